Background: an optimization exercise with open tools, aiming at small area, a short achievable clock period and few clock cycles per item. Do not read the settings as production practice.
Only simulation tests tie the RTL to the original design; equivalence was not proved.
The runs stand in the order in which they began. Some may have run side by side, so a run need not build on the results above it, and the first need not be the original design.
Not every run is shown, and edits may drop behaviour that the tests do not exercise.
No activity file was given, so power comes from the tool's default toggle rates.

### flow/config.mk
export PLATFORM = sky130hd
export DESIGN_NAME = depth_to_point_cloud
export DESIGN_NICKNAME = depth_to_point_cloud
export VERILOG_FILES = /design/flow/design.v
export SDC_FILE = /design/flow/constraint.sdc
export NUM_CORES = 4
export LEC_CHECK = 0
export CAP_MARGIN = 20
export CORE_MARGIN = 2
export CORE_UTILIZATION = 45
export PLACE_DENSITY = 0.6
export SLEW_MARGIN = 20
### flow/constraint.sdc
create_clock -name core_clock -period 9.0 [get_ports {clk}]
set_input_delay 1.8000 -clock core_clock [delete_from_list [all_inputs] [get_ports {clk}]]
set_output_delay 1.8000 -clock core_clock [all_outputs]
set_load 0.01 [all_outputs]
### flow/design.v
package d2pc_pkg;
  localparam int DEPTH_W  = 20;
  localparam int COLOR_W  = 8;
  localparam int COORD_W  = 28;
  localparam int FOCAL_W  = 24;
  localparam int SIZE_W   = 13;
  localparam int CFG_IDX_W = 3;
  localparam int CFG_DATA_W = 24;
  localparam int MAG_W    = 15;
  localparam int PROD_W   = DEPTH_W + MAG_W;
  localparam int SPLIT_W  = 18;
  localparam int LO_W     = SPLIT_W + FOCAL_W;
  localparam int HI_W     = PROD_W - SPLIT_W + FOCAL_W;
  localparam int FULL_W   = PROD_W + FOCAL_W;
  localparam int FRAC_SH  = 25;
  localparam int QUO_W    = FULL_W - FRAC_SH;
  localparam int DEFAULT_MAX_COLS = 4096;
  localparam int DEFAULT_MAX_ROWS = 4096;
  localparam int QDEPTH  = 4;
  localparam int QPTR_W  = 2;
  localparam int QCNT_W  = 3;
  localparam logic [SIZE_W-1:0]  RST_FRAME_COLS = SIZE_W'(640);
  localparam logic [SIZE_W-1:0]  RST_FRAME_ROWS = SIZE_W'(480);
  localparam logic [FOCAL_W-1:0] RST_INV_FOCAL  = FOCAL_W'(30268);
  localparam logic [DEPTH_W-1:0] RST_CUTOFF     = DEPTH_W'(6400);
  localparam logic [CFG_IDX_W-1:0] REG_FRAME_COLS   = 3'd0;
  localparam logic [CFG_IDX_W-1:0] REG_FRAME_ROWS   = 3'd1;
  localparam logic [CFG_IDX_W-1:0] REG_INV_FOCAL    = 3'd2;
  localparam logic [CFG_IDX_W-1:0] REG_CUTOFF_DEPTH = 3'd3;
  localparam logic [CFG_IDX_W-1:0] REG_COLOR_MODE   = 3'd4;
  localparam logic [1:0] COLOR_NONE = 2'd0;
  localparam logic [1:0] COLOR_MONO = 2'd1;
  localparam logic [1:0] COLOR_RGB  = 2'd2;
  localparam int REC_DENSE = 0;
  localparam int REC_END   = 1;
  localparam int REC_BLUE  = 2;
  localparam int REC_GREEN = REC_BLUE + COLOR_W;
  localparam int REC_RED   = REC_GREEN + COLOR_W;
  localparam int REC_YMAG  = REC_RED + COLOR_W;
  localparam int REC_YNEG  = REC_YMAG + MAG_W;
  localparam int REC_XMAG  = REC_YNEG + 1;
  localparam int REC_XNEG  = REC_XMAG + MAG_W;
  localparam int REC_VALID = REC_XNEG + 1;
  localparam int REC_DEPTH = REC_VALID + 1;
  localparam int REC_W     = REC_DEPTH + DEPTH_W;
endpackage
import d2pc_pkg::*;
module d2pc_front #(
  parameter int MAX_COLS = 4096,
  parameter int MAX_ROWS = 4096
) (
  input  logic                          clk,
  input  logic                          rst,
  input  logic [d2pc_pkg::SIZE_W-1:0]   cfg_frame_cols,
  input  logic [d2pc_pkg::SIZE_W-1:0]   cfg_frame_rows,
  input  logic [d2pc_pkg::DEPTH_W-1:0]  cfg_cutoff_depth,
  input  logic [1:0]                    cfg_color_mode,
  input  logic                          in_valid,
  output logic                          in_stall,
  input  logic [d2pc_pkg::DEPTH_W-1:0]  depth_value,
  input  logic [d2pc_pkg::COLOR_W-1:0]  red_or_grey,
  input  logic [d2pc_pkg::COLOR_W-1:0]  green_byte,
  input  logic [d2pc_pkg::COLOR_W-1:0]  blue_byte,
  input  logic                          q_full,
  output logic                          q_push,
  output logic [d2pc_pkg::REC_W-1:0]   q_rec
);
  localparam int CW = $clog2(MAX_COLS);
  localparam int RW = $clog2(MAX_ROWS);
  localparam int EW = MAG_W + 1;
  logic [CW-1:0] col_count;
  logic [RW-1:0] row_count;
  logic          dense_so_far;
  logic [EW-1:0] cols_eff;
  logic [EW-1:0] rows_eff;
  logic          row_last;
  logic          frame_last;
  logic          pix_valid;
  logic          dense;
  logic signed [EW:0] x_off;
  logic signed [EW:0] y_off;
  logic signed [EW:0] x_abs;
  logic signed [EW:0] y_abs;
  logic          accept;
  always_comb begin
    if (cfg_frame_cols == '0) begin
      cols_eff = EW'(1);
    end else if (EW'(cfg_frame_cols) > EW'(MAX_COLS)) begin
      cols_eff = EW'(MAX_COLS);
    end else begin
      cols_eff = EW'(cfg_frame_cols);
    end
    if (cfg_frame_rows == '0) begin
      rows_eff = EW'(1);
    end else if (EW'(cfg_frame_rows) > EW'(MAX_ROWS)) begin
      rows_eff = EW'(MAX_ROWS);
    end else begin
      rows_eff = EW'(cfg_frame_rows);
    end
  end
  assign row_last   = (EW'(col_count) + EW'(1)) >= cols_eff;
  assign frame_last = row_last && ((EW'(row_count) + EW'(1)) >= rows_eff);
  assign pix_valid  = depth_value > cfg_cutoff_depth;
  assign dense      = pix_valid & dense_so_far;
  assign x_off = $signed({1'b0, EW'({col_count, 1'b0})}) - $signed({1'b0, cols_eff - EW'(1)});
  assign y_off = $signed({1'b0, EW'({row_count, 1'b0})}) - $signed({1'b0, rows_eff - EW'(1)});
  assign x_abs = x_off[EW] ? -x_off : x_off;
  assign y_abs = y_off[EW] ? -y_off : y_off;
  assign accept   = in_valid & ~q_full;
  assign in_stall = q_full;
  assign q_push   = accept;
  always_comb begin
    q_rec[REC_DEPTH+:DEPTH_W] = depth_value;
    q_rec[REC_VALID] = pix_valid;
    q_rec[REC_XNEG] = x_off[EW];
    q_rec[REC_XMAG+:MAG_W] = x_abs[MAG_W-1:0];
    q_rec[REC_YNEG] = y_off[EW];
    q_rec[REC_YMAG+:MAG_W] = y_abs[MAG_W-1:0];
    q_rec[REC_END] = frame_last;
    q_rec[REC_DENSE] = frame_last & dense;
    case (cfg_color_mode)
      COLOR_MONO: begin
        q_rec[REC_RED+:COLOR_W]   = red_or_grey;
        q_rec[REC_GREEN+:COLOR_W] = red_or_grey;
        q_rec[REC_BLUE+:COLOR_W]  = red_or_grey;
      end
      COLOR_RGB: begin
        q_rec[REC_RED+:COLOR_W]   = red_or_grey;
        q_rec[REC_GREEN+:COLOR_W] = green_byte;
        q_rec[REC_BLUE+:COLOR_W]  = blue_byte;
      end
      default: begin
        q_rec[REC_RED+:COLOR_W]   = '0;
        q_rec[REC_GREEN+:COLOR_W] = '0;
        q_rec[REC_BLUE+:COLOR_W]  = '0;
      end
    endcase
  end
  always_ff @(posedge clk) begin
    if (rst) begin
      col_count    <= '0;
      row_count    <= '0;
      dense_so_far <= 1'b1;
    end else if (accept) begin
      if (frame_last) begin
        col_count    <= '0;
        row_count    <= '0;
        dense_so_far <= 1'b1;
      end else if (row_last) begin
        col_count    <= '0;
        row_count    <= row_count + RW'(1);
        dense_so_far <= dense;
      end else begin
        col_count    <= col_count + CW'(1);
        dense_so_far <= dense;
      end
    end
  end
endmodule
import d2pc_pkg::*;
module d2pc_queue (
  input  logic                 clk,
  input  logic                 rst,
  input  logic                 push,
  input  logic [d2pc_pkg::REC_W-1:0] push_rec,
  output logic                 full,
  input  logic                 pop,
  output logic                 not_empty,
  output logic [d2pc_pkg::REC_W-1:0] pop_rec
);
  logic [REC_W-1:0]  entries [0:QDEPTH-1];
  logic [QPTR_W-1:0] wr_ptr;
  logic [QPTR_W-1:0] rd_ptr;
  logic [QCNT_W-1:0] count;
  logic              do_push;
  logic              do_pop;
  assign full      = count == QCNT_W'(QDEPTH);
  assign not_empty = count != '0;
  assign do_push   = push & ~full;
  assign do_pop    = pop & not_empty;
  assign pop_rec   = entries[rd_ptr];
  always_ff @(posedge clk) begin
    if (do_push) begin
      entries[wr_ptr] <= push_rec;
    end
  end
  always_ff @(posedge clk) begin
    if (rst) begin
      wr_ptr <= '0;
      rd_ptr <= '0;
      count  <= '0;
    end else begin
      if (do_push) begin
        wr_ptr <= wr_ptr + QPTR_W'(1);
      end
      if (do_pop) begin
        rd_ptr <= rd_ptr + QPTR_W'(1);
      end
      if (do_push && !do_pop) begin
        count <= count + QCNT_W'(1);
      end else if (do_pop && !do_push) begin
        count <= count - QCNT_W'(1);
      end
    end
  end
endmodule
import d2pc_pkg::*;
module d2pc_back (
  input  logic                                clk,
  input  logic                                rst,
  input  logic [d2pc_pkg::FOCAL_W-1:0]        inv_focal,
  input  logic                                q_not_empty,
  input  logic [d2pc_pkg::REC_W-1:0]         q_rec,
  output logic                                q_pop,
  output logic                                out_valid,
  input  logic                                out_stall,
  output logic signed [d2pc_pkg::COORD_W-1:0] point_x,
  output logic signed [d2pc_pkg::COORD_W-1:0] point_y,
  output logic [d2pc_pkg::DEPTH_W-1:0]        point_z,
  output logic                                point_valid,
  output logic [d2pc_pkg::COLOR_W-1:0]        out_red,
  output logic [d2pc_pkg::COLOR_W-1:0]        out_green,
  output logic [d2pc_pkg::COLOR_W-1:0]        out_blue,
  output logic                                frame_end,
  output logic                                frame_dense
);
  localparam logic [QUO_W-1:0] SAT_MAG_POS = QUO_W'((64'd1 << (COORD_W - 1)) - 64'd1);
  localparam logic [QUO_W-1:0] SAT_MAG_NEG = QUO_W'(64'd1 << (COORD_W - 1));
  function automatic logic signed [COORD_W-1:0] round_sat(
    input logic [LO_W-1:0] lo,
    input logic [HI_W-1:0] hi,
    input logic            neg
  );
    logic [FULL_W-1:0]        sum;
    logic [QUO_W-1:0]         quo;
    logic signed [COORD_W-1:0] res;
    sum = FULL_W'(lo) + (FULL_W'(hi) << SPLIT_W) + (FULL_W'(1) << (FRAC_SH - 1));
    quo = sum[FULL_W-1:FRAC_SH];
    if (neg) begin
      if (quo > SAT_MAG_NEG) begin
        res = {1'b1, {(COORD_W-1){1'b0}}};
      end else begin
        res = -$signed(quo[COORD_W-1:0]);
      end
    end else begin
      if (quo > SAT_MAG_POS) begin
        res = {1'b0, {(COORD_W-1){1'b1}}};
      end else begin
        res = $signed(quo[COORD_W-1:0]);
      end
    end
    round_sat = res;
  endfunction
  logic              advance;
  logic              s1_valid;
  logic [REC_W-1:0]  s1_rec;
  logic [PROD_W-1:0] s1_px;
  logic [PROD_W-1:0] s1_py;
  logic              s2_valid;
  logic [REC_W-1:0]  s2_rec;
  logic [LO_W-1:0]   s2_x_lo;
  logic [HI_W-1:0]   s2_x_hi;
  logic [LO_W-1:0]   s2_y_lo;
  logic [HI_W-1:0]   s2_y_hi;
  logic signed [COORD_W-1:0] x_res;
  logic signed [COORD_W-1:0] y_res;
  assign advance = ~(out_valid & out_stall);
  assign q_pop   = advance & q_not_empty;
  assign x_res = round_sat(s2_x_lo, s2_x_hi, s2_rec[REC_XNEG]);
  assign y_res = round_sat(s2_y_lo, s2_y_hi, s2_rec[REC_YNEG]);
  always_ff @(posedge clk) begin
    if (rst) begin
      s1_valid  <= 1'b0;
      s2_valid  <= 1'b0;
      out_valid <= 1'b0;
    end else if (advance) begin
      s1_valid  <= q_not_empty;
      s2_valid  <= s1_valid;
      out_valid <= s2_valid;
    end
  end
  always_ff @(posedge clk) begin
    if (advance) begin
      s1_rec <= q_rec;
      s1_px  <= PROD_W'(q_rec[REC_DEPTH+:DEPTH_W]) * PROD_W'(q_rec[REC_XMAG+:MAG_W]);
      s1_py  <= PROD_W'(q_rec[REC_DEPTH+:DEPTH_W]) * PROD_W'(q_rec[REC_YMAG+:MAG_W]);
    end
  end
  always_ff @(posedge clk) begin
    if (advance) begin
      s2_rec  <= s1_rec;
      s2_x_lo <= LO_W'(s1_px[SPLIT_W-1:0]) * LO_W'(inv_focal);
      s2_x_hi <= HI_W'(s1_px[PROD_W-1:SPLIT_W]) * HI_W'(inv_focal);
      s2_y_lo <= LO_W'(s1_py[SPLIT_W-1:0]) * LO_W'(inv_focal);
      s2_y_hi <= HI_W'(s1_py[PROD_W-1:SPLIT_W]) * HI_W'(inv_focal);
    end
  end
  always_ff @(posedge clk) begin
    if (advance) begin
      point_x     <= s2_rec[REC_VALID] ? x_res : '0;
      point_y     <= s2_rec[REC_VALID] ? y_res : '0;
      point_z     <= s2_rec[REC_VALID] ? s2_rec[REC_DEPTH+:DEPTH_W] : '0;
      point_valid <= s2_rec[REC_VALID];
      out_red     <= s2_rec[REC_RED+:COLOR_W];
      out_green   <= s2_rec[REC_GREEN+:COLOR_W];
      out_blue    <= s2_rec[REC_BLUE+:COLOR_W];
      frame_end   <= s2_rec[REC_END];
      frame_dense <= s2_rec[REC_DENSE];
    end
  end
endmodule
import d2pc_pkg::*;
module depth_to_point_cloud #(
  parameter int MAX_COLS = d2pc_pkg::DEFAULT_MAX_COLS,
  parameter int MAX_ROWS = d2pc_pkg::DEFAULT_MAX_ROWS
) (
  input  logic                                clk,
  input  logic                                rst,
  input  logic                                in_valid,
  output logic                                in_stall,
  input  logic [d2pc_pkg::DEPTH_W-1:0]        depth_value,
  input  logic [d2pc_pkg::COLOR_W-1:0]        red_or_grey,
  input  logic [d2pc_pkg::COLOR_W-1:0]        green_byte,
  input  logic [d2pc_pkg::COLOR_W-1:0]        blue_byte,
  output logic                                out_valid,
  input  logic                                out_stall,
  output logic signed [d2pc_pkg::COORD_W-1:0] point_x,
  output logic signed [d2pc_pkg::COORD_W-1:0] point_y,
  output logic [d2pc_pkg::DEPTH_W-1:0]        point_z,
  output logic                                point_valid,
  output logic [d2pc_pkg::COLOR_W-1:0]        out_red,
  output logic [d2pc_pkg::COLOR_W-1:0]        out_green,
  output logic [d2pc_pkg::COLOR_W-1:0]        out_blue,
  output logic                                frame_end,
  output logic                                frame_dense,
  input  logic                                cfg_valid,
  output logic                                cfg_ready,
  input  logic [d2pc_pkg::CFG_IDX_W-1:0]      cfg_index,
  input  logic [d2pc_pkg::CFG_DATA_W-1:0]     cfg_data
);
  logic [SIZE_W-1:0]  cfg_frame_cols;
  logic [SIZE_W-1:0]  cfg_frame_rows;
  logic [FOCAL_W-1:0] cfg_inv_focal;
  logic [DEPTH_W-1:0] cfg_cutoff_depth;
  logic [1:0]         cfg_color_mode;
  logic       q_full;
  logic       q_push;
  logic [REC_W-1:0] q_in_rec;
  logic       q_pop;
  logic       q_not_empty;
  logic [REC_W-1:0] q_out_rec;
  assign cfg_ready = 1'b1;
  always_ff @(posedge clk) begin
    if (rst) begin
      cfg_frame_cols   <= RST_FRAME_COLS;
      cfg_frame_rows   <= RST_FRAME_ROWS;
      cfg_inv_focal    <= RST_INV_FOCAL;
      cfg_cutoff_depth <= RST_CUTOFF;
      cfg_color_mode   <= COLOR_NONE;
    end else if (cfg_valid && cfg_ready) begin
      case (cfg_index)
        REG_FRAME_COLS:   cfg_frame_cols   <= cfg_data[SIZE_W-1:0];
        REG_FRAME_ROWS:   cfg_frame_rows   <= cfg_data[SIZE_W-1:0];
        REG_INV_FOCAL:    cfg_inv_focal    <= cfg_data[FOCAL_W-1:0];
        REG_CUTOFF_DEPTH: cfg_cutoff_depth <= cfg_data[DEPTH_W-1:0];
        REG_COLOR_MODE:   cfg_color_mode   <= cfg_data[1:0];
        default: ;
      endcase
    end
  end
  d2pc_front #(
    .MAX_COLS (MAX_COLS),
    .MAX_ROWS (MAX_ROWS)
  ) u_front (
    .clk         (clk),
    .rst         (rst),
    .cfg_frame_cols   (cfg_frame_cols),
    .cfg_frame_rows   (cfg_frame_rows),
    .cfg_cutoff_depth (cfg_cutoff_depth),
    .cfg_color_mode   (cfg_color_mode),
    .in_valid    (in_valid),
    .in_stall    (in_stall),
    .depth_value (depth_value),
    .red_or_grey (red_or_grey),
    .green_byte  (green_byte),
    .blue_byte   (blue_byte),
    .q_full      (q_full),
    .q_push      (q_push),
    .q_rec       (q_in_rec)
  );
  d2pc_queue u_queue (
    .clk       (clk),
    .rst       (rst),
    .push      (q_push),
    .push_rec  (q_in_rec),
    .full      (q_full),
    .pop       (q_pop),
    .not_empty (q_not_empty),
    .pop_rec   (q_out_rec)
  );
  d2pc_back u_back (
    .clk         (clk),
    .rst         (rst),
    .inv_focal   (cfg_inv_focal),
    .q_not_empty (q_not_empty),
    .q_rec       (q_out_rec),
    .q_pop       (q_pop),
    .out_valid   (out_valid),
    .out_stall   (out_stall),
    .point_x     (point_x),
    .point_y     (point_y),
    .point_z     (point_z),
    .point_valid (point_valid),
    .out_red     (out_red),
    .out_green   (out_green),
    .out_blue    (out_blue),
    .frame_end   (frame_end),
    .frame_dense (frame_dense)
  );
endmodule
### flow/run.sh
#!/bin/bash
# synth_recipe.tcl (not shown) runs the flow's synth.tcl, then flattens the netlist and writes it again
# the make line also repeats each setting of config.mk as NAME=value (left out here)
make -C /OpenROAD-flow-scripts/flow DESIGN_CONFIG=/design/flow/config.mk WORK_HOME=/design/flow/orfs CLKGATE_MAP_FILE= SYNTH_SCRIPT=/design/flow/synth_recipe.tcl finish
==> metrics.md, run 1 <==
| Metric | Value |
|---|---|
| Chip Height | 497 microns |
| Area Overhead vs Synth | 8.51% |
| Mapped Nets | 14100 |
| RSZ-0062 raised after global routing | no |
| DR WL met3 | 21200 microns |
| Clock insertion delay at the later pin of the skew report | 0.78 ns |
| Crit-path leading delay family | compound AO/OA/AOI/OAI gates |
| Post-CTS setup buffers | 0 |
| R2R Path Start | u_back.s1_px[10]$_DFFE_PN_ |
| Row cnt | 180 |
| Clock sink total | 826 |
| Cts repair resizes | 0 |
| Slowest CP cell | edfxtp_1 |
| Max-Cap Viols | 0 |
| Cells after synthesis | 11300 |
| Post-route minimum period | 8.36 ns |
| Ys flop type | edfxtp_1 |
| Fraction of layout cells with a size suffix above 1 | 5.09% |
| Hold Path Origin | u_back.s1_rec[60]$_DFFE_PN_ |
| Routed len/inst | 20.7 microns |
| Arrival time worst endpoint | 8.87 ns |
| Fin nets | 14000 |
| Initial antenna violation count | 13 |
| Leading area contributor after synthesis | fa_1 |
| Post-synth EDFFs | 717 |
| # port buffers | 180 |
| Routed length on met2 | 142000 microns |
| Width of the die | 497 microns |
| Top cells by count, synth | inv_1, fa_1, nand2_1 |
| Hold_ws | 0.393 ns |
| Top-count cell post-synth | inv_1 |
| Crit start category | flip-flop |
| Crit path max fanout | 24 |
| Critical path type | reg -> reg |
| Yosys top cell area share | 33.4% |
| ANT nets after route | 0 |
| DP HPWL | 230000 microns |
| Largest net degree at the start of global routing | 132 |
| Clock Tree Root | clkbuf_16 |
| Top Metal Used | met5 |
| Post-Route WL | 301000 microns |
| Mapped cell area | 109000 sq um |
| I/O pin count | 182 |
| Vias after detailed routing | 78400 |
| Drt drc | 0 |
| Bufs and invs on worst path | 3 |
| Hold Path Class | reg -> reg |
| Synthesized area per cell | 9.64 sq um |
| Setup TNS Final | 0 ns |
| First-pass GRT wire length | 477000 microns |
| Critical path, cell by cell | nand2_1, fa_1, inv_1, fa_1, ha_1, fa_1, fa_1, inv_1, fa_1, inv_1, ha_1, or2_2, a211o_1, a21oi_1, nor4_1, a221o_1, o31ai_1, a21oi_1, a221oi_1, o21ai_0, o41ai_1, xnor2_1 |
| Final Setup Violations | 0 |
| Asr flop ratio synth | 0% |
| Slowest stage delay, CP | 1.13 ns |
| Final hold violations | 0 |
| GRT Total Usage | 24.6% |
| Measured slew at the worst slew-check pin | 1.20 ns |
| Vias per cell | 5.38 |
| Clock skew | 0.0513 ns |
| Yosys cell types | 119 |
| Max Root-Sink Buffers | 3 |
| Critical Path RT | 9.51 ns |
| Yosys warns | 4 |
| Initial DRC count | 5641 |
| DR pass1 iterations | 6 |
| Gr ovfl total | 0 |
| Starting Density | 45.4% |
| Count of final max-slew check failures | 0 |
| Fillers | 22300 |
| Fin crit share | 92.8% |
| Most frequent cell on the critical path | fa_1 |
| Top cells by area, synth | fa_1, edfxtp_1, ha_1 |
| M1 wire length | 128000 microns |
| Seq/Total Area, Yosys | 21.7% |
| Vias in the first global route | 83700 |
| H-tree Lvls | 3 |
| Hold_buf cts | 0 |
| Gpl congestion | 0.929 |
| Core area | 241000 sq um |
| Outcome | timing/DRC/antenna clean |
| Setup crit start | u_back.s1_px[10]$_DFFE_PN_ |
| Crit path capture type | flip-flop |
| TritonCTS clock tree | built |
| DIE AREA | 247000 sq um |
| Max transition margin | 20.3% |
| CTS Buf Count | 99 |
| Synth Register Bits | 826 |
| Fmax | 120 MHz |
| Worst-path clk slew | 0.06 ns |
-- cell usage in the layout, fill, tap and decap left out, types with 17 or more instances in the layout --
cell type	count
o21a_1	50
a31oi_1	49
nand3_1	124
xnor2_1	201
nand2b_1	56
inv_1	2279
dfxtp_1	83
mux4_2	42
clkdlybuf4s50_1	179
or2_2	28
mux2_2	42
or3_1	25
ha_1	833
o21ai_0	144
o31ai_1	21
buf_4	178
nand4_1	34
and2_1	745
o21bai_1	19
and3_1	62
clkbuf_16	99
fa_1	1823
bufinv_16	20
a21oi_1	301
nor4_1	23
dfxtp_2	23
o211ai_1	31
nand2_1	1737
a211oi_1	31
nor2b_1	49
o21ai_1	36
a21o_1	128
mux2i_1	57
xor2_1	96
nor2_1	533
edfxtp_1	717
nor3_1	81
nor3b_1	17
-- cells by family (layout without fill, tap and decap cells) --
| logic type | after synthesis | in the layout | synth area share, % |
|---|---|---|---|
| AO/OA/AOI/OAI | 1001 | 1001 | 6.11 |
| flip-flops | 826 | 826 | 21.7 |
| AND/OR/NAND/NOR | 3577 | 3577 | 15.2 |
| adder cells (fa/ha/maj) | 2656 | 2656 | 42.9 |
| multiplexers | 142 | 142 | 1.83 |
| buffers and inverters | 2838 | 2859 | 9.78 |
| XOR/XNOR | 302 | 302 | 2.47 |
| other | 1 | 9 | 0.00343 |
-- metal layers --
metal / track usage [%] / vias up
met5: 0 / -
met4: 7.01 / 4
met3: 3.63 / 502
met2: 41.3 / 2685
met1: 33.1 / 40200
li1: - / 35000
-- area by class of cell --
| type | instances | area (sq um) | area share, % |
|---|---|---|---|
| Multi-Input combinational cell | 7679 | 75000 | 63.2 |
| Tap cell | 3185 | 3990 | 3.36 |
| Clock buffer | 118 | 2600 | 2.19 |
| Timing Repair Buffer | 385 | 3630 | 3.06 |
| Inverter | 2288 | 8590 | 7.24 |
| Clock inverter | 68 | 1070 | 0.906 |
| Sequential cell | 826 | 23800 | 20.0 |
| Antenna cell | 8 | 20.0 | 0.0169 |
-- sequential cells by signal, indices dropped and copies added, names as in the netlist, 8 cells and up, named ones only --
signal	flops
cfg_cutoff_depth	20
u_back.point_z	20
u_back.s1_rec	49
cfg_inv_focal	24
cfg_frame_cols	13
u_back.out_blue	8
u_back.point_x	28
u_back.s2_rec	49
u_front.col_count	12
u_back.point_y	28
u_back.out_red	8
u_back.s2_y_lo	24
u_front.row_count	12
u_back.s1_px	35
u_queue.entries	316
u_back.s2_y_hi	41
cfg_frame_rows	13
u_back.s2_x_lo	24
u_back.out_green	8
u_back.s2_x_hi	41
u_back.s1_py	35
-- path summary, 6_finish.rpt --
path	endpoint	slack, ns	cells after the start
max	u_back.s2_x_lo[41]$_DFFE_PN_	0.64	22
min reg2reg	u_back.s2_rec[60]$_DFFE_PN_	0.39	0
min	u_back.s2_rec[60]$_DFFE_PN_	0.39	0
max reg2reg	u_back.s2_x_lo[41]$_DFFE_PN_	0.64	22
-- metrics by stage --
stage                     cell area, sq um  utilization, %  cells  setup WS [ns]
after floorplan                     109000               -  11300          0.215
final                               119000            49.2  14600          0.644
after CTS                           118000            49.2  14500          0.612
after global routing                119000            49.2  14600          0.180
after detailed placement            115000            47.6  14400          0.637
after global placement              115000            47.6  14300          0.770
Testbench counts, summed over its fixed seeds: cycles 24,608, items 24,576.
Power of run 1 is left out: the tool's default activity adds up to more than one toggle a clock period on the data nets, which glitch-free logic cannot reach.
==> run 2, diff against run 1 <==
==> flow/design.v (replaced) <==
package d2pc_pkg;
  localparam int DEPTH_W  = 20;
  localparam int COLOR_W  = 8;
  localparam int COORD_W  = 28;
  localparam int FOCAL_W  = 24;
  localparam int SIZE_W   = 13;
  localparam int CFG_IDX_W = 3;
  localparam int CFG_DATA_W = 24;
  localparam int POS_W    = 12;
  localparam int MAG_W    = 13;
  localparam int SCALE_W  = MAG_W + FOCAL_W + 1;
  localparam int PROD_W   = DEPTH_W + SCALE_W;
  localparam int FRAC_SH  = 25;
  localparam int DEFAULT_MAX_COLS = 4096;
  localparam int DEFAULT_MAX_ROWS = 4096;
  localparam int QUO_W    = PROD_W - FRAC_SH;
  localparam logic [SIZE_W-1:0]  RST_FRAME_COLS = SIZE_W'(640);
  localparam logic [SIZE_W-1:0]  RST_FRAME_ROWS = SIZE_W'(480);
  localparam logic [FOCAL_W-1:0] RST_INV_FOCAL  = FOCAL_W'(30268);
  localparam logic [DEPTH_W-1:0] RST_CUTOFF     = DEPTH_W'(6400);
  localparam logic [CFG_IDX_W-1:0] REG_FRAME_COLS   = 3'd0;
  localparam logic [CFG_IDX_W-1:0] REG_FRAME_ROWS   = 3'd1;
  localparam logic [CFG_IDX_W-1:0] REG_INV_FOCAL    = 3'd2;
  localparam logic [CFG_IDX_W-1:0] REG_CUTOFF_DEPTH = 3'd3;
  localparam logic [CFG_IDX_W-1:0] REG_COLOR_MODE   = 3'd4;
  localparam logic [1:0] COLOR_NONE = 2'd0;
  localparam logic [1:0] COLOR_MONO = 2'd1;
  localparam logic [1:0] COLOR_RGB  = 2'd2;
endpackage
import d2pc_pkg::*;
module d2pc_front (
  input  logic                          clk,
  input  logic                          rst,
  input  logic [d2pc_pkg::POS_W-1:0]    cols_m1,
  input  logic [d2pc_pkg::POS_W-1:0]    rows_m1,
  input  logic [d2pc_pkg::FOCAL_W-1:0]  inv_focal,
  input  logic [d2pc_pkg::DEPTH_W-1:0]  cfg_cutoff_depth,
  input  logic [1:0]                    cfg_color_mode,
  input  logic                          recalc,
  input  logic                          accept,
  input  logic                          s1_valid,
  output logic                          busy_any,
  input  logic [d2pc_pkg::DEPTH_W-1:0]  depth_value,
  input  logic [d2pc_pkg::COLOR_W-1:0]  red_or_grey,
  input  logic [d2pc_pkg::COLOR_W-1:0]  green_byte,
  input  logic [d2pc_pkg::COLOR_W-1:0]  blue_byte,
  output logic                          pix_valid,
  output logic                          frame_last,
  output logic                          frame_dense,
  output logic [d2pc_pkg::COLOR_W-1:0]  sel_red,
  output logic [d2pc_pkg::COLOR_W-1:0]  sel_green,
  output logic [d2pc_pkg::COLOR_W-1:0]  sel_blue,
  output logic [d2pc_pkg::SCALE_W-1:0]  scale_x,
  output logic [d2pc_pkg::SCALE_W-1:0]  scale_y
);
  localparam logic [SCALE_W-1:0] RST_SCALE_X = SCALE_W'(-64'sd639 * 64'sd30268);
  localparam logic [SCALE_W-1:0] RST_SCALE_Y = SCALE_W'(-64'sd479 * 64'sd30268);
  logic [POS_W-1:0] col_count;
  logic [POS_W-1:0] row_count;
  logic             dense_so_far;
  logic             row_last;
  logic             anomaly;
  logic             fresh;
  logic             req;
  logic             busy;
  logic             fin;
  logic [3:0]       bit_idx;
  logic signed [MAG_W:0] x_off;
  logic signed [MAG_W:0] y_off;
  logic [MAG_W-1:0] x_mag;
  logic [MAG_W-1:0] y_mag;
  logic x_step, x_flip, y_step, y_flip;
  assign row_last    = col_count >= cols_m1;
  assign frame_last  = row_last && (row_count >= rows_m1);
  assign pix_valid   = depth_value > cfg_cutoff_depth;
  assign frame_dense = frame_last & pix_valid & dense_so_far;
  assign anomaly     = accept & row_last & ((col_count > cols_m1) | (row_count > rows_m1));
  always_comb begin
    case (cfg_color_mode)
      COLOR_MONO: begin
        sel_red   = red_or_grey;
        sel_green = red_or_grey;
        sel_blue  = red_or_grey;
      end
      COLOR_RGB: begin
        sel_red   = red_or_grey;
        sel_green = green_byte;
        sel_blue  = blue_byte;
      end
      default: begin
        sel_red   = '0;
        sel_green = '0;
        sel_blue  = '0;
      end
    endcase
  end
  always_ff @(posedge clk) begin
    if (rst) begin
      col_count    <= '0;
      row_count    <= '0;
      dense_so_far <= 1'b1;
    end else if (accept) begin
      if (frame_last) begin
        col_count    <= '0;
        row_count    <= '0;
        dense_so_far <= 1'b1;
      end else if (row_last) begin
        col_count    <= '0;
        row_count    <= row_count + POS_W'(1);
        dense_so_far <= pix_valid & dense_so_far;
      end else begin
        col_count    <= col_count + POS_W'(1);
        dense_so_far <= pix_valid & dense_so_far;
      end
    end
  end
  assign x_off = $signed({1'b0, col_count, 1'b0}) - $signed({2'b0, cols_m1});
  assign y_off = $signed({1'b0, row_count, 1'b0}) - $signed({2'b0, rows_m1});
  assign x_mag = x_off[MAG_W] ? MAG_W'(-x_off) : MAG_W'(x_off);
  assign y_mag = y_off[MAG_W] ? MAG_W'(-y_off) : MAG_W'(y_off);
  always_ff @(posedge clk) begin
    if (rst) begin
      req     <= 1'b0;
      busy    <= 1'b0;
      fin     <= 1'b0;
      fresh   <= 1'b1;
      bit_idx <= '0;
    end else begin
      if (recalc || anomaly) begin
        req  <= 1'b1;
        busy <= 1'b0;
        fin  <= 1'b0;
      end else if (req) begin
        if (!s1_valid) begin
          req     <= 1'b0;
          busy    <= 1'b1;
          bit_idx <= 4'(MAG_W - 1);
        end
      end else if (busy) begin
        if (bit_idx == '0) begin
          busy <= 1'b0;
          fin  <= 1'b1;
        end
        bit_idx <= bit_idx - 4'd1;
      end else begin
        fin <= 1'b0;
      end
      if (fin) begin
        fresh <= 1'b1;
      end else if (accept) begin
        fresh <= 1'b0;
      end
    end
  end
  assign busy_any = req | busy | fin;
  assign x_step = accept & ~fresh & (col_count != '0);
  assign x_flip = (accept & ~fresh & (col_count == '0)) | (fin & x_off[MAG_W]);
  assign y_step = accept & ~fresh & (col_count == '0) & (row_count != '0);
  assign y_flip = (accept & ~fresh & (col_count == '0) & (row_count == '0)) | (fin & y_off[MAG_W]);
  d2pc_queue u_track_x (
    .clk       (clk),
    .rst       (rst),
    .rst_value (RST_SCALE_X),
    .inv_focal (inv_focal),
    .step      (x_step),
    .flip      (x_flip),
    .clear     (busy && bit_idx == 4'(MAG_W - 1)),
    .shift     (busy && bit_idx != 4'(MAG_W - 1)),
    .bit_in    (x_mag[bit_idx]),
    .scale     (scale_x)
  );
  d2pc_queue u_track_y (
    .clk       (clk),
    .rst       (rst),
    .rst_value (RST_SCALE_Y),
    .inv_focal (inv_focal),
    .step      (y_step),
    .flip      (y_flip),
    .clear     (busy && bit_idx == 4'(MAG_W - 1)),
    .shift     (busy && bit_idx != 4'(MAG_W - 1)),
    .bit_in    (y_mag[bit_idx]),
    .scale     (scale_y)
  );
endmodule
import d2pc_pkg::*;
module d2pc_queue (
  input  logic                         clk,
  input  logic                         rst,
  input  logic [d2pc_pkg::SCALE_W-1:0] rst_value,
  input  logic [d2pc_pkg::FOCAL_W-1:0] inv_focal,
  input  logic                         step,      
  input  logic                         flip,      
  input  logic                         clear,     
  input  logic                         shift,     
  input  logic                         bit_in,
  output logic [d2pc_pkg::SCALE_W-1:0] scale
);
  logic [SCALE_W-1:0] a;
  logic [SCALE_W-1:0] b;
  logic               cin;
  always_comb begin
    a   = scale;
    b   = '0;
    cin = 1'b0;
    if (clear) begin
      a = '0;
      b = bit_in ? SCALE_W'(inv_focal) : '0;
    end else if (shift) begin
      a = {scale[SCALE_W-2:0], 1'b0};
      b = bit_in ? SCALE_W'(inv_focal) : '0;
    end else if (flip) begin
      a   = ~scale;
      cin = 1'b1;
    end else begin
      b = {SCALE_W'(inv_focal), 1'b0};
    end
  end
  always_ff @(posedge clk) begin
    if (rst) begin
      scale <= rst_value;
    end else if (clear || shift || flip || step) begin
      scale <= a + b + SCALE_W'(cin);
    end
  end
endmodule
import d2pc_pkg::*;
module d2pc_back (
  input  logic                                clk,
  input  logic                                rst,
  input  logic                                accept,
  input  logic [d2pc_pkg::DEPTH_W-1:0]        depth_value,
  input  logic                                pix_valid,
  input  logic                                frame_last,
  input  logic                                frame_dense_in,
  input  logic [d2pc_pkg::COLOR_W-1:0]        sel_red,
  input  logic [d2pc_pkg::COLOR_W-1:0]        sel_green,
  input  logic [d2pc_pkg::COLOR_W-1:0]        sel_blue,
  input  logic [d2pc_pkg::SCALE_W-1:0]        scale_x,
  input  logic [d2pc_pkg::SCALE_W-1:0]        scale_y,
  output logic                                s1_valid,
  output logic                                advance,
  output logic                                out_valid,
  input  logic                                out_stall,
  output logic signed [d2pc_pkg::COORD_W-1:0] point_x,
  output logic signed [d2pc_pkg::COORD_W-1:0] point_y,
  output logic [d2pc_pkg::DEPTH_W-1:0]        point_z,
  output logic                                point_valid,
  output logic [d2pc_pkg::COLOR_W-1:0]        out_red,
  output logic [d2pc_pkg::COLOR_W-1:0]        out_green,
  output logic [d2pc_pkg::COLOR_W-1:0]        out_blue,
  output logic                                frame_end,
  output logic                                frame_dense
);
  function automatic logic [COORD_W-1:0] project(
    input logic [DEPTH_W-1:0] depth,
    input logic [SCALE_W-1:0] scale
  );
    logic signed [PROD_W-1:0] prod;
    logic signed [QUO_W-1:0]  quo;
    prod = $signed({1'b0, depth}) * $signed(scale)
         + $signed(PROD_W'((64'd1 << (FRAC_SH - 1)) - {63'd0, scale[SCALE_W-1]}));
    quo = prod[PROD_W-1:FRAC_SH];
    if (quo[QUO_W-1:COORD_W-1] == '0 || quo[QUO_W-1:COORD_W-1] == '1) begin
      project = quo[COORD_W-1:0];
    end else begin
      project = {quo[QUO_W-1], {(COORD_W-1){~quo[QUO_W-1]}}};
    end
  endfunction
  logic [DEPTH_W-1:0] s1_depth;
  logic               s1_pvalid;
  logic               s1_end;
  logic               s1_dense;
  logic [COLOR_W-1:0] s1_red;
  logic [COLOR_W-1:0] s1_green;
  logic [COLOR_W-1:0] s1_blue;
  assign advance = ~(out_valid & out_stall);
  always_ff @(posedge clk) begin
    if (rst) begin
      s1_valid  <= 1'b0;
      out_valid <= 1'b0;
    end else begin
      s1_valid <= accept | (s1_valid & ~advance);
      if (advance) begin
        out_valid <= s1_valid;
      end
    end
  end
  always_ff @(posedge clk) begin
    if (accept) begin
      s1_depth  <= depth_value;
      s1_pvalid <= pix_valid;
      s1_end    <= frame_last;
      s1_dense  <= frame_dense_in;
      s1_red    <= sel_red;
      s1_green  <= sel_green;
      s1_blue   <= sel_blue;
    end
  end
  always_ff @(posedge clk) begin
    if (advance && s1_valid) begin
      point_x     <= s1_pvalid ? project(s1_depth, scale_x) : '0;
      point_y     <= s1_pvalid ? project(s1_depth, scale_y) : '0;
      point_z     <= s1_pvalid ? s1_depth : '0;
      point_valid <= s1_pvalid;
      out_red     <= s1_red;
      out_green   <= s1_green;
      out_blue    <= s1_blue;
      frame_end   <= s1_end;
      frame_dense <= s1_dense;
    end
  end
endmodule
import d2pc_pkg::*;
module depth_to_point_cloud #(
  parameter int MAX_COLS = d2pc_pkg::DEFAULT_MAX_COLS,
  parameter int MAX_ROWS = d2pc_pkg::DEFAULT_MAX_ROWS
) (
  input  logic                                clk,
  input  logic                                rst,
  input  logic                                in_valid,
  output logic                                in_stall,
  input  logic [d2pc_pkg::DEPTH_W-1:0]        depth_value,
  input  logic [d2pc_pkg::COLOR_W-1:0]        red_or_grey,
  input  logic [d2pc_pkg::COLOR_W-1:0]        green_byte,
  input  logic [d2pc_pkg::COLOR_W-1:0]        blue_byte,
  output logic                                out_valid,
  input  logic                                out_stall,
  output logic signed [d2pc_pkg::COORD_W-1:0] point_x,
  output logic signed [d2pc_pkg::COORD_W-1:0] point_y,
  output logic [d2pc_pkg::DEPTH_W-1:0]        point_z,
  output logic                                point_valid,
  output logic [d2pc_pkg::COLOR_W-1:0]        out_red,
  output logic [d2pc_pkg::COLOR_W-1:0]        out_green,
  output logic [d2pc_pkg::COLOR_W-1:0]        out_blue,
  output logic                                frame_end,
  output logic                                frame_dense,
  input  logic                                cfg_valid,
  output logic                                cfg_ready,
  input  logic [d2pc_pkg::CFG_IDX_W-1:0]      cfg_index,
  input  logic [d2pc_pkg::CFG_DATA_W-1:0]     cfg_data
);
  logic [POS_W-1:0]   cols_m1;
  logic [POS_W-1:0]   rows_m1;
  logic [FOCAL_W-1:0] cfg_inv_focal;
  logic [DEPTH_W-1:0] cfg_cutoff_depth;
  logic [1:0]         cfg_color_mode;
  logic               cfg_write;
  logic               recalc;
  logic               accept;
  logic               busy_any;
  logic               s1_valid;
  logic               advance;
  logic               pix_valid;
  logic               frame_last;
  logic               frame_dense_in;
  logic [COLOR_W-1:0] sel_red;
  logic [COLOR_W-1:0] sel_green;
  logic [COLOR_W-1:0] sel_blue;
  logic [SCALE_W-1:0] scale_x;
  logic [SCALE_W-1:0] scale_y;
  function automatic logic [POS_W-1:0] size_m1(input logic [SIZE_W-1:0] v);
    if (v == '0) begin
      size_m1 = '0;
    end else if (v > SIZE_W'(1 << POS_W)) begin
      size_m1 = '1;
    end else begin
      size_m1 = POS_W'(v - SIZE_W'(1));
    end
  endfunction
  assign cfg_ready = 1'b1;
  assign cfg_write = cfg_valid && cfg_ready;
  assign recalc    = cfg_write && (cfg_index == REG_FRAME_COLS || cfg_index == REG_FRAME_ROWS ||
                                   cfg_index == REG_INV_FOCAL);
  always_ff @(posedge clk) begin
    if (rst) begin
      cols_m1          <= size_m1(RST_FRAME_COLS);
      rows_m1          <= size_m1(RST_FRAME_ROWS);
      cfg_inv_focal    <= RST_INV_FOCAL;
      cfg_cutoff_depth <= RST_CUTOFF;
      cfg_color_mode   <= COLOR_NONE;
    end else if (cfg_write) begin
      case (cfg_index)
        REG_FRAME_COLS:   cols_m1          <= size_m1(cfg_data[SIZE_W-1:0]);
        REG_FRAME_ROWS:   rows_m1          <= size_m1(cfg_data[SIZE_W-1:0]);
        REG_INV_FOCAL:    cfg_inv_focal    <= cfg_data[FOCAL_W-1:0];
        REG_CUTOFF_DEPTH: cfg_cutoff_depth <= cfg_data[DEPTH_W-1:0];
        REG_COLOR_MODE:   cfg_color_mode   <= cfg_data[1:0];
        default: ;
      endcase
    end
  end
  assign in_stall = busy_any | (s1_valid & ~advance);
  assign accept   = in_valid & ~in_stall;
  d2pc_front u_front (
    .clk              (clk),
    .rst              (rst),
    .cols_m1          (cols_m1),
    .rows_m1          (rows_m1),
    .inv_focal        (cfg_inv_focal),
    .cfg_cutoff_depth (cfg_cutoff_depth),
    .cfg_color_mode   (cfg_color_mode),
    .recalc           (recalc),
    .accept           (accept),
    .s1_valid         (s1_valid),
    .busy_any         (busy_any),
    .depth_value      (depth_value),
    .red_or_grey      (red_or_grey),
    .green_byte       (green_byte),
    .blue_byte        (blue_byte),
    .pix_valid        (pix_valid),
    .frame_last       (frame_last),
    .frame_dense      (frame_dense_in),
    .sel_red          (sel_red),
    .sel_green        (sel_green),
    .sel_blue         (sel_blue),
    .scale_x          (scale_x),
    .scale_y          (scale_y)
  );
  d2pc_back u_back (
    .clk            (clk),
    .rst            (rst),
    .accept         (accept),
    .depth_value    (depth_value),
    .pix_valid      (pix_valid),
    .frame_last     (frame_last),
    .frame_dense_in (frame_dense_in),
    .sel_red        (sel_red),
    .sel_green      (sel_green),
    .sel_blue       (sel_blue),
    .scale_x        (scale_x),
    .scale_y        (scale_y),
    .s1_valid       (s1_valid),
    .advance        (advance),
    .out_valid      (out_valid),
    .out_stall      (out_stall),
    .point_x        (point_x),
    .point_y        (point_y),
    .point_z        (point_z),
    .point_valid    (point_valid),
    .out_red        (out_red),
    .out_green      (out_green),
    .out_blue       (out_blue),
    .frame_end      (frame_end),
    .frame_dense    (frame_dense)
  );
endmodule
==> run 2 against run 1 <==
Critical path depth rose by 3. Critical endpoint is now u_back.point_x[2]$_SDFFCE_PN0P_. Fmax fell by 3.1%. First-iteration DRC count fell by 30%.
==> metrics.md, run 2 <==
| Metric | Value |
|---|---|
| ANT nets after route | 0 |
| Commonest non-fill, non-tap cell in the layout | inv_1 |
| Clock sink total | 331 |
| Asr flop ratio synth | 0% |
| Max-Cap Viols | 0 |
| Post-route minimum period | 8.62 ns |
| Top cells by count, synth | inv_1, fa_1, nand2_1 |
| Synthesized area per cell | 8.87 sq um |
| R2R Path Start | u_front.u_track_x.scale[26]$_SDFFE_PP1P_ |
| Clock insertion delay at the later pin of the skew report | 0.68 ns |
| Gr ovfl total | 0 |
| DP HPWL | 169000 microns |
| Top-count cell post-synth | inv_1 |
| Critical Path RT | 9.46 ns |
| Simple-gate share of the synthesized area | 17.1% |
| Grt peak-use layer | met2 |
| Yosys top cell area share | 40.7% |
| Cells after synthesis | 8458 |
| TritonCTS clock tree | built |
| Final Setup Violations | 0 |
| Largest family of logic cells by synthesized area | adder cells |
| Compound-Gate Fraction of Synth Area | 9.43% |
| Most frequent cell on the critical path | fa_1 |
| Crit path max fanout | 27 |
| Post-Route WL | 216000 microns |
| Fraction of layout cells with a size suffix above 1 | 3.87% |
| Post-CTS setup buffers | 0 |
| Critical path type | reg -> reg |
| Post-synth EDFFs | 150 |
| Measured slew at the worst slew-check pin | 1.08 ns |
| Max transition margin | 27.7% |
| Drt drc | 0 |
| Row cnt | 149 |
| Clock skew | 0.0328 ns |
| Yosys cell types | 105 |
| Mapped cell area | 75000 sq um |
| Global routing usage on met1 | 36.0% |
| Leading area contributor after synthesis | fa_1 |
| Met2 global-route usage | 43.0% |
| # port buffers | 180 |
| Initial antenna violation count | 10 |
| Largest registers | u_front.u_track_x.scale x38, u_front.u_track_y.scale x38 |
| Crit start category | flip-flop |
| Clock Tree Root | clkbuf_16 |
| Yosys warns | 4 |
| Vias after detailed routing | 57300 |
| Routed len/inst | 20.4 microns |
| CTS Buf Count | 44 |
| Fin crit share | 95.8% |
| Hold Path Origin | u_back.s1_blue[6]$_DFFE_PP_ |
| Adder-Cell Fraction of Synth Area | 48.2% |
| DR pass1 iterations | 6 |
| Ys flop type | dfxtp_1 |
| Vias in the first global route | 61700 |
| Slowest stage delay, CP | 0.91 ns |
| Fmax | 116 MHz |
| Mapped Nets | 10500 |
| Initial DRC count | 3973 |
| Reg2Reg Depth | 25 |
| Area Overhead vs Synth | 7.58% |
| Setup TNS Final | 0 ns |
| Slowest CP cell | dfxtp_1 |
| Crit path capture type | flip-flop |
| Setup crit start | u_front.u_track_x.scale[26]$_SDFFE_PP1P_ |
| Seq/Total Area, Yosys | 10.8% |
| RSZ-0062 raised after global routing | no |
| Largest net degree at the start of global routing | 105 |
| H-tree Lvls | 2 |
| Worst-path clk slew | 0.06 ns |
| Vias per cell | 5.42 |
| Met3 usage | 4.23% |
| Gpl congestion | 0.898 |
| Fillers | 15700 |
| Mux cell area share after synthesis | 0.162% |
| Core area | 165000 sq um |
| WHS Path Cells | 0 |
| Arrival time worst endpoint | 9.08 ns |
| Width of the die | 412 microns |
| Hold Path Class | reg -> reg |
| Top cells by area, synth | fa_1, inv_1, ha_1 |
| Fin nets | 10400 |
| Final hold violations | 0 |
| Count of final max-slew check failures | 0 |
| Outcome | timing/DRC/antenna clean |
| I/O pin count | 182 |
| Starting Density | 45.4% |
| Xor-xnor portion of the synthesized cell area | 3.14% |
| DIE AREA | 170000 sq um |
| Chip Height | 412 microns |
| Synth Register Bits | 331 |
| Most frequent cells in the layout | inv_1, fa_1, nand2_1, and2_1, ha_1 |
| Max Root-Sink Buffers | 3 |
| First-pass GRT wire length | 350000 microns |
| GRT Total Usage | 26.2% |
[run 2: cell types whose count changed after synthesis, sizes merged, moves of 46 or more]
cell    previous run  this run
and2             751       801
dfxtp            109       181
edfxtp           717       150
fa              1823      1524
ha               833       447
inv             2281      1697
mux2i             57        11
nand2           1739      1130
nor2             535       194
o211ai            32        80
[run 2: kinds of logic (layout without fill, tap and decap cells)]
group,after synthesis,in the layout
XOR/XNOR,268,268
adder cells (fa/ha/maj),1972,1972
AO/OA/AOI/OAI,1074,1074
AND/OR/NAND/NOR,2593,2593
buffers and inverters,2207,2128
other,1,3
multiplexers,12,12
flip-flops,331,331
[run 2: critical path: cells and delay by family (launching register included)]
family	cells	cell delay (ns)
fa+ha+maj	8	3.81
compound gates	6	1.90
flops	1	0.91
buf+inv	6	0.85
simple gates	4	0.75
xor+xnor	1	0.17
[run 2: per-layer routing]
| layer | part of all wire, % | vias to the layer above | routed length, microns |
|---|---|---|---|
| met5 | 0.035 | - | 75 |
| met1 | 43 | 29300 | 93400 |
| li1 | - | 25800 | - |
| met3 | 6.9 | 317 | 14900 |
| met2 | 47 | 1846 | 101000 |
| met4 | 2.9 | 12 | 6350 |
[run 2: through the flow]
step	hold WS (ns)	setup WS, ns	cell area (sq um)	std cells	utilization, %
floorplan	0.400	0.0857	75000	8458	-
global placement	0.400	0.183	79200	10500	47.9
detailed placement	0.405	0.225	79200	10500	47.9
CTS	0.419	0.248	80600	10600	48.8
global route	0.425	0.0262	80700	10600	48.8
finish	0.418	0.378	80700	10600	48.8
[run 2: final timing paths]
check	to	slack [ns]
worst min register to register	u_back.out_blue[6]$_DFFE_PP_	0.42
worst max-delay path	u_back.point_x[2]$_SDFFCE_PN0P_	0.38
worst min-delay path	u_back.out_blue[6]$_DFFE_PP_	0.42
worst max register to register	u_back.point_x[2]$_SDFFCE_PN0P_	0.38
[run 2: layout make-up]
type | instances | area, sq um | area share, %
flip-flops and latches | 331 | 8160 | 10.1
clock buffers | 52 | 1160 | 1.43
well taps | 2189 | 2740 | 3.40
clock inverters | 30 | 292 | 0.361
multi-input cells | 5920 | 58600 | 72.6
diodes | 2 | 5.00 | 0.00620
repair buffers | 346 | 3380 | 4.19
inverters | 1700 | 6380 | 7.91
[run 2: repair_timing]
action / 4_1_cts / 5_1_grt
hold buffers: 0 / 0
gates resized for setup: 0 / 19
endpoints found under the setup margin: 0 / 47
Testbench counts for the RTL of run 2, summed over its fixed seeds: cycles 24,688, items 24,576.
Power of run 2 is left out for the same reason.
==> run 3, diff against run 2 <==
--- a/flow/design.v
+++ b/flow/design.v
@@ -64,11 +64,13 @@
   logic             req;
   logic             busy;
-  logic             fin;
   logic [3:0]       bit_idx;
-  logic signed [MAG_W:0] x_off;
-  logic signed [MAG_W:0] y_off;
-  logic [MAG_W-1:0] x_mag;
-  logic [MAG_W-1:0] y_mag;
-  logic x_step, x_flip, y_step, y_flip;
+  logic [MAG_W:0]   x_off;
+  logic [MAG_W:0]   y_off;
+  logic             x_bit;
+  logic             y_bit;
+  logic             eng_first;
+  logic             eng_shift;
+  logic             col_zero;
+  logic             row_zero;
   assign row_last    = col_count >= cols_m1;
   assign frame_last  = row_last && (row_count >= rows_m1);
@@ -115,36 +117,36 @@
     end
   end
-  assign x_off = $signed({1'b0, col_count, 1'b0}) - $signed({2'b0, cols_m1});
-  assign y_off = $signed({1'b0, row_count, 1'b0}) - $signed({2'b0, rows_m1});
-  assign x_mag = x_off[MAG_W] ? MAG_W'(-x_off) : MAG_W'(x_off);
-  assign y_mag = y_off[MAG_W] ? MAG_W'(-y_off) : MAG_W'(y_off);
+  assign x_off = {1'b0, col_count, 1'b0} - {2'b0, cols_m1};
+  assign y_off = {1'b0, row_count, 1'b0} - {2'b0, rows_m1};
   always_ff @(posedge clk) begin
     if (rst) begin
       req     <= 1'b0;
       busy    <= 1'b0;
-      fin     <= 1'b0;
       fresh   <= 1'b1;
       bit_idx <= '0;
+      x_bit   <= 1'b0;
+      y_bit   <= 1'b0;
     end else begin
       if (recalc || anomaly) begin
         req  <= 1'b1;
         busy <= 1'b0;
-        fin  <= 1'b0;
       end else if (req) begin
         if (!s1_valid) begin
           req     <= 1'b0;
           busy    <= 1'b1;
-          bit_idx <= 4'(MAG_W - 1);
+          bit_idx <= 4'(MAG_W);
+          x_bit   <= x_off[MAG_W];
+          y_bit   <= y_off[MAG_W];
         end
       end else if (busy) begin
         if (bit_idx == '0) begin
           busy <= 1'b0;
-          fin  <= 1'b1;
+        end else begin
+          x_bit <= x_off[bit_idx - 4'd1];
+          y_bit <= y_off[bit_idx - 4'd1];
         end
         bit_idx <= bit_idx - 4'd1;
-      end else begin
-        fin <= 1'b0;
       end
-      if (fin) begin
+      if (busy && bit_idx == '0) begin
         fresh <= 1'b1;
       end else if (accept) begin
@@ -153,9 +155,9 @@
     end
   end
-  assign busy_any = req | busy | fin;
-  assign x_step = accept & ~fresh & (col_count != '0);
-  assign x_flip = (accept & ~fresh & (col_count == '0)) | (fin & x_off[MAG_W]);
-  assign y_step = accept & ~fresh & (col_count == '0) & (row_count != '0);
-  assign y_flip = (accept & ~fresh & (col_count == '0) & (row_count == '0)) | (fin & y_off[MAG_W]);
+  assign busy_any  = req | busy;
+  assign eng_first = busy && bit_idx == 4'(MAG_W);
+  assign eng_shift = busy && bit_idx != 4'(MAG_W);
+  assign col_zero  = col_count == '0;
+  assign row_zero  = row_count == '0;
   d2pc_queue u_track_x (
     .clk       (clk),
@@ -163,9 +165,9 @@
     .rst_value (RST_SCALE_X),
     .inv_focal (inv_focal),
-    .step      (x_step),
-    .flip      (x_flip),
-    .clear     (busy && bit_idx == 4'(MAG_W - 1)),
-    .shift     (busy && bit_idx != 4'(MAG_W - 1)),
-    .bit_in    (x_mag[bit_idx]),
+    .load      (busy | (accept & ~fresh)),
+    .flip      (col_zero),
+    .first     (eng_first),
+    .shift     (eng_shift),
+    .bit_in    (x_bit),
     .scale     (scale_x)
   );
@@ -175,9 +177,9 @@
     .rst_value (RST_SCALE_Y),
     .inv_focal (inv_focal),
-    .step      (y_step),
-    .flip      (y_flip),
-    .clear     (busy && bit_idx == 4'(MAG_W - 1)),
-    .shift     (busy && bit_idx != 4'(MAG_W - 1)),
-    .bit_in    (y_mag[bit_idx]),
+    .load      (busy | (accept & ~fresh & col_zero)),
+    .flip      (row_zero),
+    .first     (eng_first),
+    .shift     (eng_shift),
+    .bit_in    (y_bit),
     .scale     (scale_y)
   );
@@ -189,7 +191,7 @@
   input  logic [d2pc_pkg::SCALE_W-1:0] rst_value,
   input  logic [d2pc_pkg::FOCAL_W-1:0] inv_focal,
-  input  logic                         step,      
+  input  logic                         load,
   input  logic                         flip,      
-  input  logic                         clear,     
+  input  logic                         first,     
   input  logic                         shift,     
   input  logic                         bit_in,
@@ -199,19 +201,23 @@
   logic [SCALE_W-1:0] b;
   logic               cin;
+  logic [SCALE_W-1:0] f_ext;
+  assign f_ext = SCALE_W'(inv_focal);
   always_comb begin
-    a   = scale;
-    b   = '0;
-    cin = 1'b0;
-    if (clear) begin
-      a = '0;
-      b = bit_in ? SCALE_W'(inv_focal) : '0;
+    if (first) begin
+      a   = '0;
+      b   = bit_in ? ~f_ext : '0;
+      cin = bit_in;
     end else if (shift) begin
-      a = {scale[SCALE_W-2:0], 1'b0};
-      b = bit_in ? SCALE_W'(inv_focal) : '0;
+      a   = {scale[SCALE_W-2:0], 1'b0};
+      b   = bit_in ? f_ext : '0;
+      cin = 1'b0;
     end else if (flip) begin
       a   = ~scale;
+      b   = '0;
       cin = 1'b1;
     end else begin
-      b = {SCALE_W'(inv_focal), 1'b0};
+      a   = scale;
+      b   = {f_ext[SCALE_W-2:0], 1'b0};
+      cin = 1'b0;
     end
   end
@@ -219,5 +225,5 @@
     if (rst) begin
       scale <= rst_value;
-    end else if (clear || shift || flip || step) begin
+    end else if (load) begin
       scale <= a + b + SCALE_W'(cin);
     end
@@ -252,20 +258,84 @@
   output logic                                frame_dense
 );
-  function automatic logic [COORD_W-1:0] project(
-    input logic [DEPTH_W-1:0] depth,
+  localparam int NDIG  = DEPTH_W / 2 + 1;    
+  localparam int PP_W  = SCALE_W + 1;        
+  localparam int NV    = NDIG + 1;           
+  function automatic logic [PROD_W-1:0] booth_const();
+    logic [PROD_W-1:0] c;
+    c = PROD_W'((64'd1 << (FRAC_SH - 1)) - 64'd1);
+    for (int k = 0; k < NDIG; k++) begin
+      c = c - (PROD_W'(1) << (PP_W - 1 + 2 * k));
+    end
+    booth_const = c;
+  endfunction
+  localparam logic [PROD_W-1:0] BOOTH_C = booth_const();
+  function automatic logic [NV*PROD_W-1:0] booth_rows(
+    input logic [NDIG-1:0]    one,
+    input logic [NDIG-1:0]    two,
+    input logic [NDIG-1:0]    neg,
     input logic [SCALE_W-1:0] scale
   );
-    logic signed [PROD_W-1:0] prod;
+    logic [PP_W:0]            ext;    
+    logic [PP_W-1:0]          pp;
+    logic [NV*PROD_W-1:0]     rows;
+    ext = {scale[SCALE_W-1], scale, 1'b0};
+    for (int k = 0; k < NDIG; k++) begin
+      for (int i = 0; i < PP_W; i++) begin
+        pp[i] = ((one[k] & ext[i + 1]) | (two[k] & ext[i])) ^ neg[k];
+      end
+      pp[PP_W-1] = ~pp[PP_W-1];
+      rows[k*PROD_W +: PROD_W] = PROD_W'(pp) << (2 * k);
+    end
+    for (int k = 1; k < NDIG; k++) begin
+      rows[k*PROD_W + 2*k - 2] = neg[k - 1];
+    end
+    rows[2*PROD_W] = ~scale[SCALE_W-1];
+    rows[NDIG*PROD_W +: PROD_W] = BOOTH_C;
+    booth_rows = rows;
+  endfunction
+  function automatic logic [2*PROD_W-1:0] csa(
+    input logic [PROD_W-1:0] a,
+    input logic [PROD_W-1:0] b,
+    input logic [PROD_W-1:0] c
+  );
+    csa = {((a & b) | (a & c) | (b & c)) << 1, a ^ b ^ c};
+  endfunction
+  function automatic logic [2*PROD_W-1:0] reduce(input logic [NV*PROD_W-1:0] v);
+    logic [8*PROD_W-1:0] l1;
+    logic [6*PROD_W-1:0] l2;
+    logic [4*PROD_W-1:0] l3;
+    logic [3*PROD_W-1:0] l4;
+    l1[0*PROD_W +: 2*PROD_W] = csa(v[0*PROD_W +: PROD_W], v[1*PROD_W +: PROD_W], v[2*PROD_W +: PROD_W]);
+    l1[2*PROD_W +: 2*PROD_W] = csa(v[3*PROD_W +: PROD_W], v[4*PROD_W +: PROD_W], v[5*PROD_W +: PROD_W]);
+    l1[4*PROD_W +: 2*PROD_W] = csa(v[6*PROD_W +: PROD_W], v[7*PROD_W +: PROD_W], v[8*PROD_W +: PROD_W]);
+    l1[6*PROD_W +: 2*PROD_W] = csa(v[9*PROD_W +: PROD_W], v[10*PROD_W +: PROD_W], v[11*PROD_W +: PROD_W]);
+    l2[0*PROD_W +: 2*PROD_W] = csa(l1[0*PROD_W +: PROD_W], l1[1*PROD_W +: PROD_W], l1[2*PROD_W +: PROD_W]);
+    l2[2*PROD_W +: 2*PROD_W] = csa(l1[3*PROD_W +: PROD_W], l1[4*PROD_W +: PROD_W], l1[5*PROD_W +: PROD_W]);
+    l2[4*PROD_W +: 2*PROD_W] = l1[6*PROD_W +: 2*PROD_W];
+    l3[0*PROD_W +: 2*PROD_W] = csa(l2[0*PROD_W +: PROD_W], l2[1*PROD_W +: PROD_W], l2[2*PROD_W +: PROD_W]);
+    l3[2*PROD_W +: 2*PROD_W] = csa(l2[3*PROD_W +: PROD_W], l2[4*PROD_W +: PROD_W], l2[5*PROD_W +: PROD_W]);
+    l4[0*PROD_W +: 2*PROD_W] = csa(l3[0*PROD_W +: PROD_W], l3[1*PROD_W +: PROD_W], l3[2*PROD_W +: PROD_W]);
+    l4[2*PROD_W +: PROD_W]   = l3[3*PROD_W +: PROD_W];
+    reduce = csa(l4[0*PROD_W +: PROD_W], l4[1*PROD_W +: PROD_W], l4[2*PROD_W +: PROD_W]);
+  endfunction
+  function automatic logic [COORD_W-1:0] finish(input logic [2*PROD_W-1:0] sc);
+    logic [PROD_W-1:0]        sum;
     logic signed [QUO_W-1:0]  quo;
-    prod = $signed({1'b0, depth}) * $signed(scale)
-         + $signed(PROD_W'((64'd1 << (FRAC_SH - 1)) - {63'd0, scale[SCALE_W-1]}));
-    quo = prod[PROD_W-1:FRAC_SH];
+    sum = sc[PROD_W-1:0] + sc[2*PROD_W-1:PROD_W];
+    quo = sum[PROD_W-1:FRAC_SH];
     if (quo[QUO_W-1:COORD_W-1] == '0 || quo[QUO_W-1:COORD_W-1] == '1) begin
-      project = quo[COORD_W-1:0];
+      finish = quo[COORD_W-1:0];
     end else begin
-      project = {quo[QUO_W-1], {(COORD_W-1){~quo[QUO_W-1]}}};
+      finish = {quo[QUO_W-1], {(COORD_W-1){~quo[QUO_W-1]}}};
     end
   endfunction
+  logic [NDIG-1:0]        in_one;
+  logic [NDIG-1:0]        in_two;
+  logic [NDIG-1:0]        in_neg;
+  logic [2*NDIG:0]        d_ext;
   logic [DEPTH_W-1:0] s1_depth;
+  logic [NDIG-1:0]    s1_one;
+  logic [NDIG-1:0]    s1_two;
+  logic [NDIG-1:0]    s1_neg;
   logic               s1_pvalid;
   logic               s1_end;
@@ -274,19 +344,43 @@
   logic [COLOR_W-1:0] s1_green;
   logic [COLOR_W-1:0] s1_blue;
+  logic                     s2_valid;
+  logic [2*PROD_W-1:0]     s2_x;
+  logic [2*PROD_W-1:0]     s2_y;
+  logic [DEPTH_W-1:0]       s2_depth;
+  logic                     s2_pvalid;
+  logic                     s2_end;
+  logic                     s2_dense;
+  logic [COLOR_W-1:0]       s2_red;
+  logic [COLOR_W-1:0]       s2_green;
+  logic [COLOR_W-1:0]       s2_blue;
   assign advance = ~(out_valid & out_stall);
   always_ff @(posedge clk) begin
     if (rst) begin
       s1_valid  <= 1'b0;
+      s2_valid  <= 1'b0;
       out_valid <= 1'b0;
     end else begin
       s1_valid <= accept | (s1_valid & ~advance);
       if (advance) begin
-        out_valid <= s1_valid;
+        s2_valid  <= s1_valid;
+        out_valid <= s2_valid;
       end
     end
   end
+  assign d_ext = {(2*NDIG+1-DEPTH_W-1)'(0), depth_value, 1'b0};
+  always_comb begin
+    for (int k = 0; k < NDIG; k++) begin
+      in_one[k] = d_ext[2*k+1] ^ d_ext[2*k];
+      in_two[k] = (d_ext[2*k+2] & ~d_ext[2*k+1] & ~d_ext[2*k]) |
+                  (~d_ext[2*k+2] & d_ext[2*k+1] & d_ext[2*k]);
+      in_neg[k] = d_ext[2*k+2];
+    end
+  end
   always_ff @(posedge clk) begin
     if (accept) begin
       s1_depth  <= depth_value;
+      s1_one    <= in_one;
+      s1_two    <= in_two;
+      s1_neg    <= in_neg;
       s1_pvalid <= pix_valid;
       s1_end    <= frame_last;
@@ -299,13 +393,26 @@
   always_ff @(posedge clk) begin
     if (advance && s1_valid) begin
-      point_x     <= s1_pvalid ? project(s1_depth, scale_x) : '0;
-      point_y     <= s1_pvalid ? project(s1_depth, scale_y) : '0;
-      point_z     <= s1_pvalid ? s1_depth : '0;
-      point_valid <= s1_pvalid;
-      out_red     <= s1_red;
-      out_green   <= s1_green;
-      out_blue    <= s1_blue;
-      frame_end   <= s1_end;
-      frame_dense <= s1_dense;
+      s2_x      <= reduce(booth_rows(s1_one, s1_two, s1_neg, scale_x));
+      s2_y      <= reduce(booth_rows(s1_one, s1_two, s1_neg, scale_y));
+      s2_depth  <= s1_depth;
+      s2_pvalid <= s1_pvalid;
+      s2_end    <= s1_end;
+      s2_dense  <= s1_dense;
+      s2_red    <= s1_red;
+      s2_green  <= s1_green;
+      s2_blue   <= s1_blue;
+    end
+  end
+  always_ff @(posedge clk) begin
+    if (advance && s2_valid) begin
+      point_x     <= s2_pvalid ? finish(s2_x) : '0;
+      point_y     <= s2_pvalid ? finish(s2_y) : '0;
+      point_z     <= s2_pvalid ? s2_depth : '0;
+      point_valid <= s2_pvalid;
+      out_red     <= s2_red;
+      out_green   <= s2_green;
+      out_blue    <= s2_blue;
+      frame_end   <= s2_end;
+      frame_dense <= s2_dense;
     end
   end
==> run 3 against run 2 <==
Fmax grew 47%. Largest cell class unchanged. Synthesized cell count fell by 16%. Wire length down 6.8%. Clock skew up 0.031 ns. Still clean. Flip-flop and latch count rose by 292.
==> metrics.md, run 3 <==
| Metric | Value |
|---|---|
| Leakage power | 30.0 nW |
| Yosys warns | 4 |
| DP HPWL | 138000 microns |
| Mapped cell area | 67700 sq um |
| Top cells by count, synth | inv_1, a22oi_1, xnor2_1 |
| RSZ-0062 raised after global routing | no |
| Ys flop type | edfxtp_1 |
| Synthesized area per cell | 9.50 sq um |
| I/O pin count | 182 |
| Hold_ws | 0.406 ns |
| Fmax | 170 MHz |
| Pwr Total | 28.8 mW |
| Top cells by area, synth | fa_1, edfxtp_1, xnor2_1 |
| Mapped Nets | 8298 |
| Yosys cell types | 103 |
| GRT Total Usage | 26.2% |
| Clock insertion delay at the later pin of the skew report | 0.72 ns |
| Commonest non-fill, non-tap cell in the layout | inv_1 |
| Seq/Total Area, Yosys | 24.9% |
| Area of the multi-input gates | 45400 sq um |
| Count of final max-slew check failures | 0 |
| Post-route minimum period | 5.87 ns |
| First-pass GRT wire length | 315000 microns |
| Vias after detailed routing | 52800 |
| Clock Tree Root | clkbuf_16 |
| Crit start category | flip-flop |
| Arrival time worst endpoint | 6.39 ns |
| Yosys top cell area share | 19.6% |
| Final hold violations | 0 |
| Drt drc | 0 |
| Flop-to-flop setup slack | 3.13 ns |
| Post-synth EDFFs | 440 |
| Util after Layout | 49.1% |
| Vias in the first global route | 54100 |
| Fillers | 14000 |
| FF/Latch Area | 16900 sq um |
| Post-CTS setup buffers | 0 |
| Measured slew at the worst slew-check pin | 1.26 ns |
| Clock skew | 0.0637 ns |
| Worst-path clk slew | 0.06 ns |
| Top-count cell post-synth | inv_1 |
| Width of the die | 392 microns |
| Final Setup Violations | 0 |
| Crit path capture type | flip-flop |
| Setup TNS Final | 0 ns |
| Critical Path RT | 9.53 ns |
| Largest net degree at the start of global routing | 132 |
| ANT nets after route | 0 |
| TritonCTS clock tree | built |
| DIE AREA | 153000 sq um |
| CTS Buf Count | 80 |
| Synth Register Bits | 623 |
| Outcome | timing/DRC/antenna clean |
| Hold_buf cts | 0 |
| Max Root-Sink Buffers | 3 |
| Initial antenna violation count | 1 |
| Initial DRC count | 4742 |
| Clock sink total | 623 |
| Gr ovfl total | 0 |
| H-tree Lvls | 3 |
| DR pass1 iterations | 6 |
| Cells after synthesis | 7122 |
| Vias per cell | 5.87 |
| Most frequent cells in the layout | inv_1, a22oi_1, xnor2_1, fa_1, nand2_1 |
| Fraction of layout cells with a size suffix above 1 | 4.99% |
| Gpl congestion | 0.913 |
| Leading area contributor after synthesis | fa_1 |
| # port buffers | 180 |
| Row cnt | 142 |
| Routed len/inst | 22.4 microns |
| Chip Height | 392 microns |
| Max-Cap Viols | 0 |
| Max transition margin | 15.9% |
| Post-Route WL | 201000 microns |
| Core area | 150000 sq um |
| Asr flop ratio synth | 0% |
| Cts repair resizes | 0 |
| Largest registers | u_back.s2_x x112, u_back.s2_y x112 |
| Max IR drop VDD | 0.000234 V |
| Starting Density | 45.2% |
| Fin nets | 8091 |
| Critical path type | reg -> reg |
| Final Cell Area | 73400 sq um |
| PwrDens | 392 nW/um^2 |
| Hold Path Class | reg -> reg |
| Post-DP Area | 70700 sq um |
| Area Overhead vs Synth | 8.49% |
| Crit path max fanout | 19 |
| Fin crit share | 65.2% |
run 3: cell types whose count changed after synthesis, sizes merged, moves of 23 or more:
cell    previous run  this run
a22o              26         3
buf               40       139
nand2           1130       479
xnor2            185       683
xor2              83       375
a21o              97        69
fa              1524       664
a31oi             47        24
a21oi            306       283
a22oi             30       742
and2             801        75
inv             1697       840
edfxtp           150       440
o21ai            218       319
run 3: critical path: stages, from the launching register on:
cell and delay (ns):
dfxtp_1 0.65, ha_1 0.27, and3_2 0.53, buf_4 0.37
nand3_1 0.24, o21ai_0 0.20, fa_1 0.26, inv_1 0.07
fa_1 0.43, nor2b_1 0.17, o21a_1 0.15, o21ai_1 0.09
a21oi_1 0.23, o211ai_1 0.16, a211oi_1 0.54, a21oi_1 0.24
o2111a_1 0.41, nor4b_1 0.39, xor2_1 0.17, o211ai_1 0.09
run 3: where the power goes:
part / total [mW] / internal, mW / switching [mW]
Clock: 3.21 / 1.82 / 1.40
Combinational: 19.8 / 8.23 / 11.6
Sequential: 5.77 / 5.38 / 0.393
Total: 28.8 / 15.4 / 13.3
run 3: cell families after synthesis:
group                    synth area share (%)
AO/OA/AOI/OAI                            17.0
XOR/XNOR                                 13.7
adder cells (fa/ha/maj)                  27.7
buffers and inverters                    8.08
flip-flops                               24.9
multiplexers                            0.300
other                                 0.00554
AND/OR/NAND/NOR                          8.24
run 3: path summary, 6_finish.rpt:
| check | start | endpoint | cells after the start |
|---|---|---|---|
| max | u_front.bit_idx[0]$_SDFFE_PP0P_ | u_front.u_track_y.scale[30]$_SDFFE_PP1P_ | 19 |
| max reg2reg | u_front.bit_idx[0]$_SDFFE_PP0P_ | u_front.u_track_y.scale[30]$_SDFFE_PP1P_ | 19 |
| min reg2reg | u_back.s2_end$_DFFE_PP_ | u_back.frame_end$_DFFE_PP_ | 0 |
| min | u_back.s2_end$_DFFE_PP_ | u_back.frame_end$_DFFE_PP_ | 0 |
run 3: area by class of cell:
type,instances,area share [%]
Clock buffer,96,2.83
Sequential cell,623,23.0
Clock inverter,49,0.755
Tap cell,2016,3.44
Multi-Input combinational cell,5059,61.8
Timing Repair Buffer,310,3.83
Antenna cell,1,0.00341
Inverter,841,4.31
run 3: routing by layer:
metal	global-route usage [%]	wire length, microns	up-vias
met1	35.2	84800	26300
li1	-	-	23800
met3	5.86	18400	440
met2	41.1	90800	2349
met5	0	11	-
met4	9.73	7080	2
run 3: per-stage QoR:
| step | setup WS (ns) | std cells |
|---|---|---|
| CTS | 3.23 | 8992 |
| floorplan | 1.21 | 7122 |
| global placement | 3.40 | 8847 |
| detailed placement | 3.28 | 8847 |
| global route | 2.54 | 8994 |
| finish | 3.13 | 8995 |
Testbench counts for the RTL of run 3, summed over its fixed seeds: cycles 24,696, items 24,576.
==> run 4, diff against run 3 <==
--- a/flow/config.mk
+++ b/flow/config.mk
@@ -6,7 +6,9 @@
 export NUM_CORES = 4
 export LEC_CHECK = 0
+export ABC_CLOCK_PERIOD_IN_PS = 4500
 export CAP_MARGIN = 20
 export CORE_MARGIN = 2
 export CORE_UTILIZATION = 45
 export PLACE_DENSITY = 0.6
+export SETUP_SLACK_MARGIN = 4.5
 export SLEW_MARGIN = 20
==> run 4 against run 3 <==
Clock skew increased by 0.017 ns. Die area stayed put. Design area rose by 2.8%. Largest cell class unchanged. Clock power increased by 4%. Via count up 0.85%. Critical endpoint is now u_back.s2_y[16]$_DFFE_PP_. Count of clock-buffer cells in the layout rose by 3. Synthesized area did not move. Still clean. Fmax up 34%.
==> metrics.md, run 4 <==
| Metric | Value |
|---|---|
| Cells after synthesis | 7122 |
| Fraction of layout cells with a size suffix above 1 | 7.27% |
| Largest registers | u_back.s2_x x112, u_back.s2_y x112 |
| Mapped Nets | 8298 |
| Leading area contributor after synthesis | fa_1 |
| Simple-gate share of the synthesized area | 8.24% |
| Vias after detailed routing | 53300 |
| Max-Cap Viols | 0 |
| DR pass1 iterations | 7 |
| Top-count cell post-synth | inv_1 |
| Max Root-Sink Buffers | 3 |
| Yosys cell types | 103 |
| Ys flop type | edfxtp_1 |
| Width of the die | 392 microns |
| First-pass GRT wire length | 325000 microns |
| Adder-Cell Fraction of Synth Area | 27.7% |
| Initial DRC count | 5050 |
| Fillers | 13900 |
| PwrDens | 382 nW/um^2 |
| Fmax | 228 MHz |
| Crit path capture type | flip-flop |
| Synth Register Bits | 623 |
| Vias per cell | 5.87 |
| Clock insertion delay at the later pin of the skew report | 0.74 ns |
| Area Overhead vs Synth | 11.5% |
| Gpl congestion | 0.905 |
| Max IR drop VDD | 0.000223 V |
| Final hold violations | 0 |
| Area of the multi-input gates | 46000 sq um |
| Clock skew | 0.0803 ns |
| Crit start category | flip-flop |
| Worst-path clk slew | 0.07 ns |
| Top cells by area, synth | fa_1, edfxtp_1, xnor2_1 |
| Final Setup Violations | 0 |
| Routed len/inst | 23.0 microns |
| Crit path max fanout | 76 |
| Mux cell area share after synthesis | 0.300% |
| H-tree Lvls | 3 |
| FF/Latch Area | 16900 sq um |
| TritonCTS clock tree | built |
| Chip Height | 392 microns |
| Drt drc | 0 |
| Compound-Gate Fraction of Synth Area | 17.0% |
| RSZ-0062 raised after global routing | yes |
| Most frequent cells in the layout | inv_1, a22oi_1, xnor2_1, fa_1, nand2_1 |
| Yosys warns | 4 |
| Outcome | timing/DRC/antenna clean |
| CTS Buf Count | 79 |
| Ant. Diodes | 0 |
| Critical path type | reg -> reg |
| Arrival time worst endpoint | 4.82 ns |
| Synthesized area per cell | 9.50 sq um |
| # port buffers | 180 |
| Setup TNS Final | 0 ns |
| Count of final max-slew check failures | 0 |
| Final WS setup | 4.62 ns |
| Critical Path RT | 9.44 ns |
| Fin nets | 8171 |
| Leakage power | 30.8 nW |
| ANT nets after route | 0 |
| Hold Path Class | reg -> reg |
| GRT Total Usage | 27.1% |
| Largest family of logic cells by synthesized area | adder cells |
| Worst slack, placed | 3.60 ns |
| Seq/Total Area, Yosys | 24.9% |
| I/O pin count | 182 |
| Max transition margin | 20.5% |
| Clock sink total | 623 |
| Row cnt | 142 |
| Asr flop ratio synth | 0% |
| Initial antenna violation count | 1 |
| Post-synth EDFFs | 440 |
| Clock Tree Root | clkbuf_16 |
| Vias in the first global route | 55000 |
| Commonest non-fill, non-tap cell in the layout | inv_1 |
| Top cells by count, synth | inv_1, a22oi_1, xnor2_1 |
| Starting Density | 45.2% |
| Gr ovfl total | 0 |
| DP HPWL | 140000 microns |
| Mapped cell area | 67700 sq um |
| Core area | 150000 sq um |
| Yosys top cell area share | 19.6% |
| Post-Route WL | 208000 microns |
| Fin crit share | 48.7% |
| Measured slew at the worst slew-check pin | 1.19 ns |
| Largest net degree at the start of global routing | 124 |
| DIE AREA | 153000 sq um |
| Xor-xnor portion of the synthesized cell area | 13.7% |
| Post-route minimum period | 4.38 ns |
-- run 4: cell counts after synthesis --
No cell type changed its count.
-- run 4: cell families (layout without fill, tap and decap cells) --
| group | count (synthesis) | after routing |
|---|---|---|
| XOR/XNOR | 1058 | 1058 |
| other | 1 | 1 |
| multiplexers | 16 | 16 |
| AND/OR/NAND/NOR | 1194 | 1195 |
| adder cells (fa/ha/maj) | 1101 | 1101 |
| buffers and inverters | 1440 | 1373 |
| flip-flops | 623 | 623 |
| AO/OA/AOI/OAI | 1689 | 1692 |
-- run 4: final cells by class --
| type | instances | area share [%] |
|---|---|---|
| Clock buffer | 99 | 2.86 |
| Clock inverter | 46 | 0.801 |
| Inverter | 841 | 4.20 |
| Multi-Input combinational cell | 5063 | 60.9 |
| Sequential cell | 623 | 22.4 |
| Tap cell | 2016 | 3.34 |
| Timing Repair Buffer | 387 | 5.44 |
-- run 4: critical path: stages (launching register included) --
cell,delay [ns]
edfxtp_1,0.35
buf_6,0.56
a22oi_1,0.18
xnor2_1,0.19
fa_1,0.53
inv_1,0.06
fa_1,0.44
fa_1,0.51
inv_1,0.06
fa_1,0.48
inv_1,0.05
fa_1,0.49
inv_1,0.03
-- run 4: repair_timing --
item | CTS | global route
gates resized for setup | 141 | 103
setup buffers | 43 | 25
pin swaps | 21 | 35
setup endpoints to repair | 255 | 171
hold buffers | 0 | 0
cloned | 8 | 2
-- run 4: worst paths after layout --
kind / cells after the start / to / slack [ns] / from
worst max-delay path: 12 / u_back.s2_y[16]$_DFFE_PP_ / 4.62 / u_back.s1_two[0]$_DFFE_PP_
worst min-delay path: 0 / u_back.s2_blue[3]$_DFFE_PP_ / 0.41 / u_back.s1_blue[3]$_DFFE_PP_
worst max register to register: 12 / u_back.s2_y[16]$_DFFE_PP_ / 4.62 / u_back.s1_two[0]$_DFFE_PP_
worst min register to register: 0 / u_back.s2_blue[3]$_DFFE_PP_ / 0.41 / u_back.s1_blue[3]$_DFFE_PP_
-- run 4: routing by layer --
| layer | track usage, % | vias up | routed length (microns) |
|---|---|---|---|
| met5 | 0 | - | 0 |
| met4 | 10.1 | 0 | 7350 |
| met3 | 5.97 | 406 | 19400 |
| met2 | 42.9 | 2405 | 94400 |
| met1 | 36.3 | 26500 | 87300 |
| li1 | - | 24000 | - |
-- run 4: stage by stage --
step	std cells	util [%]	power [mW]	area [sq um]	hold slack, ns
2_1_floorplan	7122	-	19.5	67900	0.400
3_3_place_gp	8852	47.4	24.6	70800	0.400
3_5_place_dp	8852	47.4	25.2	70800	0.405
4_1_cts	9048	50.0	29.0	74800	0.390
5_1_grt	9075	50.4	32.3	75500	0.414
6_report	9075	50.4	28.8	75500	0.407
-- run 4: report_power, final --
group	switching, mW	internal, mW
Combinational	11.4	8.22
Sequential	0.413	5.38
Clock	1.42	1.93
Total	13.3	15.5
==> run 5, diff against run 4 <==
--- a/flow/design.v
+++ b/flow/design.v
@@ -101,4 +101,6 @@
       col_count    <= '0;
       row_count    <= '0;
+      col_zero     <= 1'b1;
+      row_zero     <= 1'b1;
       dense_so_far <= 1'b1;
     end else if (accept) begin
@@ -106,11 +108,16 @@
         col_count    <= '0;
         row_count    <= '0;
+        col_zero     <= 1'b1;
+        row_zero     <= 1'b1;
         dense_so_far <= 1'b1;
       end else if (row_last) begin
         col_count    <= '0;
         row_count    <= row_count + POS_W'(1);
+        col_zero     <= 1'b1;
+        row_zero     <= 1'b0;
         dense_so_far <= pix_valid & dense_so_far;
       end else begin
         col_count    <= col_count + POS_W'(1);
+        col_zero     <= 1'b0;
         dense_so_far <= pix_valid & dense_so_far;
       end
@@ -121,7 +128,8 @@
   always_ff @(posedge clk) begin
     if (rst) begin
-      req     <= 1'b0;
-      busy    <= 1'b0;
-      fresh   <= 1'b1;
+      req       <= 1'b0;
+      busy      <= 1'b0;
+      eng_first <= 1'b0;
+      fresh     <= 1'b1;
       bit_idx <= '0;
       x_bit   <= 1'b0;
@@ -129,10 +137,12 @@
     end else begin
       if (recalc || anomaly) begin
-        req  <= 1'b1;
-        busy <= 1'b0;
+        req       <= 1'b1;
+        busy      <= 1'b0;
+        eng_first <= 1'b0;
       end else if (req) begin
         if (!s1_valid) begin
-          req     <= 1'b0;
-          busy    <= 1'b1;
+          req       <= 1'b0;
+          busy      <= 1'b1;
+          eng_first <= 1'b1;
           bit_idx <= 4'(MAG_W);
           x_bit   <= x_off[MAG_W];
@@ -140,4 +150,5 @@
         end
       end else if (busy) begin
+        eng_first <= 1'b0;
         if (bit_idx == '0) begin
           busy <= 1'b0;
@@ -156,8 +167,5 @@
   end
   assign busy_any  = req | busy;
-  assign eng_first = busy && bit_idx == 4'(MAG_W);
-  assign eng_shift = busy && bit_idx != 4'(MAG_W);
-  assign col_zero  = col_count == '0;
-  assign row_zero  = row_count == '0;
+  assign eng_shift = busy & ~eng_first;
   d2pc_queue u_track_x (
     .clk       (clk),
@@ -203,4 +211,32 @@
   logic [SCALE_W-1:0] f_ext;
   assign f_ext = SCALE_W'(inv_focal);
+  function automatic logic [SCALE_W-1:0] add_c(
+    input logic [SCALE_W-1:0] x,
+    input logic [SCALE_W-1:0] y,
+    input logic           cin
+  );
+    logic [SCALE_W-1:0] g;
+    logic [SCALE_W-1:0] p;
+    logic [SCALE_W-1:0] gg;
+    logic [SCALE_W-1:0] pp;
+    g  = x & y;
+    p  = x ^ y;
+    gg = g;
+    pp = p;
+    gg[0] = g[0] | (p[0] & cin);
+    for (int d = 1; d < SCALE_W; d = d * 2) begin
+      for (int i = 2 * d - 1; i < SCALE_W; i = i + 2 * d) begin
+        gg[i] = gg[i] | (pp[i] & gg[i - d]);
+        pp[i] = pp[i] & pp[i - d];
+      end
+    end
+    for (int d = 32; d >= 1; d = d / 2) begin
+      for (int i = 3 * d - 1; i < SCALE_W; i = i + 2 * d) begin
+        gg[i] = gg[i] | (pp[i] & gg[i - d]);
+        pp[i] = pp[i] & pp[i - d];
+      end
+    end
+    add_c = p ^ {gg[SCALE_W-2:0], cin};
+  endfunction
   always_comb begin
     if (first) begin
@@ -226,5 +262,5 @@
       scale <= rst_value;
     end else if (load) begin
-      scale <= a + b + SCALE_W'(cin);
+      scale <= add_c(a, b, cin);
     end
   end
@@ -319,8 +355,36 @@
     reduce = csa(l4[0*PROD_W +: PROD_W], l4[1*PROD_W +: PROD_W], l4[2*PROD_W +: PROD_W]);
   endfunction
+  function automatic logic [PROD_W-1:0] cpa(
+    input logic [PROD_W-1:0] x,
+    input logic [PROD_W-1:0] y,
+    input logic           cin
+  );
+    logic [PROD_W-1:0] g;
+    logic [PROD_W-1:0] p;
+    logic [PROD_W-1:0] gg;
+    logic [PROD_W-1:0] pp;
+    g  = x & y;
+    p  = x ^ y;
+    gg = g;
+    pp = p;
+    gg[0] = g[0] | (p[0] & cin);
+    for (int d = 1; d < PROD_W; d = d * 2) begin
+      for (int i = 2 * d - 1; i < PROD_W; i = i + 2 * d) begin
+        gg[i] = gg[i] | (pp[i] & gg[i - d]);
+        pp[i] = pp[i] & pp[i - d];
+      end
+    end
+    for (int d = 32; d >= 1; d = d / 2) begin
+      for (int i = 3 * d - 1; i < PROD_W; i = i + 2 * d) begin
+        gg[i] = gg[i] | (pp[i] & gg[i - d]);
+        pp[i] = pp[i] & pp[i - d];
+      end
+    end
+    cpa = p ^ {gg[PROD_W-2:0], cin};
+  endfunction
   function automatic logic [COORD_W-1:0] finish(input logic [2*PROD_W-1:0] sc);
     logic [PROD_W-1:0]        sum;
     logic signed [QUO_W-1:0]  quo;
-    sum = sc[PROD_W-1:0] + sc[2*PROD_W-1:PROD_W];
+    sum = cpa(sc[PROD_W-1:0], sc[2*PROD_W-1:PROD_W], 1'b0);
     quo = sum[PROD_W-1:FRAC_SH];
     if (quo[QUO_W-1:COORD_W-1] == '0 || quo[QUO_W-1:COORD_W-1] == '1) begin
--- a/flow/config.mk
+++ b/flow/config.mk
@@ -6,5 +6,4 @@
 export NUM_CORES = 4
 export LEC_CHECK = 0
-export ABC_CLOCK_PERIOD_IN_PS = 4500
 export CAP_MARGIN = 20
 export CORE_MARGIN = 2
==> run 5 against run 4 <==
Clock skew shrank 0.024 ns. Largest cell class unchanged. Clock power is essentially flat. Highest routed layer is now met5. Count of clock-buffer cells in the layout shrank 9. Total power shrank 5.2%. Still clean on timing, DRC and antenna. Non-clock buffer count shrank 13. Register-to-register slack lost 0.14 ns. Critical path type unchanged.
==> metrics.md, run 5 <==
| Metric | Value |
|---|---|
| Outcome | timing/DRC/antenna clean |
| Post-synth EDFFs | 440 |
| First-pass GRT wire length | 313000 microns |
| Fmax | 221 MHz |
| Largest registers | u_back.s2_x x112, u_back.s2_y x112 |
| Initial antenna violation count | 2 |
| I/O pin count | 182 |
| TritonCTS clock tree | built |
| Setup TNS Final | 0 ns |
| H-tree Lvls | 3 |
| Count of final max-slew check failures | 0 |
| Mapped Nets | 8029 |
| Most frequent cells in the layout | inv_1, a22oi_1, fa_1, xnor2_1, edfxtp_1 |
| Area Overhead vs Synth | 11.7% |
| DR pass1 iterations | 6 |
| Yosys cell types | 84 |
| Clock insertion delay at the later pin of the skew report | 0.74 ns |
| Setup crit start | u_back.s1_one[6]$_DFFE_PP_ |
| CTS Buf Count | 79 |
| Hold Path Class | reg -> reg |
| Width of the die | 388 microns |
| Max-Cap Viols | 0 |
| Arrival time worst endpoint | 4.96 ns |
| R2R Path Start | u_back.s1_one[6]$_DFFE_PP_ |
| Core area | 147000 sq um |
| Vias after detailed routing | 50600 |
| DIE AREA | 151000 sq um |
| Critical path type | reg -> reg |
| Clock Tree Root | clkbuf_16 |
| Row cnt | 141 |
| GRT Total Usage | 26.6% |
| Seq/Total Area, Yosys | 25.5% |
| Post-Route WL | 205000 microns |
| Leakage power | 31.1 nW |
| Mapped cell area | 66500 sq um |
| Fin nets | 7871 |
| Crit start category | flip-flop |
| Max transition margin | 34.4% |
| Synthesized area per cell | 9.79 sq um |
| Cells after synthesis | 6792 |
| Gpl congestion | 0.873 |
| Starting Density | 45.2% |
| Fin crit share | 50.3% |
| DP HPWL | 130000 microns |
| Drt drc | 0 |
| Post-route minimum period | 4.53 ns |
| Critical Path RT | 9.43 ns |
| Chip Height | 388 microns |
| Yosys top cell area share | 21.7% |
| Top-count cell post-synth | inv_1 |
| Asr flop ratio synth | 0% |
| Ys flop type | edfxtp_1 |
| Final Setup Violations | 0 |
| Leading area contributor after synthesis | fa_1 |
| Yosys warns | 4 |
| ANT nets after route | 0 |
| Commonest non-fill, non-tap cell in the layout | inv_1 |
| Fraction of layout cells with a size suffix above 1 | 7.72% |
| Vias per cell | 5.86 |
| Clock sink total | 626 |
| Top cells by count, synth | inv_1, a22oi_1, fa_1 |
| Clock skew | 0.0564 ns |
| Routed len/inst | 23.8 microns |
| Vias in the first global route | 52400 |
| PwrDens | 368 nW/um^2 |
| Gr ovfl total | 0 |
| # port buffers | 180 |
| Util after Layout | 50.5% |
| Final hold violations | 0 |
| Worst-path clk slew | 0.06 ns |
| Synth Register Bits | 626 |
| Top cells by area, synth | fa_1, edfxtp_1, xnor2_1 |
| Max IR drop VDD | 0.000234 V |
| Initial DRC count | 4701 |
| Largest net degree at the start of global routing | 125 |
| RSZ-0062 raised after global routing | yes |
| Hold Path Origin | u_back.s1_green[4]$_DFFE_PP_ |
| Max Root-Sink Buffers | 3 |
| Crit path capture type | flip-flop |
| Crit path max fanout | 60 |
| Measured slew at the worst slew-check pin | 0.980 ns |
## run 5: cell types whose count changed in the layout (fill, tap and decap cells not counted), sizes merged, moves of 41 or more
cell,previous run,this run
nand3,135,23
a22o,3,46
a211o,5,46
o211ai,60,9
a21oi,283,235
inv,841,949
fa,664,720
o21ai,319,156
nand2,479,339
nor2,213,290
xor2,375,273
## run 5: layout make-up
cell class	instances	area, sq um
Antenna cell	1	2.50
Clock buffer	90	2050
Clock inverter	55	699
Fill cell	13400	72900
Inverter	949	3590
Multi-Input combinational cell	4604	44300
Sequential cell	626	17000
Tap cell	1930	2410
Timing Repair Buffer	374	4180
## run 5: worst max-delay path, cell delays in order (launching register included)
cell and delay [ns]:
edfxtp_1 0.49, clkbuf_16 0.26, a22oi_1 0.37, xor2_1 0.13
fa_1 0.58, inv_1 0.06, fa_1 0.49, inv_1 0.05
fa_1 0.47, fa_1 0.54, inv_1 0.05, fa_1 0.51
## run 5: per-stage QoR
step	instance area, sq um	total power [mW]	cells	setup slack [ns]	hold slack, ns
after floorplan	66500	18.4	6792	2.64	0.400
after global placement	69400	22.9	8410	3.26	0.401
after detailed placement	69400	23.6	8411	3.34	0.405
after CTS	73200	27.3	8597	4.51	0.415
after global routing	74200	30.7	8628	4.35	0.421
final	74200	27.3	8629	4.47	0.417
## run 5: worst paths after layout
path                                   to  slack, ns  cells past startpoint
max             u_back.s2_x[27]$_DFFE_PP_       4.47                     11
min          u_back.s2_green[4]$_DFFE_PP_       0.42                      0
max reg2reg     u_back.s2_x[27]$_DFFE_PP_       4.47                     11
min reg2reg  u_back.s2_green[4]$_DFFE_PP_       0.42                      0
## run 5: timing repair
item,CTS,global route
gates cloned,5,16
resized for setup,146,171
endpoints found under the setup margin,271,191
pin swaps,19,53
hold buffers,0,0
setup buffers,36,15
## run 5: kinds of logic (layout without fill, tap and decap cells)
| group | after synthesis | count (layout) | synth area share (%) |
|---|---|---|---|
| other | 1 | 2 | 0.00564 |
| adder cells (fa/ha/maj) | 1163 | 1163 | 30.0 |
| multiplexers | 49 | 49 | 0.800 |
| buffers and inverters | 1568 | 1468 | 8.95 |
| AO/OA/AOI/OAI | 1410 | 1410 | 14.8 |
| AND/OR/NAND/NOR | 991 | 997 | 7.05 |
| XOR/XNOR | 984 | 984 | 13.0 |
| flip-flops | 626 | 626 | 25.5 |
## run 5: power by group
group	switching (mW)	internal, mW	total [mW]
Clock	1.45	1.91	3.36
Sequential	0.459	5.36	5.82
Combinational	10.4	7.70	18.1
Total	12.3	15.0	27.3
## run 5: layer usage
metal,part of all wire [%],vias up,global-route usage (%)
li1,-,22200,-
met1,40,25300,35.1
met2,46,2528,43.3
met3,9.4,518,5.24
met4,4.4,4,10.2
met5,0.011,-,0
Testbench counts for the RTL of run 5, summed over its fixed seeds: cycles 24,696, items 24,576.
==> run 6, diff against run 5 <==
--- a/flow/config.mk
+++ b/flow/config.mk
@@ -8,6 +8,6 @@
 export CAP_MARGIN = 20
 export CORE_MARGIN = 2
-export CORE_UTILIZATION = 45
-export PLACE_DENSITY = 0.6
+export CORE_UTILIZATION = 65
+export PLACE_DENSITY = 0.8
 export SETUP_SLACK_MARGIN = 4.5
 export SLEW_MARGIN = 20
==> run 6 against run 5 <==
Still clean on timing, DRC and antenna. Combinational power is essentially flat. Global-route usage grew 11 points. Via count grew 2.9%. Critical path type unchanged. Highest routed layer unchanged.
==> metrics.md, run 6 <==
| Metric | Value |
|---|---|
| Flop-to-flop setup slack | 4.50 ns |
| Row cnt | 117 |
| Vias after detailed routing | 52100 |
| R2R Path Start | u_back.s2_x[19]$_DFFE_PP_ |
| Drt drc | 0 |
| Synthesized area per cell | 9.79 sq um |
| Reg2Reg Depth | 16 |
| Fmax | 222 MHz |
| Synth Register Bits | 626 |
| Post-synth EDFFs | 440 |
| Fin crit share | 50.0% |
| Crit path max fanout | 5 |
| Cells after synthesis | 6792 |
| Gpl congestion | 0.959 |
| TritonCTS clock tree | built |
| Met3 usage | 9.42% |
| Most frequent cells in the layout | inv_1, a22oi_1, fa_1, xnor2_1, edfxtp_1 |
| Mapped Nets | 8029 |
| Post-route minimum period | 4.50 ns |
| Post-Route WL | 197000 microns |
| Initial DRC count | 7038 |
| Crit start category | flip-flop |
| Crit-path leading delay family | compound AO/OA/AOI/OAI gates |
| Clock insertion delay at the later pin of the skew report | 0.71 ns |
| Gr ovfl total | 0 |
| Crit path capture type | flip-flop |
| Seq/Total Area, Yosys | 25.5% |
| # port buffers | 180 |
| Leading area contributor after synthesis | fa_1 |
| Max Root-Sink Buffers | 3 |
| DP HPWL | 126000 microns |
| Worst slack, placed | 3.53 ns |
| Mapped cell area | 66500 sq um |
| Met2 global-route usage | 60.1% |
| Hold Path Origin | u_back.s1_depth[18]$_DFFE_PP_ |
| Fin nets | 7823 |
| Fraction of layout cells with a size suffix above 1 | 7.21% |
| Final Setup Violations | 0 |
| Yosys top cell area share | 21.7% |
| Worst-path clk slew | 0.07 ns |
| Clock Tree Root | clkbuf_16 |
| Core area | 102000 sq um |
| Fillers | 7337 |
| Critical Path RT | 9.45 ns |
| Leakage power | 30.6 nW |
| ANT nets after route | 0 |
| Max IR drop VDD | 0.000259 V |
| Critical path type | reg -> reg |
| Slowest stage delay, CP | 0.54 ns |
| WHS Path Cells | 0 |
| Yosys warns | 4 |
| Global routing usage on met1 | 46.5% |
| RSZ-0062 raised after global routing | yes |
| Worst hold endpoint | u_back.s2_depth[18]$_DFFE_PP_ |
| Slowest CP cell | fa_1 |
| PwrDens | 374 nW/um^2 |
| Ys flop type | edfxtp_1 |
| Top cells by area, synth | fa_1, edfxtp_1, xnor2_1 |
| Routed len/inst | 24.5 microns |
| Max-Cap Viols | 0 |
| Vias per cell | 6.50 |
| Count of final max-slew check failures | 0 |
| Setup TNS Final | 0 ns |
| Largest net degree at the start of global routing | 121 |
| Area Overhead vs Synth | 9.07% |
| Yosys cell types | 84 |
| I/O pin count | 182 |
| Arrival time worst endpoint | 4.96 ns |
| First-pass GRT wire length | 302000 microns |
| Clock sink total | 626 |
| Top cells by count, synth | inv_1, a22oi_1, fa_1 |
| Initial antenna violation count | 7 |
| Width of the die | 324 microns |
| Critical path, cell by cell | ha_4, nand4_1, nor4_4, o211ai_1, o22ai_2, a41oi_4, o31ai_4, a31oi_2, o21a_1, o21a_1, fa_1, nand2_2, nor4_4, or2_4, o21ai_2, and2_1 |
| Pwr Total | 27.2 mW |
| Largest registers | u_back.s2_x x112, u_back.s2_y x112 |
| GRT Total Usage | 37.4% |
| Starting Density | 65.4% |
| Measured slew at the worst slew-check pin | 1.13 ns |
| Max transition margin | 24.8% |
| Final WS setup | 4.50 ns |
| Top-count cell post-synth | inv_1 |
| DR pass1 iterations | 10 |
| CTS Buf Count | 72 |
| H-tree Lvls | 3 |
| DIE AREA | 105000 sq um |
| Vias in the first global route | 53800 |
| Hold Path Class | reg -> reg |
| Bufs and invs on worst path | 0 |
| Final hold violations | 0 |
| Asr flop ratio synth | 0% |
| Commonest non-fill, non-tap cell in the layout | inv_1 |
| Outcome | timing/DRC/antenna clean |
| Grt peak-use layer | met2 |
| Clock skew | 0.0751 ns |
| Worst r2r dst | u_back.point_x[15]$_SDFFCE_PN0P_ |
| Chip Height | 324 microns |
## run 6: power by group
group	total (mW)	internal (mW)	switching (mW)
sequential	5.87	5.36	0.512
clock	3.05	1.67	1.38
combinational	18.2	7.66	10.6
## run 6: metal layers
metal  vias up  wire length, microns
li1      22100                     -
met1     25400                 70100
met2      3684                 90500
met3       902                 24300
met4         4                 11700
met5         -                    26
## run 6: worst max-delay path by stage
stage | startpoint | to | depth (start not counted)
global route | u_back.s2_x[19]$_DFFE_PP_ | u_back.point_x[25]$_SDFFCE_PN0P_ | 16
global placement | u_back.s2_x[23]$_DFFE_PP_ | u_back.point_x[25]$_SDFFCE_PN0P_ | 15
detailed placement | u_back.s2_x[23]$_DFFE_PP_ | u_back.point_x[8]$_SDFFCE_PN0P_ | 15
CTS | u_back.s2_x[19]$_DFFE_PP_ | u_back.point_x[25]$_SDFFCE_PN0P_ | 16
finish | u_back.s2_x[19]$_DFFE_PP_ | u_back.point_x[15]$_SDFFCE_PN0P_ | 16
floorplan | out_stall | u_back.s2_blue[0]$_DFFE_PP_ | 3
## run 6: area by class of cell
cell class / count / area [sq um] / area share [%]
Antenna cell: 2 / 5.00 / 0.00690
Inverter: 949 / 3580 / 4.94
Clock inverter: 51 / 517 / 0.713
Sequential cell: 626 / 17000 / 23.5
Tap cell: 1368 / 1710 / 2.36
Clock buffer: 82 / 1900 / 2.62
Multi-Input combinational cell: 4606 / 44300 / 61.1
Timing Repair Buffer: 331 / 3500 / 4.82
## run 6: through the flow
step                      util (%)  hold WS [ns]  instances  cell area (sq um)
after global routing          71.4         0.407       8014              72500
after CTS                     70.5         0.395       7982              71600
after global placement        67.4         0.400       7827              68500
after detailed placement      67.4         0.405       7827              68500
after floorplan                  -         0.400       6792              66500
final                         71.4         0.401       8015              72500
## run 6: cell families (layout without fill, tap and decap cells)
kind of cell / after synthesis / count (layout) / share of synthesized area [%]
other cells: 1 / 3 / 0.00564
simple gates: 991 / 999 / 7.05
compound gates: 1410 / 1410 / 14.8
flops: 626 / 626 / 25.5
mux: 49 / 49 / 0.800
buf+inv: 1568 / 1413 / 8.95
xor+xnor: 984 / 984 / 13.0
fa+ha+maj: 1163 / 1163 / 30.0
## run 6: what timing repair did
item                                    in CTS  in global routing
endpoints found under the setup margin     269                193
pin swaps                                   15                 32
cloned                                       3                 10
resized for setup                          142                169
hold buffers                                 0                  0
setup buffers                               19                 20
==> run 7, diff against run 6 <==
--- a/flow/design.v
+++ b/flow/design.v
@@ -355,13 +355,21 @@
     reduce = csa(l4[0*PROD_W +: PROD_W], l4[1*PROD_W +: PROD_W], l4[2*PROD_W +: PROD_W]);
   endfunction
-  function automatic logic [PROD_W-1:0] cpa(
-    input logic [PROD_W-1:0] x,
-    input logic [PROD_W-1:0] y,
+  localparam int LOW_W = 10;
+  localparam int HI_W  = PROD_W - LOW_W;
+  localparam int CS_W  = 2 * HI_W + 1;
+  function automatic logic [CS_W-1:0] fold(input logic [2*PROD_W-1:0] sc);
+    logic [LOW_W:0] low;
+    low  = {1'b0, sc[LOW_W-1:0]} + {1'b0, sc[PROD_W +: LOW_W]};
+    fold = {sc[2*PROD_W-1 -: HI_W], sc[PROD_W-1 -: HI_W], low[LOW_W]};
+  endfunction
+  function automatic logic [HI_W-1:0] cpa(
+    input logic [HI_W-1:0] x,
+    input logic [HI_W-1:0] y,
     input logic           cin
   );
-    logic [PROD_W-1:0] g;
-    logic [PROD_W-1:0] p;
-    logic [PROD_W-1:0] gg;
-    logic [PROD_W-1:0] pp;
+    logic [HI_W-1:0] g;
+    logic [HI_W-1:0] p;
+    logic [HI_W-1:0] gg;
+    logic [HI_W-1:0] pp;
     g  = x & y;
     p  = x ^ y;
@@ -369,6 +377,6 @@
     pp = p;
     gg[0] = g[0] | (p[0] & cin);
-    for (int d = 1; d < PROD_W; d = d * 2) begin
-      for (int i = 2 * d - 1; i < PROD_W; i = i + 2 * d) begin
+    for (int d = 1; d < HI_W; d = d * 2) begin
+      for (int i = 2 * d - 1; i < HI_W; i = i + 2 * d) begin
         gg[i] = gg[i] | (pp[i] & gg[i - d]);
         pp[i] = pp[i] & pp[i - d];
@@ -376,16 +384,16 @@
     end
     for (int d = 32; d >= 1; d = d / 2) begin
-      for (int i = 3 * d - 1; i < PROD_W; i = i + 2 * d) begin
+      for (int i = 3 * d - 1; i < HI_W; i = i + 2 * d) begin
         gg[i] = gg[i] | (pp[i] & gg[i - d]);
         pp[i] = pp[i] & pp[i - d];
       end
     end
-    cpa = p ^ {gg[PROD_W-2:0], cin};
+    cpa = p ^ {gg[HI_W-2:0], cin};
   endfunction
-  function automatic logic [COORD_W-1:0] finish(input logic [2*PROD_W-1:0] sc);
-    logic [PROD_W-1:0]        sum;
+  function automatic logic [COORD_W-1:0] finish(input logic [CS_W-1:0] sc);
+    logic [HI_W-1:0]          sum;
     logic signed [QUO_W-1:0]  quo;
-    sum = cpa(sc[PROD_W-1:0], sc[2*PROD_W-1:PROD_W], 1'b0);
-    quo = sum[PROD_W-1:FRAC_SH];
+    sum = cpa(sc[HI_W:1], sc[CS_W-1 -: HI_W], sc[0]);
+    quo = sum[HI_W-1:FRAC_SH-LOW_W];
     if (quo[QUO_W-1:COORD_W-1] == '0 || quo[QUO_W-1:COORD_W-1] == '1) begin
       finish = quo[COORD_W-1:0];
@@ -398,4 +406,5 @@
   logic [NDIG-1:0]        in_neg;
   logic [2*NDIG:0]        d_ext;
+  logic [DEPTH_W-1:0]     in_depth;
   logic [DEPTH_W-1:0] s1_depth;
   logic [NDIG-1:0]    s1_one;
@@ -409,6 +418,6 @@
   logic [COLOR_W-1:0] s1_blue;
   logic                     s2_valid;
-  logic [2*PROD_W-1:0]     s2_x;
-  logic [2*PROD_W-1:0]     s2_y;
+  logic [CS_W-1:0]         s2_x;
+  logic [CS_W-1:0]         s2_y;
   logic [DEPTH_W-1:0]       s2_depth;
   logic                     s2_pvalid;
@@ -432,5 +441,6 @@
     end
   end
-  assign d_ext = {(2*NDIG+1-DEPTH_W-1)'(0), depth_value, 1'b0};
+  assign in_depth = pix_valid ? depth_value : '0;
+  assign d_ext    = {(2*NDIG+1-DEPTH_W-1)'(0), in_depth, 1'b0};
   always_comb begin
     for (int k = 0; k < NDIG; k++) begin
@@ -443,5 +453,5 @@
   always_ff @(posedge clk) begin
     if (accept) begin
-      s1_depth  <= depth_value;
+      s1_depth  <= in_depth;
       s1_one    <= in_one;
       s1_two    <= in_two;
@@ -457,6 +467,6 @@
   always_ff @(posedge clk) begin
     if (advance && s1_valid) begin
-      s2_x      <= reduce(booth_rows(s1_one, s1_two, s1_neg, scale_x));
-      s2_y      <= reduce(booth_rows(s1_one, s1_two, s1_neg, scale_y));
+      s2_x      <= fold(reduce(booth_rows(s1_one, s1_two, s1_neg, scale_x)));
+      s2_y      <= fold(reduce(booth_rows(s1_one, s1_two, s1_neg, scale_y)));
       s2_depth  <= s1_depth;
       s2_pvalid <= s1_pvalid;
@@ -470,7 +480,7 @@
   always_ff @(posedge clk) begin
     if (advance && s2_valid) begin
-      point_x     <= s2_pvalid ? finish(s2_x) : '0;
-      point_y     <= s2_pvalid ? finish(s2_y) : '0;
-      point_z     <= s2_pvalid ? s2_depth : '0;
+      point_x     <= finish(s2_x);
+      point_y     <= finish(s2_y);
+      point_z     <= s2_depth;
       point_valid <= s2_pvalid;
       out_red     <= s2_red;
==> run 7 against run 6 <==
Flip-flop and latch count decreased by 30. Design area decreased by 1.5%. Clock skew is 0.029 ns lower. Clock power barely moved. Sequential power fell by 2%. Critical path type unchanged. Largest power group unchanged. Highest routed layer unchanged.
==> metrics.md, run 7 <==
| Metric | Value |
|---|---|
| Mapped Nets | 7964 |
| Setup TNS Final | 0 ns |
| Asr flop ratio synth | 0% |
| Cells after synthesis | 6727 |
| Critical path type | reg -> reg |
| Mapped cell area | 65300 sq um |
| Max-Cap Viols | 0 |
| Leakage power | 30.5 nW |
| Vias per cell | 6.47 |
| TritonCTS clock tree | built |
| Starting Density | 65.3% |
| DP HPWL | 117000 microns |
| Post-Route WL | 185000 microns |
| DIE AREA | 103000 sq um |
| Most frequent cell on the critical path | fa_1 |
| Hold Path Class | reg -> reg |
| Largest registers | u_back.s2_x x97, u_back.s2_y x97 |
| Clock skew | 0.0457 ns |
| Top cells by count, synth | inv_1, a22oi_1, xnor2_1 |
| Width of the die | 321 microns |
| Row cnt | 116 |
| Post-DP Area | 67100 sq um |
| Vias in the first global route | 51700 |
| Yosys cell types | 83 |
| Commonest non-fill, non-tap cell in the layout | inv_1 |
| Core area | 99900 sq um |
| Seq/Total Area, Yosys | 24.6% |
| Crit start category | flip-flop |
| Fmax | 220 MHz |
| Critical path, cell by cell | clkbuf_8, buf_12, nand2_1, xnor2_1, fa_1, inv_1, fa_1, fa_1, inv_1, fa_1, fa_1 |
| ANT nets after route | 0 |
| Arrival time worst endpoint | 4.97 ns |
| First-pass GRT wire length | 283000 microns |
| Max Root-Sink Buffers | 3 |
| Crit path capture type | flip-flop |
| DR pass1 iterations | 8 |
| Flop-to-flop setup slack | 4.46 ns |
| Outcome | timing/DRC/antenna clean |
| Clock insertion delay at the later pin of the skew report | 0.70 ns |
| Fraction of layout cells with a size suffix above 1 | 6.72% |
| Most frequent cells in the layout | inv_1, a22oi_1, xnor2_1, fa_1, ha_1 |
| Ant. Diodes | 0 |
| R2R Path Start | u_back.s1_one[8]$_DFFE_PP_ |
| Gpl congestion | 0.936 |
| Top-count cell post-synth | inv_1 |
| Leading area contributor after synthesis | fa_1 |
| Top cells by area, synth | fa_1, edfxtp_1, xnor2_1 |
| GRT Total Usage | 34.8% |
| H-tree Lvls | 3 |
| Area Overhead vs Synth | 9.43% |
| Chip Height | 321 microns |
| Max IR drop VDD | 0.000271 V |
| Final Setup Violations | 0 |
| Yosys top cell area share | 22.1% |
| Initial antenna violation count | 1 |
| Slowest CP cell | fa_1 |
| Final hold violations | 0 |
| Worst-path clk slew | 0.07 ns |
| Fin nets | 7755 |
| Util after Layout | 71.5% |
| Post-synth EDFFs | 410 |
| Reg2Reg Depth | 11 |
| Final Cell Area | 71400 sq um |
| Gr ovfl total | 0 |
| Fillers | 7005 |
| PwrDens | 390 nW/um^2 |
| Worst r2r dst | u_back.s2_x[7]$_DFFE_PP_ |
| Clock sink total | 596 |
| Routed len/inst | 23.5 microns |
| Fin crit share | 50.4% |
| CTS Buf Count | 71 |
| Crit path max fanout | 40 |
| Critical Path RT | 9.43 ns |
| Initial DRC count | 6529 |
| RSZ-0062 raised after global routing | yes |
| Vias after detailed routing | 50900 |
| Slowest stage delay, CP | 0.63 ns |
| I/O pin count | 182 |
| Synthesized area per cell | 9.70 sq um |
| Post-route minimum period | 4.54 ns |
| Yosys warns | 4 |
| Drt drc | 0 |
| Measured slew at the worst slew-check pin | 1.01 ns |
| Ys flop type | edfxtp_1 |
| Clock Tree Root | clkbuf_16 |
| Hold_ws | 0.414 ns |
| Largest net degree at the start of global routing | 126 |
| Worst setup path endpoint | u_back.s2_x[7]$_DFFE_PP_ |
| Setup crit start | u_back.s1_one[8]$_DFFE_PP_ |
| Max transition margin | 32.9% |
| Count of final max-slew check failures | 0 |
| Synth Register Bits | 596 |
| # port buffers | 180 |
-- run 7: cell type report --
| class | instances | area, sq um | area share [%] |
|---|---|---|---|
| multi-input combinational | 4589 | 43800 | 61.4 |
| sequential | 596 | 16100 | 22.6 |
| timing repair buffer | 336 | 3870 | 5.42 |
| inverter | 923 | 3500 | 4.90 |
| clock buffer | 89 | 1890 | 2.65 |
| tap | 1298 | 1620 | 2.27 |
| clock inverter | 42 | 553 | 0.774 |
| timing repair inverter | 1 | 7.51 | 0.0105 |
-- run 7: through the flow --
| step | total power [mW] | setup WS (ns) | std cells |
|---|---|---|---|
| after floorplan | 19.2 | 3.10 | 6727 |
| after global placement | 23.2 | 3.34 | 7683 |
| after detailed placement | 24.3 | 3.52 | 7683 |
| after CTS | 27.7 | 4.49 | 7840 |
| after global routing | 31.2 | 4.39 | 7874 |
| final | 27.9 | 4.46 | 7874 |
-- run 7: worst min-delay path by stage --
stage / from / endpoint / slack (ns) / depth (start not counted)
floorplan: u_back.s2_dense$_DFFE_PP_ / u_back.frame_dense$_DFFE_PP_ / 0.40 / 0
global placement: u_back.s2_pvalid$_DFFE_PP_ / u_back.point_valid$_DFFE_PP_ / 0.40 / 0
detailed placement: u_back.s2_blue[6]$_DFFE_PP_ / u_back.out_blue[6]$_DFFE_PP_ / 0.40 / 0
CTS: u_back.s2_depth[2]$_DFFE_PP_ / u_back.point_z[2]$_DFFE_PP_ / 0.41 / 0
global route: u_back.s1_blue[6]$_DFFE_PP_ / u_back.s2_blue[6]$_DFFE_PP_ / 0.42 / 0
finish: u_back.s1_blue[3]$_DFFE_PP_ / u_back.s2_blue[3]$_DFFE_PP_ / 0.41 / 0
-- run 7: kinds of logic (layout without fill, tap and decap cells) --
group / after synthesis / in the layout / synth area share [%]
buffers and inverters: 1543 / 1391 / 8.94
AOI/OAI and AO/OA: 1424 / 1424 / 15.1
adders and majority gates: 1162 / 1162 / 30.6
xor gates and xnor gates: 986 / 986 / 13.2
and+or+nand+nor: 975 / 975 / 6.84
DFF: 596 / 596 / 24.6
muxes: 40 / 41 / 0.723
other: 1 / 1 / 0.00575
-- run 7: critical path: cells and delay by family (launching register included) --
family                     cells  cell delay, ns
adders and majority gates      5            2.52
buffers and inverters          4            0.83
xor gates and xnor gates       1            0.48
DFF                            1            0.35
and+or+nand+nor                1            0.10
-- run 7: timing repair --
item | 4_1_cts | 5_1_grt
endpoints found under the hold margin | 0 | 0
hold buffers | 0 | 0
gates resized for setup | 155 | 144
endpoints found under the setup margin | 297 | 207
pin swaps | 5 | 42
setup buffers | 20 | 23
gates cloned | 6 | 11
-- run 7: routing by layer --
metal	vias to the layer above	global-route usage, %	wire [microns]
li1	21900	-	-
met1	24800	45.4	68300
met2	3483	55.4	84800
met3	780	7.06	20900
met4	2	17.7	10800
met5	-	0.189	64
-- run 7: power breakdown --
group          internal (mW)  total [mW]  switching [mW]  leakage [nW]
Combinational           8.13        19.1            11.0          23.9
Clock                   1.71        3.02            1.31          1.17
Sequential              5.24        5.75           0.509          5.38
Total                   15.1        27.9            12.8          30.5
Testbench counts for the RTL of run 7, summed over its fixed seeds: cycles 24,696, items 24,576.
==> run 8, diff against run 7 <==
==> flow/flow/run.sh (new file) <==
#!/bin/bash
# Standard layout, with the port buffers inserted at placement made from the platform's
# plain buffer instead of the delay buffer the resizer would otherwise pick.
set -euo pipefail
bash standard.sh BUFFER_PORTS_ARGS="-buffer_cell sky130_fd_sc_hd__buf_2" finish > standard_flow.log 2>&1
==> flow/standard.sh (new file) <==
#!/bin/bash
# synth_recipe.tcl (not shown) runs the flow's synth.tcl, then flattens the netlist and writes it again
# the make line also repeats each setting of config.mk as NAME=value (left out here)
make -C /OpenROAD-flow-scripts/flow DESIGN_CONFIG=/design/flow/config.mk WORK_HOME=/design/flow/orfs CLKGATE_MAP_FILE= SYNTH_SCRIPT=/design/flow/synth_recipe.tcl "${@:-finish}"
--- a/flow/config.mk
+++ b/flow/config.mk
@@ -9,4 +9,5 @@
 export CORE_MARGIN = 2
 export CORE_UTILIZATION = 65
+export CTS_BUF_LIST = sky130_fd_sc_hd__clkbuf_4 sky130_fd_sc_hd__clkbuf_8
 export PLACE_DENSITY = 0.8
 export SETUP_SLACK_MARGIN = 4.5
removed: flow/run.sh
==> run 8 against run 7 <==
Utilization is 0.82 points lower. Still clean. Sequential share of layout area up 0.26 points. Register-to-register slack got worse by 0.13 ns. Setup slack got worse by 0.13 ns. Largest cell class unchanged.
==> metrics.md, run 8 <==
| Metric | Value |
|---|---|
| DIE AREA | 103000 sq um |
| Top cells by count, synth | inv_1, a22oi_1, xnor2_1 |
| Count of final max-slew check failures | 0 |
| GRT Total Usage | 34.7% |
| Drt drc | 0 |
| Yosys warns | 4 |
| Critical Path RT | 9.57 ns |
| Max transition margin | 21.4% |
| DR pass1 iterations | 9 |
| H-tree Lvls | 3 |
| Synth Register Bits | 596 |
| Seq/Total Area, Yosys | 24.6% |
| # port buffers | 180 |
| I/O pin count | 182 |
| Mapped cell area | 65300 sq um |
| Commonest non-fill, non-tap cell in the layout | inv_1 |
| Area of the multi-input gates | 43900 sq um |
| Cells after synthesis | 6727 |
| RSZ-0062 raised after global routing | yes |
| Yosys cell types | 83 |
| Synthesized area per cell | 9.70 sq um |
| Crit path capture type | flip-flop |
| CTS Buf Count | 103 |
| Clock skew | 0.0963 ns |
| Vias after detailed routing | 50800 |
| First-pass GRT wire length | 282000 microns |
| Width of the die | 321 microns |
| Arrival time worst endpoint | 5.24 ns |
| Critical path type | reg -> reg |
| WHS Path Cells | 0 |
| Hold Path Origin | u_back.s2_depth[12]$_DFFE_PP_ |
| Flop-to-flop setup slack | 4.34 ns |
| Post-route minimum period | 4.66 ns |
| Clock Tree Root | clkbuf_8 |
| Reg2Reg Depth | 14 |
| Final hold violations | 0 |
| Starting Density | 65.3% |
| Gr ovfl total | 0 |
| Hold Path Class | reg -> reg |
| Measured slew at the worst slew-check pin | 1.18 ns |
| Core area | 99900 sq um |
| Top-count cell post-synth | inv_1 |
| ANT nets after route | 0 |
| Final Setup Violations | 0 |
| Chip Height | 321 microns |
| Fmax | 214 MHz |
| Initial DRC count | 6450 |
| Worst hold endpoint | u_back.point_z[12]$_DFFE_PP_ |
| Crit start category | flip-flop |
| Ys flop type | edfxtp_1 |
| Fraction of layout cells with a size suffix above 1 | 10.4% |
| Outcome | timing/DRC/antenna clean |
| Vias per cell | 6.40 |
| Asr flop ratio synth | 0% |
| Crit path max fanout | 14 |
| Max-Cap Viols | 0 |
| Row cnt | 116 |
| DP HPWL | 115000 microns |
| Largest net degree at the start of global routing | 128 |
| Fillers | 7141 |
| Largest registers | u_back.s2_x x97, u_back.s2_y x97 |
| Fin crit share | 51.8% |
| TritonCTS clock tree | built |
| Routed len/inst | 23.1 microns |
| Setup TNS Final | 0 ns |
| Vias in the first global route | 51700 |
| Most frequent cells in the layout | inv_1, a22oi_1, xnor2_1, fa_1, ha_1 |
| Worst-path clk slew | 0.06 ns |
| Fin nets | 7788 |
| Max Root-Sink Buffers | 3 |
| Leading area contributor after synthesis | fa_1 |
| Area Overhead vs Synth | 8.17% |
| Gpl congestion | 0.900 |
| Worst r2r dst | u_back.point_y[11]$_DFFE_PP_ |
| Top cells by area, synth | fa_1, edfxtp_1, xnor2_1 |
| Post-Route WL | 184000 microns |
| Initial antenna violation count | 1 |
| Hold_buf cts | 0 |
| Yosys top cell area share | 22.1% |
| Mapped Nets | 7964 |
| Clock insertion delay at the later pin of the skew report | 0.85 ns |
| Post-synth EDFFs | 410 |
| R2R Path Start | u_back.s2_y[31]$_DFFE_PP_ |
| FF/Latch Area | 16100 sq um |
| Clock sink total | 596 |
[run 8: cell counts after synthesis]
Identical to the previous run, type by type.
[run 8: worst max path at each step]
| stage | startpoint | slack (ns) | depth (start not counted) | end |
|---|---|---|---|---|
| 2_1_floorplan | out_stall | 3.10 | 3 | u_back.s2_blue[0]$_DFFE_PP_ |
| 4_1_cts | u_back.s1_depth[15]$_DFFE_PP_ | 4.51 | 11 | u_back.s2_y[17]$_DFFE_PP_ |
| 3_3_place_gp | u_front.eng_first$_SDFFE_PP0P_ | 3.61 | 20 | u_front.u_track_y.scale[33]$_SDFFE_PP1P_ |
| 6_report | u_back.s2_y[31]$_DFFE_PP_ | 4.34 | 14 | u_back.point_y[11]$_DFFE_PP_ |
| 3_5_place_dp | u_front.eng_first$_SDFFE_PP0P_ | 3.59 | 20 | u_front.u_track_y.scale[33]$_SDFFE_PP1P_ |
| 5_1_grt | u_back.s2_y[31]$_DFFE_PP_ | 4.28 | 14 | u_back.point_y[11]$_DFFE_PP_ |
[run 8: critical path: stages (launching register included)]
cell and delay [ns]:
edfxtp_1 0.46, ha_1 0.36, and4_1 0.27, a221o_1 0.43, a2111oi_2 0.40, nor4b_1 0.16, a41oi_1 0.27, buf_4 0.17
nand2b_1 0.09, fa_1 0.47, xor2_1 0.41, and4_2 0.40, mux2i_4 0.12, buf_12 0.17, o21ai_0 0.22
[run 8: cell type report]
cell class / count / area share (%)
multi-input cells: 4590 / 62.2
diodes: 1 / 0.00355
flip-flops and latches: 596 / 22.8
clock inverters: 46 / 0.837
repair buffers: 337 / 4.39
well taps: 1298 / 2.30
clock buffers: 145 / 2.53
inverters: 923 / 4.92
[run 8: logic make-up (layout without fill, tap and decap cells)]
logic type               after synthesis  in the layout  share of synthesized area, %
adder cells (fa/ha/maj)             1162           1162                          30.6
XOR/XNOR                             986            986                          13.2
AND/OR/NAND/NOR                      975            976                          6.84
other                                  1              2                       0.00575
AO/OA/AOI/OAI                       1424           1424                          15.1
buffers and inverters               1543           1451                          8.94
flip-flops                           596            596                          24.6
multiplexers                          40             41                         0.723
[run 8: routing by layer]
layer / track usage (%) / part of all wire, % / wire (microns)
met1: 44.9 / 37 / 67300
met2: 55.7 / 46 / 84100
met3: 7.33 / 12 / 21200
met4: 17.0 / 6.0 / 11000
met5: 0 / 0 / 0
[run 8: repair_timing]
action / CTS / global route
setup buffers: 24 / 17
endpoints found under the setup margin: 285 / 188
cloned: 6 / 13
hold endpoints to repair: 0 / 0
pin swaps: 7 / 38
gates resized for setup: 158 / 144
[run 8: through the flow]
stage / worst slack, ns / cell area, sq um / hold WS [ns] / util, % / std cells
3_3_place_gp: 3.61 / 66300 / 0.401 / 66.4 / 7684
3_5_place_dp: 3.59 / 66300 / 0.405 / 66.4 / 7684
2_1_floorplan: 3.10 / 65400 / 0.400 / - / 6727
5_1_grt: 4.28 / 70600 / 0.421 / 70.7 / 7936
6_report: 4.34 / 70600 / 0.410 / 70.7 / 7936
4_1_cts: 4.51 / 69600 / 0.412 / 69.7 / 7905
Power of run 8 is not shown: the default activity estimate is doubtful for this run.
==> run 9, diff against run 8 <==
--- a/flow/design.v
+++ b/flow/design.v
@@ -391,15 +391,18 @@
     cpa = p ^ {gg[HI_W-2:0], cin};
   endfunction
-  function automatic logic [COORD_W-1:0] finish(input logic [CS_W-1:0] sc);
-    logic [HI_W-1:0]          sum;
-    logic signed [QUO_W-1:0]  quo;
-    sum = cpa(sc[HI_W:1], sc[CS_W-1 -: HI_W], sc[0]);
-    quo = sum[HI_W-1:FRAC_SH-LOW_W];
+  function automatic logic [QUO_W-1:0] finish(input logic [CS_W-1:0] sc);
+    logic [HI_W-1:0] sum;
+    sum    = cpa(sc[HI_W:1], sc[CS_W-1 -: HI_W], sc[0]);
+    finish = sum[HI_W-1:FRAC_SH-LOW_W];
+  endfunction
+  function automatic logic [COORD_W-1:0] saturate(input logic [QUO_W-1:0] quo);
     if (quo[QUO_W-1:COORD_W-1] == '0 || quo[QUO_W-1:COORD_W-1] == '1) begin
-      finish = quo[COORD_W-1:0];
+      saturate = quo[COORD_W-1:0];
     end else begin
-      finish = {quo[QUO_W-1], {(COORD_W-1){~quo[QUO_W-1]}}};
+      saturate = {quo[QUO_W-1], {(COORD_W-1){~quo[QUO_W-1]}}};
     end
   endfunction
+  logic [QUO_W-1:0]       out_qx;
+  logic [QUO_W-1:0]       out_qy;
   logic [NDIG-1:0]        in_one;
   logic [NDIG-1:0]        in_two;
@@ -478,8 +481,10 @@
     end
   end
+  assign point_x = saturate(out_qx);
+  assign point_y = saturate(out_qy);
   always_ff @(posedge clk) begin
     if (advance && s2_valid) begin
-      point_x     <= finish(s2_x);
-      point_y     <= finish(s2_y);
+      out_qx      <= finish(s2_x);
+      out_qy      <= finish(s2_y);
       point_z     <= s2_depth;
       point_valid <= s2_pvalid;
==> run 9 against run 8 <==
Synthesized cell count increased by 0.61%. Clock skew decreased by 0.018 ns. Non-clock buffer count decreased by 20. Global-route usage decreased by 0.10 points. Via count decreased by 0.69%. Cell count increased by 0.42%. Count of clock-buffer cells in the layout decreased by 7. Fmax increased by 4.6%. Critical path depth unchanged. Design area decreased by 0.65%. Flip-flop and latch count increased by 10. Register-to-register slack improved by 0.20 ns. Critical path type unchanged. Largest cell class unchanged.
==> metrics.md, run 9 <==
| Metric | Value |
|---|---|
| Outcome | timing/DRC/antenna clean |
| I/O pin count | 182 |
| Hold Path Class | reg -> reg |
| Width of the die | 322 microns |
| Adder-Cell Fraction of Synth Area | 30.4% |
| Grt peak-use layer | met2 |
| Slowest stage delay, CP | 0.55 ns |
| WHS Path Cells | 0 |
| Synthesized area per cell | 9.69 sq um |
| Fraction of layout cells with a size suffix above 1 | 9.52% |
| Mapped Nets | 8005 |
| Asr flop ratio synth | 0% |
| Setup TNS Final | 0 ns |
| Met3 usage | 7.01% |
| # port buffers | 180 |
| Ys flop type | edfxtp_1 |
| Clock insertion delay at the later pin of the skew report | 0.84 ns |
| Measured slew at the worst slew-check pin | 1.10 ns |
| Seq/Total Area, Yosys | 24.9% |
| Clock skew | 0.0783 ns |
| Critical path type | reg -> reg |
| TritonCTS clock tree | built |
| Commonest non-fill, non-tap cell in the layout | inv_1 |
| Chip Height | 322 microns |
| Largest registers | u_back.s2_x x97, u_back.s2_y x97 |
| Initial antenna violation count | 2 |
| Worst r2r dst | u_back.s2_y[0]$_DFFE_PP_ |
| Final WS setup | 4.54 ns |
| Flop-to-flop setup slack | 4.54 ns |
| Post-Route WL | 179000 microns |
| Top cells by count, synth | inv_1, a22oi_1, fa_1 |
| Final hold violations | 0 |
| Mapped cell area | 65600 sq um |
| Vias after detailed routing | 50500 |
| Top-count cell post-synth | inv_1 |
| ANT nets after route | 0 |
| Largest net degree at the start of global routing | 142 |
| Critical Path RT | 9.58 ns |
| Cells after synthesis | 6768 |
| Crit path max fanout | 38 |
| Met2 global-route usage | 55.2% |
| Yosys top cell area share | 22.0% |
| PwrDens | 384 nW/um^2 |
| CTS Buf Count | 103 |
| RSZ-0062 raised after global routing | yes |
| Count of final max-slew check failures | 0 |
| Drt drc | 0 |
| Fmax | 224 MHz |
| Initial DRC count | 6060 |
| Simple-gate share of the synthesized area | 6.62% |
| Xor-xnor portion of the synthesized cell area | 13.1% |
| Vias in the first global route | 51800 |
| Max Root-Sink Buffers | 3 |
| Top cells by area, synth | fa_1, edfxtp_1, xnor2_1 |
| H-tree Lvls | 3 |
| DIE AREA | 103000 sq um |
| Final Setup Violations | 0 |
| Yosys cell types | 66 |
| Area Overhead vs Synth | 6.96% |
| Starting Density | 65.6% |
| DP HPWL | 117000 microns |
| Arrival time worst endpoint | 5.04 ns |
| Max transition margin | 27.0% |
| Compound-Gate Fraction of Synth Area | 15.2% |
| Worst-path clk slew | 0.06 ns |
| GRT Total Usage | 34.6% |
| Worst hold endpoint | u_back.out_green[6]$_DFFE_PP_ |
| Largest family of logic cells by synthesized area | adder cells |
| Leakage power | 30.2 nW |
| Routed len/inst | 22.5 microns |
| R2R Path Start | u_back.s1_depth[5]$_DFFE_PP_ |
| Max IR drop VDD | 0.000307 V |
| Yosys warns | 4 |
| Worst slack, placed | 3.72 ns |
| Post-route minimum period | 4.46 ns |
| Reg2Reg Depth | 14 |
| First-pass GRT wire length | 283000 microns |
| Hold Path Origin | u_back.s2_green[6]$_DFFE_PP_ |
| Slowest CP cell | fa_1 |
| Fin crit share | 49.6% |
| Clock sink total | 606 |
| Core area | 100000 sq um |
| Final Cell Area | 70100 sq um |
| Synth Register Bits | 606 |
| Gpl congestion | 0.917 |
| Max-Cap Viols | 0 |
| Global routing usage on met1 | 45.0% |
| Clock Tree Root | clkbuf_8 |
| Post-synth EDFFs | 420 |
| Crit start category | flip-flop |
| Fin nets | 7820 |
| Post-DP Area | 66600 sq um |
| Vias per cell | 6.33 |
| DR pass1 iterations | 9 |
| Crit path capture type | flip-flop |
| Gr ovfl total | 0 |
| Most frequent cells in the layout | inv_1, a22oi_1, fa_1, xnor2_1, ha_1 |
| Leading area contributor after synthesis | fa_1 |
| Mux cell area share after synthesis | 0.572% |
| Pwr Total | 26.9 mW |
| Critical path, cell by cell | buf_6, inv_4, xnor2_1, fa_1, inv_1, fa_1, inv_1, fa_1, ha_1, inv_1, ha_1, ha_1, a21oi_1, o21ai_0 |
| Row cnt | 116 |
-- run 9: cell types whose count changed in the layout (fill, tap and decap cells not counted), moves of 47 or more --
cell / before / now
nor2_1: 319 / 227
nand2_1: 342 / 424
inv_1: 917 / 973
xor2_1: 247 / 301
xnor2_1: 735 / 683
a21oi_1: 254 / 301
-- run 9: worst max path at each step --
stage | cells past startpoint | slack (ns) | from | to
finish | 14 | 4.54 | u_back.s1_depth[5]$_DFFE_PP_ | u_back.s2_y[0]$_DFFE_PP_
global route | 14 | 4.40 | u_back.s1_depth[5]$_DFFE_PP_ | u_back.s2_y[0]$_DFFE_PP_
CTS | 12 | 4.45 | u_back.s2_x[58]$_DFFE_PP_ | u_back.out_qx[32]$_DFFE_PP_
detailed placement | 11 | 3.72 | u_back.s1_two[6]$_DFFE_PP_ | u_back.s2_x[24]$_DFFE_PP_
global placement | 19 | 3.78 | u_front.eng_first$_SDFFE_PP0P_ | u_front.u_track_y.scale[37]$_SDFFE_PP1P_
floorplan | 3 | 3.10 | out_stall | u_back.s2_blue[0]$_DFFE_PP_
-- run 9: cell families (layout without fill, tap and decap cells) --
group | Yosys count | after routing
other cells | 1 | 3
flops | 606 | 606
fa+ha+maj | 1163 | 1163
simple gates | 951 | 952
xor+xnor | 984 | 984
compound gates | 1441 | 1442
buf+inv | 1589 | 1488
mux | 33 | 33
-- run 9: per-stage QoR --
stage	util [%]	instances	hold slack (ns)
2_1_floorplan	-	6768	0.400
3_3_place_gp	66.6	7731	0.400
3_5_place_dp	66.6	7731	0.405
4_1_cts	69.4	7941	0.374
5_1_grt	70.1	7969	0.401
6_report	70.1	7969	0.389
-- run 9: cell type report --
| class | count | area (sq um) |
|---|---|---|
| diodes | 2 | 5.00 |
| multi-input cells | 4575 | 43500 |
| repair buffers | 317 | 2640 |
| well taps | 1298 | 1620 |
| flip-flops and latches | 606 | 16400 |
| clock buffers | 138 | 1720 |
| clock inverters | 53 | 488 |
| fillers | 7347 | 29900 |
| inverters | 980 | 3700 |
-- run 9: routing by layer --
metal	vias to the layer above	wire [microns]
li1	22000	-
met4	0	9180
met2	3246	83100
met1	24600	66100
met5	-	0
met3	624	21000
-- run 9: worst max-delay path, delay by kind of cell, from the launching register on --
family / cells / cell delay (ns)
buffers and inverters: 5 / 0.90
flip-flops: 1 / 0.39
AO/OA/AOI/OAI: 2 / 0.24
XOR/XNOR: 1 / 0.24
adder cells (fa/ha/maj): 6 / 2.40
-- run 9: what timing repair did --
| item | 4_1_cts | 5_1_grt |
|---|---|---|
| resized for setup | 107 | 94 |
| cloned | 3 | 9 |
| setup buffers | 16 | 15 |
| setup endpoints to repair | 264 | 180 |
| pin swaps | 9 | 17 |
| hold buffers | 0 | 0 |
-- run 9: power by group --
group / switching (mW) / total (mW) / internal, mW
logic: 10.5 / 18.2 / 7.73
registers: 0.516 / 5.94 / 5.42
clock network: 1.26 / 2.72 / 1.46
Testbench counts for the RTL of run 9, summed over its fixed seeds: cycles 24,696, items 24,576.
==> run 10, diff against run 9 <==
--- a/flow/design.v
+++ b/flow/design.v
@@ -296,15 +296,5 @@
   localparam int NDIG  = DEPTH_W / 2 + 1;    
   localparam int PP_W  = SCALE_W + 1;        
-  localparam int NV    = NDIG + 1;           
-  function automatic logic [PROD_W-1:0] booth_const();
-    logic [PROD_W-1:0] c;
-    c = PROD_W'((64'd1 << (FRAC_SH - 1)) - 64'd1);
-    for (int k = 0; k < NDIG; k++) begin
-      c = c - (PROD_W'(1) << (PP_W - 1 + 2 * k));
-    end
-    booth_const = c;
-  endfunction
-  localparam logic [PROD_W-1:0] BOOTH_C = booth_const();
-  function automatic logic [NV*PROD_W-1:0] booth_rows(
+  function automatic logic [NDIG*PP_W-1:0] booth_pp(
     input logic [NDIG-1:0]    one,
     input logic [NDIG-1:0]    two,
@@ -312,46 +302,14 @@
     input logic [SCALE_W-1:0] scale
   );
-    logic [PP_W:0]            ext;    
-    logic [PP_W-1:0]          pp;
-    logic [NV*PROD_W-1:0]     rows;
+    logic [PP_W:0]         ext;    
+    logic [NDIG*PP_W-1:0]  rows;
     ext = {scale[SCALE_W-1], scale, 1'b0};
     for (int k = 0; k < NDIG; k++) begin
       for (int i = 0; i < PP_W; i++) begin
-        pp[i] = ((one[k] & ext[i + 1]) | (two[k] & ext[i])) ^ neg[k];
+        rows[k*PP_W + i] = ((one[k] & ext[i + 1]) | (two[k] & ext[i])) ^ neg[k];
       end
-      pp[PP_W-1] = ~pp[PP_W-1];
-      rows[k*PROD_W +: PROD_W] = PROD_W'(pp) << (2 * k);
+      rows[k*PP_W + PP_W - 1] = ~rows[k*PP_W + PP_W - 1];
     end
-    for (int k = 1; k < NDIG; k++) begin
-      rows[k*PROD_W + 2*k - 2] = neg[k - 1];
-    end
-    rows[2*PROD_W] = ~scale[SCALE_W-1];
-    rows[NDIG*PROD_W +: PROD_W] = BOOTH_C;
-    booth_rows = rows;
-  endfunction
-  function automatic logic [2*PROD_W-1:0] csa(
-    input logic [PROD_W-1:0] a,
-    input logic [PROD_W-1:0] b,
-    input logic [PROD_W-1:0] c
-  );
-    csa = {((a & b) | (a & c) | (b & c)) << 1, a ^ b ^ c};
-  endfunction
-  function automatic logic [2*PROD_W-1:0] reduce(input logic [NV*PROD_W-1:0] v);
-    logic [8*PROD_W-1:0] l1;
-    logic [6*PROD_W-1:0] l2;
-    logic [4*PROD_W-1:0] l3;
-    logic [3*PROD_W-1:0] l4;
-    l1[0*PROD_W +: 2*PROD_W] = csa(v[0*PROD_W +: PROD_W], v[1*PROD_W +: PROD_W], v[2*PROD_W +: PROD_W]);
-    l1[2*PROD_W +: 2*PROD_W] = csa(v[3*PROD_W +: PROD_W], v[4*PROD_W +: PROD_W], v[5*PROD_W +: PROD_W]);
-    l1[4*PROD_W +: 2*PROD_W] = csa(v[6*PROD_W +: PROD_W], v[7*PROD_W +: PROD_W], v[8*PROD_W +: PROD_W]);
-    l1[6*PROD_W +: 2*PROD_W] = csa(v[9*PROD_W +: PROD_W], v[10*PROD_W +: PROD_W], v[11*PROD_W +: PROD_W]);
-    l2[0*PROD_W +: 2*PROD_W] = csa(l1[0*PROD_W +: PROD_W], l1[1*PROD_W +: PROD_W], l1[2*PROD_W +: PROD_W]);
-    l2[2*PROD_W +: 2*PROD_W] = csa(l1[3*PROD_W +: PROD_W], l1[4*PROD_W +: PROD_W], l1[5*PROD_W +: PROD_W]);
-    l2[4*PROD_W +: 2*PROD_W] = l1[6*PROD_W +: 2*PROD_W];
-    l3[0*PROD_W +: 2*PROD_W] = csa(l2[0*PROD_W +: PROD_W], l2[1*PROD_W +: PROD_W], l2[2*PROD_W +: PROD_W]);
-    l3[2*PROD_W +: 2*PROD_W] = csa(l2[3*PROD_W +: PROD_W], l2[4*PROD_W +: PROD_W], l2[5*PROD_W +: PROD_W]);
-    l4[0*PROD_W +: 2*PROD_W] = csa(l3[0*PROD_W +: PROD_W], l3[1*PROD_W +: PROD_W], l3[2*PROD_W +: PROD_W]);
-    l4[2*PROD_W +: PROD_W]   = l3[3*PROD_W +: PROD_W];
-    reduce = csa(l4[0*PROD_W +: PROD_W], l4[1*PROD_W +: PROD_W], l4[2*PROD_W +: PROD_W]);
+    booth_pp = rows;
   endfunction
   localparam int LOW_W = 10;
@@ -403,4 +361,10 @@
     end
   endfunction
+  logic [NDIG*PP_W-1:0]   pp_x;
+  logic [NDIG*PP_W-1:0]   pp_y;
+  logic [PROD_W-1:0]      tx_sum;
+  logic [PROD_W-1:0]      tx_carry;
+  logic [PROD_W-1:0]      ty_sum;
+  logic [PROD_W-1:0]      ty_carry;
   logic [QUO_W-1:0]       out_qx;
   logic [QUO_W-1:0]       out_qy;
@@ -468,8 +432,24 @@
     end
   end
+  assign pp_x = booth_pp(s1_one, s1_two, s1_neg, scale_x);
+  assign pp_y = booth_pp(s1_one, s1_two, s1_neg, scale_y);
+  d2pc_tree u_tree_x (
+    .pp        (pp_x),
+    .negs      (s1_neg[NDIG-2:0]),
+    .nsgn      (~scale_x[SCALE_W-1]),
+    .sum_row   (tx_sum),
+    .carry_row (tx_carry)
+  );
+  d2pc_tree u_tree_y (
+    .pp        (pp_y),
+    .negs      (s1_neg[NDIG-2:0]),
+    .nsgn      (~scale_y[SCALE_W-1]),
+    .sum_row   (ty_sum),
+    .carry_row (ty_carry)
+  );
   always_ff @(posedge clk) begin
     if (advance && s1_valid) begin
-      s2_x      <= fold(reduce(booth_rows(s1_one, s1_two, s1_neg, scale_x)));
-      s2_y      <= fold(reduce(booth_rows(s1_one, s1_two, s1_neg, scale_y)));
+      s2_x      <= fold({tx_carry, tx_sum});
+      s2_y      <= fold({ty_carry, ty_sum});
       s2_depth  <= s1_depth;
       s2_pvalid <= s1_pvalid;
@@ -497,4 +477,580 @@
   end
 endmodule
+module d2pc_tree (
+  input  logic [428:0] pp,
+  input  logic [9:0]  negs,
+  input  logic        nsgn,
+  output logic [57:0] sum_row,
+  output logic [57:0] carry_row
+);
+  logic t1, t2, t3, t4, t5, t6, t7, t8, t9, t10, t11, t12, t13, t14, t15, t16;
+  logic t17, t18, t19, t20, t21, t22, t23, t24, t25, t26, t27, t28, t29, t30, t31, t32;
+  logic t33, t34, t35, t36, t37, t38, t39, t40, t41, t42, t43, t44, t45, t46, t47, t48;
+  logic t49, t50, t51, t52, t53, t54, t55, t56, t57, t58, t59, t60, t61, t62, t63, t64;
+  logic t65, t66, t67, t68, t69, t70, t71, t72, t73, t74, t75, t76, t77, t78, t79, t80;
+  logic t81, t82, t83, t84, t85, t86, t87, t88, t89, t90, t91, t92, t93, t94, t95, t96;
+  logic t97, t98, t99, t100, t101, t102, t103, t104, t105, t106, t107, t108, t109, t110, t111, t112;
+  logic t113, t114, t115, t116, t117, t118, t119, t120, t121, t122, t123, t124, t125, t126, t127, t128;
+  logic t129, t130, t131, t132, t133, t134, t135, t136, t137, t138, t139, t140, t141, t142, t143, t144;
+  logic t145, t146, t147, t148, t149, t150, t151, t152, t153, t154, t155, t156, t157, t158, t159, t160;
+  logic t161, t162, t163, t164, t165, t166, t167, t168, t169, t170, t171, t172, t173, t174, t175, t176;
+  logic t177, t178, t179, t180, t181, t182, t183, t184, t185, t186, t187, t188, t189, t190, t191, t192;
+  logic t193, t194, t195, t196, t197, t198, t199, t200, t201, t202, t203, t204, t205, t206, t207, t208;
+  logic t209, t210, t211, t212, t213, t214, t215, t216, t217, t218, t219, t220, t221, t222, t223, t224;
+  logic t225, t226, t227, t228, t229, t230, t231, t232, t233, t234, t235, t236, t237, t238, t239, t240;
+  logic t241, t242, t243, t244, t245, t246, t247, t248, t249, t250, t251, t252, t253, t254, t255, t256;
+  logic t257, t258, t259, t260, t261, t262, t263, t264, t265, t266, t267, t268, t269, t270, t271, t272;
+  logic t273, t274, t275, t276, t277, t278, t279, t280, t281, t282, t283, t284, t285, t286, t287, t288;
+  logic t289, t290, t291, t292, t293, t294, t295, t296, t297, t298, t299, t300, t301, t302, t303, t304;
+  logic t305, t306, t307, t308, t309, t310, t311, t312, t313, t314, t315, t316, t317, t318, t319, t320;
+  logic t321, t322, t323, t324, t325, t326, t327, t328, t329, t330, t331, t332, t333, t334, t335, t336;
+  logic t337, t338, t339, t340, t341, t342, t343, t344, t345, t346, t347, t348, t349, t350, t351, t352;
+  logic t353, t354, t355, t356, t357, t358, t359, t360, t361, t362, t363, t364, t365, t366, t367, t368;
+  logic t369, t370, t371, t372, t373, t374, t375, t376, t377, t378, t379, t380, t381, t382, t383, t384;
+  logic t385, t386, t387, t388, t389, t390, t391, t392, t393, t394, t395, t396, t397, t398, t399, t400;
+  logic t401, t402, t403, t404, t405, t406, t407, t408, t409, t410, t411, t412, t413, t414, t415, t416;
+  logic t417, t418, t419, t420, t421, t422, t423, t424, t425, t426, t427, t428, t429, t430, t431, t432;
+  logic t433, t434, t435, t436, t437, t438, t439, t440, t441, t442, t443, t444, t445, t446, t447, t448;
+  logic t449, t450, t451, t452, t453, t454, t455, t456, t457, t458, t459, t460, t461, t462, t463, t464;
+  logic t465, t466, t467, t468, t469, t470, t471, t472, t473, t474, t475, t476, t477, t478, t479, t480;
+  logic t481, t482, t483, t484, t485, t486, t487, t488, t489, t490, t491, t492, t493, t494, t495, t496;
+  logic t497, t498, t499, t500, t501, t502, t503, t504, t505, t506, t507, t508, t509, t510, t511, t512;
+  logic t513, t514, t515, t516, t517, t518, t519, t520, t521, t522, t523, t524, t525, t526, t527, t528;
+  logic t529, t530, t531, t532, t533, t534, t535, t536, t537, t538, t539, t540, t541, t542, t543, t544;
+  logic t545, t546, t547, t548, t549, t550, t551, t552, t553, t554, t555, t556, t557, t558, t559, t560;
+  logic t561, t562, t563, t564, t565, t566, t567, t568, t569, t570, t571, t572, t573, t574, t575, t576;
+  logic t577, t578, t579, t580, t581, t582, t583, t584, t585, t586, t587, t588, t589, t590, t591, t592;
+  logic t593, t594, t595, t596, t597, t598, t599, t600, t601, t602, t603, t604, t605, t606, t607, t608;
+  logic t609, t610, t611, t612, t613, t614, t615, t616, t617, t618, t619, t620, t621, t622, t623, t624;
+  logic t625, t626, t627, t628, t629, t630, t631, t632, t633, t634, t635, t636, t637, t638, t639, t640;
+  logic t641, t642, t643, t644, t645, t646, t647, t648, t649, t650, t651, t652, t653, t654, t655, t656;
+  logic t657, t658, t659, t660, t661, t662, t663, t664, t665, t666, t667, t668, t669, t670, t671, t672;
+  logic t673, t674, t675, t676, t677, t678, t679, t680, t681, t682, t683, t684, t685, t686, t687, t688;
+  logic t689, t690, t691, t692, t693, t694, t695, t696, t697, t698, t699, t700, t701, t702, t703, t704;
+  logic t705, t706, t707, t708, t709, t710, t711, t712, t713, t714, t715, t716, t717, t718, t719, t720;
+  logic t721, t722, t723, t724, t725, t726, t727, t728, t729, t730, t731, t732, t733, t734, t735, t736;
+  logic t737, t738, t739, t740, t741, t742, t743, t744, t745, t746, t747, t748, t749, t750, t751, t752;
+  logic t753, t754, t755, t756, t757, t758, t759, t760, t761, t762, t763, t764, t765, t766, t767, t768;
+  logic t769, t770, t771, t772, t773, t774, t775, t776, t777, t778, t779, t780, t781, t782, t783, t784;
+  logic t785, t786, t787, t788, t789, t790, t791, t792, t793, t794, t795, t796, t797, t798, t799, t800;
+  logic t801, t802;
+  assign {t2, t1} = {1'b0, pp[14]} + {1'b0, pp[51]};
+  assign {t4, t3} = {1'b0, pp[15]} + {1'b0, pp[52]};
+  assign {t6, t5} = {1'b0, pp[16]} + {1'b0, pp[53]} + {1'b0, pp[90]};
+  assign {t8, t7} = {1'b0, pp[127]} + {1'b0, pp[164]};
+  assign {t10, t9} = {1'b0, pp[17]} + {1'b0, pp[54]} + {1'b0, pp[91]};
+  assign {t12, t11} = {1'b0, pp[128]} + {1'b0, pp[165]};
+  assign {t14, t13} = {1'b0, pp[18]} + {1'b0, pp[55]} + {1'b0, pp[92]};
+  assign {t16, t15} = {1'b0, pp[129]} + {1'b0, pp[166]} + {1'b0, pp[203]};
+  assign {t18, t17} = {1'b0, pp[240]} + {1'b0, pp[277]};
+  assign {t20, t19} = {1'b0, pp[19]} + {1'b0, pp[56]} + {1'b0, pp[93]};
+  assign {t22, t21} = {1'b0, pp[130]} + {1'b0, pp[167]} + {1'b0, pp[204]};
+  assign {t24, t23} = {1'b0, pp[241]} + {1'b0, pp[278]};
+  assign {t26, t25} = {1'b0, pp[20]} + {1'b0, pp[57]} + {1'b0, pp[94]};
+  assign {t28, t27} = {1'b0, pp[131]} + {1'b0, pp[168]} + {1'b0, pp[205]};
+  assign {t30, t29} = {1'b0, pp[242]} + {1'b0, pp[279]} + {1'b0, pp[316]};
+  assign {t32, t31} = {1'b0, pp[21]} + {1'b0, pp[58]} + {1'b0, pp[95]};
+  assign {t34, t33} = {1'b0, pp[132]} + {1'b0, pp[169]} + {1'b0, pp[206]};
+  assign {t36, t35} = {1'b0, pp[243]} + {1'b0, pp[280]} + {1'b0, pp[317]};
+  assign {t38, t37} = {1'b0, pp[22]} + {1'b0, pp[59]} + {1'b0, pp[96]};
+  assign {t40, t39} = {1'b0, pp[133]} + {1'b0, pp[170]} + {1'b0, pp[207]};
+  assign {t42, t41} = {1'b0, pp[244]} + {1'b0, pp[281]} + {1'b0, pp[318]};
+  assign {t44, t43} = {1'b0, pp[23]} + {1'b0, pp[60]} + {1'b0, pp[97]};
+  assign {t46, t45} = {1'b0, pp[134]} + {1'b0, pp[171]} + {1'b0, pp[208]};
+  assign {t48, t47} = {1'b0, pp[245]} + {1'b0, pp[282]} + {1'b0, pp[319]};
+  assign {t50, t49} = {1'b0, pp[24]} + {1'b0, pp[61]} + {1'b0, pp[98]};
+  assign {t52, t51} = {1'b0, pp[135]} + {1'b0, pp[172]} + {1'b0, pp[209]};
+  assign {t54, t53} = {1'b0, pp[246]} + {1'b0, pp[283]};
+  assign {t56, t55} = {1'b0, pp[25]} + {1'b0, pp[62]} + {1'b0, pp[99]};
+  assign {t58, t57} = {1'b0, pp[136]} + {1'b0, pp[173]} + {1'b0, pp[210]};
+  assign {t60, t59} = {1'b0, pp[247]} + {1'b0, pp[284]};
+  assign {t62, t61} = {1'b0, pp[26]} + {1'b0, pp[63]} + {1'b0, pp[100]};
+  assign {t64, t63} = {1'b0, pp[137]} + {1'b0, pp[174]} + {1'b0, pp[211]};
+  assign {t66, t65} = {1'b0, pp[248]} + {1'b0, pp[285]};
+  assign {t68, t67} = {1'b0, pp[27]} + {1'b0, pp[64]} + {1'b0, pp[101]};
+  assign {t70, t69} = {1'b0, pp[138]} + {1'b0, pp[175]} + {1'b0, pp[212]};
+  assign {t72, t71} = {1'b0, pp[249]} + {1'b0, pp[286]};
+  assign {t74, t73} = {1'b0, pp[28]} + {1'b0, pp[65]} + {1'b0, pp[102]};
+  assign {t76, t75} = {1'b0, pp[139]} + {1'b0, pp[176]} + {1'b0, pp[213]};
+  assign {t78, t77} = {1'b0, pp[250]} + {1'b0, pp[287]};
+  assign {t80, t79} = {1'b0, pp[29]} + {1'b0, pp[66]} + {1'b0, pp[103]};
+  assign {t82, t81} = {1'b0, pp[140]} + {1'b0, pp[177]} + {1'b0, pp[214]};
+  assign {t84, t83} = {1'b0, pp[251]} + {1'b0, pp[288]};
+  assign {t86, t85} = {1'b0, pp[30]} + {1'b0, pp[67]} + {1'b0, pp[104]};
+  assign {t88, t87} = {1'b0, pp[141]} + {1'b0, pp[178]} + {1'b0, pp[215]};
+  assign {t90, t89} = {1'b0, pp[252]} + {1'b0, pp[289]};
+  assign {t92, t91} = {1'b0, pp[31]} + {1'b0, pp[68]} + {1'b0, pp[105]};
+  assign {t94, t93} = {1'b0, pp[142]} + {1'b0, pp[179]} + {1'b0, pp[216]};
+  assign {t96, t95} = {1'b0, pp[253]} + {1'b0, pp[290]};
+  assign {t98, t97} = {1'b0, pp[32]} + {1'b0, pp[69]} + {1'b0, pp[106]};
+  assign {t100, t99} = {1'b0, pp[143]} + {1'b0, pp[180]} + {1'b0, pp[217]};
+  assign {t102, t101} = {1'b0, pp[254]} + {1'b0, pp[291]};
+  assign {t104, t103} = {1'b0, pp[33]} + {1'b0, pp[70]} + {1'b0, pp[107]};
+  assign {t106, t105} = {1'b0, pp[144]} + {1'b0, pp[181]} + {1'b0, pp[218]};
+  assign {t108, t107} = {1'b0, pp[255]} + {1'b0, pp[292]};
+  assign {t110, t109} = {1'b0, pp[34]} + {1'b0, pp[71]} + {1'b0, pp[108]};
+  assign {t112, t111} = {1'b0, pp[145]} + {1'b0, pp[182]} + {1'b0, pp[219]};
+  assign {t114, t113} = {1'b0, pp[256]} + {1'b0, pp[293]};
+  assign {t116, t115} = {1'b0, pp[35]} + {1'b0, pp[72]} + {1'b0, pp[109]};
+  assign {t118, t117} = {1'b0, pp[146]} + {1'b0, pp[183]} + {1'b0, pp[220]};
+  assign {t120, t119} = {1'b0, pp[257]} + {1'b0, pp[294]};
+  assign {t122, t121} = {1'b0, pp[36]} + {1'b0, pp[73]} + {1'b0, pp[110]};
+  assign {t124, t123} = {1'b0, pp[147]} + {1'b0, pp[184]} + {1'b0, pp[221]};
+  assign {t126, t125} = {1'b0, pp[258]} + {1'b0, pp[295]};
+  assign {t128, t127} = {1'b0, pp[37]} + {1'b0, pp[74]} + {1'b0, pp[111]};
+  assign {t130, t129} = {1'b0, pp[148]} + {1'b0, pp[185]} + {1'b0, pp[222]};
+  assign {t132, t131} = {1'b0, pp[259]} + {1'b0, pp[296]};
+  assign {t134, t133} = {1'b0, pp[38]} + {1'b0, pp[75]} + {1'b0, pp[112]};
+  assign {t136, t135} = {1'b0, pp[149]} + {1'b0, pp[186]} + {1'b0, pp[223]};
+  assign {t138, t137} = {1'b0, pp[260]} + {1'b0, pp[297]} + {1'b0, pp[334]};
+  assign {t140, t139} = {1'b0, pp[76]} + {1'b0, pp[113]} + {1'b0, pp[150]};
+  assign {t142, t141} = {1'b0, pp[187]} + {1'b0, pp[224]} + {1'b0, pp[261]};
+  assign {t144, t143} = {1'b0, pp[298]} + {1'b0, pp[335]};
+  assign {t146, t145} = {1'b0, pp[77]} + {1'b0, pp[114]} + {1'b0, pp[151]};
+  assign {t148, t147} = {1'b0, pp[188]} + {1'b0, pp[225]} + {1'b0, pp[262]};
+  assign {t150, t149} = {1'b0, pp[115]} + {1'b0, pp[152]} + {1'b0, pp[189]};
+  assign {t152, t151} = {1'b0, pp[226]} + {1'b0, pp[263]};
+  assign {t154, t153} = {1'b0, pp[116]} + {1'b0, pp[153]} + {1'b0, pp[190]};
+  assign {t156, t155} = {1'b0, pp[154]} + {1'b0, pp[191]};
+  assign {t158, t157} = {1'b0, pp[8]} + {1'b0, pp[45]};
+  assign {t160, t159} = {1'b0, pp[9]} + {1'b0, pp[46]};
+  assign {t162, t161} = {1'b0, pp[10]} + {1'b0, pp[47]} + {1'b0, pp[84]};
+  assign {t164, t163} = {1'b0, pp[121]} + {1'b0, pp[158]};
+  assign {t166, t165} = {1'b0, pp[11]} + {1'b0, pp[48]} + {1'b0, pp[85]};
+  assign {t168, t167} = {1'b0, pp[122]} + {1'b0, pp[159]};
+  assign {t170, t169} = {1'b0, pp[12]} + {1'b0, pp[49]} + {1'b0, pp[86]};
+  assign {t172, t171} = {1'b0, pp[123]} + {1'b0, pp[160]} + {1'b0, pp[197]};
+  assign {t174, t173} = {1'b0, pp[234]} + {1'b0, negs[6]};
+  assign {t176, t175} = {1'b0, pp[13]} + {1'b0, pp[50]} + {1'b0, pp[87]};
+  assign {t178, t177} = {1'b0, pp[124]} + {1'b0, pp[161]} + {1'b0, pp[198]};
+  assign {t180, t179} = {1'b0, pp[235]} + {1'b0, 1'b1};
+  assign {t182, t181} = {1'b0, pp[88]} + {1'b0, pp[125]} + {1'b0, pp[162]};
+  assign {t184, t183} = {1'b0, pp[199]} + {1'b0, pp[236]} + {1'b0, pp[273]};
+  assign {t186, t185} = {1'b0, negs[7]} + {1'b0, 1'b1} + {1'b0, t1};
+  assign {t188, t187} = {1'b0, pp[89]} + {1'b0, pp[126]} + {1'b0, pp[163]};
+  assign {t190, t189} = {1'b0, pp[200]} + {1'b0, pp[237]} + {1'b0, pp[274]};
+  assign {t192, t191} = {1'b0, 1'b1} + {1'b0, t2} + {1'b0, t3};
+  assign {t194, t193} = {1'b0, pp[201]} + {1'b0, pp[238]} + {1'b0, pp[275]};
+  assign {t196, t195} = {1'b0, pp[312]} + {1'b0, negs[8]} + {1'b0, 1'b1};
+  assign {t198, t197} = {1'b0, t4} + {1'b0, t5} + {1'b0, t7};
+  assign {t200, t199} = {1'b0, pp[202]} + {1'b0, pp[239]} + {1'b0, pp[276]};
+  assign {t202, t201} = {1'b0, pp[313]} + {1'b0, 1'b1} + {1'b0, t6};
+  assign {t204, t203} = {1'b0, t8} + {1'b0, t9} + {1'b0, t11};
+  assign {t206, t205} = {1'b0, pp[314]} + {1'b0, pp[351]} + {1'b0, negs[9]};
+  assign {t208, t207} = {1'b0, 1'b1} + {1'b0, t10} + {1'b0, t12};
+  assign {t210, t209} = {1'b0, t13} + {1'b0, t15} + {1'b0, t17};
+  assign {t212, t211} = {1'b0, pp[315]} + {1'b0, pp[352]} + {1'b0, 1'b1};
+  assign {t214, t213} = {1'b0, t14} + {1'b0, t16} + {1'b0, t18};
+  assign {t216, t215} = {1'b0, t19} + {1'b0, t21} + {1'b0, t23};
+  assign {t218, t217} = {1'b0, pp[353]} + {1'b0, pp[390]} + {1'b0, 1'b1};
+  assign {t220, t219} = {1'b0, t20} + {1'b0, t22} + {1'b0, t24};
+  assign {t222, t221} = {1'b0, t25} + {1'b0, t27} + {1'b0, t29};
+  assign {t224, t223} = {1'b0, pp[354]} + {1'b0, pp[391]} + {1'b0, 1'b1};
+  assign {t226, t225} = {1'b0, t26} + {1'b0, t28} + {1'b0, t30};
+  assign {t228, t227} = {1'b0, t31} + {1'b0, t33} + {1'b0, t35};
+  assign {t230, t229} = {1'b0, pp[355]} + {1'b0, pp[392]} + {1'b0, 1'b1};
+  assign {t232, t231} = {1'b0, t32} + {1'b0, t34} + {1'b0, t36};
+  assign {t234, t233} = {1'b0, t37} + {1'b0, t39} + {1'b0, t41};
+  assign {t236, t235} = {1'b0, pp[356]} + {1'b0, pp[393]} + {1'b0, 1'b1};
+  assign {t238, t237} = {1'b0, t38} + {1'b0, t40} + {1'b0, t42};
+  assign {t240, t239} = {1'b0, t43} + {1'b0, t45} + {1'b0, t47};
+  assign {t242, t241} = {1'b0, pp[320]} + {1'b0, pp[357]} + {1'b0, pp[394]};
+  assign {t244, t243} = {1'b0, t44} + {1'b0, t46} + {1'b0, t48};
+  assign {t246, t245} = {1'b0, t49} + {1'b0, t51} + {1'b0, t53};
+  assign {t248, t247} = {1'b0, pp[321]} + {1'b0, pp[358]} + {1'b0, pp[395]};
+  assign {t250, t249} = {1'b0, t50} + {1'b0, t52} + {1'b0, t54};
+  assign {t252, t251} = {1'b0, t55} + {1'b0, t57} + {1'b0, t59};
+  assign {t254, t253} = {1'b0, pp[322]} + {1'b0, pp[359]} + {1'b0, pp[396]};
+  assign {t256, t255} = {1'b0, t56} + {1'b0, t58} + {1'b0, t60};
+  assign {t258, t257} = {1'b0, t61} + {1'b0, t63} + {1'b0, t65};
+  assign {t260, t259} = {1'b0, pp[323]} + {1'b0, pp[360]} + {1'b0, pp[397]};
+  assign {t262, t261} = {1'b0, t62} + {1'b0, t64} + {1'b0, t66};
+  assign {t264, t263} = {1'b0, t67} + {1'b0, t69} + {1'b0, t71};
+  assign {t266, t265} = {1'b0, pp[324]} + {1'b0, pp[361]} + {1'b0, pp[398]};
+  assign {t268, t267} = {1'b0, t68} + {1'b0, t70} + {1'b0, t72};
+  assign {t270, t269} = {1'b0, t73} + {1'b0, t75} + {1'b0, t77};
+  assign {t272, t271} = {1'b0, pp[325]} + {1'b0, pp[362]} + {1'b0, pp[399]};
+  assign {t274, t273} = {1'b0, t74} + {1'b0, t76} + {1'b0, t78};
+  assign {t276, t275} = {1'b0, t79} + {1'b0, t81} + {1'b0, t83};
+  assign {t278, t277} = {1'b0, pp[326]} + {1'b0, pp[363]} + {1'b0, pp[400]};
+  assign {t280, t279} = {1'b0, t80} + {1'b0, t82} + {1'b0, t84};
+  assign {t282, t281} = {1'b0, t85} + {1'b0, t87} + {1'b0, t89};
+  assign {t284, t283} = {1'b0, pp[327]} + {1'b0, pp[364]} + {1'b0, pp[401]};
+  assign {t286, t285} = {1'b0, t86} + {1'b0, t88} + {1'b0, t90};
+  assign {t288, t287} = {1'b0, t91} + {1'b0, t93} + {1'b0, t95};
+  assign {t290, t289} = {1'b0, pp[328]} + {1'b0, pp[365]} + {1'b0, pp[402]};
+  assign {t292, t291} = {1'b0, t92} + {1'b0, t94} + {1'b0, t96};
+  assign {t294, t293} = {1'b0, t97} + {1'b0, t99} + {1'b0, t101};
+  assign {t296, t295} = {1'b0, pp[329]} + {1'b0, pp[366]} + {1'b0, pp[403]};
+  assign {t298, t297} = {1'b0, t98} + {1'b0, t100} + {1'b0, t102};
+  assign {t300, t299} = {1'b0, t103} + {1'b0, t105} + {1'b0, t107};
+  assign {t302, t301} = {1'b0, pp[330]} + {1'b0, pp[367]} + {1'b0, pp[404]};
+  assign {t304, t303} = {1'b0, t104} + {1'b0, t106} + {1'b0, t108};
+  assign {t306, t305} = {1'b0, t109} + {1'b0, t111} + {1'b0, t113};
+  assign {t308, t307} = {1'b0, pp[331]} + {1'b0, pp[368]} + {1'b0, pp[405]};
+  assign {t310, t309} = {1'b0, t110} + {1'b0, t112} + {1'b0, t114};
+  assign {t312, t311} = {1'b0, t115} + {1'b0, t117} + {1'b0, t119};
+  assign {t314, t313} = {1'b0, pp[332]} + {1'b0, pp[369]} + {1'b0, pp[406]};
+  assign {t316, t315} = {1'b0, t116} + {1'b0, t118} + {1'b0, t120};
+  assign {t318, t317} = {1'b0, t121} + {1'b0, t123} + {1'b0, t125};
+  assign {t320, t319} = {1'b0, pp[333]} + {1'b0, pp[370]} + {1'b0, pp[407]};
+  assign {t322, t321} = {1'b0, t122} + {1'b0, t124} + {1'b0, t126};
+  assign {t324, t323} = {1'b0, t127} + {1'b0, t129} + {1'b0, t131};
+  assign {t326, t325} = {1'b0, pp[371]} + {1'b0, pp[408]} + {1'b0, 1'b1};
+  assign {t328, t327} = {1'b0, t128} + {1'b0, t130} + {1'b0, t132};
+  assign {t330, t329} = {1'b0, t133} + {1'b0, t135} + {1'b0, t137};
+  assign {t332, t331} = {1'b0, pp[372]} + {1'b0, pp[409]} + {1'b0, 1'b1};
+  assign {t334, t333} = {1'b0, t134} + {1'b0, t136} + {1'b0, t138};
+  assign {t336, t335} = {1'b0, t139} + {1'b0, t141} + {1'b0, t143};
+  assign {t338, t337} = {1'b0, pp[299]} + {1'b0, pp[336]} + {1'b0, pp[373]};
+  assign {t340, t339} = {1'b0, pp[410]} + {1'b0, t140} + {1'b0, t142};
+  assign {t342, t341} = {1'b0, t144} + {1'b0, t145} + {1'b0, t147};
+  assign {t344, t343} = {1'b0, pp[300]} + {1'b0, pp[337]} + {1'b0, pp[374]};
+  assign {t346, t345} = {1'b0, pp[411]} + {1'b0, 1'b1} + {1'b0, t146};
+  assign {t348, t347} = {1'b0, t148} + {1'b0, t149} + {1'b0, t151};
+  assign {t350, t349} = {1'b0, pp[227]} + {1'b0, pp[264]} + {1'b0, pp[301]};
+  assign {t352, t351} = {1'b0, pp[338]} + {1'b0, pp[375]} + {1'b0, pp[412]};
+  assign {t354, t353} = {1'b0, t150} + {1'b0, t152} + {1'b0, t153};
+  assign {t356, t355} = {1'b0, pp[228]} + {1'b0, pp[265]} + {1'b0, pp[302]};
+  assign {t358, t357} = {1'b0, pp[339]} + {1'b0, pp[376]} + {1'b0, pp[413]};
+  assign {t360, t359} = {1'b0, 1'b1} + {1'b0, t154} + {1'b0, t155};
+  assign {t362, t361} = {1'b0, pp[155]} + {1'b0, pp[192]} + {1'b0, pp[229]};
+  assign {t364, t363} = {1'b0, pp[266]} + {1'b0, pp[303]} + {1'b0, pp[340]};
+  assign {t366, t365} = {1'b0, pp[377]} + {1'b0, pp[414]} + {1'b0, t156};
+  assign {t368, t367} = {1'b0, pp[193]} + {1'b0, pp[230]} + {1'b0, pp[267]};
+  assign {t370, t369} = {1'b0, pp[304]} + {1'b0, pp[341]} + {1'b0, pp[378]};
+  assign {t372, t371} = {1'b0, pp[415]} + {1'b0, 1'b1};
+  assign {t374, t373} = {1'b0, pp[194]} + {1'b0, pp[231]} + {1'b0, pp[268]};
+  assign {t376, t375} = {1'b0, pp[305]} + {1'b0, pp[342]} + {1'b0, pp[379]};
+  assign {t378, t377} = {1'b0, pp[232]} + {1'b0, pp[269]} + {1'b0, pp[306]};
+  assign {t380, t379} = {1'b0, pp[343]} + {1'b0, pp[380]};
+  assign {t382, t381} = {1'b0, pp[233]} + {1'b0, pp[270]} + {1'b0, pp[307]};
+  assign {t384, t383} = {1'b0, pp[271]} + {1'b0, pp[308]};
+  assign {t386, t385} = {1'b0, pp[4]} + {1'b0, pp[41]};
+  assign {t388, t387} = {1'b0, pp[5]} + {1'b0, pp[42]};
+  assign {t390, t389} = {1'b0, pp[6]} + {1'b0, pp[43]} + {1'b0, pp[80]};
+  assign {t392, t391} = {1'b0, pp[117]} + {1'b0, negs[3]};
+  assign {t394, t393} = {1'b0, pp[7]} + {1'b0, pp[44]} + {1'b0, pp[81]};
+  assign {t396, t395} = {1'b0, pp[118]} + {1'b0, 1'b1};
+  assign {t398, t397} = {1'b0, pp[82]} + {1'b0, pp[119]} + {1'b0, pp[156]};
+  assign {t400, t399} = {1'b0, negs[4]} + {1'b0, 1'b1} + {1'b0, t157};
+  assign {t402, t401} = {1'b0, pp[83]} + {1'b0, pp[120]} + {1'b0, pp[157]};
+  assign {t404, t403} = {1'b0, 1'b1} + {1'b0, t158} + {1'b0, t159};
+  assign {t406, t405} = {1'b0, pp[195]} + {1'b0, negs[5]} + {1'b0, 1'b1};
+  assign {t408, t407} = {1'b0, t160} + {1'b0, t161} + {1'b0, t163};
+  assign {t410, t409} = {1'b0, pp[196]} + {1'b0, 1'b1} + {1'b0, t162};
+  assign {t412, t411} = {1'b0, t164} + {1'b0, t165} + {1'b0, t167};
+  assign {t414, t413} = {1'b0, 1'b1} + {1'b0, t166} + {1'b0, t168};
+  assign {t416, t415} = {1'b0, t169} + {1'b0, t171} + {1'b0, t173};
+  assign {t418, t417} = {1'b0, t170} + {1'b0, t172} + {1'b0, t174};
+  assign {t420, t419} = {1'b0, t175} + {1'b0, t177} + {1'b0, t179};
+  assign {t422, t421} = {1'b0, t176} + {1'b0, t178} + {1'b0, t180};
+  assign {t424, t423} = {1'b0, t181} + {1'b0, t183} + {1'b0, t185};
+  assign {t426, t425} = {1'b0, t182} + {1'b0, t184} + {1'b0, t186};
+  assign {t428, t427} = {1'b0, t187} + {1'b0, t189} + {1'b0, t191};
+  assign {t430, t429} = {1'b0, t188} + {1'b0, t190} + {1'b0, t192};
+  assign {t432, t431} = {1'b0, t193} + {1'b0, t195} + {1'b0, t197};
+  assign {t434, t433} = {1'b0, t194} + {1'b0, t196} + {1'b0, t198};
+  assign {t436, t435} = {1'b0, t199} + {1'b0, t201} + {1'b0, t203};
+  assign {t438, t437} = {1'b0, t200} + {1'b0, t202} + {1'b0, t204};
+  assign {t440, t439} = {1'b0, t205} + {1'b0, t207} + {1'b0, t209};
+  assign {t442, t441} = {1'b0, t206} + {1'b0, t208} + {1'b0, t210};
+  assign {t444, t443} = {1'b0, t211} + {1'b0, t213} + {1'b0, t215};
+  assign {t446, t445} = {1'b0, t212} + {1'b0, t214} + {1'b0, t216};
+  assign {t448, t447} = {1'b0, t217} + {1'b0, t219} + {1'b0, t221};
+  assign {t450, t449} = {1'b0, t218} + {1'b0, t220} + {1'b0, t222};
+  assign {t452, t451} = {1'b0, t223} + {1'b0, t225} + {1'b0, t227};
+  assign {t454, t453} = {1'b0, t224} + {1'b0, t226} + {1'b0, t228};
+  assign {t456, t455} = {1'b0, t229} + {1'b0, t231} + {1'b0, t233};
+  assign {t458, t457} = {1'b0, t230} + {1'b0, t232} + {1'b0, t234};
+  assign {t460, t459} = {1'b0, t235} + {1'b0, t237} + {1'b0, t239};
+  assign {t462, t461} = {1'b0, t236} + {1'b0, t238} + {1'b0, t240};
+  assign {t464, t463} = {1'b0, t241} + {1'b0, t243} + {1'b0, t245};
+  assign {t466, t465} = {1'b0, t242} + {1'b0, t244} + {1'b0, t246};
+  assign {t468, t467} = {1'b0, t247} + {1'b0, t249} + {1'b0, t251};
+  assign {t470, t469} = {1'b0, t248} + {1'b0, t250} + {1'b0, t252};
+  assign {t472, t471} = {1'b0, t253} + {1'b0, t255} + {1'b0, t257};
+  assign {t474, t473} = {1'b0, t254} + {1'b0, t256} + {1'b0, t258};
+  assign {t476, t475} = {1'b0, t259} + {1'b0, t261} + {1'b0, t263};
+  assign {t478, t477} = {1'b0, t260} + {1'b0, t262} + {1'b0, t264};
+  assign {t480, t479} = {1'b0, t265} + {1'b0, t267} + {1'b0, t269};
+  assign {t482, t481} = {1'b0, t266} + {1'b0, t268} + {1'b0, t270};
+  assign {t484, t483} = {1'b0, t271} + {1'b0, t273} + {1'b0, t275};
+  assign {t486, t485} = {1'b0, t272} + {1'b0, t274} + {1'b0, t276};
+  assign {t488, t487} = {1'b0, t277} + {1'b0, t279} + {1'b0, t281};
+  assign {t490, t489} = {1'b0, t278} + {1'b0, t280} + {1'b0, t282};
+  assign {t492, t491} = {1'b0, t283} + {1'b0, t285} + {1'b0, t287};
+  assign {t494, t493} = {1'b0, t284} + {1'b0, t286} + {1'b0, t288};
+  assign {t496, t495} = {1'b0, t289} + {1'b0, t291} + {1'b0, t293};
+  assign {t498, t497} = {1'b0, t290} + {1'b0, t292} + {1'b0, t294};
+  assign {t500, t499} = {1'b0, t295} + {1'b0, t297} + {1'b0, t299};
+  assign {t502, t501} = {1'b0, t296} + {1'b0, t298} + {1'b0, t300};
+  assign {t504, t503} = {1'b0, t301} + {1'b0, t303} + {1'b0, t305};
+  assign {t506, t505} = {1'b0, t302} + {1'b0, t304} + {1'b0, t306};
+  assign {t508, t507} = {1'b0, t307} + {1'b0, t309} + {1'b0, t311};
+  assign {t510, t509} = {1'b0, t308} + {1'b0, t310} + {1'b0, t312};
+  assign {t512, t511} = {1'b0, t313} + {1'b0, t315} + {1'b0, t317};
+  assign {t514, t513} = {1'b0, t314} + {1'b0, t316} + {1'b0, t318};
+  assign {t516, t515} = {1'b0, t319} + {1'b0, t321} + {1'b0, t323};
+  assign {t518, t517} = {1'b0, t320} + {1'b0, t322} + {1'b0, t324};
+  assign {t520, t519} = {1'b0, t325} + {1'b0, t327} + {1'b0, t329};
+  assign {t522, t521} = {1'b0, t326} + {1'b0, t328} + {1'b0, t330};
+  assign {t524, t523} = {1'b0, t331} + {1'b0, t333} + {1'b0, t335};
+  assign {t526, t525} = {1'b0, t332} + {1'b0, t334} + {1'b0, t336};
+  assign {t528, t527} = {1'b0, t337} + {1'b0, t339} + {1'b0, t341};
+  assign {t530, t529} = {1'b0, t338} + {1'b0, t340} + {1'b0, t342};
+  assign {t532, t531} = {1'b0, t343} + {1'b0, t345} + {1'b0, t347};
+  assign {t534, t533} = {1'b0, t344} + {1'b0, t346} + {1'b0, t348};
+  assign {t536, t535} = {1'b0, t349} + {1'b0, t351} + {1'b0, t353};
+  assign {t538, t537} = {1'b0, t350} + {1'b0, t352} + {1'b0, t354};
+  assign {t540, t539} = {1'b0, t355} + {1'b0, t357} + {1'b0, t359};
+  assign {t542, t541} = {1'b0, t356} + {1'b0, t358} + {1'b0, t360};
+  assign {t544, t543} = {1'b0, t361} + {1'b0, t363} + {1'b0, t365};
+  assign {t546, t545} = {1'b0, t362} + {1'b0, t364} + {1'b0, t366};
+  assign {t548, t547} = {1'b0, t367} + {1'b0, t369} + {1'b0, t371};
+  assign {t550, t549} = {1'b0, pp[416]} + {1'b0, t368} + {1'b0, t370};
+  assign {t552, t551} = {1'b0, t372} + {1'b0, t373} + {1'b0, t375};
+  assign {t554, t553} = {1'b0, pp[417]} + {1'b0, 1'b1} + {1'b0, t374};
+  assign {t556, t555} = {1'b0, t376} + {1'b0, t377} + {1'b0, t379};
+  assign {t558, t557} = {1'b0, pp[344]} + {1'b0, pp[381]} + {1'b0, pp[418]};
+  assign {t560, t559} = {1'b0, t378} + {1'b0, t380} + {1'b0, t381};
+  assign {t562, t561} = {1'b0, pp[345]} + {1'b0, pp[382]} + {1'b0, pp[419]};
+  assign {t564, t563} = {1'b0, 1'b1} + {1'b0, t382} + {1'b0, t383};
+  assign {t566, t565} = {1'b0, pp[272]} + {1'b0, pp[309]} + {1'b0, pp[346]};
+  assign {t568, t567} = {1'b0, pp[383]} + {1'b0, pp[420]} + {1'b0, t384};
+  assign {t570, t569} = {1'b0, pp[310]} + {1'b0, pp[347]} + {1'b0, pp[384]};
+  assign {t572, t571} = {1'b0, pp[421]} + {1'b0, 1'b1};
+  assign {t574, t573} = {1'b0, pp[311]} + {1'b0, pp[348]} + {1'b0, pp[385]};
+  assign {t576, t575} = {1'b0, pp[349]} + {1'b0, pp[386]};
+  assign {t578, t577} = {1'b0, pp[0]} + {1'b0, negs[0]};
+  assign {t580, t579} = {1'b0, pp[2]} + {1'b0, pp[39]};
+  assign {t582, t581} = {1'b0, pp[3]} + {1'b0, pp[40]};
+  assign {t584, t583} = {1'b0, pp[78]} + {1'b0, negs[2]} + {1'b0, 1'b1};
+  assign {t586, t585} = {1'b0, pp[79]} + {1'b0, 1'b1} + {1'b0, t386};
+  assign {t588, t587} = {1'b0, 1'b1} + {1'b0, t388} + {1'b0, t389};
+  assign {t590, t589} = {1'b0, t390} + {1'b0, t392} + {1'b0, t393};
+  assign {t592, t591} = {1'b0, t394} + {1'b0, t396} + {1'b0, t397};
+  assign {t594, t593} = {1'b0, t398} + {1'b0, t400} + {1'b0, t401};
+  assign {t596, t595} = {1'b0, t402} + {1'b0, t404} + {1'b0, t405};
+  assign {t598, t597} = {1'b0, t406} + {1'b0, t408} + {1'b0, t409};
+  assign {t600, t599} = {1'b0, t410} + {1'b0, t412} + {1'b0, t413};
+  assign {t602, t601} = {1'b0, t414} + {1'b0, t416} + {1'b0, t417};
+  assign {t604, t603} = {1'b0, t418} + {1'b0, t420} + {1'b0, t421};
+  assign {t606, t605} = {1'b0, t422} + {1'b0, t424} + {1'b0, t425};
+  assign {t608, t607} = {1'b0, t426} + {1'b0, t428} + {1'b0, t429};
+  assign {t610, t609} = {1'b0, t430} + {1'b0, t432} + {1'b0, t433};
+  assign {t612, t611} = {1'b0, t434} + {1'b0, t436} + {1'b0, t437};
+  assign {t614, t613} = {1'b0, t438} + {1'b0, t440} + {1'b0, t441};
+  assign {t616, t615} = {1'b0, t442} + {1'b0, t444} + {1'b0, t445};
+  assign {t618, t617} = {1'b0, t446} + {1'b0, t448} + {1'b0, t449};
+  assign {t620, t619} = {1'b0, t450} + {1'b0, t452} + {1'b0, t453};
+  assign {t622, t621} = {1'b0, t454} + {1'b0, t456} + {1'b0, t457};
+  assign {t624, t623} = {1'b0, t458} + {1'b0, t460} + {1'b0, t461};
+  assign {t626, t625} = {1'b0, t462} + {1'b0, t464} + {1'b0, t465};
+  assign {t628, t627} = {1'b0, t466} + {1'b0, t468} + {1'b0, t469};
+  assign {t630, t629} = {1'b0, t470} + {1'b0, t472} + {1'b0, t473};
+  assign {t632, t631} = {1'b0, t474} + {1'b0, t476} + {1'b0, t477};
+  assign {t634, t633} = {1'b0, t478} + {1'b0, t480} + {1'b0, t481};
+  assign {t636, t635} = {1'b0, t482} + {1'b0, t484} + {1'b0, t485};
+  assign {t638, t637} = {1'b0, t486} + {1'b0, t488} + {1'b0, t489};
+  assign {t640, t639} = {1'b0, t490} + {1'b0, t492} + {1'b0, t493};
+  assign {t642, t641} = {1'b0, t494} + {1'b0, t496} + {1'b0, t497};
+  assign {t644, t643} = {1'b0, t498} + {1'b0, t500} + {1'b0, t501};
+  assign {t646, t645} = {1'b0, t502} + {1'b0, t504} + {1'b0, t505};
+  assign {t648, t647} = {1'b0, t506} + {1'b0, t508} + {1'b0, t509};
+  assign {t650, t649} = {1'b0, t510} + {1'b0, t512} + {1'b0, t513};
+  assign {t652, t651} = {1'b0, t514} + {1'b0, t516} + {1'b0, t517};
+  assign {t654, t653} = {1'b0, t518} + {1'b0, t520} + {1'b0, t521};
+  assign {t656, t655} = {1'b0, t522} + {1'b0, t524} + {1'b0, t525};
+  assign {t658, t657} = {1'b0, t526} + {1'b0, t528} + {1'b0, t529};
+  assign {t660, t659} = {1'b0, t530} + {1'b0, t532} + {1'b0, t533};
+  assign {t662, t661} = {1'b0, t534} + {1'b0, t536} + {1'b0, t537};
+  assign {t664, t663} = {1'b0, t538} + {1'b0, t540} + {1'b0, t541};
+  assign {t666, t665} = {1'b0, t542} + {1'b0, t544} + {1'b0, t545};
+  assign {t668, t667} = {1'b0, t546} + {1'b0, t548} + {1'b0, t549};
+  assign {t670, t669} = {1'b0, t550} + {1'b0, t552} + {1'b0, t553};
+  assign {t672, t671} = {1'b0, t554} + {1'b0, t556} + {1'b0, t557};
+  assign {t674, t673} = {1'b0, t558} + {1'b0, t560} + {1'b0, t561};
+  assign {t676, t675} = {1'b0, t562} + {1'b0, t564} + {1'b0, t565};
+  assign {t678, t677} = {1'b0, t566} + {1'b0, t568} + {1'b0, t569};
+  assign {t680, t679} = {1'b0, pp[422]} + {1'b0, t570} + {1'b0, t572};
+  assign {t682, t681} = {1'b0, pp[423]} + {1'b0, 1'b1} + {1'b0, t574};
+  assign {t684, t683} = {1'b0, pp[350]} + {1'b0, pp[387]} + {1'b0, pp[424]};
+  assign {t686, t685} = {1'b0, pp[388]} + {1'b0, pp[425]};
+  assign {t688, t687} = {1'b0, nsgn} + {1'b0, 1'b1};
+  assign {t690, t689} = {1'b0, pp[1]} + {1'b0, 1'b1} + {1'b0, t578};
+  assign {t692, t691} = {1'b0, negs[1]} + {1'b0, 1'b1} + {1'b0, t579};
+  assign {t694, t693} = {1'b0, 1'b1} + {1'b0, t580} + {1'b0, t581};
+  assign {t696, t695} = {1'b0, t385} + {1'b0, t582} + {1'b0, t583};
+  assign {t698, t697} = {1'b0, t387} + {1'b0, t584} + {1'b0, t585};
+  assign {t700, t699} = {1'b0, t391} + {1'b0, t586} + {1'b0, t587};
+  assign {t702, t701} = {1'b0, t395} + {1'b0, t588} + {1'b0, t589};
+  assign {t704, t703} = {1'b0, t399} + {1'b0, t590} + {1'b0, t591};
+  assign {t706, t705} = {1'b0, t403} + {1'b0, t592} + {1'b0, t593};
+  assign {t708, t707} = {1'b0, t407} + {1'b0, t594} + {1'b0, t595};
+  assign {t710, t709} = {1'b0, t411} + {1'b0, t596} + {1'b0, t597};
+  assign {t712, t711} = {1'b0, t415} + {1'b0, t598} + {1'b0, t599};
+  assign {t714, t713} = {1'b0, t419} + {1'b0, t600} + {1'b0, t601};
+  assign {t716, t715} = {1'b0, t423} + {1'b0, t602} + {1'b0, t603};
+  assign {t718, t717} = {1'b0, t427} + {1'b0, t604} + {1'b0, t605};
+  assign {t720, t719} = {1'b0, t431} + {1'b0, t606} + {1'b0, t607};
+  assign {t722, t721} = {1'b0, t435} + {1'b0, t608} + {1'b0, t609};
+  assign {t724, t723} = {1'b0, t439} + {1'b0, t610} + {1'b0, t611};
+  assign {t726, t725} = {1'b0, t443} + {1'b0, t612} + {1'b0, t613};
+  assign {t728, t727} = {1'b0, t447} + {1'b0, t614} + {1'b0, t615};
+  assign {t730, t729} = {1'b0, t451} + {1'b0, t616} + {1'b0, t617};
+  assign {t732, t731} = {1'b0, t455} + {1'b0, t618} + {1'b0, t619};
+  assign {t734, t733} = {1'b0, t459} + {1'b0, t620} + {1'b0, t621};
+  assign {t736, t735} = {1'b0, t463} + {1'b0, t622} + {1'b0, t623};
+  assign {t738, t737} = {1'b0, t467} + {1'b0, t624} + {1'b0, t625};
+  assign {t740, t739} = {1'b0, t471} + {1'b0, t626} + {1'b0, t627};
+  assign {t742, t741} = {1'b0, t475} + {1'b0, t628} + {1'b0, t629};
+  assign {t744, t743} = {1'b0, t479} + {1'b0, t630} + {1'b0, t631};
+  assign {t746, t745} = {1'b0, t483} + {1'b0, t632} + {1'b0, t633};
+  assign {t748, t747} = {1'b0, t487} + {1'b0, t634} + {1'b0, t635};
+  assign {t750, t749} = {1'b0, t491} + {1'b0, t636} + {1'b0, t637};
+  assign {t752, t751} = {1'b0, t495} + {1'b0, t638} + {1'b0, t639};
+  assign {t754, t753} = {1'b0, t499} + {1'b0, t640} + {1'b0, t641};
+  assign {t756, t755} = {1'b0, t503} + {1'b0, t642} + {1'b0, t643};
+  assign {t758, t757} = {1'b0, t507} + {1'b0, t644} + {1'b0, t645};
+  assign {t760, t759} = {1'b0, t511} + {1'b0, t646} + {1'b0, t647};
+  assign {t762, t761} = {1'b0, t515} + {1'b0, t648} + {1'b0, t649};
+  assign {t764, t763} = {1'b0, t519} + {1'b0, t650} + {1'b0, t651};
+  assign {t766, t765} = {1'b0, t523} + {1'b0, t652} + {1'b0, t653};
+  assign {t768, t767} = {1'b0, t527} + {1'b0, t654} + {1'b0, t655};
+  assign {t770, t769} = {1'b0, t531} + {1'b0, t656} + {1'b0, t657};
+  assign {t772, t771} = {1'b0, t535} + {1'b0, t658} + {1'b0, t659};
+  assign {t774, t773} = {1'b0, t539} + {1'b0, t660} + {1'b0, t661};
+  assign {t776, t775} = {1'b0, t543} + {1'b0, t662} + {1'b0, t663};
+  assign {t778, t777} = {1'b0, t547} + {1'b0, t664} + {1'b0, t665};
+  assign {t780, t779} = {1'b0, t551} + {1'b0, t666} + {1'b0, t667};
+  assign {t782, t781} = {1'b0, t555} + {1'b0, t668} + {1'b0, t669};
+  assign {t784, t783} = {1'b0, t559} + {1'b0, t670} + {1'b0, t671};
+  assign {t786, t785} = {1'b0, t563} + {1'b0, t672} + {1'b0, t673};
+  assign {t788, t787} = {1'b0, t567} + {1'b0, t674} + {1'b0, t675};
+  assign {t790, t789} = {1'b0, t571} + {1'b0, t676} + {1'b0, t677};
+  assign {t792, t791} = {1'b0, t573} + {1'b0, t678} + {1'b0, t679};
+  assign {t794, t793} = {1'b0, t575} + {1'b0, t680} + {1'b0, t681};
+  assign {t796, t795} = {1'b0, t576} + {1'b0, t682} + {1'b0, t683};
+  assign {t798, t797} = {1'b0, 1'b1} + {1'b0, t684} + {1'b0, t685};
+  assign {t800, t799} = {1'b0, pp[389]} + {1'b0, pp[426]} + {1'b0, t686};
+  assign {t802, t801} = {1'b0, pp[427]} + {1'b0, 1'b1};
+  assign sum_row[0] = t577;
+  assign carry_row[0] = t687;
+  assign sum_row[1] = t688;
+  assign carry_row[1] = t689;
+  assign sum_row[2] = t690;
+  assign carry_row[2] = t691;
+  assign sum_row[3] = t692;
+  assign carry_row[3] = t693;
+  assign sum_row[4] = t694;
+  assign carry_row[4] = t695;
+  assign sum_row[5] = t696;
+  assign carry_row[5] = t697;
+  assign sum_row[6] = t698;
+  assign carry_row[6] = t699;
+  assign sum_row[7] = t700;
+  assign carry_row[7] = t701;
+  assign sum_row[8] = t702;
+  assign carry_row[8] = t703;
+  assign sum_row[9] = t704;
+  assign carry_row[9] = t705;
+  assign sum_row[10] = t706;
+  assign carry_row[10] = t707;
+  assign sum_row[11] = t708;
+  assign carry_row[11] = t709;
+  assign sum_row[12] = t710;
+  assign carry_row[12] = t711;
+  assign sum_row[13] = t712;
+  assign carry_row[13] = t713;
+  assign sum_row[14] = t714;
+  assign carry_row[14] = t715;
+  assign sum_row[15] = t716;
+  assign carry_row[15] = t717;
+  assign sum_row[16] = t718;
+  assign carry_row[16] = t719;
+  assign sum_row[17] = t720;
+  assign carry_row[17] = t721;
+  assign sum_row[18] = t722;
+  assign carry_row[18] = t723;
+  assign sum_row[19] = t724;
+  assign carry_row[19] = t725;
+  assign sum_row[20] = t726;
+  assign carry_row[20] = t727;
+  assign sum_row[21] = t728;
+  assign carry_row[21] = t729;
+  assign sum_row[22] = t730;
+  assign carry_row[22] = t731;
+  assign sum_row[23] = t732;
+  assign carry_row[23] = t733;
+  assign sum_row[24] = t734;
+  assign carry_row[24] = t735;
+  assign sum_row[25] = t736;
+  assign carry_row[25] = t737;
+  assign sum_row[26] = t738;
+  assign carry_row[26] = t739;
+  assign sum_row[27] = t740;
+  assign carry_row[27] = t741;
+  assign sum_row[28] = t742;
+  assign carry_row[28] = t743;
+  assign sum_row[29] = t744;
+  assign carry_row[29] = t745;
+  assign sum_row[30] = t746;
+  assign carry_row[30] = t747;
+  assign sum_row[31] = t748;
+  assign carry_row[31] = t749;
+  assign sum_row[32] = t750;
+  assign carry_row[32] = t751;
+  assign sum_row[33] = t752;
+  assign carry_row[33] = t753;
+  assign sum_row[34] = t754;
+  assign carry_row[34] = t755;
+  assign sum_row[35] = t756;
+  assign carry_row[35] = t757;
+  assign sum_row[36] = t758;
+  assign carry_row[36] = t759;
+  assign sum_row[37] = t760;
+  assign carry_row[37] = t761;
+  assign sum_row[38] = t762;
+  assign carry_row[38] = t763;
+  assign sum_row[39] = t764;
+  assign carry_row[39] = t765;
+  assign sum_row[40] = t766;
+  assign carry_row[40] = t767;
+  assign sum_row[41] = t768;
+  assign carry_row[41] = t769;
+  assign sum_row[42] = t770;
+  assign carry_row[42] = t771;
+  assign sum_row[43] = t772;
+  assign carry_row[43] = t773;
+  assign sum_row[44] = t774;
+  assign carry_row[44] = t775;
+  assign sum_row[45] = t776;
+  assign carry_row[45] = t777;
+  assign sum_row[46] = t778;
+  assign carry_row[46] = t779;
+  assign sum_row[47] = t780;
+  assign carry_row[47] = t781;
+  assign sum_row[48] = t782;
+  assign carry_row[48] = t783;
+  assign sum_row[49] = t784;
+  assign carry_row[49] = t785;
+  assign sum_row[50] = t786;
+  assign carry_row[50] = t787;
+  assign sum_row[51] = t788;
+  assign carry_row[51] = t789;
+  assign sum_row[52] = t790;
+  assign carry_row[52] = t791;
+  assign sum_row[53] = t792;
+  assign carry_row[53] = t793;
+  assign sum_row[54] = t794;
+  assign carry_row[54] = t795;
+  assign sum_row[55] = t796;
+  assign carry_row[55] = t797;
+  assign sum_row[56] = t798;
+  assign carry_row[56] = t799;
+  assign sum_row[57] = t800;
+  assign carry_row[57] = t801;
+endmodule
 import d2pc_pkg::*;
 module depth_to_point_cloud #(
==> flow/run.sh (new file) <==
#!/bin/bash
# synth_recipe.tcl (not shown) runs the flow's synth.tcl, then flattens the netlist and writes it again
# the make line also repeats each setting of config.mk as NAME=value (left out here)
make -C /OpenROAD-flow-scripts/flow DESIGN_CONFIG=/design/flow/config.mk WORK_HOME=/design/flow/orfs CLKGATE_MAP_FILE= SYNTH_SCRIPT=/design/flow/synth_recipe.tcl finish
--- a/flow/config.mk
+++ b/flow/config.mk
@@ -9,5 +9,4 @@
 export CORE_MARGIN = 2
 export CORE_UTILIZATION = 65
-export CTS_BUF_LIST = sky130_fd_sc_hd__clkbuf_4 sky130_fd_sc_hd__clkbuf_8
 export PLACE_DENSITY = 0.8
 export SETUP_SLACK_MARGIN = 4.5
removed: flow/flow/run.sh
removed: flow/standard.sh
==> run 10 against run 9 <==
Still clean on timing, DRC and antenna. Setup slack got worse by 0.041 ns. Flip-flop and latch count unchanged. Non-clock buffer count is 44 higher. Largest cell class unchanged. Highest routed layer unchanged.
==> metrics.md, run 10 <==
| Metric | Value |
|---|---|
| Outcome | timing/DRC/antenna clean |
| RSZ-0062 raised after global routing | no |
| Critical Path RT | 9.43 ns |
| CTS Buf Count | 71 |
| Final Setup Violations | 0 |
| TritonCTS clock tree | built |
| Vias after detailed routing | 50600 |
| Max Root-Sink Buffers | 3 |
| Worst slack, placed | 3.63 ns |
| Setup TNS Final | 0 ns |
| Worst-path clk slew | 0.06 ns |
| Setup crit start | u_front.u_track_y.scale[31]$_SDFFE_PP1P_ |
| Hold Path Class | reg -> reg |
| GRT Total Usage | 36.6% |
| Max transition margin | 17.7% |
| Fillers | 6948 |
| Initial DRC count | 6957 |
| Top cells by area, synth | fa_1, edfxtp_1, xnor2_1 |
| Yosys top cell area share | 22.3% |
| Pwr Total | 25.1 mW |
| ANT nets after route | 0 |
| Clock Tree Root | clkbuf_16 |
| Final hold violations | 0 |
| Clock sink total | 606 |
| R2R Path Start | u_front.u_track_y.scale[31]$_SDFFE_PP1P_ |
| Mapped Nets | 7710 |
| Hold Path Origin | u_back.s2_blue[7]$_DFFE_PP_ |
| Crit path max fanout | 24 |
| DR pass1 iterations | 10 |
| PwrDens | 359 nW/um^2 |
| Drt drc | 0 |
| Vias per cell | 6.58 |
| Post-synth EDFFs | 420 |
| Row cnt | 115 |
| Vias in the first global route | 52200 |
| Hold_ws | 0.415 ns |
| Most frequent cells in the layout | a22oi_1, inv_1, fa_1, xnor2_1, edfxtp_1 |
| DIE AREA | 102000 sq um |
| Yosys warns | 4 |
| Fraction of layout cells with a size suffix above 1 | 6.05% |
| Area Overhead vs Synth | 8.93% |
| Synth Register Bits | 606 |
| Largest net degree at the start of global routing | 159 |
| Commonest non-fill, non-tap cell in the layout | a22oi_1 |
| Fin nets | 7530 |
| Fin crit share | 50.0% |
| Max IR drop VDD | 0.000223 V |
| # port buffers | 180 |
| Crit start category | flip-flop |
| Core area | 98300 sq um |
| Measured slew at the worst slew-check pin | 1.23 ns |
| Leakage power | 29.5 nW |
| Routed len/inst | 24.3 microns |
| Critical path type | reg -> reg |
| Arrival time worst endpoint | 4.93 ns |
| Synthesized area per cell | 9.85 sq um |
| Top-count cell post-synth | a22oi_1 |
| Initial antenna violation count | 1 |
| Final WS setup | 4.50 ns |
| DP HPWL | 119000 microns |
| Yosys cell types | 86 |
| Top cells by count, synth | a22oi_1, inv_1, fa_1 |
| Count of final max-slew check failures | 0 |
| Post-route minimum period | 4.50 ns |
| Clock skew | 0.0280 ns |
| Seq/Total Area, Yosys | 25.4% |
| Post-Route WL | 187000 microns |
| Clock insertion delay at the later pin of the skew report | 0.69 ns |
| Mapped cell area | 64300 sq um |
| Crit path capture type | flip-flop |
| Fmax | 222 MHz |
| I/O pin count | 182 |
| Cells after synthesis | 6533 |
| Gpl congestion | 0.935 |
| Ys flop type | edfxtp_1 |
| Width of the die | 319 microns |
| Leading area contributor after synthesis | fa_1 |
| Asr flop ratio synth | 0% |
| Gr ovfl total | 0 |
| Chip Height | 319 microns |
| Largest registers | u_back.s2_x x97, u_back.s2_y x97 |
| Starting Density | 65.5% |
| H-tree Lvls | 3 |
| First-pass GRT wire length | 291000 microns |
| Max-Cap Viols | 0 |
## run 10: cell types whose count changed after synthesis, sizes merged, moves of 44 or more
cell / delta
a21o: +101
nor2: +44
a21oi: -76
nand2: -53
ha: -56
inv: -236
## run 10: cell families (layout without fill, tap and decap cells)
logic type	after synthesis	in the layout	share of synthesized area, %
and+or+nand+nor	956	958	6.78
adders and majority gates	1101	1101	29.8
muxes	10	10	0.179
other	1	3	0.00583
DFF	606	606	25.4
xor gates and xnor gates	979	979	13.3
buffers and inverters	1362	1235	8.00
AOI/OAI and AO/OA	1518	1519	16.5
## run 10: path summary, 6_finish.rpt
| path | endpoint | slack (ns) | cells after the start |
|---|---|---|---|
| worst min register to register | u_back.out_blue[7]$_DFFE_PP_ | 0.41 | 0 |
| worst max-delay path | u_back.s2_y[71]$_DFFE_PP_ | 4.50 | 8 |
| worst max register to register | u_back.s2_y[71]$_DFFE_PP_ | 4.50 | 8 |
| worst min-delay path | u_back.out_blue[7]$_DFFE_PP_ | 0.41 | 0 |
## run 10: area by class of cell
class	count	area [sq um]	share of cell area (%)
diodes	2	5.00	0.00714
clock buffers	88	1940	2.77
clock inverters	41	551	0.786
inverters	744	2840	4.06
multi-input cells	4568	43000	61.4
flip-flops and latches	606	16400	23.3
well taps	1287	1610	2.30
repair buffers	361	3720	5.31
repair inverters	1	7.51	0.0107
## run 10: critical path, stage by stage, from the launching register on
cell     delay (ns)
dfxtp_1        1.13
a22oi_1        0.26
xor2_1         0.24
fa_1           0.55
fa_1           0.48
fa_1           0.51
fa_1           0.52
fa_1           0.51
inv_1          0.04
## run 10: repair_timing
| item | in CTS | in global routing |
|---|---|---|
| pin swaps | 5 | 5 |
| gates cloned | 5 | 2 |
| hold buffers | 0 | 0 |
| gates resized for setup | 70 | 78 |
| setup endpoints to repair | 265 | 119 |
| setup buffers | 13 | 26 |
## run 10: power breakdown
| group | internal (mW) | switching (mW) | total (mW) |
|---|---|---|---|
| sequential | 5.12 | 0.394 | 5.51 |
| clock | 1.79 | 1.30 | 3.09 |
| combinational | 7.22 | 9.32 | 16.5 |
## run 10: metrics by stage
| step | area, sq um | utilization, % | cells |
|---|---|---|---|
| 2_1_floorplan | 64400 | - | 6533 |
| 3_3_place_gp | 66500 | 67.7 | 7521 |
| 3_5_place_dp | 66500 | 67.7 | 7521 |
| 4_1_cts | 69500 | 70.8 | 7668 |
| 5_1_grt | 70100 | 71.3 | 7697 |
| 6_report | 70100 | 71.3 | 7698 |
## run 10: routing by layer
metal	GRT usage, %	vias to the layer above	wire (microns)
li1	-	21600	-
met1	47.4	24400	68700
met2	56.6	3775	83300
met3	10.4	845	24700
met4	18.3	0	10100
met5	0.142	-	0
Testbench counts for the RTL of run 10, summed over its fixed seeds: cycles 24,696, items 24,576.
==> run 11, diff against run 10 <==
--- a/flow/design.v
+++ b/flow/design.v
@@ -131,4 +131,5 @@
       busy      <= 1'b0;
       eng_first <= 1'b0;
+      eng_shift <= 1'b0;
       fresh     <= 1'b1;
       bit_idx <= '0;
@@ -140,4 +141,5 @@
         busy      <= 1'b0;
         eng_first <= 1'b0;
+        eng_shift <= 1'b0;
       end else if (req) begin
         if (!s1_valid) begin
@@ -151,4 +153,5 @@
       end else if (busy) begin
         eng_first <= 1'b0;
+        eng_shift <= bit_idx != '0;
         if (bit_idx == '0) begin
           busy <= 1'b0;
@@ -167,5 +170,4 @@
   end
   assign busy_any  = req | busy;
-  assign eng_shift = busy & ~eng_first;
   d2pc_queue u_track_x (
     .clk       (clk),
@@ -211,32 +213,4 @@
   logic [SCALE_W-1:0] f_ext;
   assign f_ext = SCALE_W'(inv_focal);
-  function automatic logic [SCALE_W-1:0] add_c(
-    input logic [SCALE_W-1:0] x,
-    input logic [SCALE_W-1:0] y,
-    input logic           cin
-  );
-    logic [SCALE_W-1:0] g;
-    logic [SCALE_W-1:0] p;
-    logic [SCALE_W-1:0] gg;
-    logic [SCALE_W-1:0] pp;
-    g  = x & y;
-    p  = x ^ y;
-    gg = g;
-    pp = p;
-    gg[0] = g[0] | (p[0] & cin);
-    for (int d = 1; d < SCALE_W; d = d * 2) begin
-      for (int i = 2 * d - 1; i < SCALE_W; i = i + 2 * d) begin
-        gg[i] = gg[i] | (pp[i] & gg[i - d]);
-        pp[i] = pp[i] & pp[i - d];
-      end
-    end
-    for (int d = 32; d >= 1; d = d / 2) begin
-      for (int i = 3 * d - 1; i < SCALE_W; i = i + 2 * d) begin
-        gg[i] = gg[i] | (pp[i] & gg[i - d]);
-        pp[i] = pp[i] & pp[i - d];
-      end
-    end
-    add_c = p ^ {gg[SCALE_W-2:0], cin};
-  endfunction
   always_comb begin
     if (first) begin
@@ -262,5 +236,5 @@
       scale <= rst_value;
     end else if (load) begin
-      scale <= add_c(a, b, cin);
+      scale <= a + b + {{(SCALE_W-1){1'b0}}, cin};
     end
   end
==> flow/flow/run.sh (new file) <==
#!/bin/bash
# Standard layout, with the port buffers inserted at placement made from the platform's
# plain buffer instead of the delay buffer the resizer would otherwise pick.
set -euo pipefail
bash standard.sh BUFFER_PORTS_ARGS="-buffer_cell sky130_fd_sc_hd__buf_2" finish > standard_flow.log 2>&1
==> flow/standard.sh (new file) <==
#!/bin/bash
# synth_recipe.tcl (not shown) runs the flow's synth.tcl, then flattens the netlist and writes it again
# the make line also repeats each setting of config.mk as NAME=value (left out here)
make -C /OpenROAD-flow-scripts/flow DESIGN_CONFIG=/design/flow/config.mk WORK_HOME=/design/flow/orfs CLKGATE_MAP_FILE= SYNTH_SCRIPT=/design/flow/synth_recipe.tcl "${@:-finish}"
--- a/flow/config.mk
+++ b/flow/config.mk
@@ -9,4 +9,5 @@
 export CORE_MARGIN = 2
 export CORE_UTILIZATION = 65
+export CTS_BUF_LIST = sky130_fd_sc_hd__clkbuf_4 sky130_fd_sc_hd__clkbuf_8
 export PLACE_DENSITY = 0.8
 export SETUP_SLACK_MARGIN = 4.5
removed: flow/run.sh
==> run 11 against run 10 <==
Sequential share of layout area up 0.23 points. Critical path depth up 2. Wire length up 5.5%. Register-to-register slack about the same. Largest power group unchanged. Flip-flop and latch count up 1. Utilization down 1.6 points. Largest cell class unchanged.
==> metrics.md, run 11 <==
| Metric | Value |
|---|---|
| Max IR drop VDD | 0.000247 V |
| ANT nets after route | 0 |
| Chip Height | 321 microns |
| Starting Density | 65.4% |
| Met3 usage | 10.9% |
| Routed len/inst | 24.8 microns |
| Finished Layout Cells | 7940 |
| CTS Buf Count | 108 |
| Vias after detailed routing | 52600 |
| I/O pin count | 182 |
| Sw Share | 45.1% |
| Critical path type | reg -> reg |
| H-tree Lvls | 3 |
| Xor-xnor portion of the synthesized cell area | 13.5% |
| GRT Total Usage | 38.3% |
| Post-Route WL | 197000 microns |
| Width of the die | 321 microns |
| Drt drc | 0 |
| Compound-Gate Fraction of Synth Area | 16.9% |
| Synthesized area per cell | 9.67 sq um |
| Met2 global-route usage | 59.5% |
| Worst-path clk slew | 0.06 ns |
| Fillers | 7282 |
| Max-Cap Viols | 0 |
| DP HPWL | 129000 microns |
| Seq/Total Area, Yosys | 25.1% |
| FF/Latch Area | 16400 sq um |
| Fraction of layout cells with a size suffix above 1 | 9.28% |
| Setup TNS Final | 0 ns |
| Simple-gate share of the synthesized area | 7.08% |
| Post-route minimum period | 4.49 ns |
| Final Setup Violations | 0 |
| Mapped cell area | 65200 sq um |
| Dpl cells | 7724 |
| Measured slew at the worst slew-check pin | 1.21 ns |
| Clock skew | 0.0632 ns |
| Flop pwr share | 22.1% |
| Yosys cell types | 91 |
| Area Overhead vs Synth | 6.62% |
| Top cells by area, synth | fa_1, edfxtp_1, xnor2_1 |
| PwrDens | 360 nW/um^2 |
| Area of the multi-input gates | 43700 sq um |
| DIE AREA | 103000 sq um |
| Pwr Total | 25.0 mW |
| Mux cell area share after synthesis | 0.668% |
| Max transition margin | 19.3% |
| Core area | 99700 sq um |
| Fmax | 223 MHz |
| Top cells by count, synth | inv_1, a22oi_1, xnor2_1 |
| Yosys top cell area share | 21.3% |
| # port buffers | 180 |
| Internal Dissipation | 13.7 mW |
| Leading area contributor after synthesis | fa_1 |
| Final hold violations | 0 |
| Vias in the first global route | 54600 |
| Grt peak-use layer | met2 |
| Initial DRC count | 6681 |
| Largest net degree at the start of global routing | 156 |
| Gpl congestion | 0.963 |
| Max Root-Sink Buffers | 3 |
| Fin crit share | 49.9% |
| Gr ovfl total | 0 |
| Yosys warns | 4 |
| Comb pwr share | 66.7% |
| Initial antenna violation count | 3 |
| Clock sink total | 607 |
| Arrival time worst endpoint | 5.06 ns |
| Post-synth EDFFs | 420 |
| Count of final max-slew check failures | 0 |
| NetSw | 11.3 mW |
| Hold Path Class | reg -> reg |
| RSZ-0062 raised after global routing | no |
| Clk pwr share | 11.2% |
| First-pass GRT wire length | 305000 microns |
| Fin nets | 7704 |
| Synth Register Bits | 607 |
| DR pass1 iterations | 14 |
| Top-count cell post-synth | inv_1 |
| Most frequent cells in the layout | inv_1, a22oi_1, xnor2_1, fa_1, edfxtp_1 |
| Vias per cell | 6.63 |
| Ys flop type | edfxtp_1 |
| Crit path capture type | flip-flop |
| Row cnt | 116 |
| Largest family of logic cells by synthesized area | adder cells |
| Asr flop ratio synth | 0% |
| Outcome | timing/DRC/antenna clean |
| Critical Path RT | 9.57 ns |
| Cells after synthesis | 6736 |
| Clock insertion delay at the later pin of the skew report | 0.84 ns |
| Crit start category | flip-flop |
| Global routing usage on met1 | 47.2% |
| Largest registers | u_back.s2_x x97, u_back.s2_y x97 |
| Clock Tree Root | clkbuf_8 |
| Leakage power | 29.2 nW |
| Commonest non-fill, non-tap cell in the layout | inv_1 |
| Mapped Nets | 7889 |
| Adder-Cell Fraction of Synth Area | 28.7% |
| Util after Layout | 69.7% |
| TritonCTS clock tree | built |
| Crit path max fanout | 30 |
==> run 11: changes by cell type in the layout (fill, tap and decap cells not counted), moves of 22 or more <==
cell,delta
clkbuf_4,+23
a21o_1,-65
buf_2,+178
clkbuf_16,-76
clkbuf_8,+107
nor2_1,+30
a22o_1,+25
inv_1,+34
buf_4,-23
a21oi_1,+120
mux2_2,+22
clkdlybuf4s50_1,-173
fa_1,-24
==> run 11: final cells by class <==
type	instances	share of cell area, %
multi-input combinational	4727	62.8
tap	1298	2.34
inverter	775	4.23
timing repair buffer	332	3.69
clock buffer	134	2.45
sequential	607	23.6
clock inverter	64	0.873
antenna	3	0.0108
==> run 11: worst paths after layout <==
path                                                     from                            to  slack (ns)  depth (start not counted)
worst max-delay path            u_back.s1_depth[17]$_DFFE_PP_     u_back.s2_x[63]$_DFFE_PP_        4.51                         10
worst min-delay path            u_back.s2_depth[11]$_DFFE_PP_  u_back.point_z[11]$_DFFE_PP_        0.41                          0
worst max register to register  u_back.s1_depth[17]$_DFFE_PP_     u_back.s2_x[63]$_DFFE_PP_        4.51                         10
worst min register to register  u_back.s2_depth[11]$_DFFE_PP_  u_back.point_z[11]$_DFFE_PP_        0.41                          0
==> run 11: metal layers <==
| metal | part of all wire, % | vias to the layer above |
|---|---|---|
| li1 | - | 22400 |
| met1 | 35 | 25200 |
| met2 | 45 | 3884 |
| met3 | 13 | 1107 |
| met4 | 7.5 | 2 |
| met5 | 0.0066 | - |
==> run 11: worst max-delay path, cell delays in order, from the launching register on <==
cell and delay [ns]:
edfxtp_1 0.35, clkbuf_8 0.41, clkinv_1 0.15, buf_6 0.30, xnor2_1 0.42, fa_1 0.54, fa_1 0.43, fa_1 0.50
fa_1 0.51, fa_1 0.53, inv_1 0.05
==> run 11: power groups by stage <==
stage                     Combinational (mW)  Sequential (mW)  Clock (mW)
after floorplan                         12.0             5.35           0
after global placement                  15.5             5.54           0
after detailed placement                16.4             5.56           0
after CTS                               16.5             5.50        2.86
after global routing                    19.0             5.56        2.97
final                                   16.7             5.52        2.81
==> run 11: repair_timing <==
| action | in CTS | in global routing |
|---|---|---|
| pin swaps | 0 | 2 |
| hold buffers | 0 | 0 |
| endpoints found under the setup margin | 216 | 135 |
| setup buffers | 7 | 5 |
| cloned | 2 | 1 |
| gates resized for setup | 58 | 74 |
==> run 11: logic make-up after synthesis <==
family | after synthesis
compound gates | 1593
xor+xnor | 1001
buf+inv | 1403
fa+ha+maj | 1078
mux | 38
simple gates | 1015
other cells | 1
flops | 607
==> run 11: through the flow <==
stage                     cell area [sq um]  worst slack [ns]  hold WS (ns)
after global placement                66500              3.88         0.400
after floorplan                       65200              3.10         0.400
after detailed placement              66500              3.76         0.405
final                                 69500              4.51         0.409
after CTS                             69100              4.48         0.412
after global routing                  69500              4.49         0.421
Testbench counts for the RTL of run 11, summed over its fixed seeds: cycles 24,696, items 24,576.
==> run 12, diff against run 11 <==
--- a/flow/config.mk
+++ b/flow/config.mk
@@ -11,4 +11,4 @@
 export CTS_BUF_LIST = sky130_fd_sc_hd__clkbuf_4 sky130_fd_sc_hd__clkbuf_8
 export PLACE_DENSITY = 0.8
-export SETUP_SLACK_MARGIN = 4.5
+export SETUP_SLACK_MARGIN = 4.7
 export SLEW_MARGIN = 20
==> run 12 against run 11 <==
Still clean. Critical path depth did not move. Wire length fell by 1.1%. Synthesized cell count unchanged. Critical endpoint is now u_back.s2_y[67]$_DFFE_PP_.
==> metrics.md, run 12 <==
| Metric | Value |
|---|---|
| Drt drc | 0 |
| I/O pin count | 182 |
| Width of the die | 321 microns |
| Synthesized area per cell | 9.67 sq um |
| Slowest stage delay, CP | 0.54 ns |
| Count of final max-slew check failures | 0 |
| Crit path max fanout | 69 |
| Largest net degree at the start of global routing | 156 |
| Max transition margin | 28.8% |
| CTS Buf Count | 105 |
| Worst-path clk slew | 0.06 ns |
| # port buffers | 180 |
| Clock sink total | 607 |
| Arrival time worst endpoint | 4.84 ns |
| TritonCTS clock tree | built |
| Setup crit start | u_back.s1_one[5]$_DFFE_PP_ |
| Hold_buf cts | 0 |
| Clock insertion delay at the later pin of the skew report | 0.83 ns |
| Gr ovfl total | 0 |
| Mapped cell area | 65200 sq um |
| Flop-to-flop setup slack | 4.71 ns |
| Top cells by area, synth | fa_1, edfxtp_1, xnor2_1 |
| Commonest non-fill, non-tap cell in the layout | inv_1 |
| Vias per cell | 6.59 |
| Post-Route WL | 195000 microns |
| Top cells by count, synth | inv_1, a22oi_1, xnor2_1 |
| Util after Layout | 70.3% |
| Gpl congestion | 0.954 |
| Max IR drop VDD | 0.000279 V |
| Asr flop ratio synth | 0% |
| Bufs and invs on worst path | 3 |
| Vias after detailed routing | 52400 |
| Core area | 99700 sq um |
| Fillers | 7281 |
| Row cnt | 116 |
| Post-synth EDFFs | 420 |
| WHS Path Cells | 0 |
| DIE AREA | 103000 sq um |
| Worst r2r dst | u_back.s2_y[67]$_DFFE_PP_ |
| Starting Density | 65.4% |
| Measured slew at the worst slew-check pin | 1.07 ns |
| Slowest CP cell | fa_1 |
| Worst slack, placed | 3.85 ns |
| Fin crit share | 47.6% |
| Area Overhead vs Synth | 7.51% |
| Worst hold endpoint | u_back.out_green[5]$_DFFE_PP_ |
| Most frequent cell on the critical path | fa_1 |
| Final Setup Violations | 0 |
| Max-Cap Viols | 0 |
| Reg2Reg Depth | 10 |
| Mapped Nets | 7889 |
| Fin nets | 7717 |
| Cells after synthesis | 6736 |
| Synth Register Bits | 607 |
| Yosys warns | 4 |
| Hold Path Class | reg -> reg |
| ANT nets after route | 0 |
| Post-route minimum period | 4.29 ns |
| Ys flop type | edfxtp_1 |
| Most frequent cells in the layout | inv_1, a22oi_1, xnor2_1, fa_1, edfxtp_1 |
| Max Root-Sink Buffers | 3 |
| Crit start category | flip-flop |
| Leading area contributor after synthesis | fa_1 |
| H-tree Lvls | 3 |
| Leakage power | 29.5 nW |
| Initial DRC count | 7170 |
| Yosys cell types | 91 |
| Crit path capture type | flip-flop |
| Yosys top cell area share | 21.3% |
| R2R Path Start | u_back.s1_one[5]$_DFFE_PP_ |
| DP HPWL | 127000 microns |
| Final WS setup | 4.71 ns |
| Post-DP Area | 66400 sq um |
| Setup TNS Final | 0 ns |
| PwrDens | 357 nW/um^2 |
| Hold_ws | 0.378 ns |
| Seq/Total Area, Yosys | 25.1% |
| Critical Path RT | 9.55 ns |
| Routed len/inst | 24.5 microns |
| Final Cell Area | 70100 sq um |
| GRT Total Usage | 37.4% |
| Critical path, cell by cell | buf_4, buf_12, a22oi_1, xnor2_1, fa_1, fa_1, fa_1, fa_1, fa_1, inv_1 |
| First-pass GRT wire length | 300000 microns |
| Largest registers | u_back.s2_x x97, u_back.s2_y x97 |
| Outcome | timing/DRC/antenna clean |
| Hold Path Origin | u_back.s2_green[5]$_DFFE_PP_ |
| Final hold violations | 0 |
| Critical path type | reg -> reg |
| Fmax | 233 MHz |
| Top-count cell post-synth | inv_1 |
| Clock Tree Root | clkbuf_8 |
| Vias in the first global route | 53700 |
| Fraction of layout cells with a size suffix above 1 | 9.92% |
| Crit-path leading delay family | adder cells |
| Chip Height | 321 microns |
| Initial antenna violation count | 3 |
| RSZ-0062 raised after global routing | yes |
| DR pass1 iterations | 19 |
| Clock skew | 0.0554 ns |
## run 12: logic make-up (layout without fill, tap and decap cells)
kind of cell,count (synthesis),after routing,share of synthesized area (%)
DFF,607,607,25.1
and+or+nand+nor,1015,1015,7.08
AOI/OAI and AO/OA,1593,1594,16.9
muxes,38,38,0.668
adders and majority gates,1078,1078,28.7
xor gates and xnor gates,1001,1001,13.5
buffers and inverters,1403,1318,8.17
other,1,3,0.00575
## run 12: per-stage QoR
stage | power [mW] | instances
after CTS | 24.8 | 7934
after global placement | 20.9 | 7723
after floorplan | 17.4 | 6736
after detailed placement | 21.7 | 7723
after global routing | 27.6 | 7951
final | 25.0 | 7952
## run 12: where the power goes
part	total (mW)	switching (mW)	internal, mW
registers	5.50	0.395	5.11
logic	16.6	9.45	7.16
clock network	2.89	1.27	1.63
## run 12: cell type report
| type | count | area (sq um) | share of cell area (%) |
|---|---|---|---|
| diodes | 2 | 5.00 | 0.00714 |
| clock inverters | 56 | 627 | 0.895 |
| repair buffers | 348 | 2940 | 4.20 |
| multi-input cells | 4727 | 43700 | 62.4 |
| well taps | 1298 | 1620 | 2.32 |
| inverters | 775 | 2990 | 4.27 |
| clock buffers | 139 | 1740 | 2.49 |
| flip-flops and latches | 607 | 16400 | 23.4 |
## run 12: worst max path at each step
stage / cells past startpoint / endpoint
after floorplan: 3 / u_back.s2_blue[0]$_DFFE_PP_
final: 10 / u_back.s2_y[67]$_DFFE_PP_
after global routing: 13 / u_front.u_track_x.scale[34]$_SDFFE_PP1P_
after detailed placement: 9 / u_back.s2_y[78]$_DFFE_PP_
after CTS: 10 / u_back.s2_x[78]$_DFFE_PP_
after global placement: 9 / u_back.s2_y[78]$_DFFE_PP_
## run 12: per-layer routing
layer	track usage [%]	wire [microns]
met1	46.9	69800
met2	58.2	86700
met3	10.4	24900
met4	21.8	13400
met5	0	26
## run 12: what timing repair did
action,CTS,global route
setup buffers,14,9
cloned,2,5
pin swaps,3,6
gates resized for setup,104,87
endpoints found under the setup margin,205,135
## run 12: worst reg2reg max path: stages (launching register included)
cell and delay [ns]:
edfxtp_1 0.32, buf_4 0.23, buf_12 0.39, a22oi_1 0.34, xnor2_1 0.33, fa_1 0.49, fa_1 0.40, fa_1 0.54
fa_1 0.45, fa_1 0.51, inv_1 0.04
==> run 13, diff against run 12 <==
--- a/flow/config.mk
+++ b/flow/config.mk
@@ -11,4 +11,4 @@
 export CTS_BUF_LIST = sky130_fd_sc_hd__clkbuf_4 sky130_fd_sc_hd__clkbuf_8
 export PLACE_DENSITY = 0.8
-export SETUP_SLACK_MARGIN = 4.7
+export SETUP_SLACK_MARGIN = 4.8
 export SLEW_MARGIN = 20
==> run 13 against run 12 <==
Hold slack better by 0.020 ns. Still clean on timing, DRC and antenna. Utilization up 1.4 points. Clock skew up 0.013 ns. Via count up 3.6%.
==> metrics.md, run 13 <==
| Metric | Value |
|---|---|
| Routed len/inst | 26.6 microns |
| Measured slew at the worst slew-check pin | 1.26 ns |
| Starting Density | 65.4% |
| FF/Latch Area | 16400 sq um |
| Hold Path Origin | u_back.s1_depth[6]$_DFFE_PP_ |
| Top-count cell post-synth | inv_1 |
| Area of the multi-input gates | 44100 sq um |
| Fin nets | 7777 |
| R2R Path Start | u_back.s1_one[4]$_DFFE_PP_ |
| Yosys top cell area share | 21.3% |
| PwrDens | 357 nW/um^2 |
| Critical Path RT | 7.20 ns |
| Grt peak-use layer | met2 |
| Largest net degree at the start of global routing | 156 |
| Outcome | timing/DRC/antenna clean |
| Ys flop type | edfxtp_1 |
| # port buffers | 180 |
| Row cnt | 116 |
| Final WS setup | 4.59 ns |
| Crit path capture type | primary output |
| I/O pin count | 182 |
| Hold Path Class | reg -> reg |
| Mapped Nets | 7889 |
| Commonest non-fill, non-tap cell in the layout | inv_1 |
| Post-Route WL | 214000 microns |
| Met3 usage | 11.8% |
| Clock sink total | 607 |
| Largest registers | u_back.s2_x x97, u_back.s2_y x97 |
| Dpl cells | 7720 |
| Gr ovfl total | 0 |
| Initial antenna violation count | 6 |
| Fraction of layout cells with a size suffix above 1 | 11.5% |
| Cells after synthesis | 6736 |
| Max transition margin | 16.0% |
| Fillers | 6923 |
| Vias after detailed routing | 54300 |
| Final Setup Violations | 0 |
| Seq/Total Area, Yosys | 25.1% |
| TritonCTS clock tree | built |
| H-tree Lvls | 3 |
| Core area | 99700 sq um |
| Post-route minimum period | 4.41 ns |
| RSZ-0062 raised after global routing | yes |
| Synthesized area per cell | 9.67 sq um |
| Yosys warns | 4 |
| Max Root-Sink Buffers | 3 |
| Vias per cell | 6.76 |
| Worst slack, placed | 3.50 ns |
| Top cells by count, synth | inv_1, a22oi_1, xnor2_1 |
| Final hold violations | 0 |
| Hold_buf cts | 0 |
| Post-synth EDFFs | 420 |
| Fin crit share | 49.0% |
| Clock skew | 0.0688 ns |
| ANT nets after route | 0 |
| Critical path type | reg -> out |
| First-pass GRT wire length | 311000 microns |
| Max IR drop VDD | 0.000259 V |
| DP HPWL | 128000 microns |
| Leakage power | 30.0 nW |
| Setup TNS Final | 0 ns |
| Fmax | 227 MHz |
| Synth Register Bits | 607 |
| Initial DRC count | 7912 |
| Top cells by area, synth | fa_1, edfxtp_1, xnor2_1 |
| Area Overhead vs Synth | 9.59% |
| Clock insertion delay at the later pin of the skew report | 0.85 ns |
| Max-Cap Viols | 0 |
| Worst-path clk slew | 0.06 ns |
| Finished Layout Cells | 8022 |
| Yosys cell types | 91 |
| Asr flop ratio synth | 0% |
| DR pass1 iterations | 13 |
| Vias in the first global route | 54700 |
| Width of the die | 321 microns |
| Met2 global-route usage | 60.4% |
| Post-DP Area | 66400 sq um |
| Mapped cell area | 65200 sq um |
| Count of final max-slew check failures | 0 |
| Global routing usage on met1 | 48.1% |
| Setup crit start | u_back.out_qy[29]$_DFFE_PP_ |
| Arrival time worst endpoint | 2.61 ns |
| Clock Tree Root | clkbuf_8 |
| Final Cell Area | 71400 sq um |
| DIE AREA | 103000 sq um |
| CTS Buf Count | 106 |
| Most frequent cells in the layout | inv_1, a22oi_1, xnor2_1, fa_1, edfxtp_1 |
| Gpl congestion | 0.971 |
| Drt drc | 0 |
| Crit start category | flip-flop |
| GRT Total Usage | 39.2% |
| Leading area contributor after synthesis | fa_1 |
| Crit path max fanout | 7 |
| Chip Height | 321 microns |
[run 13: cell counts after synthesis]
No cell type changed its count.
[run 13: worst paths after layout]
kind / to / cells after the start / slack [ns]
max: point_y[21] / 8 / 4.59
min: u_back.s2_depth[6]$_DFFE_PP_ / 0 / 0.40
max reg2reg: u_back.s2_y[82]$_DFFE_PP_ / 11 / 4.73
min reg2reg: u_back.s2_depth[6]$_DFFE_PP_ / 0 / 0.40
[run 13: where the power goes]
part	internal [mW]	switching, mW	total [mW]
clock network	1.53	1.31	2.83
registers	5.11	0.406	5.51
logic	7.32	9.87	17.2
[run 13: layer usage]
metal  wire (microns)  share of wire (%)
met2            91500                 43
met4            18300                8.6
met5               61              0.029
met1            71900                 34
met3            31800                 15
[run 13: per-stage QoR]
step                      utilization (%)  total power [mW]  hold WS (ns)
after floorplan                         -              17.4         0.400
after global placement               66.6              21.0         0.400
after detailed placement             66.6              22.0         0.405
after CTS                            70.3              25.0         0.405
after global routing                 71.6              28.0         0.418
final                                71.6              25.5         0.398
[run 13: critical path, stage by stage, from the launching register on]
cell      delay (ns)
edfxtp_1        0.41
nor4_2          0.36
nand2_1         0.18
o21ai_4         0.11
buf_12          0.13
nor2_4          0.09
buf_16          0.18
a21oi_4         0.15
buf_2           0.15
[run 13: cell families (layout without fill, tap and decap cells)]
kind of cell	count (synthesis)	in the layout	share of synthesized area, %
mux	38	38	0.668
xor+xnor	1001	1001	13.5
compound gates	1593	1595	16.9
simple gates	1015	1015	7.08
buf+inv	1403	1380	8.17
flops	607	607	25.1
fa+ha+maj	1078	1078	28.7
other cells	1	10	0.00575
[run 13: what timing repair did]
action                                  4_1_cts  5_1_grt
setup buffers                                34       23
endpoints found under the setup margin      274      171
cloned                                       11       26
resized for setup                           183      128
pin swaps                                    12       28
[run 13: cell type report]
class	instances	share of cell area, %
repair inverters	2	0.0315
flip-flops and latches	607	23.0
clock inverters	65	0.864
multi-input cells	4728	61.7
well taps	1298	2.27
clock buffers	134	2.38
inverters	775	4.21
repair buffers	404	5.51
diodes	9	0.0315
==> run 14, diff against run 13 <==
--- a/flow/design.v
+++ b/flow/design.v
@@ -323,14 +323,19 @@
     cpa = p ^ {gg[HI_W-2:0], cin};
   endfunction
-  function automatic logic [QUO_W-1:0] finish(input logic [CS_W-1:0] sc);
-    logic [HI_W-1:0] sum;
+  localparam int OQ_W = COORD_W + 2;
+  function automatic logic [OQ_W-1:0] finish(input logic [CS_W-1:0] sc);
+    logic [HI_W-1:0]  sum;
+    logic [QUO_W-1:0] quo;
+    logic             sat;
     sum    = cpa(sc[HI_W:1], sc[CS_W-1 -: HI_W], sc[0]);
-    finish = sum[HI_W-1:FRAC_SH-LOW_W];
+    quo    = sum[HI_W-1:FRAC_SH-LOW_W];
+    sat    = !(quo[QUO_W-1:COORD_W-1] == '0 || quo[QUO_W-1:COORD_W-1] == '1);
+    finish = {sat, quo[QUO_W-1], quo[COORD_W-1:0]};
   endfunction
-  function automatic logic [COORD_W-1:0] saturate(input logic [QUO_W-1:0] quo);
-    if (quo[QUO_W-1:COORD_W-1] == '0 || quo[QUO_W-1:COORD_W-1] == '1) begin
-      saturate = quo[COORD_W-1:0];
+  function automatic logic [COORD_W-1:0] saturate(input logic [OQ_W-1:0] q);
+    if (q[OQ_W-1]) begin
+      saturate = {q[COORD_W], {(COORD_W-1){~q[COORD_W]}}};
     end else begin
-      saturate = {quo[QUO_W-1], {(COORD_W-1){~quo[QUO_W-1]}}};
+      saturate = q[COORD_W-1:0];
     end
   endfunction
@@ -341,6 +346,6 @@
   logic [PROD_W-1:0]      ty_sum;
   logic [PROD_W-1:0]      ty_carry;
-  logic [QUO_W-1:0]       out_qx;
-  logic [QUO_W-1:0]       out_qy;
+  logic [OQ_W-1:0]        out_qx;
+  logic [OQ_W-1:0]        out_qy;
   logic [NDIG-1:0]        in_one;
   logic [NDIG-1:0]        in_two;
--- a/flow/config.mk
+++ b/flow/config.mk
@@ -11,4 +11,4 @@
 export CTS_BUF_LIST = sky130_fd_sc_hd__clkbuf_4 sky130_fd_sc_hd__clkbuf_8
 export PLACE_DENSITY = 0.8
-export SETUP_SLACK_MARGIN = 4.8
+export SETUP_SLACK_MARGIN = 4.75
 export SLEW_MARGIN = 20
==> run 14 against run 13 <==
Critical endpoint is now u_back.s2_y[58]$_DFFE_PP_. Still clean. Largest power group unchanged. Highest routed layer unchanged. Largest cell class unchanged. Flip-flop and latch count shrank 6. Sequential share of layout area grew 0.076 points. Total power grew 0.71%. Design area shrank 1.4%.
==> metrics.md, run 14 <==
| Metric | Value |
|---|---|
| Routed len/inst | 24.3 microns |
| Yosys top cell area share | 21.4% |
| Util after Layout | 71.4% |
| RSZ-0062 raised after global routing | yes |
| Clock sink total | 601 |
| Yosys warns | 4 |
| Fin crit share | 47.3% |
| Cells after synthesis | 6714 |
| ANT nets after route | 0 |
| DP HPWL | 121000 microns |
| Crit path capture type | flip-flop |
| Mapped cell area | 64800 sq um |
| Largest net degree at the start of global routing | 156 |
| Final Cell Area | 70400 sq um |
| DIE AREA | 102000 sq um |
| Pwr Total | 25.7 mW |
| Synthesized area per cell | 9.66 sq um |
| Yosys cell types | 76 |
| Vias per cell | 6.58 |
| PwrDens | 365 nW/um^2 |
| Leading area contributor after synthesis | fa_1 |
| Largest registers | u_back.s2_x x97, u_back.s2_y x97 |
| Width of the die | 320 microns |
| Max-Cap Viols | 0 |
| Drt drc | 0 |
| H-tree Lvls | 3 |
| GRT Total Usage | 36.6% |
| Core area | 98600 sq um |
| Worst-path clk slew | 0.06 ns |
| Leakage power | 29.7 nW |
| WHS Path Cells | 0 |
| Crit start category | flip-flop |
| Slowest CP cell | fa_1 |
| Count of final max-slew check failures | 0 |
| Clock skew | 0.0576 ns |
| Starting Density | 65.8% |
| Critical path, cell by cell | buf_12, buf_12, a22oi_1, xor2_1, fa_1, fa_1, fa_1, fa_1, fa_1, inv_1 |
| I/O pin count | 182 |
| Gpl congestion | 0.941 |
| Max Root-Sink Buffers | 3 |
| Clock Tree Root | clkbuf_8 |
| Critical path type | reg -> reg |
| Post-DP Area | 66100 sq um |
| Crit-path leading delay family | adder cells |
| Critical Path RT | 9.56 ns |
| # port buffers | 180 |
| Finished Layout Cells | 7945 |
| Row cnt | 115 |
| Dpl cells | 7684 |
| Measured slew at the worst slew-check pin | 1.29 ns |
| First-pass GRT wire length | 293000 microns |
| Ys flop type | edfxtp_1 |
| Hold Path Class | reg -> reg |
| R2R Path Start | u_back.s1_one[3]$_DFFE_PP_ |
| Arrival time worst endpoint | 4.81 ns |
| Commonest non-fill, non-tap cell in the layout | inv_1 |
| Post-Route WL | 193000 microns |
| Top cells by area, synth | fa_1, edfxtp_1, xnor2_1 |
| Most frequent cells in the layout | inv_1, a22oi_1, xnor2_1, fa_1, edfxtp_1 |
| TritonCTS clock tree | built |
| Post-route minimum period | 4.25 ns |
| Top-count cell post-synth | inv_1 |
| Synth Register Bits | 601 |
| Max transition margin | 14.1% |
| Slowest stage delay, CP | 0.59 ns |
| Bufs and invs on worst path | 3 |
| Reg2Reg Depth | 10 |
| Hold Path Origin | u_back.s2_blue[5]$_DFFE_PP_ |
| Setup crit start | u_back.s1_one[3]$_DFFE_PP_ |
| Gr ovfl total | 0 |
| Vias after detailed routing | 52300 |
| Flop-to-flop setup slack | 4.75 ns |
| Fin nets | 7721 |
| Final Setup Violations | 0 |
| Crit path max fanout | 43 |
| Chip Height | 320 microns |
| Most frequent cell on the critical path | fa_1 |
| Mapped Nets | 7867 |
| Initial antenna violation count | 3 |
| CTS Buf Count | 103 |
| CP Depth | 10 |
| Area Overhead vs Synth | 8.58% |
| Asr flop ratio synth | 0% |
| Max IR drop VDD | 0.000249 V |
| Hold_buf cts | 0 |
| DR pass1 iterations | 7 |
| Outcome | timing/DRC/antenna clean |
| Initial DRC count | 7222 |
| Vias in the first global route | 53000 |
| Top cells by count, synth | inv_1, a22oi_1, xnor2_1 |
| Final hold violations | 0 |
| Seq/Total Area, Yosys | 24.9% |
| Setup TNS Final | 0 ns |
| Fmax | 235 MHz |
| Clock insertion delay at the later pin of the skew report | 0.84 ns |
| Post-synth EDFFs | 414 |
| Fraction of layout cells with a size suffix above 1 | 10.4% |
[run 14: cell type report]
class                   count  area, sq um
diodes                      4         10.0
clock buffers             144         1780
clock inverters            47          543
fillers                  6949        28200
inverters                 758         2980
multi-input cells        4728        43800
flip-flops and latches    601        16200
well taps                1287         1610
repair buffers            375         3450
repair inverters            1         7.51
[run 14: final timing paths]
kind	end
setup / recovery	u_back.s2_y[58]$_DFFE_PP_
hold / removal	u_back.out_blue[5]$_DFFE_PP_
setup reg to reg	u_back.s2_y[58]$_DFFE_PP_
hold reg to reg	u_back.out_blue[5]$_DFFE_PP_
[run 14: what timing repair did]
item	CTS	global route
gates cloned	6	12
endpoints found under the hold margin	0	0
setup buffers	18	29
pin swaps	3	26
endpoints found under the setup margin	277	121
gates resized for setup	163	125
[run 14: kinds of logic after synthesis]
kind of cell | synth area share (%)
AO/OA/AOI/OAI | 17.0
buffers and inverters | 8.06
adder cells (fa/ha/maj) | 28.8
AND/OR/NAND/NOR | 7.10
XOR/XNOR | 13.5
flip-flops | 24.9
multiplexers | 0.608
other | 0.00578
[run 14: stage by stage]
stage,hold WS (ns),worst slack (ns)
3_5_place_dp,0.405,3.29
2_1_floorplan,0.400,3.10
4_1_cts,0.418,4.56
5_1_grt,0.424,4.67
6_report,0.418,4.75
3_3_place_gp,0.400,3.44
[run 14: worst reg2reg max path: stages (launching register included)]
cell and delay, ns:
edfxtp_1 0.41, buf_12 0.28, buf_12 0.37, a22oi_1 0.17
xor2_1 0.19, fa_1 0.59, fa_1 0.45, fa_1 0.42
fa_1 0.48, fa_1 0.59, inv_1 0.06
[run 14: per-layer routing]
layer	part of all wire (%)	GRT usage [%]
met5	0.0067	0
met4	6.9	19.6
met3	13	9.40
met2	44	56.8
met1	36	47.3
[run 14: report_power, final]
part	switching (mW)	internal, mW
sequential	0.388	5.07
clock	1.26	1.60
combinational	9.90	7.49
total	11.5	14.2
Testbench counts for the RTL of run 14, summed over its fixed seeds: cycles 24,696, items 24,576.

## separate check: timing with driven ports
In the flow no input, the clock included, has a driving cell. The finished layouts below were timed again as built, in two steps. Step 1 sets driving cells, clkbuf_16 on the clock port and buf_2 on the other inputs (assumed; they add their load-dependent delay and slew). Step 2 moves the port delays by t, midway between the first and last clock arrival at a register: inputs arrive t later, outputs are due t later. That takes back most of the time a late clock gives input paths. a / b / c = ideal ports / drivers / drivers and shift; a / b = the first two.
run	t, ns	setup slack, ns	worst setup path after step 2
run 1	0.835	0.644 / 0.644 / 0.644	register to register
run 2	0.743	0.378 / 0.378 / 0.378	register to register
run 3	0.775	3.134 / 3.134 / 3.134	register to register
run 4	0.792	4.618 / 4.618 / 3.974	input to register
run 5	0.794	4.473 / 4.473 / 4.140	input to register
run 6	0.738	4.500 / 4.500 / 4.320	input to register
run 7	0.752	4.463 / 4.463 / 4.001	input to register
run 8	0.865	4.335 / 4.335 / 3.993	input to register
run 9	0.875	4.540 / 4.540 / 3.879	input to register
run 10	0.748	4.499 / 4.499 / 4.082	input to register
run 11	0.880	4.506 / 4.506 / 4.033	input to register
run 12	0.863	4.713 / 4.713 / 4.168	input to register
run 13	0.883	4.590 / 4.525 / 4.266	input to register
run 14	0.866	4.747 / 4.743 / 4.114	input to register
After both steps setup and hold are still met in every run listed. The setup slack of run 9, which loses most, moves by 0.000 ns with the drivers and by -0.661 ns with both steps.
